Source: an optimization exercise on an open RTL-to-GDS flow (aim: small area, a short achievable clock period and few clock cycles per item). Production flows keep margins and buffers that such runs may drop. At most, simulation tests tie the RTL to the original design; equivalence was not proved. The runs stand in the order in which they began. Some may have run side by side, so a run need not build on the results above it, and the first need not be the original design. Some runs may be left out. An edit can pass the tests and still lose a function that they never use. No functional check of the RTL was part of runs 2 to 5 and 21.

## flow/design.v

```verilog
package i8mvz_pkg;
   typedef enum logic [0:0] {
      CMD_LOAD_VECTOR   = 1'b0,
      CMD_MATRIX_ELEMENT = 1'b1
   } cmd_type;
   localparam logic [1:0] CSR_ZERO_POINT  = 2'd0;
   localparam logic [1:0] CSR_COLS_IN_USE = 2'd1;
   localparam logic [1:0] CSR_ROWS_IN_USE = 2'd2;
   localparam int ElemWidth  = 8;
   localparam int IndexWidth = 10;
   localparam int ColsWidth  = 11;
   localparam int RowsWidth  = 16;
   localparam int SumWidth   = 32;
   localparam int CsrWidth   = 16;
   localparam logic [ColsWidth-1:0] ColsReset = 11'd1024;
   localparam logic [RowsWidth-1:0] RowsReset = 16'd1;
endpackage
module i8mvz_ram #(
   parameter int WIDTH = 8,
   parameter int DEPTH = 1024
) (
   input  logic                     clock,
   input  logic                     wr_en,
   input  logic [$clog2(DEPTH)-1:0] wr_addr,
   input  logic [WIDTH-1:0]         wr_data,
   input  logic                     rd_en,
   input  logic [$clog2(DEPTH)-1:0] rd_addr,
   output logic [WIDTH-1:0]         rd_data
);
   logic [WIDTH-1:0] mem_ff [DEPTH];
   logic [WIDTH-1:0] rd_data_ff;
   always_ff @(posedge clock) begin
      if (wr_en) begin
         mem_ff[wr_addr] <= wr_data;
      end
   end
   always_ff @(posedge clock) begin
      if (rd_en) begin
         rd_data_ff <= mem_ff[rd_addr];
      end
   end
   assign rd_data = rd_data_ff;
endmodule
module int8_matrix_vector_zero_point_core #(
   parameter int MAX_COLS = 256
) (
   input  logic                                  clock,
   input  logic                                  reset,
   input  logic                                  req_valid,
   output logic                                  req_ready,
   input  logic                                  req_command,
   input  logic signed [i8mvz_pkg::ElemWidth-1:0] req_element,
   input  logic [i8mvz_pkg::IndexWidth-1:0]      req_element_index,
   output logic                                  rsp_valid,
   input  logic                                  rsp_ready,
   output logic signed [i8mvz_pkg::SumWidth-1:0] rsp_row_sum,
   output logic [i8mvz_pkg::RowsWidth-1:0]       rsp_row_index,
   output logic                                  rsp_last_row,
   input  logic                                  csr_write_enable,
   input  logic [1:0]                            csr_index,
   input  logic [i8mvz_pkg::CsrWidth-1:0]        csr_write_data
);
   localparam int AW = $clog2(MAX_COLS);
   localparam int CW = i8mvz_pkg::ColsWidth;
   localparam int RW = i8mvz_pkg::RowsWidth;
   localparam int EW = i8mvz_pkg::ElemWidth;
   localparam int SW = i8mvz_pkg::SumWidth;
   logic [EW-1:0] zero_point_ff;
   logic [CW-1:0] cols_in_use_ff;
   logic [RW-1:0] rows_in_use_ff;
   always_ff @(posedge clock) begin
      if (reset) begin
         zero_point_ff  <= '0;
         cols_in_use_ff <= i8mvz_pkg::ColsReset;
         rows_in_use_ff <= i8mvz_pkg::RowsReset;
      end else if (csr_write_enable) begin
         if (csr_index == i8mvz_pkg::CSR_ZERO_POINT) begin
            zero_point_ff <= csr_write_data[EW-1:0];
         end
         if (csr_index == i8mvz_pkg::CSR_COLS_IN_USE) begin
            cols_in_use_ff <= csr_write_data[CW-1:0];
         end
         if (csr_index == i8mvz_pkg::CSR_ROWS_IN_USE) begin
            rows_in_use_ff <= csr_write_data[RW-1:0];
         end
      end
   end
   logic [CW-1:0] eff_cols;
   logic [RW-1:0] eff_rows;
   always_comb begin
      eff_cols = cols_in_use_ff;
      if (cols_in_use_ff == '0) begin
         eff_cols = CW'(1);
      end else if (32'(cols_in_use_ff) > MAX_COLS) begin
         eff_cols = CW'(MAX_COLS);
      end
      eff_rows = (rows_in_use_ff == '0) ? RW'(1) : rows_in_use_ff;
   end
   logic [CW-1:0] column_count_ff, column_count_in;
   logic [RW-1:0] row_count_ff, row_count_in;
   logic                  s1_valid_ff, s1_valid_in;
   i8mvz_pkg::cmd_type    s1_cmd_ff;
   logic signed [EW-1:0]  s1_element_ff;
   logic                  s1_row_end_ff;
   logic [RW-1:0]         s1_row_index_ff;
   logic                  s1_last_ff;
   logic [SW-1:0] acc_ff, acc_in;
   logic          rsp_valid_ff, rsp_valid_in;
   logic [SW-1:0] rsp_row_sum_ff;
   logic [RW-1:0] rsp_row_index_ff;
   logic          rsp_last_row_ff;
   logic               req_take;
   logic               s1_free;
   logic               s1_consume;
   i8mvz_pkg::cmd_type req_cmd;
   logic [CW-1:0]      col;
   logic               col_last;
   logic               row_last;
   logic          ram_wr_en;
   logic [AW-1:0] ram_wr_addr;
   logic          ram_rd_en;
   logic [AW-1:0] ram_rd_addr;
   logic [EW-1:0] ram_rd_data;
   assign req_cmd = i8mvz_pkg::cmd_type'(req_command);
   assign s1_free    = !s1_valid_ff || !s1_row_end_ff || !rsp_valid_ff || rsp_ready;
   assign s1_consume = s1_valid_ff && s1_free;
   assign req_ready  = s1_free;
   assign req_take   = req_valid && req_ready;
   always_comb begin
      col      = (column_count_ff >= eff_cols) ? (eff_cols - CW'(1)) : column_count_ff;
      col_last = (col == (eff_cols - CW'(1)));
      row_last = ({1'b0, row_count_ff} + 17'd1) >= {1'b0, eff_rows};
   end
   always_comb begin
      column_count_in = column_count_ff;
      row_count_in    = row_count_ff;
      if (req_take) begin
         unique case (req_cmd)
            i8mvz_pkg::CMD_LOAD_VECTOR: begin
               column_count_in = '0;
               row_count_in    = '0;
            end
            i8mvz_pkg::CMD_MATRIX_ELEMENT: begin
               if (!col_last) begin
                  column_count_in = col + CW'(1);
               end else begin
                  column_count_in = '0;
                  row_count_in    = row_last ? '0 : (row_count_ff + RW'(1));
               end
            end
            default: begin
               column_count_in = column_count_ff;
               row_count_in    = row_count_ff;
            end
         endcase
      end
   end
   always_ff @(posedge clock) begin
      if (reset) begin
         column_count_ff <= '0;
         row_count_ff    <= '0;
      end else begin
         column_count_ff <= column_count_in;
         row_count_ff    <= row_count_in;
      end
   end
   assign ram_wr_en   = req_take && (req_cmd == i8mvz_pkg::CMD_LOAD_VECTOR)
                        && (32'(req_element_index) < MAX_COLS);
   assign ram_wr_addr = AW'(req_element_index);
   assign ram_rd_en   = req_take && (req_cmd == i8mvz_pkg::CMD_MATRIX_ELEMENT);
   assign ram_rd_addr = AW'(col);
   i8mvz_ram #(
      .WIDTH(EW),
      .DEPTH(MAX_COLS)
   ) u_vector_ram (
      .clock  (clock),
      .wr_en  (ram_wr_en),
      .wr_addr(ram_wr_addr),
      .wr_data(req_element),
      .rd_en  (ram_rd_en),
      .rd_addr(ram_rd_addr),
      .rd_data(ram_rd_data)
   );
   assign s1_valid_in = req_take ? 1'b1 : (s1_consume ? 1'b0 : s1_valid_ff);
   always_ff @(posedge clock) begin
      if (reset) begin
         s1_valid_ff <= 1'b0;
      end else begin
         s1_valid_ff <= s1_valid_in;
      end
   end
   always_ff @(posedge clock) begin
      if (req_take) begin
         s1_cmd_ff       <= req_cmd;
         s1_element_ff   <= req_element;
         s1_row_end_ff   <= (req_cmd == i8mvz_pkg::CMD_MATRIX_ELEMENT) && col_last;
         s1_row_index_ff <= row_count_ff;
         s1_last_ff      <= row_last;
      end
   end
   logic signed [EW:0]   diff;
   logic signed [2*EW:0] prod;
   logic [SW-1:0]        sum;
   always_comb begin
      diff = $signed({ram_rd_data[EW-1], ram_rd_data})
             - $signed({zero_point_ff[EW-1], zero_point_ff});
      prod = s1_element_ff * diff;
      sum  = acc_ff + SW'(prod);
   end
   always_comb begin
      acc_in = acc_ff;
      if (s1_consume) begin
         unique case (s1_cmd_ff)
            i8mvz_pkg::CMD_LOAD_VECTOR:    acc_in = '0;
            i8mvz_pkg::CMD_MATRIX_ELEMENT: acc_in = s1_row_end_ff ? '0 : sum;
            default:                       acc_in = acc_ff;
         endcase
      end
   end
   always_ff @(posedge clock) begin
      if (reset) begin
         acc_ff <= '0;
      end else begin
         acc_ff <= acc_in;
      end
   end
   assign rsp_valid_in = (s1_consume && s1_row_end_ff) ? 1'b1
                         : (rsp_ready ? 1'b0 : rsp_valid_ff);
   always_ff @(posedge clock) begin
      if (reset) begin
         rsp_valid_ff <= 1'b0;
      end else begin
         rsp_valid_ff <= rsp_valid_in;
      end
   end
   always_ff @(posedge clock) begin
      if (s1_consume && s1_row_end_ff) begin
         rsp_row_sum_ff   <= sum;
         rsp_row_index_ff <= s1_row_index_ff;
         rsp_last_row_ff  <= s1_last_ff;
      end
   end
   assign rsp_valid     = rsp_valid_ff;
   assign rsp_row_sum   = $signed(rsp_row_sum_ff);
   assign rsp_row_index = rsp_row_index_ff;
   assign rsp_last_row  = rsp_last_row_ff;
endmodule
```

## flow/run.sh

```bash
#!/bin/bash
# synth_recipe.tcl (not shown) runs the flow's synth.tcl, then flattens the netlist and writes it again
# the make line also repeats each setting of config.mk as NAME=value (left out here)
make -C /OpenROAD-flow-scripts/flow DESIGN_CONFIG=/design/flow/config.mk WORK_HOME=/design/flow/orfs CLKGATE_MAP_FILE= SYNTH_SCRIPT=/design/flow/synth_recipe.tcl finish
```

## flow/config.mk

```make
export PLATFORM = sky130hd
export DESIGN_NAME = int8_matrix_vector_zero_point_core
export DESIGN_NICKNAME = int8_matrix_vector_zero_point_core
export VERILOG_FILES = /design/flow/design.v
export SDC_FILE = /design/flow/constraint.sdc
export NUM_CORES = 4
export LEC_CHECK = 0
export CAP_MARGIN = 20
export CORE_MARGIN = 2
export CORE_UTILIZATION = 30
export PLACE_DENSITY = 0.38
export SETUP_SLACK_MARGIN = 0.3
export SLEW_MARGIN = 20
export SYNTH_MEMORY_MAX_BITS = 16384
```

## flow/constraint.sdc

```tcl
create_clock -name core_clock -period 10.0 [get_ports {clock}]
set_input_delay 2.0000 -clock core_clock [delete_from_list [all_inputs] [get_ports {clock}]]
set_output_delay 2.0000 -clock core_clock [all_outputs]
set_load 0.01 [all_outputs]
```

==> notes.md, run 1 <==
- Run status: no timing/DRC/antenna violations
- Rel. slew slack: 0.135
- Vias: 62600
- Fin crit share: 0.890
- Share of cells above drive strength 1: 0.0812
- Crit path from: u_vector_ram.rd_data_ff[1]
- #FFs+latches synth: 2228
- Worst skew pair latency: 0.90 ns
- Post-synth EDFFs: 2132
- Crit Path Max Fanout: 16
- Post-DP HPWL: 213 mm
- Type of origin of the critical path: register
- Critical path class: reg -> reg
- Hold Startpoint: s1_row_index_ff[7]
- Setup Viol. Count Final: 0
- FF+latch area: 0.0659 mm²
- Worst slew pin tran: 1.30 ns
- Total core area: 0.314 mm²
- Critical path endpoint category: register
- Distinct cells, synth: 82
- Root buffer cell: clkbuf_16
- Register-to-Register Setup Slack: 1.10 ns
- Worst reg2reg startpoint: u_vector_ram.rd_data_ff[1]
- Final GP Congestion: 0.830
- # IOs: 93
- Fmax: 112 MHz
- Most frequent cells after synthesis: 2132 x edfxtp_1, 1760 x nand2_1, 477 x nand3_1
- CTS clock-pin slew for the worst setup and hold paths: 0.05 ns
- Via density: 5.26
- Worst path required time: 10.76 ns
- Most frequent cell after synthesis: edfxtp_1
- Top cell type's share of synthesized area: 0.676
- Reg2Reg Depth: 38
- Peak per-stage delay on the critical path: 0.53 ns
- Largest net degree at the start of global routing: 169
- First-pass GRT wire length: 496 mm
- Vias in the first global route: 60900
- Top cells by area, synth: edfxtp_1 68%, nand2_1 7.0%, nand3_1 2.5%
- Gr busiest metal: met2
- Filler cell count in the final layout: 30900
- Clock tree sinks: 2228
- DR iter-0 viols: 5875
- Layout Nets: 7733
- WP data arrival: 9.67 ns
- M3 GR Usage: 0.0280
- Rows: 206
- Multi-input gate area: 0.0259 mm²
- Total track usage: 0.218
- CTS Buffer Depth: 4
- Area Growth Syn to Fin: 14.8%
- Worst reg2reg path endpoint: acc_ff[31]
- Yosys top cell by area: edfxtp_1
- DRT antenna net count: 0
- Mean area per synthesized cell: 12.7 µm²
- Average wire per standard cell: 29.8 µm
- IO buf count: 92
- Slowest cell on crit path: fa_1
- Mapped Cells: 7467
- Min-Delay Path Class: reg -> reg
- Min Tclk post-route: 8.90 ns
- Die Footprint: 0.320 mm²
- Number of CTS-inserted buffers: 272
- Layout Skew: 0.0238 ns
- Final Max Tran Viols: 0
- Seq/Total Area, Yosys: 0.697
- Hold Violations, Final: 0
- Initial antenna violation count: 24
- Met1 usage in global routing: 0.302
- RSZ-0062 raised after global routing: no
- Synth warnings: 2
- Die Y: 566 µm
- Residual DRC: 0
- # H-tree levels: 5
- Routed WL: 354 mm
- Initial core utilization: 0.301
- Cell Area, Synth: 0.0947 mm²
- Setup tns final: 0 ns
- Main synth FF type: edfxtp_1
- M2 GR Usage: 0.354
- Congestion Overflow GR: 0
- Max-cap violations: 0
- CTS tree: built
- TritonRoute pass-1 iters: 8
- CP endpoint: acc_ff[31]
- Most frequent CP cell: a21oi_1
- Die W: 566 µm
- Fraction of registers with async set/reset: 0
-- cells in the final DEF (no fill, tap or decap), types with 24 or more instances in the layout --
master / n
edfxtp_1: 2132
nand2_1: 1749
nand3_1: 471
nor2_1: 412
and3_1: 321
clkbuf_16: 277
a31oi_1: 228
a211oi_1: 226
buf_4: 164
a21oi_1: 162
a311oi_1: 157
inv_1: 142
ha_1: 101
dfxtp_1: 96
clkdlybuf4s50_1: 83
o21ai_0: 66
fa_1: 63
clkbuf_1: 62
xnor2_1: 55
clkinv_1: 51
a22oi_1: 49
mux2i_1: 43
and2_1: 39
a32oi_1: 37
o22ai_1: 34
clkinv_2: 32
nand4_1: 31
a21o_1: 25
nor3_1: 25
nor2b_1: 24
xor2_1: 24
buf_12: 24
-- cells by family after synthesis --
kind of cell    after synthesis  share of synthesized area
compound gates             1128                     0.0840
xor+xnor                     82                    0.00759
fa+ha+maj                   164                     0.0267
buf+inv                     640                     0.0330
flops                      2228                      0.697
mux                          58                    0.00637
other cells                   1                  0.0000396
simple gates               3166                      0.146
-- routing by layer --
| metal | wire (µm) | vias up | part of all wire |
|---|---|---|---|
| li1 | - | 27900 | - |
| met1 | 159000 | 32500 | 0.45 |
| met2 | 166000 | 1860 | 0.47 |
| met3 | 18000 | 430 | 0.051 |
| met4 | 10900 | 2 | 0.031 |
| met5 | 13 | - | 0.000037 |
-- what timing repair did --
action                     in CTS  in global routing
gates resized for setup         0                  4
setup endpoints to repair       0                  2
setup buffers                   0                  0
hold buffers                    0                  0
-- worst min path at each step --
stage	endpoint	cells past startpoint
2_1_floorplan	rsp_last_row_ff	0
3_3_place_gp	rsp_row_index_ff[10]	0
3_5_place_dp	rsp_row_index_ff[5]	0
4_1_cts	rsp_row_index_ff[0]	0
5_1_grt	rsp_row_index_ff[14]	0
6_report	rsp_row_index_ff[7]	0
-- cell type report --
| type | count | share of cell area |
|---|---|---|
| clock buffer | 345 | 0.0667 |
| timing repair buffer | 280 | 0.0248 |
| clock inverter | 125 | 0.00956 |
| multi-input combinational | 4600 | 0.238 |
| tap | 4160 | 0.0479 |
| inverter | 145 | 0.00531 |
| antenna | 14 | 0.000322 |
| sequential | 2228 | 0.607 |
-- worst max-delay path: cells and delay by family, from the launching register on --
| family | cells | cell delay [ns] |
|---|---|---|
| buffers and inverters | 4 | 0.42 |
| XOR/XNOR | 3 | 0.61 |
| AO/OA/AOI/OAI | 23 | 4.23 |
| flip-flops | 1 | 0.41 |
| adder cells (fa/ha/maj) | 7 | 2.97 |
| AND/OR/NAND/NOR | 1 | 0.13 |
-- through the flow --
stage | utilization | hold WS (ns) | cells | setup slack (ns) | instance area [µm²]
3_5_place_dp | 0.319 | 0.405 | 11400 | 0.690 | 100000
6_report | 0.346 | 0.419 | 11900 | 1.10 | 109000
4_1_cts | 0.345 | 0.419 | 11900 | 0.675 | 109000
2_1_floorplan | - | 0.400 | 7468 | 1.47 | 94700
3_3_place_gp | 0.319 | 0.405 | 11400 | 0.669 | 100000
5_1_grt | 0.345 | 0.424 | 11900 | 0.386 | 109000
-- sequential cells by signal, summed over array words and instances (netlist names) --
register                 count
rows_in_use_ff              16
u_vector_ram.rd_data_ff      8
s1_last_ff                   1
rsp_last_row_ff              1
s1_cmd_ff                    1
acc_ff                      32
rsp_row_sum_ff              32
s1_valid_ff                  1
rsp_valid_ff                 1
s1_row_end_ff                1
u_vector_ram.mem_ff       2048
row_count_ff                16
rsp_row_index_ff            16
cols_in_use_ff              11
s1_row_index_ff             16
s1_element_ff                8
zero_point_ff                8
column_count_ff             11
Testbench counts, summed over its fixed seeds: cycles 71,665, items 71,425.
Power of run 1 is not shown: the default activity estimate is doubtful for this run.
==> inputs of run 2 (changes only) <==
==> flow/design.v (replaced) <==
package i8mvz_pkg;
   typedef enum logic [0:0] {
      CMD_LOAD_VECTOR   = 1'b0,
      CMD_MATRIX_ELEMENT = 1'b1
   } cmd_type;
   localparam logic [1:0] CSR_ZERO_POINT  = 2'd0;
   localparam logic [1:0] CSR_COLS_IN_USE = 2'd1;
   localparam logic [1:0] CSR_ROWS_IN_USE = 2'd2;
   localparam int ElemWidth  = 8;
   localparam int IndexWidth = 10;
   localparam int ColsWidth  = 11;
   localparam int RowsWidth  = 16;
   localparam int SumWidth   = 32;
   localparam int CsrWidth   = 16;
   localparam logic [ColsWidth-1:0] ColsReset = 11'd1024;
   localparam logic [RowsWidth-1:0] RowsReset = 16'd1;
endpackage
module i8mvz_ram #(
   parameter int WIDTH = 8,
   parameter int DEPTH = 256
) (
   input  logic                     clock,
   input  logic                     wr_en,
   input  logic [$clog2(DEPTH)-1:0] wr_addr,
   input  logic [WIDTH-1:0]         wr_data,
   input  logic [$clog2(DEPTH)-1:0] rd_addr,
   output logic [WIDTH-1:0]         rd_data
);
   logic [WIDTH-1:0] mem_ff [DEPTH];
   always_ff @(posedge clock) begin
      if (wr_en) begin
         mem_ff[wr_addr] <= wr_data;
      end
   end
   assign rd_data = mem_ff[rd_addr];
endmodule
module int8_matrix_vector_zero_point_core #(
   parameter int MAX_COLS = 256
) (
   input  logic                                  clock,
   input  logic                                  reset,
   input  logic                                  req_valid,
   output logic                                  req_ready,
   input  logic                                  req_command,
   input  logic signed [i8mvz_pkg::ElemWidth-1:0] req_element,
   input  logic [i8mvz_pkg::IndexWidth-1:0]      req_element_index,
   output logic                                  rsp_valid,
   input  logic                                  rsp_ready,
   output logic signed [i8mvz_pkg::SumWidth-1:0] rsp_row_sum,
   output logic [i8mvz_pkg::RowsWidth-1:0]       rsp_row_index,
   output logic                                  rsp_last_row,
   input  logic                                  csr_write_enable,
   input  logic [1:0]                            csr_index,
   input  logic [i8mvz_pkg::CsrWidth-1:0]        csr_write_data
);
   localparam int AW = $clog2(MAX_COLS);
   localparam int CW = i8mvz_pkg::ColsWidth;
   localparam int RW = i8mvz_pkg::RowsWidth;
   localparam int EW = i8mvz_pkg::ElemWidth;
   localparam int SW = i8mvz_pkg::SumWidth;
   localparam int AccW = 24;
   localparam int PW = 2 * EW + 1;
   logic [EW-1:0] zero_point_ff;
   logic [AW-1:0] last_col_ff;
   logic [RW-1:0] last_row_ff;
   logic [CW-1:0] csr_cols;
   logic [RW-1:0] csr_rows;
   assign csr_cols = csr_write_data[CW-1:0];
   assign csr_rows = csr_write_data[RW-1:0];
   always_ff @(posedge clock) begin
      if (reset) begin
         zero_point_ff <= '0;
         last_col_ff   <= AW'(MAX_COLS - 1);
         last_row_ff   <= '0;
      end else if (csr_write_enable) begin
         if (csr_index == i8mvz_pkg::CSR_ZERO_POINT) begin
            zero_point_ff <= csr_write_data[EW-1:0];
         end
         if (csr_index == i8mvz_pkg::CSR_COLS_IN_USE) begin
            if (csr_cols == '0) begin
               last_col_ff <= '0;
            end else if (32'(csr_cols) > MAX_COLS) begin
               last_col_ff <= AW'(MAX_COLS - 1);
            end else begin
               last_col_ff <= AW'(csr_cols - CW'(1));
            end
         end
         if (csr_index == i8mvz_pkg::CSR_ROWS_IN_USE) begin
            last_row_ff <= (csr_rows == '0) ? '0 : (csr_rows - RW'(1));
         end
      end
   end
   logic          adv;
   logic          x_rowend_ff;
   logic          rsp_valid_ff;
   assign adv = !(rsp_valid_ff && !rsp_ready && x_rowend_ff);
   logic          req_ready_ff;      
   logic          req_take;
   logic          k_valid_ff;
   logic          k_cmd_ff;
   logic [EW-1:0] k_elem_ff;
   logic [AW-1:0] k_idx_ff;
   logic          k_hi_ff;
   logic          f_valid_ff;
   logic          f_cmd_ff;
   logic [EW-1:0] f_elem_ff;
   logic [AW-1:0] f_idx_ff;
   logic          f_hi_ff;
   logic          req_hi;
   assign req_ready = req_ready_ff;
   assign req_take  = req_valid && req_ready_ff;
   assign req_hi    = (32'(req_element_index) >= MAX_COLS);
   always_ff @(posedge clock) begin
      if (reset) begin
         f_valid_ff   <= 1'b0;
         k_valid_ff   <= 1'b0;
         req_ready_ff <= 1'b1;
      end else if (adv) begin
         f_valid_ff   <= k_valid_ff || req_take;
         k_valid_ff   <= 1'b0;
         req_ready_ff <= 1'b1;
      end else if (!k_valid_ff) begin
         k_valid_ff   <= req_take;
         req_ready_ff <= !req_take;
      end
   end
   always_ff @(posedge clock) begin
      if (adv) begin
         if (k_valid_ff) begin
            f_cmd_ff  <= k_cmd_ff;
            f_elem_ff <= k_elem_ff;
            f_idx_ff  <= k_idx_ff;
            f_hi_ff   <= k_hi_ff;
         end else begin
            f_cmd_ff  <= req_command;
            f_elem_ff <= req_element;
            f_idx_ff  <= AW'(req_element_index);
            f_hi_ff   <= req_hi;
         end
      end
   end
   always_ff @(posedge clock) begin
      if (!k_valid_ff) begin
         k_cmd_ff  <= req_command;
         k_elem_ff <= req_element;
         k_idx_ff  <= AW'(req_element_index);
         k_hi_ff   <= req_hi;
      end
   end
   logic          f_mat;
   logic          f_load;
   logic [AW-1:0] col_ff;
   logic          col_first;
   logic          col_last;
   logic [EW-1:0] ram_rd_data;
   assign f_mat     = f_valid_ff && (f_cmd_ff == i8mvz_pkg::CMD_MATRIX_ELEMENT);
   assign f_load    = f_valid_ff && (f_cmd_ff == i8mvz_pkg::CMD_LOAD_VECTOR);
   assign col_first = (col_ff == '0);
   assign col_last  = (col_ff == last_col_ff);
   always_ff @(posedge clock) begin
      if (reset) begin
         col_ff <= '0;
      end else if (adv) begin
         if (f_load || (f_mat && col_last)) begin
            col_ff <= '0;
         end else if (f_mat) begin
            col_ff <= col_ff + AW'(1);
         end
      end
   end
   i8mvz_ram #(
      .WIDTH(EW),
      .DEPTH(MAX_COLS)
   ) u_vector_ram (
      .clock  (clock),
      .wr_en  (f_load && !f_hi_ff),
      .wr_addr(f_idx_ff),
      .wr_data(f_elem_ff),
      .rd_addr(col_ff),
      .rd_data(ram_rd_data)
   );
   logic          s1_mat_ff, s1_load_ff, s1_first_ff, s1_last_ff;
   logic [EW-1:0] s1_elem_ff;
   logic [EW-1:0] s1_rd_ff;
   always_ff @(posedge clock) begin
      if (reset) begin
         s1_mat_ff  <= 1'b0;
         s1_load_ff <= 1'b0;
      end else if (adv) begin
         s1_mat_ff  <= f_mat;
         s1_load_ff <= f_load;
      end
   end
   always_ff @(posedge clock) begin
      if (adv) begin
         s1_first_ff <= col_first;
         s1_last_ff  <= col_last;
         s1_elem_ff  <= f_elem_ff;
         s1_rd_ff    <= ram_rd_data;
      end
   end
   logic          s2_mat_ff, s2_load_ff, s2_first_ff, s2_last_ff;
   logic [EW-1:0] s2_elem_ff;
   logic [EW:0]   s2_diff_ff;
   always_ff @(posedge clock) begin
      if (reset) begin
         s2_mat_ff  <= 1'b0;
         s2_load_ff <= 1'b0;
      end else if (adv) begin
         s2_mat_ff  <= s1_mat_ff;
         s2_load_ff <= s1_load_ff;
      end
   end
   always_ff @(posedge clock) begin
      if (adv) begin
         s2_first_ff <= s1_first_ff;
         s2_last_ff  <= s1_last_ff;
         s2_elem_ff  <= s1_elem_ff;
         s2_diff_ff  <= $signed({s1_rd_ff[EW-1], s1_rd_ff})
                        - $signed({zero_point_ff[EW-1], zero_point_ff});
      end
   end
   logic          s3_mat_ff, s3_load_ff, s3_first_ff, s3_last_ff;
   logic signed [PW-1:0] s3_prod_ff;
   logic signed [PW-1:0] s2_elem_x;
   logic signed [PW-1:0] s2_diff_x;
   assign s2_elem_x = {{(PW-EW){s2_elem_ff[EW-1]}}, s2_elem_ff};
   assign s2_diff_x = {{(PW-EW-1){s2_diff_ff[EW]}}, s2_diff_ff};
   always_ff @(posedge clock) begin
      if (reset) begin
         s3_mat_ff  <= 1'b0;
         s3_load_ff <= 1'b0;
      end else if (adv) begin
         s3_mat_ff  <= s2_mat_ff;
         s3_load_ff <= s2_load_ff;
      end
   end
   always_ff @(posedge clock) begin
      if (adv) begin
         s3_first_ff <= s2_first_ff;
         s3_last_ff  <= s2_last_ff;
         s3_prod_ff  <= s2_elem_x * s2_diff_x;
      end
   end
   logic [AccW-1:0] acc_ff;
   logic [AccW-1:0] s3_prod_x;
   logic            x_load_ff;
   assign s3_prod_x = {{(AccW-PW){s3_prod_ff[PW-1]}}, s3_prod_ff};
   always_ff @(posedge clock) begin
      if (reset) begin
         x_rowend_ff <= 1'b0;
         x_load_ff   <= 1'b0;
      end else if (adv) begin
         x_rowend_ff <= s3_mat_ff && s3_last_ff;
         x_load_ff   <= s3_load_ff;
      end
   end
   always_ff @(posedge clock) begin
      if (adv && s3_mat_ff) begin
         acc_ff <= (s3_first_ff ? AccW'(0) : acc_ff) + s3_prod_x;
      end
   end
   logic [AccW-1:0] rsp_row_sum_ff;
   logic [RW-1:0]   rsp_row_index_ff;
   logic            rsp_last_row_ff;
   logic            row_zero_ff;       
   logic            r_load;
   logic [RW-1:0]   next_index;
   logic            next_last;
   assign r_load     = adv && x_rowend_ff;
   assign next_index = row_zero_ff ? '0 : (rsp_row_index_ff + RW'(1));
   assign next_last  = (next_index >= last_row_ff);
   always_ff @(posedge clock) begin
      if (reset) begin
         rsp_valid_ff <= 1'b0;
         row_zero_ff  <= 1'b1;
      end else begin
         if (r_load) begin
            rsp_valid_ff <= 1'b1;
         end else if (rsp_ready) begin
            rsp_valid_ff <= 1'b0;
         end
         if (r_load) begin
            row_zero_ff <= next_last;
         end else if (adv && x_load_ff) begin
            row_zero_ff <= 1'b1;
         end
      end
   end
   always_ff @(posedge clock) begin
      if (r_load) begin
         rsp_row_sum_ff   <= acc_ff;
         rsp_row_index_ff <= next_index;
         rsp_last_row_ff  <= next_last;
      end
   end
   assign rsp_valid     = rsp_valid_ff;
   assign rsp_row_sum   = {{(SW-AccW){rsp_row_sum_ff[AccW-1]}}, rsp_row_sum_ff};
   assign rsp_row_index = rsp_row_index_ff;
   assign rsp_last_row  = rsp_last_row_ff;
endmodule
==> notes.md, run 2 <==
- Congestion Overflow GR: 0 (unchanged)
- Post-synthesis mux area share: 0.161 (+0.154)
- Critical path class: reg -> reg
- Most common cell after layout, fill and taps aside: edfxtp_1
- Clock tree sinks: 2258 (+1.3%)
- Residual DRC: 0 (unchanged)
- Area Growth Syn to Fin: 15.8%
- Multi-input gate area: 0.0224 mm² (-13%)
- Average wire per standard cell: 29.2 µm (-2.0%)
- Setup Viol. Count Final: 0 (unchanged)
- Post-CTS Hold Buffers: 0 (unchanged)
- Most frequent cell after synthesis: edfxtp_1
- Min-Delay Path Class: reg -> reg
- Main combinational cell family by area after synthesis: multiplexers
- Max reg flops: 2048 (unchanged)
- Total track usage: 0.166 (-0.0514)
- Post-synthesis compound-gate area fraction: 0.0179 (-0.0662)
- Run status: no timing/DRC/antenna violations
- Post-synth EDFFs: 2187 (+2.6%)
- Pre-CTS WS: 5.12 ns (+4.43 ns)
- CTS clock-pin slew for the worst setup and hold paths: 0.06 ns (about the same)
- Min Tclk post-route: 4.76 ns (-4.14 ns)
- Yosys top cell by area: edfxtp_1
- Biggest regs: u_vector_ram.mem_ff: 2048 flops, acc_ff: 24 flops, rsp_row_sum_ff: 24 flops
- FF+latch area: 0.0671 mm² (+1.8%)
- Mapped Cells: 4405 (-41%)
- Worst skew pair latency: 0.88 ns (-0.02 ns)
- Routed WL: 258 mm (-27%)
- Setup ws final: 5.24 ns (+4.14 ns)
- Final GP Congestion: 0.743 (-11%)
- Fin crit share: 0.476 (-0.414)
- Most frequent cells after synthesis: 2187 x edfxtp_1, 634 x mux4_2, 353 x nor2_1
- Fraction of registers with async set/reset: 0 (unchanged)
- Register-to-Register Setup Slack: 5.24 ns (+4.14 ns)
- Post-CTS setup buffers: 0 (unchanged)
- Filler cell count in the final layout: 28100 (-9.0%)
- Most frequent cells in the layout: 2187 x edfxtp_1, 634 x mux4_2, 326 x nor2_1
- Critical path endpoint category: register
- Max-cap violations: 0 (unchanged)
- Reg2Reg Depth: 7 (-82%)
- Number of CTS-inserted buffers: 269 (-1.1%)
- CTS tree: built
- TritonRoute pass-1 iters: 5 (-3)
- DR iter-0 viols: 3518 (-40%)
- Worst reg2reg startpoint: col_ff[1]
- Cell count of the worst hold path: 0 (unchanged)
- Vias in the first global route: 45600 (-25%)
- Xor/xnor share of the synthesized area: 0.00800 (+0.000416)
- Initial antenna violation count: 15 (-38%)
- Share of cells above drive strength 1: 0.239 (+0.157)
- Die Footprint: 0.307 mm² (-4.0%)
- Distinct cells, synth: 60 (-27%)
- Hold Startpoint: s1_elem_ff[1]
- Seq/Total Area, Yosys: 0.739 (+0.0420)
- Setup tns final: 0 ns (unchanged)
- Via density: 4.90 (-6.9%)
- Top cell type's share of synthesized area: 0.723 (+0.0467)
- Worst reg2reg path endpoint: s1_rd_ff[2]
- IO buf count: 92 (unchanged)
- Rows: 202 (-1.9%)
- Layout Nets: 4827 (-38%)
- Top cells by area, synth: edfxtp_1 72%, mux4_2 16%, dfxtp_1 1.6%
- Hold Path Sink: s2_elem_ff[1]
- Worst path required time: 10.62 ns (-0.14 ns)
- Vias: 43200 (-31%)
- Die Y: 554 µm (-2.0%)
- First-pass GRT wire length: 364 mm (-27%)
- #FFs+latches synth: 2258 (+1.3%)
- Most flops, register: u_vector_ram.mem_ff
- # IOs: 93 (unchanged)
- Synth warnings: 2 (unchanged)
- Simple-Gate Fraction of Synth Area: 0.0331 (-0.113)
- Main synth FF type: edfxtp_1
- CTS Buffer Depth: 4 (unchanged)
- Fmax: 210 MHz (+87%)
- Hold Violations, Final: 0 (unchanged)
- Die W: 554 µm (-2.0%)
- Initial core utilization: 0.301 (about the same)
- Cts repair resizes: 0 (unchanged)
- Mean area per synthesized cell: 20.6 µm² (+63%)
- WP data arrival: 5.38 ns (-4.29 ns)
- Cell Area, Synth: 0.0908 mm² (-4.0%)
- Type of origin of the critical path: register
- Worst slew pin tran: 1.17 ns (-0.131 ns)
- Crit Path Max Fanout: 104 (+88)
- Adder-cell area share of the yosys netlist: 0.0253 (-0.00135)
- RSZ-0062 raised after global routing: no
- Rel. slew slack: 0.223 (+0.0874)
- # H-tree levels: 5 (unchanged)
- Crit path from: col_ff[1]
- Total core area: 0.302 mm² (-4.0%)
- DRT antenna net count: 0 (unchanged)
- Final Max Tran Viols: 0 (unchanged)
- Largest net degree at the start of global routing: 189 (+12%)
- Post-DP HPWL: 152 mm (-28%)
- Layout Skew: 0.0406 ns (+0.0168 ns)
- Root buffer cell: clkbuf_16
## run 2: changes by cell type after synthesis, sizes merged, moves of 70 or more
cell / change
mux4: +633
buf: -243
a311oi: -159
nor2: -70
and3: -314
a31oi: -227
a21oi: -100
a211oi: -214
nand3: -438
nand2: -1662
## run 2: stage by stage
| step | cell area, µm² | hold slack, ns | instances | utilization |
|---|---|---|---|---|
| floorplan | 90800 | 0.400 | 4405 | - |
| global placement | 96700 | 0.402 | 8340 | 0.320 |
| detailed placement | 96700 | 0.407 | 8343 | 0.320 |
| CTS | 105000 | 0.419 | 8816 | 0.348 |
| global route | 105000 | 0.422 | 8821 | 0.348 |
| finish | 105000 | 0.418 | 8822 | 0.348 |
## run 2: cell type report
| type | instances | area share |
|---|---|---|
| flip-flops and latches | 2258 | 0.638 |
| multi-input cells | 1795 | 0.213 |
| clock buffers | 339 | 0.0680 |
| well taps | 3978 | 0.0473 |
| repair buffers | 185 | 0.0171 |
| clock inverters | 134 | 0.0114 |
| inverters | 130 | 0.00466 |
| diodes | 3 | 0.0000714 |
## run 2: cell families after synthesis
family | Yosys count
AOI/OAI and AO/OA | 234
xor gates and xnor gates | 83
adders and majority gates | 146
buffers and inverters | 352
DFF | 2258
muxes | 663
and+or+nand+nor | 669
## run 2: worst max path at each step
stage	to	slack, ns	cells after the start
after global routing	s1_rd_ff[3]	5.00	8
final	s1_rd_ff[2]	5.24	7
after detailed placement	col_ff[4]	5.12	9
after floorplan	acc_ff[0]	4.03	6
after global placement	col_ff[4]	5.04	9
after CTS	s1_rd_ff[3]	5.12	8
## run 2: metal layers
metal,up-vias,share of wire,track usage
li1,18500,-,-
met1,23500,0.46,0.237
met2,957,0.48,0.270
met3,289,0.045,0.0263
met4,0,0.017,0.0309
met5,-,0,0
## run 2: critical path, cell delays in order, from the launching register on
cell and delay [ns]:
dfxtp_4 0.71, buf_12 0.54, buf_4 0.72, mux4_2 0.45
mux4_2 0.56, a22oi_1 0.72, nand3_1 0.27, and4_1 0.26
Power of run 2 is not shown: the default activity estimate is doubtful for this run.
==> inputs of run 3 (changes only) <==
--- a/flow/design.v
+++ b/flow/design.v
@@ -17,22 +17,31 @@
 endpackage
 module i8mvz_ram #(
    parameter int WIDTH = 8,
-   parameter int DEPTH = 256
+   parameter int DEPTH = 256,
+   parameter int STEP  = 32
 ) (
-   input  logic                     clock,
-   input  logic                     wr_en,
-   input  logic [$clog2(DEPTH)-1:0] wr_addr,
-   input  logic [WIDTH-1:0]         wr_data,
-   input  logic [$clog2(DEPTH)-1:0] rd_addr,
-   output logic [WIDTH-1:0]         rd_data
+   input  logic                            clock,
+   input  logic                            wr_en,
+   input  logic [$clog2(DEPTH/STEP)-1:0]   wr_point,
+   input  logic [WIDTH-1:0]                wr_data,
+   input  logic [$clog2(DEPTH)-1:0]        rd_pos,
+   output logic [WIDTH-1:0]                rd_data
 );
-   logic [WIDTH-1:0] mem_ff [DEPTH];
-   always_ff @(posedge clock) begin
-      if (wr_en) begin
-         mem_ff[wr_addr] <= wr_data;
+   localparam int NP = DEPTH / STEP;
+   logic [DEPTH*WIDTH-1:0] ring_ff;
+   logic [DEPTH*WIDTH-1:0] ring_next;
+   always_comb begin
+      ring_next = {ring_ff[WIDTH-1:0], ring_ff[DEPTH*WIDTH-1:WIDTH]};
+      for (int k = 0; k < NP; k++) begin
+         if (wr_en && (32'(wr_point) == k)) begin
+            ring_next[k*STEP*WIDTH +: WIDTH] = wr_data;
+         end
       end
    end
-   assign rd_data = mem_ff[rd_addr];
+   always_ff @(posedge clock) begin
+      ring_ff <= ring_next;
+   end
+   assign rd_data = ring_ff[rd_pos*WIDTH +: WIDTH];
 endmodule
 module int8_matrix_vector_zero_point_core #(
    parameter int MAX_COLS = 256
@@ -94,6 +103,7 @@
    logic          x_rowend_ff;
    logic          rsp_valid_ff;
    assign adv = !(rsp_valid_ff && !rsp_ready && x_rowend_ff);
+   logic          f_go;              
    logic          req_ready_ff;      
    logic          req_take;
    logic          k_valid_ff;
@@ -115,7 +125,7 @@
          f_valid_ff   <= 1'b0;
          k_valid_ff   <= 1'b0;
          req_ready_ff <= 1'b1;
-      end else if (adv) begin
+      end else if (f_go) begin
          f_valid_ff   <= k_valid_ff || req_take;
          k_valid_ff   <= 1'b0;
          req_ready_ff <= 1'b1;
@@ -125,7 +135,7 @@
       end
    end
    always_ff @(posedge clock) begin
-      if (adv) begin
+      if (f_go) begin
          if (k_valid_ff) begin
             f_cmd_ff  <= k_cmd_ff;
             f_elem_ff <= k_elem_ff;
@@ -147,9 +157,16 @@
          k_hi_ff   <= req_hi;
       end
    end
+   localparam int STEP = 32;
+   localparam int PB   = $clog2(STEP);
    logic          f_mat;
    logic          f_load;
+   logic          f_write;
+   logic          f_block;
+   logic [AW-1:0] phase_ff;
    logic [AW-1:0] col_ff;
+   logic [AW-1:0] rd_pos_ff;
+   logic [AW-1:0] wr_pos;
    logic          col_first;
    logic          col_last;
    logic [EW-1:0] ram_rd_data;
@@ -157,10 +174,21 @@
    assign f_load    = f_valid_ff && (f_cmd_ff == i8mvz_pkg::CMD_LOAD_VECTOR);
    assign col_first = (col_ff == '0);
    assign col_last  = (col_ff == last_col_ff);
+   assign wr_pos  = f_idx_ff + ~phase_ff;
+   assign f_write = f_load && !f_hi_ff && (wr_pos[PB-1:0] == '0);
+   assign f_block = f_load && !f_hi_ff && (wr_pos[PB-1:0] != '0);
+   assign f_go    = adv && !f_block;
+   always_ff @(posedge clock) begin
+      if (reset) begin
+         phase_ff <= '0;
+      end else begin
+         phase_ff <= phase_ff + AW'(1);
+      end
+   end
    always_ff @(posedge clock) begin
       if (reset) begin
          col_ff <= '0;
-      end else if (adv) begin
+      end else if (f_go) begin
          if (f_load || (f_mat && col_last)) begin
             col_ff <= '0;
          end else if (f_mat) begin
@@ -168,16 +196,24 @@
          end
       end
    end
+   always_ff @(posedge clock) begin
+      if (f_go && (f_load || (f_mat && col_last))) begin
+         rd_pos_ff <= ~phase_ff;
+      end else if (!(f_go && f_mat)) begin
+         rd_pos_ff <= rd_pos_ff - AW'(1);
+      end
+   end
    i8mvz_ram #(
       .WIDTH(EW),
-      .DEPTH(MAX_COLS)
+      .DEPTH(MAX_COLS),
+      .STEP (STEP)
    ) u_vector_ram (
-      .clock  (clock),
-      .wr_en  (f_load && !f_hi_ff),
-      .wr_addr(f_idx_ff),
-      .wr_data(f_elem_ff),
-      .rd_addr(col_ff),
-      .rd_data(ram_rd_data)
+      .clock   (clock),
+      .wr_en   (f_write),
+      .wr_point(wr_pos[AW-1:PB]),
+      .wr_data (f_elem_ff),
+      .rd_pos  (rd_pos_ff),
+      .rd_data (ram_rd_data)
    );
    logic          s1_mat_ff, s1_load_ff, s1_first_ff, s1_last_ff;
    logic [EW-1:0] s1_elem_ff;
@@ -188,7 +224,7 @@
          s1_load_ff <= 1'b0;
       end else if (adv) begin
          s1_mat_ff  <= f_mat;
-         s1_load_ff <= f_load;
+         s1_load_ff <= f_load && !f_block;
       end
    end
    always_ff @(posedge clock) begin
==> notes.md, run 3 <==
- Worst reg2reg path endpoint: s3_prod_ff[16]
- Max-cap violations: 0 (unchanged)
- Critical path class: reg -> reg
- TritonRoute pass-1 iters: 5 (unchanged)
- Final core occ: 0.354 (+0.00591)
- Residual DRC: 0 (unchanged)
- Synth warnings: 2 (unchanged)
- Setup tns final: 0 ns (unchanged)
- Share of cells above drive strength 1: 0.210 (-0.0284)
- Clock tree sinks: 2274 (+0.71%)
- Post-DP HPWL: 120 mm (-21%)
- Seq/Total Area, Yosys: 0.653 (-0.0854)
- Min Tclk post-route: 4.75 ns (-0.00522 ns)
- Type of origin of the critical path: register
- Most common cell after layout, fill and taps aside: dfxtp_1
- # IOs: 93 (unchanged)
- Post-CTS Hold Buffers: 0 (unchanged)
- CTS clock-pin slew for the worst setup and hold paths: 0.06 ns (about the same)
- Layout Nets: 5130 (+6.3%)
- Critical path endpoint category: register
- Average wire per standard cell: 22.6 µm (-23%)
- Post-CTS setup buffers: 0 (unchanged)
- Final GP Congestion: 0.728 (-1.9%)
- Most flops, register: u_vector_ram.ring_ff
- Biggest regs: u_vector_ram.ring_ff: 2048 flops, acc_ff: 24 flops, rsp_row_sum_ff: 24 flops
- Pre-CTS WS: 4.52 ns (-0.603 ns)
- Setup ws final: 5.25 ns (+0.00522 ns)
- Min-Delay Path Class: reg -> reg
- Final Max Tran Viols: 0 (unchanged)
- Worst path required time: 10.59 ns (-0.03 ns)
- WP data arrival: 5.34 ns (-0.04 ns)
- Die W: 494 µm (-11%)
- Layout Skew: 0.0577 ns (+0.0171 ns)
- Cell Area, Synth: 0.0719 mm² (-21%)
- Rel. slew slack: 0.255 (+0.0320)
- Total track usage: 0.155 (-0.0112)
- Hold Startpoint: u_vector_ram.ring_ff[225]
- DR iter-0 viols: 1864 (-47%)
- Top cell type's share of synthesized area: 0.592 (-0.131)
- Routed WL: 188 mm (-27%)
- Die Footprint: 0.244 mm² (-21%)
- Crit Path Max Fanout: 9 (-91%)
- Vias in the first global route: 40100 (-12%)
- Cts repair resizes: 0 (unchanged)
- Main synth FF type: dfxtp_1
- Via density: 4.54 (-7.3%)
- Congestion Overflow GR: 0 (unchanged)
- Fraction of registers with async set/reset: 0 (unchanged)
- Initial antenna violation count: 19 (+4)
- First-pass GRT wire length: 277 mm (-24%)
- Most frequent cells in the layout: 2127 x dfxtp_1, 485 x mux4_2, 235 x clkbuf_16
- Root buffer cell: clkbuf_16
- Distinct cells, synth: 74 (+23%)
- Worst slew pin tran: 1.12 ns (-0.0481 ns)
- Hold WS: 0.303 ns (-0.116 ns)
- Mean area per synthesized cell: 15.2 µm² (-26%)
- Area Growth Syn to Fin: 17.2%
- Worst reg2reg startpoint: s2_elem_ff[1]
- Rows: 179 (-11%)
- Number of CTS-inserted buffers: 233 (-13%)
- Worst skew pair latency: 0.88 ns (about the same)
- Fin crit share: 0.475 (-0.000522)
- Max reg flops: 2048 (unchanged)
- Hold Violations, Final: 0 (unchanged)
- Run status: no timing/DRC/antenna violations
- Post-synth EDFFs: 147 (-93%)
- Initial core utilization: 0.302 (+0.00141)
- RSZ-0062 raised after global routing: no
- CTS tree: built
- Fmax: 210 MHz (+0.11%)
- Reg2Reg Depth: 16 (+9)
- Largest net degree at the start of global routing: 103 (-46%)
- DRT antenna net count: 0 (unchanged)
- CTS Buffer Depth: 3 (-1)
- IO buf count: 92 (unchanged)
- Top cells by area, synth: dfxtp_1 59%, mux4_2 15%, edfxtp_1 6.1%
- #FFs+latches synth: 2274 (+0.71%)
- Most frequent cells after synthesis: 2127 x dfxtp_1, 485 x mux4_2, 199 x nand2_1
- Yosys top cell by area: dfxtp_1
- Cell count of the worst hold path: 0 (unchanged)
- # H-tree levels: 4 (-1)
- Hold Path Sink: u_vector_ram.ring_ff[217]
- Mapped Cells: 4744 (+7.7%)
- Die Y: 494 µm (-11%)
- Setup Viol. Count Final: 0 (unchanged)
- Most frequent cell after synthesis: dfxtp_1
- Register-to-Register Setup Slack: 5.25 ns (about the same)
- Total core area: 0.238 mm² (-21%)
- Vias: 37700 (-13%)
[run 3: final cells by class]
cell class / count / area [µm²]
Fill cell: 22700 / 154000
Sequential cell: 2274 / 47000
Multi-Input combinational cell: 2092 / 23100
Clock buffer: 357 / 7040
Tap cell: 3167 / 3960
Timing Repair Buffer: 179 / 1660
Clock inverter: 75 / 975
Inverter: 152 / 583
Antenna cell: 6 / 15.0
[run 3: how the worst max path moves through the flow]
stage,start,endpoint,cells past startpoint
2_1_floorplan,rsp_ready,acc_ff[0],6
3_3_place_gp,rsp_ready,col_ff[2],8
3_5_place_dp,rsp_ready,col_ff[2],8
4_1_cts,s2_elem_ff[1],s3_prod_ff[16],16
5_1_grt,s2_elem_ff[7],s3_prod_ff[16],16
6_report,s2_elem_ff[1],s3_prod_ff[16],16
[run 3: cells by family after synthesis]
kind of cell,synth area share
xor+xnor,0.0124
compound gates,0.0424
fa+ha+maj,0.0338
mux,0.191
buf+inv,0.0272
simple gates,0.0400
flops,0.653
[run 3: layer usage]
| metal | up-vias | routed length (µm) | GRT usage |
|---|---|---|---|
| met2 | 604 | 87100 | 0.250 |
| met5 | - | 0 | 0 |
| met1 | 19200 | 89100 | 0.214 |
| met3 | 280 | 6330 | 0.0235 |
| li1 | 17600 | - | - |
| met4 | 0 | 5100 | 0.0495 |
[run 3: worst max-delay path, cell delays in order (launching register included)]
cell and delay (ns):
edfxtp_1 0.52, and2_1 0.22, ha_1 0.29, fa_1 0.53, inv_1 0.06, fa_1 0.49, fa_1 0.49, inv_1 0.04
ha_1 0.30, nor2b_1 0.14, o21a_1 0.18, o21ai_0 0.16, nand2b_1 0.11, a31o_2 0.27, and4_1 0.22, o31a_1 0.31
xnor2_1 0.12
[run 3: metrics by stage]
step           std cells  area, µm²
3_3_place_gp        7863      76200
6_report            8302      84300
3_5_place_dp        7864      76300
5_1_grt             8297      84300
2_1_floorplan       4744      71900
4_1_cts             8296      84300
Power of run 3 is not shown: the default activity estimate is doubtful for this run.
==> inputs of run 4 (changes only) <==
--- a/flow/design.v
+++ b/flow/design.v
@@ -18,14 +18,15 @@
 module i8mvz_ram #(
    parameter int WIDTH = 8,
    parameter int DEPTH = 256,
-   parameter int STEP  = 32
+   parameter int STEP  = 32,
+   parameter int NR    = 4
 ) (
    input  logic                            clock,
    input  logic                            wr_en,
    input  logic [$clog2(DEPTH/STEP)-1:0]   wr_point,
    input  logic [WIDTH-1:0]                wr_data,
-   input  logic [$clog2(DEPTH)-1:0]        rd_pos,
-   output logic [WIDTH-1:0]                rd_data
+   input  logic [$clog2(DEPTH/NR)-1:0]     rd_pos,
+   output logic [NR*WIDTH-1:0]             rd_part
 );
    localparam int NP = DEPTH / STEP;
    logic [DEPTH*WIDTH-1:0] ring_ff;
@@ -41,7 +42,12 @@
    always_ff @(posedge clock) begin
       ring_ff <= ring_next;
    end
-   assign rd_data = ring_ff[rd_pos*WIDTH +: WIDTH];
+   localparam int SEG = DEPTH / NR;
+   for (genvar j = 0; j < NR; j++) begin : g_part
+      logic [SEG*WIDTH-1:0] seg;
+      assign seg = ring_ff[j*SEG*WIDTH +: SEG*WIDTH];
+      assign rd_part[j*WIDTH +: WIDTH] = seg[rd_pos*WIDTH +: WIDTH];
+   end
 endmodule
 module int8_matrix_vector_zero_point_core #(
    parameter int MAX_COLS = 256
@@ -169,7 +175,9 @@
    logic [AW-1:0] wr_pos;
    logic          col_first;
    logic          col_last;
-   logic [EW-1:0] ram_rd_data;
+   localparam int NR = 4;
+   localparam int RB = $clog2(NR);
+   logic [NR*EW-1:0] ram_rd_part;
    assign f_mat     = f_valid_ff && (f_cmd_ff == i8mvz_pkg::CMD_MATRIX_ELEMENT);
    assign f_load    = f_valid_ff && (f_cmd_ff == i8mvz_pkg::CMD_LOAD_VECTOR);
    assign col_first = (col_ff == '0);
@@ -206,18 +214,20 @@
    i8mvz_ram #(
       .WIDTH(EW),
       .DEPTH(MAX_COLS),
-      .STEP (STEP)
+      .STEP (STEP),
+      .NR   (NR)
    ) u_vector_ram (
       .clock   (clock),
       .wr_en   (f_write),
       .wr_point(wr_pos[AW-1:PB]),
       .wr_data (f_elem_ff),
-      .rd_pos  (rd_pos_ff),
-      .rd_data (ram_rd_data)
+      .rd_pos  (rd_pos_ff[AW-RB-1:0]),
+      .rd_part (ram_rd_part)
    );
    logic          s1_mat_ff, s1_load_ff, s1_first_ff, s1_last_ff;
    logic [EW-1:0] s1_elem_ff;
-   logic [EW-1:0] s1_rd_ff;
+   logic [NR*EW-1:0] s1_part_ff;
+   logic [RB-1:0]    s1_sel_ff;
    always_ff @(posedge clock) begin
       if (reset) begin
          s1_mat_ff  <= 1'b0;
@@ -232,9 +242,12 @@
          s1_first_ff <= col_first;
          s1_last_ff  <= col_last;
          s1_elem_ff  <= f_elem_ff;
-         s1_rd_ff    <= ram_rd_data;
+         s1_part_ff  <= ram_rd_part;
+         s1_sel_ff   <= rd_pos_ff[AW-1:AW-RB];
       end
    end
+   logic [EW-1:0] s1_rd;
+   assign s1_rd = s1_part_ff[s1_sel_ff*EW +: EW];
    logic          s2_mat_ff, s2_load_ff, s2_first_ff, s2_last_ff;
    logic [EW-1:0] s2_elem_ff;
    logic [EW:0]   s2_diff_ff;
@@ -252,16 +265,38 @@
          s2_first_ff <= s1_first_ff;
          s2_last_ff  <= s1_last_ff;
          s2_elem_ff  <= s1_elem_ff;
-         s2_diff_ff  <= $signed({s1_rd_ff[EW-1], s1_rd_ff})
+         s2_diff_ff  <= $signed({s1_rd[EW-1], s1_rd})
                         - $signed({zero_point_ff[EW-1], zero_point_ff});
       end
    end
    logic          s3_mat_ff, s3_load_ff, s3_first_ff, s3_last_ff;
-   logic signed [PW-1:0] s3_prod_ff;
-   logic signed [PW-1:0] s2_elem_x;
-   logic signed [PW-1:0] s2_diff_x;
-   assign s2_elem_x = {{(PW-EW){s2_elem_ff[EW-1]}}, s2_elem_ff};
-   assign s2_diff_x = {{(PW-EW-1){s2_diff_ff[EW]}}, s2_diff_ff};
+   logic [PW-1:0] s3_prod_ff;
+   logic [PW-1:0] booth_pp [4];
+   logic [PW-1:0] booth_corr;
+   logic [PW-1:0] s2_prod;
+   logic [2:0]    booth_bits [4];
+   logic          booth_one  [4];
+   logic          booth_two  [4];
+   logic          booth_neg  [4];
+   logic [EW+1:0] booth_mag  [4];
+   always_comb begin
+      booth_corr = '0;
+      for (int j = 0; j < 4; j++) begin
+         booth_bits[j] = {s2_elem_ff[2*j+1], s2_elem_ff[2*j],
+                          (j == 0) ? 1'b0 : s2_elem_ff[(j == 0) ? 0 : 2*j-1]};
+         booth_one[j]  = booth_bits[j][1] ^ booth_bits[j][0];
+         booth_two[j]  = (booth_bits[j] == 3'b011) || (booth_bits[j] == 3'b100);
+         booth_neg[j]  = booth_bits[j][2];
+         booth_mag[j]  = booth_one[j] ? {s2_diff_ff[EW], s2_diff_ff}
+                         : (booth_two[j] ? {s2_diff_ff, 1'b0} : '0);
+         if (booth_neg[j]) begin
+            booth_mag[j] = ~booth_mag[j];
+         end
+         booth_pp[j] = PW'({{(PW-EW-2){booth_mag[j][EW+1]}}, booth_mag[j]} << (2 * j));
+         booth_corr[2*j] = booth_neg[j];
+      end
+      s2_prod = booth_pp[0] + booth_pp[1] + booth_pp[2] + booth_pp[3] + booth_corr;
+   end
    always_ff @(posedge clock) begin
       if (reset) begin
          s3_mat_ff  <= 1'b0;
@@ -275,7 +310,7 @@
       if (adv) begin
          s3_first_ff <= s2_first_ff;
          s3_last_ff  <= s2_last_ff;
-         s3_prod_ff  <= s2_elem_x * s2_diff_x;
+         s3_prod_ff  <= s2_prod;
       end
    end
    logic [AccW-1:0] acc_ff;
==> flow/flow/run.sh (new file) <==
#!/bin/bash
set -euo pipefail
bash standard.sh SETUP_SLACK_MARGIN=6.5 finish > make.log 2>&1
==> flow/standard.sh (new file) <==
#!/bin/bash
# synth_recipe.tcl (not shown) runs the flow's synth.tcl, then flattens the netlist and writes it again
# the make line also repeats each setting of config.mk as NAME=value (left out here)
make -C /OpenROAD-flow-scripts/flow DESIGN_CONFIG=/design/flow/config.mk WORK_HOME=/design/flow/orfs CLKGATE_MAP_FILE= SYNTH_SCRIPT=/design/flow/synth_recipe.tcl "${@:-finish}"
removed: flow/run.sh
==> notes.md, run 4 <==
- Run status: no timing/DRC/antenna violations
- Min-Delay Path Class: reg -> reg
- Peak per-stage delay on the critical path: 0.54 ns (about the same)
- Post-synth EDFFs: 173 (+18%)
- Critical path class: reg -> reg
- CTS Buffer Depth: 3 (unchanged)
- Distinct cells, synth: 78 (+5.4%)
- Root buffer cell: clkbuf_16
- Pre-CTS WS: 4.81 ns (+0.285 ns)
- Initial antenna violation count: 6 (-13)
- # H-tree levels: 4 (unchanged)
- Max-cap violations: 0 (unchanged)
- DR iter-0 viols: 1574 (-16%)
- Vias in the first global route: 38200 (-4.7%)
- Crit Path Max Fanout: 9 (unchanged)
- CP Cell Sequence: inv_4, ha_4, buf_4, a221oi_4, a21oi_2, fa_1, inv_1, fa_1, inv_1, ha_1, ha_2, or3_4, a211oi_4, nor3b_4, o21a_1, o2111ai_1, nand3_1
- Top cells by area, synth: dfxtp_1 59%, mux4_2 20%, edfxtp_1 7.2%
- Fin crit share: 0.425 (-0.0499)
- Average wire per standard cell: 20.4 µm (-9.9%)
- Vias: 35800 (-5.2%)
- #FFs+latches synth: 2300 (+1.1%)
- Rows: 179 (unchanged)
- Area Growth Syn to Fin: 18.7%
- Register-to-Register Setup Slack: 5.75 ns (+0.50 ns)
- Rel. slew slack: 0.261 (+0.00608)
- Most frequent cells in the layout: 2125 x dfxtp_1, 648 x mux4_2, 243 x clkbuf_16
- Main synth FF type: dfxtp_1
- Die Footprint: 0.243 mm² (-0.11%)
- CTS tree: built
- Setup ws final: 5.75 ns (+0.499 ns)
- Layout Nets: 4761 (-7.2%)
- Number of CTS-inserted buffers: 235 (+0.86%)
- Via density: 4.49 (-1.2%)
- Type of origin of the critical path: register
- TritonRoute pass-1 iters: 5 (unchanged)
- Most frequent cell after synthesis: dfxtp_1
- Min Tclk post-route: 4.25 ns (-0.499 ns)
- Total core area: 0.238 mm² (unchanged)
- Residual DRC: 0 (unchanged)
- Routed WL: 162 mm (-14%)
- Fmax: 235 MHz (+12%)
- Mapped Cells: 4372 (-7.8%)
- # IOs: 93 (unchanged)
- Final Max Tran Viols: 0 (unchanged)
- Most frequent cells after synthesis: 2127 x dfxtp_1, 648 x mux4_2, 173 x edfxtp_1
- IO buf count: 92 (unchanged)
- Setup Viol. Count Final: 0 (unchanged)
- Total track usage: 0.133 (-0.0218)
- Post-DP HPWL: 93.4 mm (-22%)
- Max reg flops: 2048 (unchanged)
- Most flops, register: u_vector_ram.ring_ff
- Post-CTS Hold Buffers: 0 (unchanged)
- DRT antenna net count: 0 (unchanged)
- Congestion Overflow GR: 0 (unchanged)
- Biggest regs: u_vector_ram.ring_ff: 2048 flops, s1_part_ff: 32 flops
- Filler cell count in the final layout: 22300 (-1.6%)
- Initial core utilization: 0.302 (-0.000347)
- Layout Skew: 0.0473 ns (-0.0104 ns)
- WP data arrival: 4.84 ns (-0.50 ns)
- Fraction of registers with async set/reset: 0 (unchanged)
- Seq/Total Area, Yosys: 0.665 (+0.0116)
- Cell Area, Synth: 0.0718 mm² (-0.11%)
- Most common cell after layout, fill and taps aside: dfxtp_1
- Share of cells above drive strength 1: 0.285 (+0.0744)
- Worst slew pin tran: 1.11 ns (-0.00913 ns)
- Synth warnings: 8 (+6)
- First-pass GRT wire length: 246 mm (-11%)
- CTS clock-pin slew for the worst setup and hold paths: 0.06 ns (about the same)
- Worst path required time: 10.58 ns (about the same)
- Die Y: 493 µm (about the same)
- Largest net degree at the start of global routing: 132 (+28%)
- Yosys top cell by area: dfxtp_1
- Worst skew pair latency: 0.86 ns (-0.02 ns)
- Die W: 493 µm (about the same)
- Hold Violations, Final: 0 (unchanged)
- RSZ-0062 raised after global routing: yes
- Top cell type's share of synthesized area: 0.593 (+0.000680)
- Setup tns final: 0 ns (unchanged)
- Clock tree sinks: 2300 (+1.1%)
- Critical path endpoint category: register
- Final GP Congestion: 0.730 (+0.15%)
- Mean area per synthesized cell: 16.4 µm² (+8.4%)
- Slowest cell on crit path: fa_1
==> run 4: cell count changes after synthesis, moves of 40 or more <==
cell,before,now
a21oi_1,120,73
and2_1,53,13
clkbuf_1,71,151
inv_1,148,94
mux2i_1,187,11
mux4_2,485,648
nand2_1,199,108
==> run 4: kinds of logic after synthesis <==
kind of cell	share of synthesized area
AO/OA/AOI/OAI	0.0329
XOR/XNOR	0.0108
adder cells (fa/ha/maj)	0.0239
buffers and inverters	0.0180
flip-flops	0.665
multiplexers	0.218
AND/OR/NAND/NOR	0.0311
==> run 4: path summary, 6_finish.rpt <==
kind / start / endpoint / cells past startpoint
hold reg to reg: u_vector_ram.ring_ff[274] / u_vector_ram.ring_ff[266] / 0
setup / recovery: s2_elem_ff[3] / s3_prod_ff[16] / 17
setup reg to reg: s2_elem_ff[3] / s3_prod_ff[16] / 17
hold / removal: u_vector_ram.ring_ff[274] / u_vector_ram.ring_ff[266] / 0
==> run 4: area by class of cell <==
type / count / area [µm²] / share of cell area
timing repair buffer: 211 / 2060 / 0.0242
sequential: 2300 / 47800 / 0.560
inverter: 97 / 378 / 0.00443
clock buffer: 362 / 6990 / 0.0820
antenna: 6 / 15.0 / 0.000176
multi-input combinational: 1752 / 23300 / 0.273
tap: 3167 / 3960 / 0.0464
clock inverter: 71 / 832 / 0.00975
==> run 4: what timing repair did <==
action | CTS | global route
pin swaps | 25 | 10
setup buffers | 57 | 11
setup endpoints to repair | 166 | 171
gates resized for setup | 283 | 45
cloned | 4 | 3
==> run 4: stage by stage <==
step	cells	area [µm²]	hold slack [ns]	util
detailed placement	7452	76500	0.331	0.321
CTS	7946	85000	0.308	0.357
floorplan	4372	72100	0.326	-
finish	7966	85300	0.311	0.358
global placement	7451	76500	0.326	0.321
global route	7961	85300	0.311	0.358
==> run 4: worst max-delay path: cells and delay by family (launching register included) <==
kind / cells / cell delay [ns]
AOI/OAI and AO/OA: 5 / 0.96
adders and majority gates: 5 / 1.70
buffers and inverters: 4 / 0.35
DFF: 1 / 0.44
and+or+nand+nor: 3 / 0.53
==> run 4: routing by layer <==
| layer | vias up | routed length [µm] | GRT usage |
|---|---|---|---|
| li1 | 16700 | - | - |
| met1 | 18300 | 79800 | 0.190 |
| met2 | 547 | 73300 | 0.206 |
| met3 | 242 | 5630 | 0.0233 |
| met4 | 0 | 3520 | 0.0408 |
| met5 | - | 0 | 0 |
Power of run 4 is not shown: the default activity estimate is doubtful for this run.
==> inputs of run 5 (changes only) <==
==> flow/run.sh (new file) <==
#!/bin/bash
# synth_recipe.tcl (not shown) runs the flow's synth.tcl, then flattens the netlist and writes it again
# the make line also repeats each setting of config.mk as NAME=value (left out here)
make -C /OpenROAD-flow-scripts/flow DESIGN_CONFIG=/design/flow/config.mk WORK_HOME=/design/flow/orfs CLKGATE_MAP_FILE= SYNTH_SCRIPT=/design/flow/synth_recipe.tcl finish
removed: flow/flow/run.sh
removed: flow/standard.sh
==> notes.md, run 5 <==
- First-pass GRT wire length: 245 mm (-0.40%)
- Hold WS: 0.294 ns (-0.0171 ns)
- Most frequent cells in the layout: 2127 x dfxtp_1, 648 x mux4_2, 244 x clkbuf_16
- Area after DPL: 0.0764 mm² (-0.18%)
- Layout Skew: 0.0685 ns (+0.0212 ns)
- Final GP Congestion: 0.737 (+1.1%)
- Average wire per standard cell: 20.2 µm (-0.84%)
- Root buffer cell: clkbuf_16
- Fin crit share: 0.558 (+0.132)
- Top cells by area, synth: dfxtp_1 59%, mux4_2 20%, edfxtp_1 7.2%
- Worst slew pin tran: 1.04 ns (-0.0680 ns)
- DRT antenna net count: 0 (unchanged)
- Post-route cell area: 0.0849 mm² (-0.51%)
- Final Max Tran Viols: 0 (unchanged)
- Critical path endpoint category: register
- Run status: no timing/DRC/antenna violations
- Type of origin of the critical path: register
- Fmax: 179 MHz (-24%)
- Cell Area, Synth: 0.0718 mm² (unchanged)
- DR iter-0 viols: 1737 (+10%)
- Clock tree sinks: 2300 (unchanged)
- Area Growth Syn to Fin: 18.1%
- Seq/Total Area, Yosys: 0.665 (unchanged)
- Min-Delay Path Class: reg -> reg
- #FFs+latches synth: 2300 (unchanged)
- CTS tree: built
- Post-CTS Hold Buffers: 0 (unchanged)
- Mapped Cells: 4372 (unchanged)
- Routed WL: 160 mm (-1.6%)
- # H-tree levels: 4 (unchanged)
- Congestion Overflow GR: 0 (unchanged)
- Residual DRC: 0 (unchanged)
- Rel. slew slack: 0.303 (+0.0423)
- Rows: 179 (unchanged)
- IO buf count: 92 (unchanged)
- Max reg flops: 2048 (unchanged)
- Biggest regs: u_vector_ram.ring_ff: 2048 flops, s1_part_ff: 32 flops
- Most flops, register: u_vector_ram.ring_ff
- Post-DP HPWL: 94.3 mm (+0.97%)
- Synth warnings: 8 (unchanged)
- Largest net degree at the start of global routing: 111 (-16%)
- Vias in the first global route: 38400 (+0.40%)
- Total core area: 0.238 mm² (unchanged)
- CTS Buffer Depth: 3 (unchanged)
- Pre-CTS WS: 4.42 ns (-0.384 ns)
- Most frequent cell after synthesis: dfxtp_1
- Critical path class: reg -> reg
- Die Footprint: 0.243 mm² (unchanged)
- Post-CTS setup buffers: 0 (-100%)
- Main synth FF type: dfxtp_1
- Post-synth EDFFs: 173 (unchanged)
- Mean area per synthesized cell: 16.4 µm² (unchanged)
- Worst path required time: 10.61 ns (+0.03 ns)
- WP data arrival: 6.19 ns (+1.35 ns)
- Top cell type's share of synthesized area: 0.593 (unchanged)
- TritonRoute pass-1 iters: 5 (unchanged)
- Layout Nets: 4692 (-1.4%)
- Via density: 4.50 (+0.16%)
- Worst skew pair latency: 0.88 ns (+0.02 ns)
- Setup ws final: 4.42 ns (-1.32 ns)
- Setup tns final: 0 ns (unchanged)
- Initial core utilization: 0.302 (unchanged)
- Number of CTS-inserted buffers: 240 (+2.1%)
- Distinct cells, synth: 78 (unchanged)
- # IOs: 93 (unchanged)
- Hold Violations, Final: 0 (unchanged)
- Fraction of registers with async set/reset: 0 (unchanged)
- Cts repair resizes: 0 (-100%)
- RSZ-0062 raised after global routing: no
- Setup Viol. Count Final: 0 (unchanged)
- Yosys top cell by area: dfxtp_1
- Die W: 493 µm (unchanged)
- Max-cap violations: 0 (unchanged)
- Crit Path Max Fanout: 24 (+15)
- Most common cell after layout, fill and taps aside: dfxtp_1
- Most frequent cells after synthesis: 2127 x dfxtp_1, 648 x mux4_2, 173 x edfxtp_1
- Min Tclk post-route: 5.58 ns (+1.32 ns)
- Share of cells above drive strength 1: 0.255 (-0.0300)
- CTS clock-pin slew for the worst setup and hold paths: 0.06 ns (about the same)
- Die Y: 493 µm (unchanged)
- Initial antenna violation count: 12 (+6)
- Total track usage: 0.133 (-0.000781)
- Vias: 35500 (-0.65%)
==> run 5: cell count changes in the layout (fill, tap and decap cells not counted), sizes merged <==
cell           before  now
buf               164   46
clkdlybuf4s50      40   91
clkbuf            365  344
bufinv             14   30
clkinv             47   58
inv               103  109
diode               6    1
bufbuf              4    0
==> run 5: layout make-up <==
class / count / area, µm²
inverters: 97 / 367
well taps: 3167 / 3960
flip-flops and latches: 2300 / 47800
fillers: 22300 / 153000
diodes: 1 / 2.50
multi-input cells: 1752 / 22900
clock inverters: 104 / 1540
repair buffers: 137 / 1390
clock buffers: 344 / 6980
==> run 5: cell families (layout without fill, tap and decap cells) <==
| group | count (synthesis) | count (layout) | share of synthesized area |
|---|---|---|---|
| XOR/XNOR | 89 | 89 | 0.0108 |
| AND/OR/NAND/NOR | 449 | 449 | 0.0311 |
| flip-flops | 2300 | 2300 | 0.665 |
| other | 0 | 1 | 0 |
| adder cells (fa/ha/maj) | 122 | 122 | 0.0239 |
| AO/OA/AOI/OAI | 351 | 351 | 0.0329 |
| buffers and inverters | 320 | 682 | 0.0180 |
| multiplexers | 741 | 741 | 0.218 |
==> run 5: final timing paths <==
kind              depth (start not counted)                       start                         end  slack, ns
setup / recovery                         17               s2_elem_ff[1]              s3_prod_ff[16]       4.42
hold / removal                            0  u_vector_ram.ring_ff[1930]  u_vector_ram.ring_ff[1922]       0.29
setup reg to reg                         17               s2_elem_ff[1]              s3_prod_ff[16]       4.42
hold reg to reg                           0  u_vector_ram.ring_ff[1930]  u_vector_ram.ring_ff[1922]       0.29
==> run 5: metrics by stage <==
stage	cells	utilization
floorplan	4372	-
global placement	7453	0.321
detailed placement	7453	0.321
CTS	7901	0.357
global route	7902	0.357
finish	7902	0.357
==> run 5: routing by layer <==
| layer | up-vias | GRT usage | wire [µm] |
|---|---|---|---|
| li1 | 16600 | - | - |
| met1 | 18100 | 0.188 | 78400 |
| met5 | - | 0 | 19 |
| met4 | 2 | 0.0461 | 4650 |
| met2 | 568 | 0.202 | 70700 |
| met3 | 272 | 0.0247 | 5870 |
==> run 5: critical path, stage by stage (launching register included) <==
cell and delay, ns:
edfxtp_1 0.70, clkinv_1 0.37, ha_1 0.78, nor2b_1 0.20, a221oi_1 0.27, a21oi_1 0.10, fa_1 0.53, inv_1 0.05
fa_1 0.47, inv_1 0.04, ha_1 0.27, ha_1 0.23, or3_1 0.35, a211oi_1 0.33, nor3b_1 0.16, o21a_1 0.21
o2111ai_1 0.17, nand3_1 0.08
Power of run 5 is not shown: the default activity estimate is doubtful for this run.
==> inputs of run 6 (changes only) <==
--- a/flow/design.v
+++ b/flow/design.v
@@ -18,36 +18,36 @@
 module i8mvz_ram #(
    parameter int WIDTH = 8,
    parameter int DEPTH = 256,
-   parameter int STEP  = 32,
-   parameter int NR    = 4
+   parameter int WSTEP = 32,
+   parameter int RSTEP = 4
 ) (
-   input  logic                            clock,
-   input  logic                            wr_en,
-   input  logic [$clog2(DEPTH/STEP)-1:0]   wr_point,
-   input  logic [WIDTH-1:0]                wr_data,
-   input  logic [$clog2(DEPTH/NR)-1:0]     rd_pos,
-   output logic [NR*WIDTH-1:0]             rd_part
+   input  logic                             clock,
+   input  logic                             wr_en,
+   input  logic [$clog2(DEPTH/WSTEP)-1:0]   wr_point,
+   input  logic [WIDTH-1:0]                 wr_data,
+   input  logic [$clog2(DEPTH/RSTEP)-1:0]   rd_tap,
+   output logic [WIDTH-1:0]                 rd_data
 );
-   localparam int NP = DEPTH / STEP;
+   localparam int NW = DEPTH / WSTEP;
+   localparam int NT = DEPTH / RSTEP;
    logic [DEPTH*WIDTH-1:0] ring_ff;
    logic [DEPTH*WIDTH-1:0] ring_next;
+   logic [NT*WIDTH-1:0]    taps;
    always_comb begin
       ring_next = {ring_ff[WIDTH-1:0], ring_ff[DEPTH*WIDTH-1:WIDTH]};
-      for (int k = 0; k < NP; k++) begin
+      for (int k = 0; k < NW; k++) begin
          if (wr_en && (32'(wr_point) == k)) begin
-            ring_next[k*STEP*WIDTH +: WIDTH] = wr_data;
+            ring_next[k*WSTEP*WIDTH +: WIDTH] = wr_data;
          end
       end
    end
    always_ff @(posedge clock) begin
       ring_ff <= ring_next;
    end
-   localparam int SEG = DEPTH / NR;
-   for (genvar j = 0; j < NR; j++) begin : g_part
-      logic [SEG*WIDTH-1:0] seg;
-      assign seg = ring_ff[j*SEG*WIDTH +: SEG*WIDTH];
-      assign rd_part[j*WIDTH +: WIDTH] = seg[rd_pos*WIDTH +: WIDTH];
+   for (genvar t = 0; t < NT; t++) begin : g_tap
+      assign taps[t*WIDTH +: WIDTH] = ring_ff[t*RSTEP*WIDTH +: WIDTH];
    end
+   assign rd_data = taps[rd_tap*WIDTH +: WIDTH];
 endmodule
 module int8_matrix_vector_zero_point_core #(
    parameter int MAX_COLS = 256
@@ -68,47 +68,51 @@
    input  logic [1:0]                            csr_index,
    input  logic [i8mvz_pkg::CsrWidth-1:0]        csr_write_data
 );
-   localparam int AW = $clog2(MAX_COLS);
-   localparam int CW = i8mvz_pkg::ColsWidth;
-   localparam int RW = i8mvz_pkg::RowsWidth;
-   localparam int EW = i8mvz_pkg::ElemWidth;
-   localparam int SW = i8mvz_pkg::SumWidth;
+   localparam int AW   = $clog2(MAX_COLS);
+   localparam int CW   = i8mvz_pkg::ColsWidth;
+   localparam int RW   = i8mvz_pkg::RowsWidth;
+   localparam int EW   = i8mvz_pkg::ElemWidth;
+   localparam int SW   = i8mvz_pkg::SumWidth;
    localparam int AccW = 24;
-   localparam int PW = 2 * EW + 1;
+   localparam int PW   = 2 * EW + 1;
+   localparam int WSTEP = 32;
+   localparam int WB    = $clog2(WSTEP);
+   localparam int RSTEP = 4;
+   localparam int TB    = $clog2(RSTEP);
    logic [EW-1:0] zero_point_ff;
-   logic [AW-1:0] last_col_ff;
-   logic [RW-1:0] last_row_ff;
+   logic [AW:0]   cols_ff;
+   logic [RW-1:0] rows_ff;
    logic [CW-1:0] csr_cols;
-   logic [RW-1:0] csr_rows;
    assign csr_cols = csr_write_data[CW-1:0];
-   assign csr_rows = csr_write_data[RW-1:0];
    always_ff @(posedge clock) begin
       if (reset) begin
          zero_point_ff <= '0;
-         last_col_ff   <= AW'(MAX_COLS - 1);
-         last_row_ff   <= '0;
+         cols_ff       <= (AW+1)'(MAX_COLS);
+         rows_ff       <= i8mvz_pkg::RowsReset;
       end else if (csr_write_enable) begin
          if (csr_index == i8mvz_pkg::CSR_ZERO_POINT) begin
             zero_point_ff <= csr_write_data[EW-1:0];
          end
          if (csr_index == i8mvz_pkg::CSR_COLS_IN_USE) begin
             if (csr_cols == '0) begin
-               last_col_ff <= '0;
+               cols_ff <= (AW+1)'(1);
             end else if (32'(csr_cols) > MAX_COLS) begin
-               last_col_ff <= AW'(MAX_COLS - 1);
+               cols_ff <= (AW+1)'(MAX_COLS);
             end else begin
-               last_col_ff <= AW'(csr_cols - CW'(1));
+               cols_ff <= (AW+1)'(csr_cols);
             end
          end
          if (csr_index == i8mvz_pkg::CSR_ROWS_IN_USE) begin
-            last_row_ff <= (csr_rows == '0) ? '0 : (csr_rows - RW'(1));
+            rows_ff <= csr_write_data[RW-1:0];
          end
       end
    end
    logic          adv;
    logic          x_rowend_ff;
    logic          rsp_valid_ff;
-   assign adv = !(rsp_valid_ff && !rsp_ready && x_rowend_ff);
+   logic          out_full;
+   assign out_full = rsp_valid_ff && x_rowend_ff;
+   assign adv      = rsp_ready || !out_full;
    logic          f_go;              
    logic          req_ready_ff;      
    logic          req_take;
@@ -163,29 +167,34 @@
          k_hi_ff   <= req_hi;
       end
    end
-   localparam int STEP = 32;
-   localparam int PB   = $clog2(STEP);
    logic          f_mat;
    logic          f_load;
    logic          f_write;
    logic          f_block;
    logic [AW-1:0] phase_ff;
-   logic [AW-1:0] col_ff;
+   logic [AW:0]   colp_ff;
    logic [AW-1:0] rd_pos_ff;
-   logic [AW-1:0] wr_pos;
+   logic [AW-1:0] wr_pos_ff;
+   logic [AW-1:0] wr_pos_new;
    logic          col_first;
    logic          col_last;
-   localparam int NR = 4;
-   localparam int RB = $clog2(NR);
-   logic [NR*EW-1:0] ram_rd_part;
+   logic [EW-1:0] ram_rd_data;
    assign f_mat     = f_valid_ff && (f_cmd_ff == i8mvz_pkg::CMD_MATRIX_ELEMENT);
    assign f_load    = f_valid_ff && (f_cmd_ff == i8mvz_pkg::CMD_LOAD_VECTOR);
-   assign col_first = (col_ff == '0);
-   assign col_last  = (col_ff == last_col_ff);
-   assign wr_pos  = f_idx_ff + ~phase_ff;
-   assign f_write = f_load && !f_hi_ff && (wr_pos[PB-1:0] == '0);
-   assign f_block = f_load && !f_hi_ff && (wr_pos[PB-1:0] != '0);
+   assign col_first = (colp_ff == (AW+1)'(1));
+   assign col_last  = (colp_ff == cols_ff);
+   assign f_write = f_load && !f_hi_ff && (wr_pos_ff[WB-1:0] == '0);
+   assign f_block = (f_load && !f_hi_ff && (wr_pos_ff[WB-1:0] != '0))
+                    || (f_mat && (rd_pos_ff[TB-1:0] != '0));
    assign f_go    = adv && !f_block;
+   assign wr_pos_new = (k_valid_ff ? k_idx_ff : AW'(req_element_index)) + ~phase_ff - AW'(1);
+   always_ff @(posedge clock) begin
+      if (f_go) begin
+         wr_pos_ff <= wr_pos_new;
+      end else begin
+         wr_pos_ff <= wr_pos_ff - AW'(1);
+      end
+   end
    always_ff @(posedge clock) begin
       if (reset) begin
          phase_ff <= '0;
@@ -195,12 +204,12 @@
    end
    always_ff @(posedge clock) begin
       if (reset) begin
-         col_ff <= '0;
+         colp_ff <= (AW+1)'(1);
       end else if (f_go) begin
          if (f_load || (f_mat && col_last)) begin
-            col_ff <= '0;
+            colp_ff <= (AW+1)'(1);
          end else if (f_mat) begin
-            col_ff <= col_ff + AW'(1);
+            colp_ff <= colp_ff + (AW+1)'(1);
          end
       end
    end
@@ -214,26 +223,25 @@
    i8mvz_ram #(
       .WIDTH(EW),
       .DEPTH(MAX_COLS),
-      .STEP (STEP),
-      .NR   (NR)
+      .WSTEP(WSTEP),
+      .RSTEP(RSTEP)
    ) u_vector_ram (
       .clock   (clock),
       .wr_en   (f_write),
-      .wr_point(wr_pos[AW-1:PB]),
+      .wr_point(wr_pos_ff[AW-1:WB]),
       .wr_data (f_elem_ff),
-      .rd_pos  (rd_pos_ff[AW-RB-1:0]),
-      .rd_part (ram_rd_part)
+      .rd_tap  (rd_pos_ff[AW-1:TB]),
+      .rd_data (ram_rd_data)
    );
    logic          s1_mat_ff, s1_load_ff, s1_first_ff, s1_last_ff;
    logic [EW-1:0] s1_elem_ff;
-   logic [NR*EW-1:0] s1_part_ff;
-   logic [RB-1:0]    s1_sel_ff;
+   logic [EW-1:0] s1_rd_ff;
    always_ff @(posedge clock) begin
       if (reset) begin
          s1_mat_ff  <= 1'b0;
          s1_load_ff <= 1'b0;
       end else if (adv) begin
-         s1_mat_ff  <= f_mat;
+         s1_mat_ff  <= f_mat && !f_block;
          s1_load_ff <= f_load && !f_block;
       end
    end
@@ -242,15 +250,41 @@
          s1_first_ff <= col_first;
          s1_last_ff  <= col_last;
          s1_elem_ff  <= f_elem_ff;
-         s1_part_ff  <= ram_rd_part;
-         s1_sel_ff   <= rd_pos_ff[AW-1:AW-RB];
+         s1_rd_ff    <= ram_rd_data;
+      end
+   end
+   logic [3:0]    b_p1, b_m1, b_p2, b_m2;
+   logic [3:0]    b2, b1, b0;
+   logic [EW:0]   s1_d, s1_nd;
+   logic [PW-1:0] d_x, nd_x;
+   logic [PW-1:0] pp [4];
+   logic [PW-1:0] cs1_s, cs1_c;
+   assign b2 = {s1_elem_ff[7], s1_elem_ff[5], s1_elem_ff[3], s1_elem_ff[1]};
+   assign b1 = {s1_elem_ff[6], s1_elem_ff[4], s1_elem_ff[2], s1_elem_ff[0]};
+   assign b0 = {s1_elem_ff[5], s1_elem_ff[3], s1_elem_ff[1], 1'b0};
+   assign b_p1 = {4{s1_mat_ff}} & ~b2 & (b1 ^ b0);
+   assign b_m1 = {4{s1_mat_ff}} & b2 & (b1 ^ b0);
+   assign b_p2 = {4{s1_mat_ff}} & ~b2 & b1 & b0;
+   assign b_m2 = {4{s1_mat_ff}} & b2 & ~b1 & ~b0;
+   assign s1_d  = $signed({s1_rd_ff[EW-1], s1_rd_ff})
+                  - $signed({zero_point_ff[EW-1], zero_point_ff});
+   assign s1_nd = $signed({zero_point_ff[EW-1], zero_point_ff})
+                  - $signed({s1_rd_ff[EW-1], s1_rd_ff});
+   assign d_x   = {{(PW-EW-1){s1_d[EW]}}, s1_d};
+   assign nd_x  = {{(PW-EW-1){s1_nd[EW]}}, s1_nd};
+   always_comb begin
+      for (int j = 0; j < 4; j++) begin
+         pp[j] = (({PW{b_p1[j]}} & d_x) | ({PW{b_m1[j]}} & nd_x)
+                  | ({PW{b_p2[j]}} & (d_x << 1)) | ({PW{b_m2[j]}} & (nd_x << 1)))
+                 << (2 * j);
       end
+      cs1_s = pp[0] ^ pp[1] ^ pp[2];
+      cs1_c = (pp[0] & pp[1]) | (pp[0] & pp[2]) | (pp[1] & pp[2]);
    end
-   logic [EW-1:0] s1_rd;
-   assign s1_rd = s1_part_ff[s1_sel_ff*EW +: EW];
    logic          s2_mat_ff, s2_load_ff, s2_first_ff, s2_last_ff;
-   logic [EW-1:0] s2_elem_ff;
-   logic [EW:0]   s2_diff_ff;
+   logic [PW-1:0] s2_cs1_s_ff;
+   logic [PW-2:2] s2_cs1_c_ff;
+   logic [PW-1:6] s2_pp3_ff;
    always_ff @(posedge clock) begin
       if (reset) begin
          s2_mat_ff  <= 1'b0;
@@ -262,41 +296,23 @@
    end
    always_ff @(posedge clock) begin
       if (adv) begin
-         s2_first_ff <= s1_first_ff;
+         s2_first_ff <= s1_first_ff && s1_mat_ff;
          s2_last_ff  <= s1_last_ff;
-         s2_elem_ff  <= s1_elem_ff;
-         s2_diff_ff  <= $signed({s1_rd[EW-1], s1_rd})
-                        - $signed({zero_point_ff[EW-1], zero_point_ff});
+         s2_cs1_s_ff <= cs1_s;
+         s2_cs1_c_ff <= cs1_c[PW-2:2];
+         s2_pp3_ff   <= pp[3][PW-1:6];
       end
    end
+   logic [PW-1:0] c1_x, p3_x;
+   logic [PW-1:0] cs2_s, cs2_c;
+   logic [PW-1:0] s2_prod;
+   assign c1_x    = {s2_cs1_c_ff, 3'b000};
+   assign p3_x    = {s2_pp3_ff, 6'b000000};
+   assign cs2_s   = s2_cs1_s_ff ^ c1_x ^ p3_x;
+   assign cs2_c   = ((s2_cs1_s_ff & c1_x) | (s2_cs1_s_ff & p3_x) | (c1_x & p3_x)) << 1;
+   assign s2_prod = cs2_s + cs2_c;
    logic          s3_mat_ff, s3_load_ff, s3_first_ff, s3_last_ff;
    logic [PW-1:0] s3_prod_ff;
-   logic [PW-1:0] booth_pp [4];
-   logic [PW-1:0] booth_corr;
-   logic [PW-1:0] s2_prod;
-   logic [2:0]    booth_bits [4];
-   logic          booth_one  [4];
-   logic          booth_two  [4];
-   logic          booth_neg  [4];
-   logic [EW+1:0] booth_mag  [4];
-   always_comb begin
-      booth_corr = '0;
-      for (int j = 0; j < 4; j++) begin
-         booth_bits[j] = {s2_elem_ff[2*j+1], s2_elem_ff[2*j],
-                          (j == 0) ? 1'b0 : s2_elem_ff[(j == 0) ? 0 : 2*j-1]};
-         booth_one[j]  = booth_bits[j][1] ^ booth_bits[j][0];
-         booth_two[j]  = (booth_bits[j] == 3'b011) || (booth_bits[j] == 3'b100);
-         booth_neg[j]  = booth_bits[j][2];
-         booth_mag[j]  = booth_one[j] ? {s2_diff_ff[EW], s2_diff_ff}
-                         : (booth_two[j] ? {s2_diff_ff, 1'b0} : '0);
-         if (booth_neg[j]) begin
-            booth_mag[j] = ~booth_mag[j];
-         end
-         booth_pp[j] = PW'({{(PW-EW-2){booth_mag[j][EW+1]}}, booth_mag[j]} << (2 * j));
-         booth_corr[2*j] = booth_neg[j];
-      end
-      s2_prod = booth_pp[0] + booth_pp[1] + booth_pp[2] + booth_pp[3] + booth_corr;
-   end
    always_ff @(posedge clock) begin
       if (reset) begin
          s3_mat_ff  <= 1'b0;
@@ -327,7 +343,7 @@
       end
    end
    always_ff @(posedge clock) begin
-      if (adv && s3_mat_ff) begin
+      if (adv) begin
          acc_ff <= (s3_first_ff ? AccW'(0) : acc_ff) + s3_prod_x;
       end
    end
@@ -340,7 +356,8 @@
    logic            next_last;
    assign r_load     = adv && x_rowend_ff;
    assign next_index = row_zero_ff ? '0 : (rsp_row_index_ff + RW'(1));
-   assign next_last  = (next_index >= last_row_ff);
+   assign next_last  = row_zero_ff ? (rows_ff <= RW'(1))
+                       : ({1'b0, rsp_row_index_ff} + (RW+1)'(2) >= {1'b0, rows_ff});
    always_ff @(posedge clock) begin
       if (reset) begin
          rsp_valid_ff <= 1'b0;
==> flow/flow/run.sh (new file) <==
#!/bin/bash
# the standard flow (standard.sh, standard synthesis unchanged) with two
# changes to how the layout is made:
#  - timing repair aims at a shorter clock period than the design's (a larger setup
#    margin); the design is still laid out and signed off at the design's period
#  - ports are buffered with buf_4 instead of the cell buffer_ports picks by default
# make's output goes to make.log; each ORFS step keeps its own log under orfs/logs.
set -euo pipefail
bash standard.sh SETUP_SLACK_MARGIN=6.5 \
   "BUFFER_PORTS_ARGS=-buffer_cell sky130_fd_sc_hd__buf_4" \
   finish > make.log 2>&1
==> flow/standard.sh (new file) <==
#!/bin/bash
# synth_recipe.tcl (not shown) runs the flow's synth.tcl, then flattens the netlist and writes it again
# the make line also repeats each setting of config.mk as NAME=value (left out here)
make -C /OpenROAD-flow-scripts/flow DESIGN_CONFIG=/design/flow/config.mk WORK_HOME=/design/flow/orfs CLKGATE_MAP_FILE= SYNTH_SCRIPT=/design/flow/synth_recipe.tcl "${@:-finish}"
removed: flow/run.sh
==> notes.md, run 6 <==
- # H-tree levels: 4 (unchanged)
- DRT antenna net count: 0 (unchanged)
- Most frequent CP cell: buf_6
- Max reg flops: 2048 (unchanged)
- Die W: 450 µm (-8.8%)
- RSZ-0062 raised after global routing: yes
- Peak per-stage delay on the critical path: 0.41 ns (-0.37 ns)
- Distinct cells, synth: 75 (-3.8%)
- Crit Path Max Fanout: 5 (-79%)
- Setup Viol. Count Final: 0 (unchanged)
- Critical path endpoint category: output port
- Reg2Reg Depth: 14 (-3)
- Crit path from: rsp_row_sum_ff[23]
- Initial core utilization: 0.302 (+0.000413)
- CTS tree: built
- Via density: 3.96 (-12%)
- Largest net degree at the start of global routing: 109 (-1.8%)
- Most frequent cell after synthesis: dfxtp_1
- Post-DP HPWL: 65.6 mm (-30%)
- M2 GR Usage: 0.177 (-0.0256)
- Min Tclk post-route: 3.53 ns (-2.05 ns)
- Gr busiest metal: met2
- TritonRoute pass-1 iters: 7 (+2)
- Post-synth EDFFs: 158 (-8.7%)
- Hold Violations, Final: 0 (unchanged)
- Main synth FF type: dfxtp_1
- Average wire per standard cell: 16.3 µm (-19%)
- Worst skew pair latency: 0.85 ns (-0.03 ns)
- Most flops, register: u_vector_ram.ring_ff
- CP endpoint: rsp_row_sum[23]
- DR iter-0 viols: 1347 (-22%)
- Layout Nets: 4124 (-12%)
- Vias in the first global route: 28100 (-27%)
- Area Growth Syn to Fin: 20.4%
- Clock tree sinks: 2295 (-0.22%)
- Slowest cell on crit path: edfxtp_1
- Rows: 163 (-8.9%)
- Synth warnings: 3 (-5)
- Top cells by area, synth: dfxtp_1 72%, edfxtp_1 8.0%, mux4_2 6.1%
- Mapped Cells: 3694 (-16%)
- Top cell type's share of synthesized area: 0.717 (+0.124)
- Critical path class: reg -> out
- Total track usage: 0.111 (-0.0215)
- Residual DRC: 0 (unchanged)
- Register-to-Register Setup Slack: 6.65 ns (+2.23 ns)
- Congestion Overflow GR: 0 (unchanged)
- Met1 usage in global routing: 0.148 (-0.0398)
- Min-Delay Path Class: reg -> reg
- Rel. slew slack: 0.327 (+0.0237)
- Routed WL: 111 mm (-30%)
- M3 GR Usage: 0.0238 (-0.000944)
- Worst reg2reg path endpoint: rsp_last_row_ff
- Die Y: 450 µm (-8.8%)
- Worst slew pin tran: 1.01 ns (-0.0310 ns)
- CP Cell Sequence: buf_6, buf_6
- Total core area: 0.197 mm² (-17%)
- Number of CTS-inserted buffers: 226 (-5.8%)
- Yosys top cell by area: dfxtp_1
- CTS Buffer Depth: 3 (unchanged)
- Die Footprint: 0.202 mm² (-17%)
- Setup tns final: 0 ns (unchanged)
- Run status: no timing/DRC/antenna violations
- Fmax: 283 MHz (+58%)
- First-pass GRT wire length: 173 mm (-29%)
- Most common cell after layout, fill and taps aside: dfxtp_1
- WP data arrival: 1.53 ns (-4.66 ns)
- # IOs: 93 (unchanged)
- Cell Area, Synth: 0.0597 mm² (-17%)
- #FFs+latches synth: 2295 (-0.22%)
- Pre-CTS WS: 5.90 ns (+1.47 ns)
- CTS clock-pin slew for the worst setup and hold paths: 0.06 ns (about the same)
- Worst reg2reg startpoint: rsp_row_index_ff[1]
- Biggest regs: u_vector_ram.ring_ff: 2048 flops, acc_ff: 24 flops, rsp_row_sum_ff: 24 flops
- Max-cap violations: 0 (unchanged)
- Mean area per synthesized cell: 16.2 µm² (-1.7%)
- Worst path required time: 8.00 ns (-2.61 ns)
- Seq/Total Area, Yosys: 0.797 (+0.132)
- Root buffer cell: clkbuf_16
- Layout Skew: 0.0434 ns (-0.0251 ns)
- Most frequent cells in the layout: 2136 x dfxtp_1, 233 x clkbuf_16, 161 x mux4_2
- IO buf count: 92 (unchanged)
- Setup ws final: 6.47 ns (+2.05 ns)
- Most frequent cells after synthesis: 2137 x dfxtp_1, 161 x mux4_2, 158 x edfxtp_1
- Share of cells above drive strength 1: 0.194 (-0.0605)
- Final Max Tran Viols: 0 (unchanged)
- Final GP Congestion: 0.781 (+5.9%)
- Initial antenna violation count: 1 (-11)
- Type of origin of the critical path: register
- Fraction of registers with async set/reset: 0 (unchanged)
- Fin crit share: 0.353 (-0.205)
- Vias: 26900 (-24%)
run 6: worst max-delay path: cells and delay by family (launching register included):
kind                   cells  cell delay [ns]
DFF                        1             0.41
buffers and inverters      2             0.28
run 6: layer usage:
| metal | share of wire | vias to the layer above |
|---|---|---|
| met1 | 0.48 | 13000 |
| met3 | 0.037 | 227 |
| met2 | 0.46 | 460 |
| li1 | - | 13200 |
| met5 | 0 | - |
| met4 | 0.026 | 0 |
run 6: repair_timing:
item / in CTS / in global routing
cloned: 1 / 0
resized for setup: 45 / 9
hold buffers: 0 / 0
pin swaps: 0 / 2
setup endpoints to repair: 55 / 30
setup buffers: 22 / 6
run 6: cells by family after synthesis:
logic type | synth area share
flops | 0.797
buf+inv | 0.0135
simple gates | 0.0341
xor+xnor | 0.0161
mux | 0.0801
compound gates | 0.0319
fa+ha+maj | 0.0277
run 6: worst min path at each step:
stage | startpoint | end | cells past startpoint
2_1_floorplan | u_vector_ram.ring_ff[1008] | u_vector_ram.ring_ff[1000] | 0
5_1_grt | u_vector_ram.ring_ff[497] | u_vector_ram.ring_ff[489] | 0
3_5_place_dp | u_vector_ram.ring_ff[143] | u_vector_ram.ring_ff[135] | 0
4_1_cts | u_vector_ram.ring_ff[497] | u_vector_ram.ring_ff[489] | 0
3_3_place_gp | u_vector_ram.ring_ff[49] | u_vector_ram.ring_ff[41] | 0
6_report | u_vector_ram.ring_ff[497] | u_vector_ram.ring_ff[489] | 0
run 6: per-stage QoR:
step,util,std cells,hold slack [ns],cell area (µm²)
6_report,0.364,6794,0.290,71900
5_1_grt,0.364,6793,0.301,71900
4_1_cts,0.364,6787,0.291,71800
3_5_place_dp,0.322,6348,0.312,63500
3_3_place_gp,0.322,6348,0.310,63500
2_1_floorplan,-,3694,0.310,59700
run 6: cell type report:
| cell class | instances | area (µm²) |
|---|---|---|
| Antenna cell | 1 | 2.50 |
| Clock buffer | 343 | 6930 |
| Clock inverter | 73 | 941 |
| Fill cell | 18700 | 126000 |
| Inverter | 95 | 383 |
| Multi-Input combinational cell | 1202 | 11500 |
| Sequential cell | 2295 | 47500 |
| Tap cell | 2640 | 3300 |
| Timing Repair Buffer | 145 | 1270 |
Testbench counts for the RTL of run 6, summed over its fixed seeds: cycles 74,927, items 71,425.
Power of run 6 is not shown: the default activity estimate is doubtful for this run.
==> inputs of run 7 (changes only) <==
--- a/flow/design.v
+++ b/flow/design.v
@@ -109,10 +109,7 @@
    end
    logic          adv;
    logic          x_rowend_ff;
-   logic          rsp_valid_ff;
-   logic          out_full;
-   assign out_full = rsp_valid_ff && x_rowend_ff;
-   assign adv      = rsp_ready || !out_full;
+   assign adv = rsp_ready || !x_rowend_ff;
    logic          f_go;              
    logic          req_ready_ff;      
    logic          req_take;
@@ -171,11 +168,11 @@
    logic          f_load;
    logic          f_write;
    logic          f_block;
-   logic [AW-1:0] phase_ff;
+   logic [AW-1:0] mphase_ff;
    logic [AW:0]   colp_ff;
    logic [AW-1:0] rd_pos_ff;
-   logic [AW-1:0] wr_pos_ff;
-   logic [AW-1:0] wr_pos_new;
+   logic [AW-1:0] wr_q_ff;
+   logic [AW-1:0] wr_q_new;
    logic          col_first;
    logic          col_last;
    logic [EW-1:0] ram_rd_data;
@@ -183,23 +180,23 @@
    assign f_load    = f_valid_ff && (f_cmd_ff == i8mvz_pkg::CMD_LOAD_VECTOR);
    assign col_first = (colp_ff == (AW+1)'(1));
    assign col_last  = (colp_ff == cols_ff);
-   assign f_write = f_load && !f_hi_ff && (wr_pos_ff[WB-1:0] == '0);
-   assign f_block = (f_load && !f_hi_ff && (wr_pos_ff[WB-1:0] != '0))
+   assign f_write = f_load && !f_hi_ff && (wr_q_ff[WB-1:0] == WB'(1));
+   assign f_block = (f_load && !f_hi_ff && (wr_q_ff[WB-1:0] != WB'(1)))
                     || (f_mat && (rd_pos_ff[TB-1:0] != '0));
    assign f_go    = adv && !f_block;
-   assign wr_pos_new = (k_valid_ff ? k_idx_ff : AW'(req_element_index)) + ~phase_ff - AW'(1);
+   assign wr_q_new = (k_valid_ff ? k_idx_ff : AW'(req_element_index)) + mphase_ff;
    always_ff @(posedge clock) begin
       if (f_go) begin
-         wr_pos_ff <= wr_pos_new;
+         wr_q_ff <= wr_q_new;
       end else begin
-         wr_pos_ff <= wr_pos_ff - AW'(1);
+         wr_q_ff <= wr_q_ff - AW'(1);
       end
    end
    always_ff @(posedge clock) begin
       if (reset) begin
-         phase_ff <= '0;
+         mphase_ff <= '1;
       end else begin
-         phase_ff <= phase_ff + AW'(1);
+         mphase_ff <= mphase_ff - AW'(1);
       end
    end
    always_ff @(posedge clock) begin
@@ -215,7 +212,7 @@
    end
    always_ff @(posedge clock) begin
       if (f_go && (f_load || (f_mat && col_last))) begin
-         rd_pos_ff <= ~phase_ff;
+         rd_pos_ff <= mphase_ff;
       end else if (!(f_go && f_mat)) begin
          rd_pos_ff <= rd_pos_ff - AW'(1);
       end
@@ -228,7 +225,7 @@
    ) u_vector_ram (
       .clock   (clock),
       .wr_en   (f_write),
-      .wr_point(wr_pos_ff[AW-1:WB]),
+      .wr_point(wr_q_ff[AW-1:WB]),
       .wr_data (f_elem_ff),
       .rd_tap  (rd_pos_ff[AW-1:TB]),
       .rd_data (ram_rd_data)
@@ -331,15 +328,18 @@
    end
    logic [AccW-1:0] acc_ff;
    logic [AccW-1:0] s3_prod_x;
-   logic            x_load_ff;
+   logic [RW-1:0]   rsp_row_index_ff;
+   logic            rsp_last_row_ff;
+   logic            row_zero_ff;       
+   logic            x_end;             
+   logic [RW-1:0]   next_index;
+   logic            next_last;
    assign s3_prod_x = {{(AccW-PW){s3_prod_ff[PW-1]}}, s3_prod_ff};
    always_ff @(posedge clock) begin
       if (reset) begin
          x_rowend_ff <= 1'b0;
-         x_load_ff   <= 1'b0;
       end else if (adv) begin
          x_rowend_ff <= s3_mat_ff && s3_last_ff;
-         x_load_ff   <= s3_load_ff;
       end
    end
    always_ff @(posedge clock) begin
@@ -347,43 +347,27 @@
          acc_ff <= (s3_first_ff ? AccW'(0) : acc_ff) + s3_prod_x;
       end
    end
-   logic [AccW-1:0] rsp_row_sum_ff;
-   logic [RW-1:0]   rsp_row_index_ff;
-   logic            rsp_last_row_ff;
-   logic            row_zero_ff;       
-   logic            r_load;
-   logic [RW-1:0]   next_index;
-   logic            next_last;
-   assign r_load     = adv && x_rowend_ff;
+   assign x_end      = adv && s3_mat_ff && s3_last_ff;
    assign next_index = row_zero_ff ? '0 : (rsp_row_index_ff + RW'(1));
    assign next_last  = row_zero_ff ? (rows_ff <= RW'(1))
                        : ({1'b0, rsp_row_index_ff} + (RW+1)'(2) >= {1'b0, rows_ff});
    always_ff @(posedge clock) begin
       if (reset) begin
-         rsp_valid_ff <= 1'b0;
-         row_zero_ff  <= 1'b1;
-      end else begin
-         if (r_load) begin
-            rsp_valid_ff <= 1'b1;
-         end else if (rsp_ready) begin
-            rsp_valid_ff <= 1'b0;
-         end
-         if (r_load) begin
-            row_zero_ff <= next_last;
-         end else if (adv && x_load_ff) begin
-            row_zero_ff <= 1'b1;
-         end
+         row_zero_ff <= 1'b1;
+      end else if (x_end) begin
+         row_zero_ff <= next_last;
+      end else if (adv && s3_load_ff) begin
+         row_zero_ff <= 1'b1;
       end
    end
    always_ff @(posedge clock) begin
-      if (r_load) begin
-         rsp_row_sum_ff   <= acc_ff;
+      if (x_end) begin
          rsp_row_index_ff <= next_index;
          rsp_last_row_ff  <= next_last;
       end
    end
-   assign rsp_valid     = rsp_valid_ff;
-   assign rsp_row_sum   = {{(SW-AccW){rsp_row_sum_ff[AccW-1]}}, rsp_row_sum_ff};
+   assign rsp_valid     = x_rowend_ff;
+   assign rsp_row_sum   = {{(SW-AccW){acc_ff[AccW-1]}}, acc_ff};
    assign rsp_row_index = rsp_row_index_ff;
    assign rsp_last_row  = rsp_last_row_ff;
 endmodule
--- a/flow/flow/run.sh
+++ b/flow/flow/run.sh
@@ -6,6 +6,6 @@
 #  - ports are buffered with buf_4 instead of the cell buffer_ports picks by default
 # make's output goes to make.log; each ORFS step keeps its own log under orfs/logs.
 set -euo pipefail
-bash standard.sh SETUP_SLACK_MARGIN=6.5 \
+bash standard.sh SETUP_SLACK_MARGIN=7.0 \
    "BUFFER_PORTS_ARGS=-buffer_cell sky130_fd_sc_hd__buf_4" \
    finish > make.log 2>&1
--- a/flow/config.mk
+++ b/flow/config.mk
@@ -8,6 +8,8 @@
 export CAP_MARGIN = 20
 export CORE_MARGIN = 2
 export CORE_UTILIZATION = 30
+export CTS_CLUSTER_DIAMETER = 60
+export CTS_CLUSTER_SIZE = 30
 export PLACE_DENSITY = 0.38
 export SETUP_SLACK_MARGIN = 0.3
 export SLEW_MARGIN = 20
==> notes.md, run 7 <==
- Run status: no timing/DRC/antenna violations
- Seq/Total Area, Yosys: 0.789 (-0.00799)
- Crit Path Max Fanout: 5 (unchanged)
- Average wire per standard cell: 17.1 µm (+4.9%)
- Adder-cell area share of the yosys netlist: 0.0268 (-0.000887)
- #FFs+latches synth: 2269 (-1.1%)
- # IOs: 93 (unchanged)
- Initial antenna violation count: 5 (+4)
- Congestion Overflow GR: 0 (unchanged)
- Vias in the first global route: 27800 (-0.86%)
- Die W: 449 µm (-0.30%)
- CTS Buffer Depth: 3 (unchanged)
- DR iter-0 viols: 1266 (-6.0%)
- Max reg flops: 2048 (unchanged)
- Die Y: 449 µm (-0.30%)
- CTS tree: built
- Post-DP HPWL: 69.2 mm (+5.5%)
- Final GP Congestion: 0.784 (+0.33%)
- Critical path class: reg -> out
- Filler cell count in the final layout: 18700 (-0.11%)
- Xor/xnor share of the synthesized area: 0.0147 (-0.00142)
- Rows: 163 (unchanged)
- Fin crit share: 0.349 (-0.00393)
- Biggest regs: u_vector_ram.ring_ff: 2048 flops, acc_ff: 24 flops, s3_prod_ff: 17 flops
- Fmax: 287 MHz (+1.1%)
- Initial core utilization: 0.301 (-0.000891)
- Synth warnings: 3 (unchanged)
- Die Footprint: 0.201 mm² (-0.60%)
- Number of CTS-inserted buffers: 149 (-34%)
- Max-cap violations: 0 (unchanged)
- Root buffer cell: clkbuf_16
- Most frequent cells after synthesis: 2135 x dfxtp_1, 171 x nor2_1, 160 x mux4_2
- Final core occ: 0.359 (-0.00460)
- Top cells by area, synth: dfxtp_1 72%, edfxtp_1 6.8%, mux4_2 6.1%
- Final Max Tran Viols: 0 (unchanged)
- FF+latch area: 0.0468 mm² (-1.6%)
- Reg2Reg Depth: 13 (-1)
- Min Tclk post-route: 3.49 ns (-0.0393 ns)
- Area Growth Syn to Fin: 19.3%
- Main synth FF type: dfxtp_1
- TritonRoute pass-1 iters: 5 (-2)
- First-pass GRT wire length: 176 mm (+2.1%)
- Setup Viol. Count Final: 0 (unchanged)
- Clock tree sinks: 2269 (-1.1%)
- Type of origin of the critical path: register
- Residual DRC: 0 (unchanged)
- Total core area: 0.197 mm² (-0.31%)
- Simple-Gate Fraction of Synth Area: 0.0420 (+0.00791)
- Post-synthesis compound-gate area fraction: 0.0353 (+0.00344)
- Mean area per synthesized cell: 15.8 µm² (-2.3%)
- Fraction of registers with async set/reset: 0 (unchanged)
- Setup tns final: 0 ns (unchanged)
- Worst path required time: 8.00 ns (about the same)
- Layout Skew: 0.0564 ns (+0.0129 ns)
- Post-synthesis mux area share: 0.0798 (-0.000336)
- Largest net degree at the start of global routing: 109 (unchanged)
- Top cell type's share of synthesized area: 0.721 (+0.00368)
- Cell Area, Synth: 0.0593 mm² (-0.60%)
- Share of cells above drive strength 1: 0.212 (+0.0178)
- RSZ-0062 raised after global routing: yes
- Worst slew pin tran: 0.982 ns (-0.0276 ns)
- Hold Violations, Final: 0 (unchanged)
- Main combinational cell family by area after synthesis: multiplexers
- Rel. slew slack: 0.342 (+0.0155)
- Layout Nets: 4174 (+1.2%)
- Routed WL: 116 mm (+4.8%)
- Hold WS: 0.291 ns (+0.000932 ns)
- Yosys top cell by area: dfxtp_1
- Most frequent cells in the layout: 2133 x dfxtp_1, 162 x nor2_1, 160 x mux4_2
- CTS clock-pin slew for the worst setup and hold paths: 0.08 ns (+0.02 ns)
- Min-Delay Path Class: reg -> reg
- Post-CTS Hold Buffers: 0 (unchanged)
- DRT antenna net count: 0 (unchanged)
- Most frequent cell after synthesis: dfxtp_1
- Critical path endpoint category: output port
- Most flops, register: u_vector_ram.ring_ff
- Mapped Cells: 3759 (+1.8%)
- # H-tree levels: 4 (unchanged)
- Via density: 4.03 (+1.8%)
- Cell count of the worst hold path: 0 (unchanged)
- IO buf count: 92 (unchanged)
- Most common cell after layout, fill and taps aside: dfxtp_1
- Multi-input gate area: 0.0127 mm² (+10%)
- Total track usage: 0.116 (+0.00465)
- Post-synth EDFFs: 134 (-15%)
- WP data arrival: 1.49 ns (-0.04 ns)
- Vias: 27300 (+1.7%)
- Worst skew pair latency: 0.81 ns (-0.04 ns)
- Distinct cells, synth: 82 (+9.3%)
run 7: metrics by stage:
step / setup WS [ns] / cells / instance area [µm²]
2_1_floorplan: 6.27 / 3759 / 59600
3_3_place_gp: 5.76 / 6405 / 63300
3_5_place_dp: 5.73 / 6405 / 63300
4_1_cts: 6.43 / 6750 / 70100
5_1_grt: 6.41 / 6785 / 70700
6_report: 6.51 / 6788 / 70700
run 7: worst paths after layout:
path                         startpoint                    endpoint  slack [ns]
max reg2reg                 s1_rd_ff[0]             s2_cs1_s_ff[15]        6.74
min reg2reg  u_vector_ram.ring_ff[1066]  u_vector_ram.ring_ff[1058]        0.29
min          u_vector_ram.ring_ff[1066]  u_vector_ram.ring_ff[1058]        0.29
max                          acc_ff[23]             rsp_row_sum[28]        6.51
run 7: repair_timing:
item,in CTS,in global routing
gates cloned,4,2
gates resized for setup,147,82
setup endpoints to repair,155,94
pin swaps,51,44
setup buffers,66,32
run 7: routing by layer:
metal	GRT usage	wire length (µm)
met1	0.159	56600
met3	0.0251	4280
met2	0.181	52600
met5	0	0
met4	0.0359	2820
run 7: kinds of logic after synthesis:
kind of cell	count (synthesis)
buf+inv	182
xor+xnor	98
fa+ha+maj	112
compound gates	325
mux	262
simple gates	511
flops	2269
run 7: layout make-up:
cell class,count,area share
inverters,72,0.00437
repair buffers,220,0.0304
flip-flops and latches,2269,0.661
well taps,2640,0.0467
multi-input cells,1308,0.179
clock inverters,110,0.0223
clock buffers,165,0.0559
diodes,4,0.000142
run 7: critical path: stages (launching register included):
cell and delay, ns:
edfxtp_1 0.42, buf_6 0.16, buf_6 0.11
Testbench counts for the RTL of run 7, summed over its fixed seeds: cycles 74,919, items 71,425.
Power of run 7 is not shown: the default activity estimate is doubtful for this run.
==> inputs of run 8 (changes only) <==
--- a/flow/config.mk
+++ b/flow/config.mk
@@ -8,8 +8,8 @@
 export CAP_MARGIN = 20
 export CORE_MARGIN = 2
 export CORE_UTILIZATION = 30
-export CTS_CLUSTER_DIAMETER = 60
-export CTS_CLUSTER_SIZE = 30
+export CTS_CLUSTER_DIAMETER = 50
+export CTS_CLUSTER_SIZE = 20
 export PLACE_DENSITY = 0.38
 export SETUP_SLACK_MARGIN = 0.3
 export SLEW_MARGIN = 20
==> notes.md, run 8 <==
- Post-synthesis mux area share: 0.0798 (unchanged)
- Met2 wire length: 52.8 mm (+0.45%)
- Largest net degree at the start of global routing: 109 (unchanged)
- Critical path class: reg -> out
- DR iter-0 viols: 1209 (-4.5%)
- Hold Violations, Final: 0 (unchanged)
- Peak per-stage delay on the critical path: 0.42 ns (about the same)
- Worst path required time: 8.00 ns (about the same)
- IO buf count: 92 (unchanged)
- #FFs+latches synth: 2269 (unchanged)
- Residual DRC: 0 (unchanged)
- Post-synthesis compound-gate area fraction: 0.0353 (unchanged)
- Bufs and invs on worst path: 2 (unchanged)
- Slowest cell on crit path: edfxtp_1
- Final Max Tran Viols: 0 (unchanged)
- Mapped Cells: 3759 (unchanged)
- Top cells by area, synth: dfxtp_1 72%, edfxtp_1 6.8%, mux4_2 6.1%
- Post-DP HPWL: 69.2 mm (unchanged)
- Top sig layer: met4
- Min Tclk post-route: 3.50 ns (+0.00677 ns)
- Layout Nets: 4211 (+0.89%)
- Crit Path Max Fanout: 5 (unchanged)
- Total core area: 0.197 mm² (unchanged)
- Type of origin of the critical path: register
- Clock tree sinks: 2269 (unchanged)
- Initial core utilization: 0.301 (unchanged)
- Post-route cell area: 0.0718 mm² (+1.6%)
- Worst slew pin tran: 0.995 ns (+0.0124 ns)
- Max-cap violations: 0 (unchanged)
- Area after DPL: 0.0633 mm² (unchanged)
- Run status: no timing/DRC/antenna violations
- First-pass GRT wire length: 178 mm (+0.91%)
- Max reg flops: 2048 (unchanged)
- TritonRoute pass-1 iters: 5 (unchanged)
- Die W: 449 µm (unchanged)
- Metal3 WL: 4.66 mm (+8.9%)
- Number of CTS-inserted buffers: 188 (+26%)
- Synth warnings: 3 (unchanged)
- Initial antenna violation count: 6 (+1)
- Final GP Congestion: 0.784 (unchanged)
- Setup tns final: 0 ns (unchanged)
- CTS clock-pin slew for the worst setup and hold paths: 0.08 ns (about the same)
- Post-CTS Hold Buffers: 0 (unchanged)
- # IOs: 93 (unchanged)
- Yosys top cell by area: dfxtp_1
- Setup ws final: 6.50 ns (-0.00677 ns)
- Die Y: 449 µm (unchanged)
- Fmax: 286 MHz (-0.19%)
- Most frequent CP cell: buf_6
- # H-tree levels: 4 (unchanged)
- M1 WL: 56.6 mm (-0.15%)
- Setup Viol. Count Final: 0 (unchanged)
- CP Cell Sequence: buf_6, buf_6
- Rel. slew slack: 0.334 (-0.00827)
- Hold WS: 0.302 ns (+0.0108 ns)
- CTS tree: built
- Via density: 4.02 (-0.14%)
- Area Growth Syn to Fin: 21.2%
- Most frequent cells in the layout: 2133 x dfxtp_1, 196 x clkbuf_16, 162 x nor2_1
- Congestion Overflow GR: 0 (unchanged)
- Most common cell after layout, fill and taps aside: dfxtp_1
- WP data arrival: 1.50 ns (about the same)
- Main combinational cell family by area after synthesis: multiplexers
- CTS Buffer Depth: 3 (unchanged)
- DRT antenna net count: 0 (unchanged)
- Biggest regs: u_vector_ram.ring_ff: 2048 flops, acc_ff: 24 flops, s3_prod_ff: 17 flops
- Die Footprint: 0.201 mm² (unchanged)
- Root buffer cell: clkbuf_16
- Distinct cells, synth: 82 (unchanged)
- Fraction of registers with async set/reset: 0 (unchanged)
- Simple-Gate Fraction of Synth Area: 0.0420 (unchanged)
- Xor/xnor share of the synthesized area: 0.0147 (unchanged)
- Adder-cell area share of the yosys netlist: 0.0268 (unchanged)
- Top cell type's share of synthesized area: 0.721 (unchanged)
- Filler cell count in the final layout: 18600 (-0.37%)
- Most flops, register: u_vector_ram.ring_ff
- Most frequent cells after synthesis: 2135 x dfxtp_1, 171 x nor2_1, 160 x mux4_2
- Post-synth EDFFs: 134 (unchanged)
- Layout Skew: 0.0346 ns (-0.0217 ns)
- Most frequent cell after synthesis: dfxtp_1
- Seq/Total Area, Yosys: 0.789 (unchanged)
- Min-Delay Path Class: reg -> reg
- Worst skew pair latency: 0.83 ns (+0.02 ns)
- Rows: 163 (unchanged)
- Critical path endpoint category: output port
- Cell Area, Synth: 0.0593 mm² (unchanged)
- Share of cells above drive strength 1: 0.225 (+0.0131)
- RSZ-0062 raised after global routing: yes
- Pre-CTS WS: 5.73 ns (unchanged)
- Vias: 27600 (+0.87%)
- CP top delay family: flip-flops
- Average wire per standard cell: 17.1 µm (-0.44%)
- Routed WL: 117 mm (+0.57%)
- Main synth FF type: dfxtp_1
- Mean area per synthesized cell: 15.8 µm² (unchanged)
- Fin crit share: 0.350 (+0.000677)
- Total track usage: 0.116 (+0.000745)
- Vias in the first global route: 28200 (+1.4%)
## run 8: cell counts after synthesis
Identical to the previous run, type by type.
## run 8: area by class of cell
class / count / area [µm²] / share of cell area
multi-input cells: 1308 / 12700 / 0.176
inverters: 72 / 309 / 0.00430
well taps: 2640 / 3300 / 0.0460
clock buffers: 209 / 4960 / 0.0691
flip-flops and latches: 2269 / 46800 / 0.651
clock inverters: 138 / 1680 / 0.0233
diodes: 3 / 7.51 / 0.000104
repair buffers: 218 / 2170 / 0.0302
## run 8: worst paths after layout
| path | start | endpoint | slack, ns | cells past startpoint |
|---|---|---|---|---|
| setup / recovery | acc_ff[23] | rsp_row_sum[28] | 6.50 | 2 |
| hold / removal | u_vector_ram.ring_ff[1044] | u_vector_ram.ring_ff[1036] | 0.30 | 0 |
| setup reg to reg | s1_rd_ff[0] | s2_cs1_s_ff[12] | 6.77 | 12 |
| hold reg to reg | u_vector_ram.ring_ff[1044] | u_vector_ram.ring_ff[1036] | 0.30 | 0 |
## run 8: timing repair
action	in CTS	in global routing
setup buffers	66	31
cloned	4	1
pin swaps	50	47
gates resized for setup	144	84
endpoints found under the setup margin	156	91
## run 8: per-layer routing
layer / vias to the layer above / global-route usage
met4: 0 / 0.0405
li1: 13500 / -
met3: 203 / 0.0255
met2: 400 / 0.182
met5: - / 0
met1: 13500 / 0.159
## run 8: kinds of logic after synthesis
logic type,Yosys count
muxes,262
adders and majority gates,112
and+or+nand+nor,511
DFF,2269
xor gates and xnor gates,98
AOI/OAI and AO/OA,325
buffers and inverters,182
## run 8: through the flow
stage                      util  cells
after CTS                 0.362   6822
after floorplan               -   3759
after detailed placement  0.321   6405
after global routing      0.365   6855
final                     0.365   6857
after global placement    0.321   6405
## run 8: worst register-to-register path: stages, from the launching register on
cell      delay (ns)
edfxtp_1        0.41
buf_12          0.17
clkinv_8        0.07
ha_4            0.12
inv_2           0.03
fa_2            0.37
a211oi_4        0.25
o21a_1          0.16
o211a_1         0.21
nor2_4          0.09
or3_4           0.36
a21oi_4         0.24
fa_2            0.47
Power of run 8 is not shown: the default activity estimate is doubtful for this run.
==> inputs of run 9 (changes only) <==
--- a/flow/config.mk
+++ b/flow/config.mk
@@ -7,10 +7,11 @@
 export LEC_CHECK = 0
 export CAP_MARGIN = 20
 export CORE_MARGIN = 2
-export CORE_UTILIZATION = 30
-export CTS_CLUSTER_DIAMETER = 50
-export CTS_CLUSTER_SIZE = 20
-export PLACE_DENSITY = 0.38
+export CORE_UTILIZATION = 55
+export CTS_BUF_LIST = sky130_fd_sc_hd__clkbuf_8 sky130_fd_sc_hd__clkbuf_16
+export CTS_CLUSTER_DIAMETER = 60
+export CTS_CLUSTER_SIZE = 30
+export PLACE_DENSITY = 0.65
 export SETUP_SLACK_MARGIN = 0.3
 export SLEW_MARGIN = 20
 export SYNTH_MEMORY_MAX_BITS = 16384
==> notes.md, run 9 <==
- Most frequent cell after synthesis: dfxtp_1
- CTS tree: built
- Most frequent cells after synthesis: 2135 x dfxtp_1, 171 x nor2_1, 160 x mux4_2
- Met2 wire length: 44.5 mm (-16%)
- Critical path endpoint category: output port
- CTS Buffer Depth: 3 (unchanged)
- Setup Viol. Count Final: 0 (unchanged)
- Post-synth EDFFs: 134 (unchanged)
- Critical path class: reg -> out
- Vias: 27200 (-1.5%)
- Total track usage: 0.178 (+0.0613)
- #FFs+latches synth: 2269 (unchanged)
- Synth warnings: 3 (unchanged)
- Final GP Congestion: 0.883 (+13%)
- Share of cells above drive strength 1: 0.193 (-0.0320)
- CTS clock-pin slew for the worst setup and hold paths: 0.10 ns (+0.02 ns)
- Area Growth Syn to Fin: 13.8%
- DRT antenna net count: 0 (unchanged)
- Post-synthesis compound-gate area fraction: 0.0353 (unchanged)
- Post-DP HPWL: 59.1 mm (-15%)
- Rel. slew slack: 0.270 (-0.0642)
- Worst slew pin tran: 1.09 ns (+0.0957 ns)
- DR iter-0 viols: 1718 (+42%)
- Average wire per standard cell: 18.3 µm (+7.0%)
- Min Tclk post-route: 3.39 ns (-0.105 ns)
- Register-to-Register Setup Slack: 6.75 ns (-0.02 ns)
- RSZ-0062 raised after global routing: yes
- Initial core utilization: 0.554 (+0.253)
- Vias in the first global route: 26500 (-6.1%)
- Mean area per synthesized cell: 15.8 µm² (unchanged)
- Adder-cell area share of the yosys netlist: 0.0268 (unchanged)
- Fraction of registers with async set/reset: 0 (unchanged)
- # IOs: 93 (unchanged)
- Congestion Overflow GR: 0 (unchanged)
- Mapped Cells: 3759 (unchanged)
- Cell Area, Synth: 0.0593 mm² (unchanged)
- Seq/Total Area, Yosys: 0.789 (unchanged)
- Residual DRC: 0 (unchanged)
- CP top delay family: flip-flops
- Simple-Gate Fraction of Synth Area: 0.0420 (unchanged)
- Die W: 332 µm (-26%)
- Main combinational cell family by area after synthesis: multiplexers
- Final Max Tran Viols: 0 (unchanged)
- CP Cell Sequence: buf_6, buf_6
- Xor/xnor share of the synthesized area: 0.0147 (unchanged)
- Layout Nets: 4122 (-2.1%)
- Initial antenna violation count: 4 (-2)
- Most frequent cells in the layout: 2131 x dfxtp_1, 160 x mux4_2, 160 x nor2_1
- Slowest cell on crit path: edfxtp_1
- Most frequent CP cell: buf_6
- Via density: 4.97 (+24%)
- Fin crit share: 0.339 (-0.0105)
- Routed WL: 99.8 mm (-15%)
- Yosys top cell by area: dfxtp_1
- Top cell type's share of synthesized area: 0.721 (unchanged)
- Worst skew pair latency: 0.71 ns (-0.12 ns)
- Most flops, register: u_vector_ram.ring_ff
- Fmax: 295 MHz (+3.1%)
- # H-tree levels: 3 (-1)
- Max-cap violations: 0 (unchanged)
- Biggest regs: u_vector_ram.ring_ff: 2048 flops, acc_ff: 24 flops, s3_prod_ff: 17 flops
- Worst path required time: 8.00 ns (about the same)
- IO buf count: 92 (unchanged)
- Total core area: 0.107 mm² (-46%)
- Rows: 120 (-26%)
- Post-synthesis mux area share: 0.0798 (unchanged)
- Largest net degree at the start of global routing: 109 (unchanged)
- Metal3 WL: 4.14 mm (-11%)
- Setup tns final: 0 ns (unchanged)
- Top sig layer: met4
- ANT cells: 0 (-3)
- Root buffer cell: clkbuf_16
- Peak per-stage delay on the critical path: 0.43 ns (about the same)
- Bufs and invs on worst path: 2 (unchanged)
- Hold Violations, Final: 0 (unchanged)
- Run status: no timing/DRC/antenna violations
- Clock tree sinks: 2269 (unchanged)
- Type of origin of the critical path: register
- Crit Path Max Fanout: 5 (unchanged)
- Min-Delay Path Class: reg -> reg
- WP data arrival: 1.39 ns (-0.11 ns)
- Top cells by area, synth: dfxtp_1 72%, edfxtp_1 6.8%, mux4_2 6.1%
- Distinct cells, synth: 82 (unchanged)
- Most common cell after layout, fill and taps aside: dfxtp_1
- Number of CTS-inserted buffers: 114 (-39%)
- M1 WL: 48.9 mm (-14%)
- Die Y: 332 µm (-26%)
- Die Footprint: 0.110 mm² (-45%)
- TritonRoute pass-1 iters: 5 (unchanged)
- Max reg flops: 2048 (unchanged)
- Main synth FF type: dfxtp_1
- Layout Skew: 0.0289 ns (-0.00573 ns)
- First-pass GRT wire length: 153 mm (-14%)
run 9: cell count changes in the layout (fill, tap and decap cells not counted), moves of 6 or more:
| cell | before | now |
|---|---|---|
| inv_8 | 20 | 13 |
| clkinvlp_4 | 16 | 9 |
| inv_1 | 66 | 72 |
| clkinv_4 | 17 | 6 |
| clkinv_2 | 10 | 4 |
| buf_12 | 10 | 3 |
| o21ai_0 | 35 | 41 |
| clkinv_8 | 16 | 5 |
| inv_6 | 34 | 16 |
| clkbuf_16 | 196 | 121 |
| clkbuf_1 | 11 | 0 |
| buf_4 | 138 | 129 |
run 9: worst reg2reg max path, stage by stage, from the launching register on:
cell and delay (ns):
edfxtp_1 0.49, inv_1 0.10, ha_2 0.19, inv_2 0.04
fa_2 0.38, a211oi_4 0.28, o21a_1 0.19, o211a_1 0.21
nor2_4 0.07, or3_4 0.35, a21oi_4 0.25, fa_1 0.46
run 9: metrics by stage:
stage | hold slack (ns) | area (µm²) | worst slack [ns] | utilization | cells
2_1_floorplan | 0.310 | 59600 | 6.27 | - | 3759
3_3_place_gp | 0.310 | 61700 | 5.83 | 0.576 | 5160
3_5_place_dp | 0.312 | 61700 | 5.81 | 0.576 | 5160
4_1_cts | 0.322 | 66900 | 6.58 | 0.624 | 5429
5_1_grt | 0.320 | 67500 | 6.56 | 0.631 | 5466
6_report | 0.321 | 67500 | 6.61 | 0.631 | 5466
run 9: path summary, 6_finish.rpt:
check	from	end	cells after the start
max	acc_ff[23]	rsp_row_sum[26]	2
max reg2reg	s1_rd_ff[0]	s2_cs1_s_ff[15]	11
min	u_vector_ram.ring_ff[1936]	u_vector_ram.ring_ff[1928]	0
min reg2reg	u_vector_ram.ring_ff[1936]	u_vector_ram.ring_ff[1928]	0
run 9: kinds of logic (layout without fill, tap and decap cells):
| logic type | count (synthesis) | in the layout |
|---|---|---|
| multiplexers | 262 | 262 |
| AO/OA/AOI/OAI | 325 | 325 |
| flip-flops | 2269 | 2269 |
| AND/OR/NAND/NOR | 511 | 511 |
| adder cells (fa/ha/maj) | 112 | 112 |
| buffers and inverters | 182 | 486 |
| XOR/XNOR | 98 | 98 |
run 9: layer usage:
layer	global-route usage	vias up
li1	-	13200
met3	0.0271	155
met4	0.0520	0
met5	0	-
met2	0.272	545
met1	0.264	13300
run 9: cell type report:
cell class                      instances  area, µm²
Fill cell                            7786      39600
Timing Repair Buffer                  203       1960
Inverter                               72        297
Clock buffer                          126       3060
Tap cell                             1403       1760
Sequential cell                      2269      46800
Clock inverter                         85       1180
Multi-Input combinational cell       1308      12500
run 9: timing repair:
action / 4_1_cts / 5_1_grt
cloned: 1 / 3
resized for setup: 113 / 73
hold buffers: 0 / 0
endpoints found under the setup margin: 120 / 96
pin swaps: 41 / 37
setup buffers: 57 / 34
Power of run 9 is not shown: the default activity estimate is doubtful for this run.
==> inputs of run 10 (changes only) <==
--- a/flow/config.mk
+++ b/flow/config.mk
@@ -7,11 +7,10 @@
 export LEC_CHECK = 0
 export CAP_MARGIN = 20
 export CORE_MARGIN = 2
-export CORE_UTILIZATION = 55
-export CTS_BUF_LIST = sky130_fd_sc_hd__clkbuf_8 sky130_fd_sc_hd__clkbuf_16
+export CORE_UTILIZATION = 70
 export CTS_CLUSTER_DIAMETER = 60
 export CTS_CLUSTER_SIZE = 30
-export PLACE_DENSITY = 0.65
+export PLACE_DENSITY = 0.8
 export SETUP_SLACK_MARGIN = 0.3
 export SLEW_MARGIN = 20
 export SYNTH_MEMORY_MAX_BITS = 16384
==> notes.md, run 10 <==
- Biggest regs: u_vector_ram.ring_ff: 2048 flops, acc_ff: 24 flops, s3_prod_ff: 17 flops
- Worst skew pair latency: 0.71 ns (about the same)
- Vias in the first global route: 29400 (+11%)
- WP data arrival: 1.39 ns (about the same)
- Max-cap violations: 0 (unchanged)
- DRT antenna net count: 0 (unchanged)
- Vias: 28300 (+4.1%)
- Hold Violations, Final: 0 (unchanged)
- Most common cell after layout, fill and taps aside: dfxtp_1
- Layout Skew: 0.0358 ns (+0.00693 ns)
- Top cells by area, synth: dfxtp_1 72%, edfxtp_1 6.8%, mux4_2 6.1%
- Congestion Overflow GR: 0 (unchanged)
- Type of origin of the critical path: register
- Critical path endpoint category: output port
- Fmax: 295 MHz (about the same)
- Average wire per standard cell: 23.6 µm (+29%)
- Cell count of the worst hold path: 0 (unchanged)
- RSZ-0062 raised after global routing: yes
- Reg2Reg Depth: 13 (+2)
- Die W: 295 µm (-11%)
- CTS tree: built
- Clock tree sinks: 2269 (unchanged)
- #FFs+latches synth: 2269 (unchanged)
- Most frequent CP cell: buf_6
- Worst path required time: 8.00 ns (about the same)
- Critical path class: reg -> out
- Worst reg2reg path endpoint: s2_cs1_s_ff[9]
- DR iter-0 viols: 2002 (+17%)
- Total track usage: 0.279 (+0.102)
- Post-CTS Hold Buffers: 0 (unchanged)
- CTS Buffer Depth: 3 (unchanged)
- Share of cells above drive strength 1: 0.183 (-0.00976)
- Mean area per synthesized cell: 15.8 µm² (unchanged)
- Distinct cells, synth: 82 (unchanged)
- Root buffer cell: clkbuf_16
- Rows: 106 (-12%)
- Run status: no timing/DRC/antenna violations
- # H-tree levels: 3 (unchanged)
- Most frequent cells after synthesis: 2135 x dfxtp_1, 171 x nor2_1, 160 x mux4_2
- Worst slew pin tran: 1.08 ns (-0.00608 ns)
- Initial antenna violation count: 3 (-1)
- Seq/Total Area, Yosys: 0.789 (unchanged)
- Crit Path Max Fanout: 5 (unchanged)
- Final GP Congestion: 0.913 (+3.3%)
- Top cell type's share of synthesized area: 0.721 (unchanged)
- Initial core utilization: 0.707 (+0.154)
- CP Cell Sequence: buf_6, buf_6
- Via density: 5.49 (+11%)
- Area Growth Syn to Fin: 11.9%
- Final Max Tran Viols: 0 (unchanged)
- Most flops, register: u_vector_ram.ring_ff
- Synth warnings: 3 (unchanged)
- Max reg flops: 2048 (unchanged)
- Total core area: 0.0838 mm² (-22%)
- Bufs and invs on worst path: 2 (unchanged)
- Routed WL: 121 mm (+22%)
- TritonRoute pass-1 iters: 6 (+1)
- IO buf count: 92 (unchanged)
- Setup Viol. Count Final: 0 (unchanged)
- Most frequent cells in the layout: 2131 x dfxtp_1, 161 x nor2_1, 160 x mux4_2
- Yosys top cell by area: dfxtp_1
- # IOs: 93 (unchanged)
- Hold Path Sink: u_vector_ram.ring_ff[429]
- Hold Startpoint: u_vector_ram.ring_ff[437]
- Rel. slew slack: 0.277 (+0.00734)
- Largest net degree at the start of global routing: 109 (unchanged)
- Main synth FF type: dfxtp_1
- Register-to-Register Setup Slack: 6.86 ns (+0.11 ns)
- Mapped Cells: 3759 (unchanged)
- Fraction of registers with async set/reset: 0 (unchanged)
- Die Footprint: 0.0871 mm² (-21%)
- Post-synth EDFFs: 134 (unchanged)
- Filler cell count in the final layout: 4225 (-46%)
- CP top delay family: flip-flops
- First-pass GRT wire length: 182 mm (+19%)
- Die Y: 295 µm (-11%)
- Slowest cell on crit path: edfxtp_1
- Cell Area, Synth: 0.0593 mm² (unchanged)
- Min Tclk post-route: 3.39 ns (+0.00192 ns)
- Post-DP HPWL: 60.3 mm (+2.1%)
- Peak per-stage delay on the critical path: 0.43 ns (about the same)
- Fin crit share: 0.339 (about the same)
- CTS clock-pin slew for the worst setup and hold paths: 0.12 ns (+0.02 ns)
- Most frequent cell after synthesis: dfxtp_1
- Number of CTS-inserted buffers: 102 (-11%)
- Layout Nets: 4100 (-0.53%)
- Worst reg2reg startpoint: s1_rd_ff[0]
- Residual DRC: 0 (unchanged)
- Min-Delay Path Class: reg -> reg
- Setup tns final: 0 ns (unchanged)
-- run 10: worst register-to-register path: stages, from the launching register on --
cell and delay (ns):
edfxtp_1 0.39, buf_4 0.13, buf_6 0.09, ha_4 0.12, inv_1 0.04, fa_2 0.36
a211oi_2 0.29, o21a_1 0.24, o211ai_1 0.16, nand2_2 0.18, nand2_2 0.09, a21oi_4 0.22
buf_12 0.14, fa_1 0.42
-- run 10: kinds of logic (layout without fill, tap and decap cells) --
logic type      count (synthesis)  count (layout)  share of synthesized area
other cells                     0               2                          0
mux                           262             262                     0.0798
xor+xnor                       98              98                     0.0147
simple gates                  511             511                     0.0420
fa+ha+maj                     112             112                     0.0268
buf+inv                       182             435                     0.0128
compound gates                325             325                     0.0353
flops                        2269            2269                      0.789
-- run 10: area by class of cell --
cell class / instances / area [µm²] / share of cell area
inverters: 72 / 297 / 0.00447
well taps: 1134 / 1420 / 0.0214
multi-input cells: 1308 / 12500 / 0.188
clock buffers: 113 / 2670 / 0.0402
flip-flops and latches: 2269 / 46800 / 0.705
diodes: 2 / 5.00 / 0.0000754
clock inverters: 57 / 815 / 0.0123
repair buffers: 193 / 1910 / 0.0288
-- run 10: stage by stage --
step	util	area [µm²]	std cells	setup WS, ns	hold slack (ns)
2_1_floorplan	-	59600	3759	6.27	0.310
3_3_place_gp	0.731	61300	4888	5.91	0.310
3_5_place_dp	0.731	61300	4888	5.85	0.312
4_1_cts	0.785	65800	5121	6.60	0.321
5_1_grt	0.792	66400	5146	6.57	0.323
6_report	0.792	66400	5148	6.61	0.316
-- run 10: worst max path at each step --
stage	start	end	slack, ns	cells past startpoint
finish	acc_ff[23]	rsp_row_sum[31]	6.61	2
global route	acc_ff[23]	rsp_row_sum[31]	6.57	2
CTS	acc_ff[23]	rsp_row_sum[28]	6.60	2
detailed placement	rsp_ready	colp_ff[0]	5.85	7
global placement	rsp_ready	colp_ff[0]	5.91	7
floorplan	req_element_index[0]	wr_q_ff[6]	6.27	10
-- run 10: metal layers --
layer | GRT usage | share of wire
met1 | 0.384 | 0.43
met4 | 0.0742 | 0.026
met3 | 0.0362 | 0.046
met5 | 0 | 0
met2 | 0.475 | 0.50
-- run 10: timing repair --
item                                    CTS  global route
pin swaps                                36            38
resized for setup                        98            84
setup buffers                            59            23
endpoints found under the hold margin     0             0
endpoints found under the setup margin  129           101
cloned                                    4             2
Power of run 10 is not shown: the default activity estimate is doubtful for this run.
==> inputs of run 11 (changes only) <==
--- a/flow/config.mk
+++ b/flow/config.mk
@@ -7,10 +7,10 @@
 export LEC_CHECK = 0
 export CAP_MARGIN = 20
 export CORE_MARGIN = 2
-export CORE_UTILIZATION = 70
+export CORE_UTILIZATION = 55
 export CTS_CLUSTER_DIAMETER = 60
 export CTS_CLUSTER_SIZE = 30
-export PLACE_DENSITY = 0.8
+export PLACE_DENSITY = 0.65
 export SETUP_SLACK_MARGIN = 0.3
 export SLEW_MARGIN = 20
 export SYNTH_MEMORY_MAX_BITS = 16384
==> notes.md, run 11 <==
- Vias in the first global route: 26500 (-9.9%)
- Root buffer cell: clkbuf_16
- Slowest cell on crit path: edfxtp_1
- Clock tree sinks: 2269 (unchanged)
- Post-synth EDFFs: 134 (unchanged)
- Main synth FF type: dfxtp_1
- # H-tree levels: 3 (unchanged)
- Die W: 332 µm (+13%)
- WP data arrival: 1.39 ns (about the same)
- Most flops, register: u_vector_ram.ring_ff
- Fmax: 295 MHz (about the same)
- Run status: no timing/DRC/antenna violations
- Hold Violations, Final: 0 (unchanged)
- Top cell type's share of synthesized area: 0.721 (unchanged)
- Vias: 27200 (-3.9%)
- CP top delay family: flip-flops
- Top cells by area, synth: dfxtp_1 72%, edfxtp_1 6.8%, mux4_2 6.1%
- Synth warnings: 3 (unchanged)
- Total core area: 0.107 mm² (+28%)
- Most frequent CP cell: buf_6
- Peak per-stage delay on the critical path: 0.43 ns (about the same)
- Area Growth Syn to Fin: 13.8%
- Congestion Overflow GR: 0 (unchanged)
- Type of origin of the critical path: register
- Layout Nets: 4122 (+0.54%)
- Fin crit share: 0.339 (about the same)
- Final Max Tran Viols: 0 (unchanged)
- Worst slew pin tran: 1.09 ns (+0.00263 ns)
- Most frequent cell after synthesis: dfxtp_1
- Critical path endpoint category: output port
- Via density: 4.97 (-9.5%)
- Initial core utilization: 0.554 (-0.154)
- Number of CTS-inserted buffers: 114 (+12%)
- Bufs and invs on worst path: 2 (unchanged)
- Most common cell after layout, fill and taps aside: dfxtp_1
- First-pass GRT wire length: 153 mm (-16%)
- Mapped Cells: 3759 (unchanged)
- Min Tclk post-route: 3.39 ns (-0.00202 ns)
- IO buf count: 92 (unchanged)
- Largest net degree at the start of global routing: 109 (unchanged)
- Residual DRC: 0 (unchanged)
- Initial antenna violation count: 4 (+1)
- DRT antenna net count: 0 (unchanged)
- Most frequent cells after synthesis: 2135 x dfxtp_1, 171 x nor2_1, 160 x mux4_2
- Post-DP HPWL: 59.1 mm (-2.0%)
- Rel. slew slack: 0.272 (-0.00503)
- Max reg flops: 2048 (unchanged)
- Critical path class: reg -> out
- #FFs+latches synth: 2269 (unchanged)
- Yosys top cell by area: dfxtp_1
- Total track usage: 0.178 (-0.102)
- Die Y: 332 µm (+13%)
- Min-Delay Path Class: reg -> reg
- Cell Area, Synth: 0.0593 mm² (unchanged)
- Crit Path Max Fanout: 5 (unchanged)
- Average wire per standard cell: 18.3 µm (-23%)
- Routed WL: 99.8 mm (-18%)
- Setup Viol. Count Final: 0 (unchanged)
- Final GP Congestion: 0.883 (-3.2%)
- Hold WS: 0.321 ns (+0.00479 ns)
- Biggest regs: u_vector_ram.ring_ff: 2048 flops, acc_ff: 24 flops, s3_prod_ff: 17 flops
- Rows: 120 (+13%)
- Die Footprint: 0.110 mm² (+27%)
- Worst skew pair latency: 0.71 ns (about the same)
- # IOs: 93 (unchanged)
- Seq/Total Area, Yosys: 0.789 (unchanged)
- DR iter-0 viols: 1713 (-14%)
- Most frequent cells in the layout: 2131 x dfxtp_1, 160 x mux4_2, 160 x nor2_1
- Setup tns final: 0 ns (unchanged)
- CP Cell Sequence: buf_6, buf_6
- RSZ-0062 raised after global routing: yes
- CTS clock-pin slew for the worst setup and hold paths: 0.10 ns (-0.02 ns)
- Share of cells above drive strength 1: 0.193 (+0.00976)
- Mean area per synthesized cell: 15.8 µm² (unchanged)
- CTS tree: built
- Register-to-Register Setup Slack: 6.75 ns (-0.11 ns)
- CTS Buffer Depth: 3 (unchanged)
- Max-cap violations: 0 (unchanged)
- Layout Skew: 0.0292 ns (-0.00668 ns)
- Distinct cells, synth: 82 (unchanged)
- Fraction of registers with async set/reset: 0 (unchanged)
- Worst path required time: 8.00 ns (about the same)
- ANT cells: 0 (-2)
- TritonRoute pass-1 iters: 5 (-1)
## run 11: cell types whose count changed in the layout (fill, tap and decap cells not counted), sizes merged
cell	change
inv	+9
diode	-2
clkbuf	+19
buf	+10
clkinv	+4
bufbuf	-1
bufinv	+2
clkinvlp	+8
## run 11: path summary, 6_finish.rpt
check	start	end	cells past startpoint
worst max-delay path	acc_ff[23]	rsp_row_sum[26]	2
worst min-delay path	u_vector_ram.ring_ff[1936]	u_vector_ram.ring_ff[1928]	0
worst max register to register	s1_rd_ff[0]	s2_cs1_s_ff[15]	11
worst min register to register	u_vector_ram.ring_ff[1936]	u_vector_ram.ring_ff[1928]	0
## run 11: per-layer routing
metal  wire [µm]  vias up  global-route usage
met5           0        -                   0
met4        2230        0              0.0520
met3        4160      151              0.0271
met2       44600      555               0.272
met1       48900    13300               0.264
li1            -    13200                   -
## run 11: cells by family after synthesis
kind of cell,after synthesis,synth area share
flops,2269,0.789
simple gates,511,0.0420
compound gates,325,0.0353
mux,262,0.0798
buf+inv,182,0.0128
fa+ha+maj,112,0.0268
xor+xnor,98,0.0147
## run 11: layout make-up
type | instances | area [µm²]
clock buffers | 131 | 3080
clock inverters | 80 | 1160
fillers | 7786 | 39600
inverters | 72 | 297
multi-input cells | 1308 | 12500
flip-flops and latches | 2269 | 46800
well taps | 1403 | 1760
repair buffers | 203 | 1960
## run 11: through the flow
step	util	cell area, µm²	setup slack (ns)	std cells
2_1_floorplan	-	59600	6.27	3759
3_3_place_gp	0.576	61700	5.83	5160
3_5_place_dp	0.576	61700	5.81	5160
4_1_cts	0.624	66900	6.58	5429
5_1_grt	0.631	67500	6.56	5466
6_report	0.631	67500	6.61	5466
## run 11: repair_timing
action                     CTS  global route
setup buffers               57            34
hold buffers                 0             0
setup endpoints to repair  120            96
gates cloned                 1             3
pin swaps                   41            37
gates resized for setup    113            73
Power of run 11 is not shown: the default activity estimate is doubtful for this run.
==> inputs of run 12 (changes only) <==
--- a/flow/flow/run.sh
+++ b/flow/flow/run.sh
@@ -6,6 +6,6 @@
 #  - ports are buffered with buf_4 instead of the cell buffer_ports picks by default
 # make's output goes to make.log; each ORFS step keeps its own log under orfs/logs.
 set -euo pipefail
-bash standard.sh SETUP_SLACK_MARGIN=7.0 \
+bash standard.sh SETUP_SLACK_MARGIN=6.6 \
    "BUFFER_PORTS_ARGS=-buffer_cell sky130_fd_sc_hd__buf_4" \
    finish > make.log 2>&1
==> notes.md, run 12 <==
- Die W: 332 µm (unchanged)
- #FFs+latches synth: 2269 (unchanged)
- Register-to-Register Setup Slack: 6.67 ns (-0.08 ns)
- Worst reg2reg path endpoint: s2_cs1_s_ff[11]
- Main synth FF type: dfxtp_1
- TritonRoute pass-1 iters: 6 (+1)
- Vias: 26700 (-1.8%)
- Final Max Tran Viols: 0 (unchanged)
- Run status: no timing/DRC/antenna violations
- Most frequent cells after synthesis: 2135 x dfxtp_1, 171 x nor2_1, 160 x mux4_2
- CP Cell Sequence: buf_6, buf_6
- Largest net degree at the start of global routing: 117 (+7.3%)
- Most frequent CP cell: buf_6
- Most frequent cells in the layout: 2134 x dfxtp_1, 169 x nor2_1, 160 x mux4_2
- Rows: 120 (unchanged)
- Max-cap violations: 0 (unchanged)
- Clock tree sinks: 2269 (unchanged)
- Layout Skew: 0.0311 ns (+0.00198 ns)
- IO buf count: 92 (unchanged)
- Most common cell after layout, fill and taps aside: dfxtp_1
- Most frequent cell after synthesis: dfxtp_1
- Initial core utilization: 0.554 (unchanged)
- Crit Path Max Fanout: 5 (unchanged)
- Total core area: 0.107 mm² (unchanged)
- WP data arrival: 1.39 ns (about the same)
- Mapped Cells: 3759 (unchanged)
- Rel. slew slack: 0.309 (+0.0369)
- Reg2Reg Depth: 11 (unchanged)
- Min-Delay Path Class: reg -> reg
- Cell Area, Synth: 0.0593 mm² (unchanged)
- Die Footprint: 0.110 mm² (unchanged)
- CTS Buffer Depth: 3 (unchanged)
- Final GP Congestion: 0.884 (about the same)
- Number of CTS-inserted buffers: 113 (-0.88%)
- CTS tree: built
- DR iter-0 viols: 1841 (+7.5%)
- Fin crit share: 0.339 (about the same)
- Filler cell count in the final layout: 7814 (+0.36%)
- Max reg flops: 2048 (unchanged)
- DRT antenna net count: 0 (unchanged)
- Top cells by area, synth: dfxtp_1 72%, edfxtp_1 6.8%, mux4_2 6.1%
- Initial antenna violation count: 4 (unchanged)
- Cell count of the worst hold path: 0 (unchanged)
- Critical path class: reg -> out
- Fmax: 295 MHz (about the same)
- Setup Viol. Count Final: 0 (unchanged)
- Bufs and invs on worst path: 2 (unchanged)
- Average wire per standard cell: 17.9 µm (-2.2%)
- Root buffer cell: clkbuf_16
- # IOs: 93 (unchanged)
- Share of cells above drive strength 1: 0.161 (-0.0324)
- Hold Startpoint: u_vector_ram.ring_ff[712]
- Critical path endpoint category: output port
- Vias in the first global route: 26400 (-0.55%)
- # H-tree levels: 3 (unchanged)
- CTS clock-pin slew for the worst setup and hold paths: 0.10 ns (about the same)
- Hold Violations, Final: 0 (unchanged)
- Via density: 4.94 (-0.52%)
- Area Growth Syn to Fin: 11.6%
- Peak per-stage delay on the critical path: 0.43 ns (about the same)
- Biggest regs: u_vector_ram.ring_ff: 2048 flops, acc_ff: 24 flops, s3_prod_ff: 17 flops
- Layout Nets: 4055 (-1.6%)
- Mean area per synthesized cell: 15.8 µm² (unchanged)
- Fraction of registers with async set/reset: 0 (unchanged)
- Synth warnings: 3 (unchanged)
- Congestion Overflow GR: 0 (unchanged)
- Worst reg2reg startpoint: s1_rd_ff[0]
- Hold Path Sink: u_vector_ram.ring_ff[704]
- Most flops, register: u_vector_ram.ring_ff
- Post-DP HPWL: 57.6 mm (-2.4%)
- Worst slew pin tran: 1.04 ns (-0.0504 ns)
- Routed WL: 96.4 mm (-3.5%)
- Distinct cells, synth: 82 (unchanged)
- Slowest cell on crit path: edfxtp_1
- Total track usage: 0.174 (-0.00382)
- Type of origin of the critical path: register
- First-pass GRT wire length: 150 mm (-1.9%)
- Top cell type's share of synthesized area: 0.721 (unchanged)
- Residual DRC: 0 (unchanged)
- Seq/Total Area, Yosys: 0.789 (unchanged)
- CP top delay family: flip-flops
- Worst skew pair latency: 0.71 ns (about the same)
- Yosys top cell by area: dfxtp_1
- Setup tns final: 0 ns (unchanged)
- Worst path required time: 8.00 ns (about the same)
- Min Tclk post-route: 3.39 ns (-0.000250 ns)
- Post-synth EDFFs: 134 (unchanged)
- RSZ-0062 raised after global routing: yes
- ANT cells: 0 (unchanged)
- Die Y: 332 µm (unchanged)
[run 12: cells by family (layout without fill, tap and decap cells)]
logic type                 count (synthesis)  after routing  synth area share
muxes                                    262            262            0.0798
and+or+nand+nor                          511            511            0.0420
buffers and inverters                    182            416            0.0128
AOI/OAI and AO/OA                        325            325            0.0353
adders and majority gates                112            112            0.0268
DFF                                     2269           2269             0.789
xor gates and xnor gates                  98             98            0.0147
[run 12: cell type report]
type,count,area (µm²),share of cell area
clock inverter,85,1240,0.0188
timing repair buffer,137,1180,0.0178
clock buffer,122,2930,0.0443
inverter,72,297,0.00448
sequential,2269,46800,0.707
tap,1403,1760,0.0265
multi-input combinational,1308,12000,0.182
[run 12: what timing repair did]
| item | 4_1_cts | 5_1_grt |
|---|---|---|
| setup buffers | 25 | 5 |
| cloned | 1 | 0 |
| pin swaps | 1 | 7 |
| endpoints found under the setup margin | 63 | 29 |
| hold buffers | 0 | 0 |
| gates resized for setup | 26 | 26 |
[run 12: worst max-delay path by stage]
stage	start	end	slack, ns	depth (start not counted)
CTS	acc_ff[23]	rsp_row_sum[27]	6.54	2
floorplan	req_element_index[0]	wr_q_ff[6]	6.26	10
detailed placement	rsp_ready	colp_ff[1]	5.64	7
finish	acc_ff[23]	rsp_row_sum[30]	6.61	2
global placement	rsp_ready	colp_ff[1]	5.76	7
global route	acc_ff[23]	rsp_row_sum[27]	6.56	2
[run 12: metal layers]
| layer | routed length, µm | up-vias | track usage |
|---|---|---|---|
| met5 | 0 | - | 0 |
| met1 | 47500 | 12900 | 0.257 |
| met2 | 42000 | 543 | 0.263 |
| met4 | 2640 | 0 | 0.0574 |
| li1 | - | 13100 | - |
| met3 | 4220 | 165 | 0.0282 |
[run 12: metrics by stage]
step                      utilization  hold WS (ns)  cell area [µm²]  std cells  setup slack (ns)
after floorplan                     -         0.310            59400       3759              6.26
after global placement          0.574         0.310            61500       5158              5.76
after detailed placement        0.574         0.312            61500       5158              5.64
after CTS                       0.617         0.311            66000       5391              6.54
after global routing            0.618         0.307            66200       5396              6.56
final                           0.618         0.308            66200       5396              6.61
Power of run 12 is not shown: the default activity estimate is doubtful for this run.
==> inputs of run 13 (changes only) <==
--- a/flow/flow/run.sh
+++ b/flow/flow/run.sh
@@ -6,6 +6,6 @@
 #  - ports are buffered with buf_4 instead of the cell buffer_ports picks by default
 # make's output goes to make.log; each ORFS step keeps its own log under orfs/logs.
 set -euo pipefail
-bash standard.sh SETUP_SLACK_MARGIN=6.6 \
+bash standard.sh SETUP_SLACK_MARGIN=6.8 \
    "BUFFER_PORTS_ARGS=-buffer_cell sky130_fd_sc_hd__buf_4" \
    finish > make.log 2>&1
==> notes.md, run 13 <==
- Fin crit share: 0.339 (-0.000476)
- Distinct cells, synth: 82 (unchanged)
- CTS tree: built
- TritonRoute pass-1 iters: 6 (unchanged)
- Die W: 332 µm (unchanged)
- Final core occ: 0.624 (+0.00571)
- Cell Area, Synth: 0.0593 mm² (unchanged)
- Worst slew pin tran: 1.07 ns (+0.0300 ns)
- Mapped Cells: 3759 (unchanged)
- Routed WL: 97.9 mm (+1.6%)
- Die Footprint: 0.110 mm² (unchanged)
- Fmax: 295 MHz (+0.14%)
- Initial antenna violation count: 2 (-2)
- Worst path required time: 8.00 ns (about the same)
- Setup tns final: 0 ns (unchanged)
- Post-synth EDFFs: 134 (unchanged)
- Critical path endpoint category: output port
- Congestion Overflow GR: 0 (unchanged)
- Seq/Total Area, Yosys: 0.789 (unchanged)
- DR iter-0 viols: 1867 (+1.4%)
- Simple-Gate Fraction of Synth Area: 0.0420 (unchanged)
- Post-synthesis mux area share: 0.0798 (unchanged)
- Hold Violations, Final: 0 (unchanged)
- Root buffer cell: clkbuf_16
- Worst reg2reg path endpoint: s2_cs1_s_ff[11]
- Fraction of registers with async set/reset: 0 (unchanged)
- Rel. slew slack: 0.289 (-0.0200)
- Total core area: 0.107 mm² (unchanged)
- DRT antenna net count: 0 (unchanged)
- Register-to-Register Setup Slack: 6.82 ns (+0.15 ns)
- Cell count of the worst hold path: 0 (unchanged)
- Type of origin of the critical path: register
- Area after DPL: 0.0616 mm² (+0.14%)
- Post-synthesis compound-gate area fraction: 0.0353 (unchanged)
- Most frequent cells in the layout: 2132 x dfxtp_1, 166 x nor2_1, 160 x mux4_2
- Synth warnings: 3 (unchanged)
- Setup Viol. Count Final: 0 (unchanged)
- Worst reg2reg startpoint: s1_rd_ff[0]
- Residual DRC: 0 (unchanged)
- Rows: 120 (unchanged)
- Top cells by area, synth: dfxtp_1 72%, edfxtp_1 6.8%, mux4_2 6.1%
- Final GP Congestion: 0.884 (about the same)
- CTS clock-pin slew for the worst setup and hold paths: 0.10 ns (about the same)
- Mean area per synthesized cell: 15.8 µm² (unchanged)
- Clock tree sinks: 2269 (unchanged)
- Yosys top cell by area: dfxtp_1
- Max-cap violations: 0 (unchanged)
- Most frequent cell after synthesis: dfxtp_1
- Vias: 26800 (+0.45%)
- Reg2Reg Depth: 11 (unchanged)
- Hold WS: 0.299 ns (-0.00886 ns)
- Layout Nets: 4089 (+0.84%)
- RSZ-0062 raised after global routing: yes
- Most common cell after layout, fill and taps aside: dfxtp_1
- # H-tree levels: 3 (unchanged)
- Area Growth Syn to Fin: 12.7%
- Min-Delay Path Class: reg -> reg
- Biggest regs: u_vector_ram.ring_ff: 2048 flops, acc_ff: 24 flops, s3_prod_ff: 17 flops
- Vias in the first global route: 26300 (-0.17%)
- Initial core utilization: 0.554 (unchanged)
- Adder-cell area share of the yosys netlist: 0.0268 (unchanged)
- Hold Path Sink: u_vector_ram.ring_ff[960]
- Largest net degree at the start of global routing: 55 (-53%)
- Main synth FF type: dfxtp_1
- Layout Skew: 0.0286 ns (-0.00259 ns)
- Worst skew pair latency: 0.71 ns (about the same)
- Number of CTS-inserted buffers: 112 (-0.88%)
- Run status: no timing/DRC/antenna violations
- Die Y: 332 µm (unchanged)
- Final Max Tran Viols: 0 (unchanged)
- Max reg flops: 2048 (unchanged)
- Post-route cell area: 0.0668 mm² (+0.92%)
- Total track usage: 0.177 (+0.00259)
- Most flops, register: u_vector_ram.ring_ff
- WP data arrival: 1.39 ns (about the same)
- Post-DP HPWL: 58.5 mm (+1.6%)
- Crit Path Max Fanout: 5 (unchanged)
- CTS Buffer Depth: 3 (unchanged)
- Most frequent cells after synthesis: 2135 x dfxtp_1, 171 x nor2_1, 160 x mux4_2
- Via density: 4.93 (-0.29%)
- First-pass GRT wire length: 151 mm (+1.0%)
- IO buf count: 92 (unchanged)
- Filler cell count in the final layout: 7869 (+0.70%)
- Critical path class: reg -> out
- # IOs: 93 (unchanged)
- Average wire per standard cell: 18.0 µm (+0.83%)
- Top cell type's share of synthesized area: 0.721 (unchanged)
- Xor/xnor share of the synthesized area: 0.0147 (unchanged)
- Share of cells above drive strength 1: 0.176 (+0.0158)
- Main combinational cell family by area after synthesis: multiplexers
- Min Tclk post-route: 3.39 ns (-0.00476 ns)
- Hold Startpoint: u_vector_ram.ring_ff[968]
- #FFs+latches synth: 2269 (unchanged)
==> run 13: layout make-up <==
cell class                      count  area, µm²  share of cell area
Multi-Input combinational cell   1308      12200               0.183
Inverter                           72        297             0.00444
Tap cell                         1403       1760              0.0263
Clock buffer                      128       2990              0.0447
Antenna cell                        1       2.50           0.0000375
Timing Repair Buffer              171       1590              0.0238
Timing Repair inverter              1       16.3            0.000243
Clock inverter                     83       1170              0.0175
Sequential cell                  2269      46800               0.700
==> run 13: critical path, cell delays in order (launching register included) <==
cell	delay (ns)
edfxtp_1	0.42
buf_6	0.16
buf_6	0.11
==> run 13: what timing repair did <==
action	in CTS	in global routing
cloned	2	1
setup buffers	36	25
setup endpoints to repair	94	96
hold buffers	0	0
resized for setup	77	50
pin swaps	15	26
==> run 13: worst max path at each step <==
| stage | from | end | cells past startpoint |
|---|---|---|---|
| final | acc_ff[23] | rsp_row_sum[26] | 2 |
| after global routing | acc_ff[23] | rsp_row_sum[26] | 2 |
| after CTS | acc_ff[23] | rsp_row_sum[31] | 2 |
| after detailed placement | rsp_ready | colp_ff[0] | 7 |
| after global placement | rsp_ready | colp_ff[0] | 7 |
| after floorplan | req_element_index[0] | wr_q_ff[6] | 10 |
==> run 13: cells by family after synthesis <==
logic type | after synthesis
buffers and inverters | 182
multiplexers | 262
adder cells (fa/ha/maj) | 112
AO/OA/AOI/OAI | 325
XOR/XNOR | 98
AND/OR/NAND/NOR | 511
flip-flops | 2269
==> run 13: per-layer routing <==
| metal | track usage | wire (µm) | vias up |
|---|---|---|---|
| met3 | 0.0268 | 3770 | 154 |
| met2 | 0.273 | 43600 | 466 |
| met4 | 0.0560 | 2360 | 0 |
| met1 | 0.258 | 48200 | 13000 |
| met5 | 0 | 0 | - |
| li1 | - | - | 13100 |
==> run 13: stage by stage <==
stage	cells	worst slack, ns
2_1_floorplan	3759	6.26
3_3_place_gp	5160	5.85
3_5_place_dp	5160	5.78
4_1_cts	5409	6.57
5_1_grt	5435	6.55
6_report	5436	6.61
Power of run 13 is not shown: the default activity estimate is doubtful for this run.
==> inputs of run 14 (changes only) <==
--- a/flow/flow/run.sh
+++ b/flow/flow/run.sh
@@ -6,6 +6,6 @@
 #  - ports are buffered with buf_4 instead of the cell buffer_ports picks by default
 # make's output goes to make.log; each ORFS step keeps its own log under orfs/logs.
 set -euo pipefail
-bash standard.sh SETUP_SLACK_MARGIN=6.8 \
+bash standard.sh SETUP_SLACK_MARGIN=6.5 \
    "BUFFER_PORTS_ARGS=-buffer_cell sky130_fd_sc_hd__buf_4" \
    finish > make.log 2>&1
==> notes.md, run 14 <==
- Run status: no timing/DRC/antenna violations
- Most frequent cells in the layout: 2135 x dfxtp_1, 170 x nor2_1, 160 x mux4_2
- CP Cell Sequence: buf_4
- Fin crit share: 0.343 (+0.00413)
- Mean area per synthesized cell: 15.8 µm² (unchanged)
- Routed WL: 95.2 mm (-2.8%)
- Min Tclk post-route: 3.43 ns (+0.0413 ns)
- Initial antenna violation count: 4 (+2)
- Worst slew pin tran: 1.02 ns (-0.0457 ns)
- DR iter-0 viols: 1866 (-0.054%)
- Most common cell after layout, fill and taps aside: dfxtp_1
- Average wire per standard cell: 17.7 µm (-1.8%)
- Largest net degree at the start of global routing: 109 (+98%)
- Slowest cell on crit path: edfxtp_1
- Yosys top cell by area: dfxtp_1
- Main synth FF type: dfxtp_1
- Most flops, register: u_vector_ram.ring_ff
- IO buf count: 92 (unchanged)
- Multi-input gate area: 0.0119 mm² (-2.4%)
- CTS clock-pin slew for the worst setup and hold paths: 0.10 ns (about the same)
- Final GP Congestion: 0.889 (+0.50%)
- Top cells by area, synth: dfxtp_1 72%, edfxtp_1 6.8%, mux4_2 6.1%
- Type of origin of the critical path: register
- CTS tree: built
- First-pass GRT wire length: 148 mm (-2.3%)
- Total core area: 0.107 mm² (unchanged)
- Vias in the first global route: 25800 (-2.1%)
- Bufs and invs on worst path: 1 (-1)
- Share of cells above drive strength 1: 0.154 (-0.0227)
- Hold Path Sink: u_vector_ram.ring_ff[1952]
- Seq/Total Area, Yosys: 0.789 (unchanged)
- Distinct cells, synth: 82 (unchanged)
- Register-to-Register Setup Slack: 6.65 ns (-0.17 ns)
- Root buffer cell: clkbuf_16
- Rows: 120 (unchanged)
- Biggest regs: u_vector_ram.ring_ff: 2048 flops, acc_ff: 24 flops, s3_prod_ff: 17 flops
- Die W: 332 µm (unchanged)
- Post-synth EDFFs: 134 (unchanged)
- Worst reg2reg startpoint: s1_rd_ff[0]
- Worst path required time: 8.00 ns (about the same)
- Min-Delay Path Class: reg -> reg
- RSZ-0062 raised after global routing: yes
- Filler cell count in the final layout: 7956 (+1.1%)
- Area after DPL: 0.0615 mm² (-0.11%)
- Max-cap violations: 0 (unchanged)
- Peak per-stage delay on the critical path: 0.53 ns (+0.11 ns)
- DRT antenna net count: 0 (unchanged)
- Post-CTS Hold Buffers: 0 (unchanged)
- Critical path endpoint category: output port
- Crit Path Max Fanout: 7 (+2)
- Initial core utilization: 0.554 (unchanged)
- # IOs: 93 (unchanged)
- WP data arrival: 1.43 ns (+0.04 ns)
- Synth warnings: 3 (unchanged)
- Most frequent cells after synthesis: 2135 x dfxtp_1, 171 x nor2_1, 160 x mux4_2
- Critical path class: reg -> out
- Fmax: 292 MHz (-1.2%)
- Layout Skew: 0.0257 ns (-0.00288 ns)
- Via density: 4.91 (-0.32%)
- Hold Violations, Final: 0 (unchanged)
- Rel. slew slack: 0.320 (+0.0305)
- Die Footprint: 0.110 mm² (unchanged)
- Vias: 26400 (-1.3%)
- Most frequent cell after synthesis: dfxtp_1
- #FFs+latches synth: 2269 (unchanged)
- CTS Buffer Depth: 3 (unchanged)
- Cell Area, Synth: 0.0593 mm² (unchanged)
- FF+latch area: 0.0468 mm² (about the same)
- Post-DP HPWL: 58.2 mm (-0.58%)
- Total track usage: 0.172 (-0.00444)
- Setup Viol. Count Final: 0 (unchanged)
- Hold Startpoint: u_vector_ram.ring_ff[1960]
- Post-route cell area: 0.0658 mm² (-1.5%)
- Die Y: 332 µm (unchanged)
- Max reg flops: 2048 (unchanged)
- TritonRoute pass-1 iters: 5 (-1)
- Clock tree sinks: 2269 (unchanged)
- Cell count of the worst hold path: 0 (unchanged)
- Final Max Tran Viols: 0 (unchanged)
- # H-tree levels: 3 (unchanged)
- Reg2Reg Depth: 11 (unchanged)
- Congestion Overflow GR: 0 (unchanged)
- Top cell type's share of synthesized area: 0.721 (unchanged)
- Number of CTS-inserted buffers: 111 (-0.89%)
- Layout Nets: 4041 (-1.2%)
- Fraction of registers with async set/reset: 0 (unchanged)
- Worst reg2reg path endpoint: s2_cs1_s_ff[11]
- Mapped Cells: 3759 (unchanged)
- Setup tns final: 0 ns (unchanged)
- Final core occ: 0.615 (-0.00919)
- Worst skew pair latency: 0.71 ns (about the same)
- Residual DRC: 0 (unchanged)
- Area Growth Syn to Fin: 11.0%
- CP top delay family: flip-flops
run 14: what timing repair did:
| action | CTS | global route |
|---|---|---|
| resized for setup | 15 | 11 |
| pin swaps | 0 | 2 |
| setup endpoints to repair | 26 | 17 |
| setup buffers | 2 | 8 |
run 14: layout make-up:
cell class	instances	share of cell area
antenna	1	0.0000380
clock buffer	126	0.0446
clock inverter	78	0.0176
inverter	72	0.00451
multi-input combinational	1308	0.181
sequential	2269	0.711
tap	1403	0.0267
timing repair buffer	125	0.0148
run 14: routing by layer:
metal  wire length, µm  track usage  vias up
met5                 0            0        -
met1             47400        0.256    12800
met4              2070       0.0507        0
li1                  -            -    13000
met3              3670       0.0254      132
met2             42000        0.263      447
run 14: worst reg2reg max path, stage by stage, from the launching register on:
cell	delay, ns
edfxtp_1	0.48
inv_1	0.09
ha_1	0.15
inv_1	0.05
fa_2	0.40
a211oi_2	0.27
o21a_1	0.21
o211a_1	0.20
nor2_1	0.13
or3_1	0.43
a21oi_4	0.22
fa_1	0.46
run 14: kinds of logic after synthesis:
group / count (synthesis) / synth area share
AOI/OAI and AO/OA: 325 / 0.0353
DFF: 2269 / 0.789
adders and majority gates: 112 / 0.0268
buffers and inverters: 182 / 0.0128
xor gates and xnor gates: 98 / 0.0147
muxes: 262 / 0.0798
and+or+nand+nor: 511 / 0.0420
run 14: how the worst max path moves through the flow:
| stage | start | endpoint | cells after the start |
|---|---|---|---|
| after floorplan | req_element_index[0] | wr_q_ff[6] | 10 |
| final | rsp_row_index_ff[8] | rsp_row_index[8] | 1 |
| after detailed placement | rsp_ready | colp_ff[1] | 7 |
| after global routing | rsp_row_index_ff[2] | row_zero_ff | 11 |
| after global placement | rsp_ready | colp_ff[1] | 7 |
| after CTS | rsp_row_index_ff[3] | rsp_row_index[3] | 1 |
run 14: stage by stage:
step | std cells | setup WS (ns) | hold WS [ns]
after global routing | 5381 | 6.43 | 0.317
after floorplan | 3759 | 6.26 | 0.310
after CTS | 5373 | 6.50 | 0.309
after detailed placement | 5167 | 5.55 | 0.312
after global placement | 5167 | 5.59 | 0.310
final | 5382 | 6.57 | 0.314
Power of run 14 is not shown: the default activity estimate is doubtful for this run.
==> inputs of run 15 (changes only) <==
--- a/flow/flow/run.sh
+++ b/flow/flow/run.sh
@@ -6,6 +6,6 @@
 #  - ports are buffered with buf_4 instead of the cell buffer_ports picks by default
 # make's output goes to make.log; each ORFS step keeps its own log under orfs/logs.
 set -euo pipefail
-bash standard.sh SETUP_SLACK_MARGIN=6.5 \
+bash standard.sh SETUP_SLACK_MARGIN=6.6 \
    "BUFFER_PORTS_ARGS=-buffer_cell sky130_fd_sc_hd__buf_4" \
    finish > make.log 2>&1
--- a/flow/config.mk
+++ b/flow/config.mk
@@ -7,10 +7,10 @@
 export LEC_CHECK = 0
 export CAP_MARGIN = 20
 export CORE_MARGIN = 2
-export CORE_UTILIZATION = 55
+export CORE_UTILIZATION = 62
 export CTS_CLUSTER_DIAMETER = 60
 export CTS_CLUSTER_SIZE = 30
-export PLACE_DENSITY = 0.65
+export PLACE_DENSITY = 0.72
 export SETUP_SLACK_MARGIN = 0.3
 export SLEW_MARGIN = 20
 export SYNTH_MEMORY_MAX_BITS = 16384
==> notes.md, run 15 <==
- Run status: no timing/DRC/antenna violations
- Slowest cell on crit path: edfxtp_1
- Main combinational cell family by area after synthesis: multiplexers
- Main synth FF type: dfxtp_1
- Most flops, register: u_vector_ram.ring_ff
- Reg2Reg Depth: 12 (+1)
- Biggest regs: u_vector_ram.ring_ff: 2048 flops, acc_ff: 24 flops, s3_prod_ff: 17 flops
- Most frequent cells after synthesis: 2135 x dfxtp_1, 171 x nor2_1, 160 x mux4_2
- TritonRoute pass-1 iters: 5 (unchanged)
- Vias: 26600 (+0.42%)
- Total core area: 0.0949 mm² (-11%)
- Hold Violations, Final: 0 (unchanged)
- Initial core utilization: 0.625 (+0.0711)
- Initial antenna violation count: 2 (-2)
- Post-synthesis mux area share: 0.0798 (unchanged)
- Post-DP HPWL: 58.0 mm (-0.28%)
- Bufs and invs on worst path: 2 (+1)
- Min Tclk post-route: 3.40 ns (-0.0224 ns)
- Min-Delay Path Class: reg -> reg
- # H-tree levels: 3 (unchanged)
- Most frequent cell after synthesis: dfxtp_1
- Rel. slew slack: 0.270 (-0.0498)
- Most frequent cells in the layout: 2135 x dfxtp_1, 169 x nor2_1, 160 x mux4_2
- Distinct cells, synth: 82 (unchanged)
- Layout Nets: 4047 (+0.15%)
- CTS clock-pin slew for the worst setup and hold paths: 0.11 ns (about the same)
- Setup tns final: 0 ns (unchanged)
- Hold Startpoint: u_vector_ram.ring_ff[1982]
- IO buf count: 92 (unchanged)
- Final core occ: 0.692 (+0.0773)
- Adder-cell area share of the yosys netlist: 0.0268 (unchanged)
- Fmax: 294 MHz (+0.66%)
- Met2 wire length: 41.8 mm (-0.55%)
- Post-route cell area: 0.0657 mm² (-0.23%)
- Mapped Cells: 3759 (unchanged)
- Yosys top cell by area: dfxtp_1
- Congestion Overflow GR: 0 (unchanged)
- Worst path required time: 8.00 ns (about the same)
- Xor/xnor share of the synthesized area: 0.0147 (unchanged)
- Largest net degree at the start of global routing: 126 (+16%)
- Worst slew pin tran: 1.09 ns (+0.0711 ns)
- Type of origin of the critical path: register
- Average wire per standard cell: 18.2 µm (+2.9%)
- Area after DPL: 0.0613 mm² (-0.35%)
- Routed WL: 95.4 mm (+0.24%)
- Final GP Congestion: 0.894 (+0.61%)
- Register-to-Register Setup Slack: 6.73 ns (+0.08 ns)
- Cell count of the worst hold path: 0 (unchanged)
- Post-synthesis compound-gate area fraction: 0.0353 (unchanged)
- Max-cap violations: 0 (unchanged)
- Worst reg2reg path endpoint: s2_cs1_s_ff[12]
- Die W: 313 µm (-5.7%)
- M1 WL: 47.1 mm (-0.66%)
- Final Max Tran Viols: 0 (unchanged)
- Top sig layer: met4
- Seq/Total Area, Yosys: 0.789 (unchanged)
- Die Footprint: 0.0981 mm² (-11%)
- Most frequent CP cell: buf_6
- CTS tree: built
- Simple-Gate Fraction of Synth Area: 0.0420 (unchanged)
- Cell Area, Synth: 0.0593 mm² (unchanged)
- DR iter-0 viols: 1777 (-4.8%)
- Most common cell after layout, fill and taps aside: dfxtp_1
- Worst skew pair latency: 0.72 ns (about the same)
- Total track usage: 0.195 (+0.0228)
- Vias in the first global route: 26200 (+1.5%)
- First-pass GRT wire length: 148 mm (+0.32%)
- ANT cells: 0 (-1)
- Via density: 5.07 (+3.1%)
- Max reg flops: 2048 (unchanged)
- Worst reg2reg startpoint: s1_rd_ff[0]
- #FFs+latches synth: 2269 (unchanged)
- Rows: 113 (-5.8%)
- DRT antenna net count: 0 (unchanged)
- Crit Path Max Fanout: 5 (-2)
- Setup Viol. Count Final: 0 (unchanged)
- # IOs: 93 (unchanged)
- CP top delay family: flip-flops
- Area Growth Syn to Fin: 10.7%
- Critical path class: reg -> out
- Top cell type's share of synthesized area: 0.721 (unchanged)
- Root buffer cell: clkbuf_16
- WP data arrival: 1.40 ns (-0.03 ns)
- Layout Skew: 0.0425 ns (+0.0168 ns)
- Number of CTS-inserted buffers: 107 (-3.6%)
- Residual DRC: 0 (unchanged)
- Peak per-stage delay on the critical path: 0.43 ns (-0.10 ns)
- Die Y: 313 µm (-5.7%)
- Fin crit share: 0.340 (-0.00224)
- Hold Path Sink: u_vector_ram.ring_ff[1974]
- Critical path endpoint category: output port
- Fraction of registers with async set/reset: 0 (unchanged)
- Metal3 WL: 4.16 mm (+13%)
- Post-synth EDFFs: 134 (unchanged)
- Post-CTS Hold Buffers: 0 (unchanged)
- CP Cell Sequence: buf_6, buf_6
- Synth warnings: 3 (unchanged)
- RSZ-0062 raised after global routing: yes
- Filler cell count in the final layout: 6263 (-21%)
- Share of cells above drive strength 1: 0.157 (+0.00327)
- Clock tree sinks: 2269 (unchanged)
- Top cells by area, synth: dfxtp_1 72%, edfxtp_1 6.8%, mux4_2 6.1%
- CTS Buffer Depth: 3 (unchanged)
- Mean area per synthesized cell: 15.8 µm² (unchanged)
==> run 15: kinds of logic after synthesis <==
kind of cell | after synthesis
buffers and inverters | 182
XOR/XNOR | 98
multiplexers | 262
flip-flops | 2269
adder cells (fa/ha/maj) | 112
AO/OA/AOI/OAI | 325
AND/OR/NAND/NOR | 511
==> run 15: stage by stage <==
stage               hold WS [ns]  cells  setup slack [ns]
finish                     0.310   5243              6.60
global route               0.309   5243              6.55
CTS                        0.302   5236              6.53
detailed placement         0.312   5017              5.56
global placement           0.310   5017              5.63
floorplan                  0.310   3759              6.26
==> run 15: worst max path at each step <==
stage | start | end | slack [ns] | cells past startpoint
3_5_place_dp | rsp_ready | colp_ff[1] | 5.56 | 7
6_report | acc_ff[23] | rsp_row_sum[28] | 6.60 | 2
2_1_floorplan | req_element_index[0] | wr_q_ff[6] | 6.26 | 10
5_1_grt | acc_ff[23] | rsp_row_sum[23] | 6.55 | 2
4_1_cts | s1_rd_ff[0] | s2_cs1_s_ff[11] | 6.53 | 11
3_3_place_gp | rsp_ready | colp_ff[1] | 5.63 | 7
==> run 15: routing by layer <==
metal | track usage | vias up
met5 | 0 | -
met4 | 0.0598 | 0
met2 | 0.297 | 485
li1 | - | 13000
met3 | 0.0292 | 160
met1 | 0.291 | 12900
==> run 15: final cells by class <==
class,instances,area [µm²],share of cell area
inverter,72,297,0.00452
timing repair buffer,135,1140,0.0174
sequential,2269,46800,0.712
tap,1265,1580,0.0241
clock inverter,70,980,0.0149
multi-input combinational,1308,12000,0.183
clock buffer,124,2880,0.0438
==> run 15: timing repair <==
item	CTS	global route
setup buffers	24	7
gates resized for setup	37	14
setup endpoints to repair	68	31
gates cloned	1	0
pin swaps	8	9
Power of run 15 is not shown: the default activity estimate is doubtful for this run.
==> inputs of run 16 (changes only) <==
--- a/flow/config.mk
+++ b/flow/config.mk
@@ -8,8 +8,8 @@
 export CAP_MARGIN = 20
 export CORE_MARGIN = 2
 export CORE_UTILIZATION = 62
-export CTS_CLUSTER_DIAMETER = 60
-export CTS_CLUSTER_SIZE = 30
+export CTS_CLUSTER_DIAMETER = 65
+export CTS_CLUSTER_SIZE = 35
 export PLACE_DENSITY = 0.72
 export SETUP_SLACK_MARGIN = 0.3
 export SLEW_MARGIN = 20
==> notes.md, run 16 <==
- Run status: no timing/DRC/antenna violations
- CTS tree: built
- Routed WL: 95.0 mm (-0.45%)
- Hold Violations, Final: 0 (unchanged)
- Post-synth EDFFs: 134 (unchanged)
- Layout Nets: 4030 (-0.42%)
- Pre-CTS WS: 5.56 ns (unchanged)
- # H-tree levels: 3 (unchanged)
- Share of cells above drive strength 1: 0.150 (-0.00731)
- Initial core utilization: 0.625 (unchanged)
- Seq/Total Area, Yosys: 0.789 (unchanged)
- Biggest regs: u_vector_ram.ring_ff: 2048 flops, acc_ff: 24 flops, s3_prod_ff: 17 flops
- Setup tns final: 0 ns (unchanged)
- Die W: 313 µm (unchanged)
- Fin crit share: 0.337 (-0.00344)
- Initial antenna violation count: 3 (+1)
- Final GP Congestion: 0.894 (unchanged)
- Mapped Cells: 3759 (unchanged)
- TritonRoute pass-1 iters: 5 (unchanged)
- DRT antenna net count: 0 (unchanged)
- Min-Delay Path Class: reg -> reg
- Yosys top cell by area: dfxtp_1
- Hold WS: 0.320 ns (+0.00999 ns)
- Fmax: 297 MHz (+1.0%)
- Average wire per standard cell: 18.2 µm (+0.18%)
- Layout Skew: 0.0403 ns (-0.00224 ns)
- Crit Path Max Fanout: 5 (unchanged)
- Cell Area, Synth: 0.0593 mm² (unchanged)
- Fraction of registers with async set/reset: 0 (unchanged)
- Number of CTS-inserted buffers: 94 (-12%)
- Congestion Overflow GR: 0 (unchanged)
- Worst path required time: 8.00 ns (about the same)
- Worst reg2reg path endpoint: s2_cs1_s_ff[9]
- Reg2Reg Depth: 11 (-1)
- CTS Buffer Depth: 3 (unchanged)
- Die Footprint: 0.0981 mm² (unchanged)
- Largest net degree at the start of global routing: 126 (unchanged)
- Cell count of the worst hold path: 0 (unchanged)
- Residual DRC: 0 (unchanged)
- Multi-input gate area: 0.0120 mm² (about the same)
- Min Tclk post-route: 3.37 ns (-0.0344 ns)
- Worst slew pin tran: 1.14 ns (+0.0439 ns)
- Max reg flops: 2048 (unchanged)
- # IOs: 93 (unchanged)
- Main synth FF type: dfxtp_1
- Vias: 26500 (-0.28%)
- Max-cap violations: 0 (unchanged)
- Hold Path Sink: u_vector_ram.ring_ff[392]
- Most frequent cell after synthesis: dfxtp_1
- Most frequent cells after synthesis: 2135 x dfxtp_1, 171 x nor2_1, 160 x mux4_2
- #FFs+latches synth: 2269 (unchanged)
- Mean area per synthesized cell: 15.8 µm² (unchanged)
- Rel. slew slack: 0.240 (-0.0294)
- First-pass GRT wire length: 148 mm (-0.31%)
- Vias in the first global route: 26000 (-0.71%)
- Most flops, register: u_vector_ram.ring_ff
- Setup ws final: 6.63 ns (+0.0344 ns)
- Distinct cells, synth: 82 (unchanged)
- DR iter-0 viols: 2052 (+15%)
- Via density: 5.08 (+0.35%)
- Post-DP HPWL: 58.0 mm (unchanged)
- Rows: 113 (unchanged)
- Total track usage: 0.194 (-0.000710)
- Final Max Tran Viols: 0 (unchanged)
- Type of origin of the critical path: register
- IO buf count: 92 (unchanged)
- Critical path endpoint category: output port
- Synth warnings: 3 (unchanged)
- Most frequent cells in the layout: 2135 x dfxtp_1, 169 x nor2_1, 160 x mux4_2
- Hold Startpoint: u_vector_ram.ring_ff[400]
- Worst skew pair latency: 0.69 ns (-0.03 ns)
- Setup Viol. Count Final: 0 (unchanged)
- ANT cells: 0 (unchanged)
- Root buffer cell: clkbuf_16
- Worst reg2reg startpoint: s1_rd_ff[0]
- WP data arrival: 1.37 ns (-0.03 ns)
- Total core area: 0.0949 mm² (unchanged)
- Filler cell count in the final layout: 6324 (+0.97%)
- Most common cell after layout, fill and taps aside: dfxtp_1
- Clock tree sinks: 2269 (unchanged)
- Top cells by area, synth: dfxtp_1 72%, edfxtp_1 6.8%, mux4_2 6.1%
- Area Growth Syn to Fin: 9.84%
- RSZ-0062 raised after global routing: yes
- Critical path class: reg -> out
- CTS clock-pin slew for the worst setup and hold paths: 0.12 ns (about the same)
- Register-to-Register Setup Slack: 6.67 ns (-0.06 ns)
- Final core occ: 0.687 (-0.00555)
- FF+latch area: 0.0468 mm² (unchanged)
- Die Y: 313 µm (unchanged)
- Top cell type's share of synthesized area: 0.721 (unchanged)
[run 16: cell counts after synthesis]
No cell type changed its count.
[run 16: timing repair]
item                                    in CTS  in global routing
hold buffers                                 0                  0
cloned                                       1                  0
endpoints found under the setup margin      63                 31
pin swaps                                    6                  7
setup buffers                               21                  6
resized for setup                           30                 20
[run 16: how the worst max path moves through the flow]
stage | startpoint | endpoint | slack, ns | cells after the start
after floorplan | req_element_index[0] | wr_q_ff[6] | 6.26 | 10
after global placement | rsp_ready | colp_ff[1] | 5.63 | 7
after detailed placement | rsp_ready | colp_ff[1] | 5.56 | 7
after CTS | s1_rd_ff[0] | s2_cs1_s_ff[15] | 6.56 | 11
after global routing | acc_ff[23] | rsp_row_sum[23] | 6.58 | 2
final | acc_ff[23] | rsp_row_sum[23] | 6.63 | 2
[run 16: cell type report]
cell class	count	share of cell area
sequential	2269	0.718
multi-input combinational	1308	0.185
clock buffer	106	0.0382
tap	1265	0.0243
timing repair buffer	131	0.0171
clock inverter	59	0.0134
inverter	72	0.00455
[run 16: kinds of logic (layout without fill, tap and decap cells)]
kind of cell / count (synthesis) / count (layout) / share of synthesized area
adder cells (fa/ha/maj): 112 / 112 / 0.0268
XOR/XNOR: 98 / 98 / 0.0147
AND/OR/NAND/NOR: 511 / 511 / 0.0420
buffers and inverters: 182 / 368 / 0.0128
multiplexers: 262 / 262 / 0.0798
flip-flops: 2269 / 2269 / 0.789
AO/OA/AOI/OAI: 325 / 325 / 0.0353
[run 16: critical path: stages, from the launching register on]
cell and delay (ns):
edfxtp_1 0.42, buf_6 0.16, buf_6 0.12
[run 16: stage by stage]
step	area [µm²]	std cells
6_report	65100	5210
5_1_grt	65100	5210
4_1_cts	65000	5204
3_5_place_dp	61300	5017
3_3_place_gp	61300	5017
2_1_floorplan	59400	3759
[run 16: per-layer routing]
metal | vias to the layer above | wire, µm | track usage
met5 | - | 0 | 0
met4 | 0 | 2340 | 0.0588
met3 | 139 | 4190 | 0.0280
met2 | 483 | 41700 | 0.295
met1 | 12900 | 46800 | 0.292
li1 | 13000 | - | -
Power of run 16 is not shown: the default activity estimate is doubtful for this run.
==> inputs of run 17 (changes only) <==
--- a/flow/config.mk
+++ b/flow/config.mk
@@ -9,7 +9,7 @@
 export CORE_MARGIN = 2
 export CORE_UTILIZATION = 62
 export CTS_CLUSTER_DIAMETER = 65
-export CTS_CLUSTER_SIZE = 35
+export CTS_CLUSTER_SIZE = 32
 export PLACE_DENSITY = 0.72
 export SETUP_SLACK_MARGIN = 0.3
 export SLEW_MARGIN = 20
==> notes.md, run 17 <==
- Run status: no timing/DRC/antenna violations
- Total core area: 0.0949 mm² (unchanged)
- Rows: 113 (unchanged)
- Area Growth Syn to Fin: 9.80% (about the same)
- TritonRoute pass-1 iters: 6 (+1)
- Type of origin of the critical path: register
- Total track usage: 0.195 (+0.000883)
- Main synth FF type: dfxtp_1
- RSZ-0062 raised after global routing: yes
- Seq/Total Area, Yosys: 0.789 (unchanged)
- Distinct cells, synth: 82 (unchanged)
- Synth warnings: 3 (unchanged)
- M3 GR Usage: 0.0279 (-0.0000662)
- CTS clock-pin slew for the worst setup and hold paths: 0.10 ns (-0.02 ns)
- Top cell type's share of synthesized area: 0.721 (unchanged)
- Number of CTS-inserted buffers: 97 (+3.2%)
- DRT antenna net count: 0 (unchanged)
- Peak per-stage delay on the critical path: 0.43 ns (about the same)
- Min-Delay Path Class: reg -> reg
- Largest net degree at the start of global routing: 126 (unchanged)
- Final core occ: 0.686 (about the same)
- Worst slew pin tran: 1.12 ns (-0.0169 ns)
- Die W: 313 µm (unchanged)
- Setup Viol. Count Final: 0 (unchanged)
- Residual DRC: 0 (unchanged)
- Initial core utilization: 0.625 (unchanged)
- Crit Path Max Fanout: 5 (unchanged)
- WP data arrival: 1.40 ns (+0.03 ns)
- Gr busiest metal: met2
- CTS tree: built
- Most common cell after layout, fill and taps aside: dfxtp_1
- Setup tns final: 0 ns (unchanged)
- Min Tclk post-route: 3.40 ns (+0.0255 ns)
- Max-cap violations: 0 (unchanged)
- Met1 usage in global routing: 0.292 (about the same)
- Vias: 26500 (+0.10%)
- Mapped Cells: 3759 (unchanged)
- Hold Violations, Final: 0 (unchanged)
- Clock tree sinks: 2269 (unchanged)
- DR iter-0 viols: 1922 (-6.3%)
- Root buffer cell: clkbuf_16
- Most frequent cell after synthesis: dfxtp_1
- Share of cells above drive strength 1: 0.149 (-0.000712)
- Final GP Congestion: 0.894 (unchanged)
- Slowest cell on crit path: edfxtp_1
- Yosys top cell by area: dfxtp_1
- Biggest regs: u_vector_ram.ring_ff: 2048 flops, acc_ff: 24 flops, s3_prod_ff: 17 flops
- Fraction of registers with async set/reset: 0 (unchanged)
- Die Y: 313 µm (unchanged)
- Worst skew pair latency: 0.70 ns (about the same)
- CTS Buffer Depth: 3 (unchanged)
- # IOs: 93 (unchanged)
- Vias in the first global route: 26100 (+0.47%)
- Final Max Tran Viols: 0 (unchanged)
- Most frequent cells in the layout: 2135 x dfxtp_1, 169 x nor2_1, 160 x mux4_2
- Rel. slew slack: 0.252 (+0.0113)
- Mean area per synthesized cell: 15.8 µm² (unchanged)
- Most flops, register: u_vector_ram.ring_ff
- Max reg flops: 2048 (unchanged)
- Worst path required time: 8.00 ns (about the same)
- Critical path endpoint category: output port
- IO buf count: 92 (unchanged)
- Congestion Overflow GR: 0 (unchanged)
- Most frequent cells after synthesis: 2135 x dfxtp_1, 171 x nor2_1, 160 x mux4_2
- Via density: 5.10 (+0.24%)
- Cell Area, Synth: 0.0593 mm² (unchanged)
- First-pass GRT wire length: 149 mm (+0.37%)
- Post-synth EDFFs: 134 (unchanged)
- Initial antenna violation count: 3 (unchanged)
- Fmax: 295 MHz (-0.75%)
- # H-tree levels: 3 (unchanged)
- Critical path class: reg -> out
- Layout Nets: 4034 (+0.099%)
- Die Footprint: 0.0981 mm² (unchanged)
- Top cells by area, synth: dfxtp_1 72%, edfxtp_1 6.8%, mux4_2 6.1%
- CP Cell Sequence: buf_6, buf_4
- Post-DP HPWL: 58.0 mm (unchanged)
- #FFs+latches synth: 2269 (unchanged)
- Average wire per standard cell: 18.3 µm (+0.37%)
- Fin crit share: 0.340 (+0.00255)
- Routed WL: 95.2 mm (+0.23%)
- Layout Skew: 0.0544 ns (+0.0142 ns)
- M2 GR Usage: 0.298 (+0.00342)
[run 17: cell counts after synthesis]
Identical to the previous run, type by type.
[run 17: worst paths after layout]
path                        startpoint                        end  slack, ns  depth (start not counted)
max                         acc_ff[23]            rsp_row_sum[27]       6.60                          2
min          u_vector_ram.ring_ff[374]  u_vector_ram.ring_ff[366]       0.31                          0
max reg2reg                s1_rd_ff[0]             s2_cs1_s_ff[9]       6.63                         11
min reg2reg  u_vector_ram.ring_ff[374]  u_vector_ram.ring_ff[366]       0.31                          0
[run 17: cell type report]
type / instances / area, µm²
fill: 6325 / 29800
timing repair buffer: 132 / 1110
antenna: 1 / 2.50
sequential: 2269 / 46800
inverter: 72 / 297
multi-input combinational: 1308 / 12000
clock inverter: 49 / 773
clock buffer: 107 / 2560
tap: 1265 / 1580
[run 17: logic make-up after synthesis]
family                     share of synthesized area
muxes                                         0.0798
DFF                                            0.789
buffers and inverters                         0.0128
AOI/OAI and AO/OA                             0.0353
and+or+nand+nor                               0.0420
adders and majority gates                     0.0268
xor gates and xnor gates                      0.0147
[run 17: through the flow]
step | area (µm²) | worst slack, ns | std cells | hold slack, ns
finish | 65100 | 6.60 | 5203 | 0.310
global route | 65100 | 6.56 | 5202 | 0.305
CTS | 65000 | 6.56 | 5195 | 0.314
detailed placement | 61300 | 5.56 | 5017 | 0.312
global placement | 61300 | 5.63 | 5017 | 0.310
floorplan | 59400 | 6.26 | 3759 | 0.310
[run 17: timing repair]
| action | CTS | global route |
|---|---|---|
| hold buffers | 0 | 0 |
| hold endpoints to repair | 0 | 0 |
| endpoints found under the setup margin | 66 | 34 |
| setup buffers | 21 | 7 |
| cloned | 1 | 0 |
| pin swaps | 7 | 9 |
| resized for setup | 32 | 15 |
[run 17: routing by layer]
metal / share of wire / wire, µm
met1: 0.49 / 46700
met2: 0.44 / 42100
met4: 0.022 / 2140
met3: 0.045 / 4280
met5: 0 / 0
[run 17: critical path, delay by kind of cell, from the launching register on]
family,cells,cell delay (ns)
flops,1,0.43
buf+inv,2,0.28
Power of run 17 is not shown: the default activity estimate is doubtful for this run.
==> inputs of run 18 (changes only) <==
--- a/flow/config.mk
+++ b/flow/config.mk
@@ -8,8 +8,8 @@
 export CAP_MARGIN = 20
 export CORE_MARGIN = 2
 export CORE_UTILIZATION = 62
-export CTS_CLUSTER_DIAMETER = 65
-export CTS_CLUSTER_SIZE = 32
+export CTS_CLUSTER_DIAMETER = 60
+export CTS_CLUSTER_SIZE = 35
 export PLACE_DENSITY = 0.72
 export SETUP_SLACK_MARGIN = 0.3
 export SLEW_MARGIN = 20
==> notes.md, run 18 <==
- Area after DPL: 0.0613 mm² (unchanged)
- Via density: 5.09 (about the same)
- Final GP Congestion: 0.894 (unchanged)
- Cell count of the worst hold path: 0 (unchanged)
- Number of CTS-inserted buffers: 107 (+10%)
- # H-tree levels: 3 (unchanged)
- Type of origin of the critical path: register
- Run status: no timing/DRC/antenna violations
- Crit path from: acc_ff[23]
- Post-synth EDFFs: 134 (unchanged)
- Rel. slew slack: 0.247 (-0.00513)
- Seq/Total Area, Yosys: 0.789 (unchanged)
- CP endpoint: rsp_row_sum[28]
- Initial antenna violation count: 2 (-1)
- Vias in the first global route: 26200 (+0.34%)
- Most common cell after layout, fill and taps aside: dfxtp_1
- Critical path endpoint category: output port
- Worst skew pair latency: 0.73 ns (+0.03 ns)
- Layout Skew: 0.0555 ns (+0.00104 ns)
- Most frequent cells in the layout: 2135 x dfxtp_1, 169 x nor2_1, 160 x mux4_2
- DRT antenna net count: 0 (unchanged)
- Main synth FF type: dfxtp_1
- Rows: 113 (unchanged)
- TritonRoute pass-1 iters: 6 (unchanged)
- FF+latch area: 0.0468 mm² (unchanged)
- Hold Violations, Final: 0 (unchanged)
- Crit Path Max Fanout: 5 (unchanged)
- Cell Area, Synth: 0.0593 mm² (unchanged)
- Setup tns final: 0 ns (unchanged)
- Fraction of registers with async set/reset: 0 (unchanged)
- #FFs+latches synth: 2269 (unchanged)
- WP data arrival: 1.41 ns (about the same)
- First-pass GRT wire length: 149 mm (+0.28%)
- Distinct cells, synth: 82 (unchanged)
- Final cell count without fillers: 5254 (+0.98%)
- ANT cells: 0 (-1)
- Congestion Overflow GR: 0 (unchanged)
- Worst reg2reg path endpoint: s2_cs1_s_ff[15]
- Total core area: 0.0949 mm² (unchanged)
- Most frequent cells after synthesis: 2135 x dfxtp_1, 171 x nor2_1, 160 x mux4_2
- Initial core utilization: 0.625 (unchanged)
- Placed Cells: 5017 (unchanged)
- Multi-input gate area: 0.0121 mm² (+0.23%)
- Yosys top cell by area: dfxtp_1
- Post-DP HPWL: 58.0 mm (unchanged)
- Biggest regs: u_vector_ram.ring_ff: 2048 flops, acc_ff: 24 flops, s3_prod_ff: 17 flops
- Total track usage: 0.196 (+0.000589)
- Layout Nets: 4050 (+0.40%)
- CTS tree: built
- Mapped Cells: 3759 (unchanged)
- Average wire per standard cell: 18.1 µm (-0.87%)
- Root buffer cell: clkbuf_16
- Setup Viol. Count Final: 0 (unchanged)
- Fin crit share: 0.341 (+0.00162)
- Worst slew pin tran: 1.13 ns (+0.00767 ns)
- Largest net degree at the start of global routing: 126 (unchanged)
- Routed WL: 95.3 mm (about the same)
- Residual DRC: 0 (unchanged)
- Max reg flops: 2048 (unchanged)
- Die W: 313 µm (unchanged)
- Most flops, register: u_vector_ram.ring_ff
- Die Y: 313 µm (unchanged)
- Max-cap violations: 0 (unchanged)
- Clock tree sinks: 2269 (unchanged)
- Min-Delay Path Class: reg -> reg
- DR iter-0 viols: 1763 (-8.3%)
- CTS clock-pin slew for the worst setup and hold paths: 0.12 ns (+0.02 ns)
- Worst path required time: 8.00 ns (about the same)
- # IOs: 93 (unchanged)
- Most frequent cell after synthesis: dfxtp_1
- IO buf count: 92 (unchanged)
- Final core occ: 0.695 (+0.00888)
- Top cell type's share of synthesized area: 0.721 (unchanged)
- Min Tclk post-route: 3.41 ns (+0.0163 ns)
- Synth warnings: 3 (unchanged)
- Filler cell count in the final layout: 6202 (-1.9%)
- Register-to-Register Setup Slack: 6.65 ns (+0.02 ns)
- Worst reg2reg startpoint: s1_rd_ff[0]
- Vias: 26800 (+0.94%)
- RSZ-0062 raised after global routing: yes
- Final Max Tran Viols: 0 (unchanged)
- CTS Buffer Depth: 3 (unchanged)
- Reg2Reg Depth: 12 (+1)
- Top cells by area, synth: dfxtp_1 72%, edfxtp_1 6.8%, mux4_2 6.1%
- Die Footprint: 0.0981 mm² (unchanged)
- Fmax: 293 MHz (-0.48%)
- Mean area per synthesized cell: 15.8 µm² (unchanged)
- Share of cells above drive strength 1: 0.161 (+0.0121)
- Area Growth Syn to Fin: 11.2%
- Post-route cell area: 0.0660 mm² (+1.3%)
- Critical path class: reg -> out
==> run 18: cell counts after synthesis <==
No cell type changed its count.
==> run 18: worst min-delay path by stage <==
stage | end | slack, ns | from
global placement | u_vector_ram.ring_ff[46] | 0.31 | u_vector_ram.ring_ff[54]
floorplan | u_vector_ram.ring_ff[1000] | 0.31 | u_vector_ram.ring_ff[1008]
CTS | u_vector_ram.ring_ff[1926] | 0.29 | u_vector_ram.ring_ff[1934]
finish | u_vector_ram.ring_ff[1350] | 0.30 | u_vector_ram.ring_ff[1358]
detailed placement | u_vector_ram.ring_ff[1142] | 0.31 | u_vector_ram.ring_ff[1150]
global route | u_vector_ram.ring_ff[1926] | 0.30 | u_vector_ram.ring_ff[1934]
==> run 18: worst max-delay path, stage by stage (launching register included) <==
cell and delay [ns]:
edfxtp_1 0.43, buf_6 0.16, buf_6 0.12
==> run 18: cell type report <==
type / count / area share
clock inverters: 86 / 0.0195
flip-flops and latches: 2269 / 0.709
multi-input cells: 1308 / 0.183
well taps: 1265 / 0.0240
clock buffers: 116 / 0.0422
inverters: 72 / 0.00453
repair buffers: 138 / 0.0179
==> run 18: repair_timing <==
action / in CTS / in global routing
setup buffers: 24 / 10
pin swaps: 9 / 9
cloned: 1 / 0
resized for setup: 43 / 22
hold buffers: 0 / 0
setup endpoints to repair: 65 / 33
==> run 18: routing by layer <==
metal / part of all wire / track usage / wire, µm / up-vias
met1: 0.49 / 0.293 / 46700 / 13000
met2: 0.44 / 0.298 / 42000 / 507
met4: 0.025 / 0.0610 / 2350 / 0
met3: 0.044 / 0.0276 / 4180 / 155
met5: 0 / 0 / 0 / -
li1: - / - / - / 13100
==> run 18: kinds of logic (layout without fill, tap and decap cells) <==
kind of cell	Yosys count	count (layout)	synth area share
multiplexers	262	262	0.0798
AND/OR/NAND/NOR	511	511	0.0420
AO/OA/AOI/OAI	325	325	0.0353
adder cells (fa/ha/maj)	112	112	0.0268
flip-flops	2269	2269	0.789
XOR/XNOR	98	98	0.0147
buffers and inverters	182	412	0.0128
==> run 18: stage by stage <==
step                      setup slack (ns)  hold WS, ns
after global placement                5.63        0.310
after detailed placement              5.56        0.312
after floorplan                       6.26        0.310
after global routing                  6.54        0.303
final                                 6.59        0.296
after CTS                             6.53        0.291
Power of run 18 is not shown: the default activity estimate is doubtful for this run.
==> inputs of run 19 (changes only) <==
--- a/flow/design.v
+++ b/flow/design.v
@@ -171,8 +171,9 @@
    logic [AW-1:0] mphase_ff;
    logic [AW:0]   colp_ff;
    logic [AW-1:0] rd_pos_ff;
-   logic [AW-1:0] wr_q_ff;
-   logic [AW-1:0] wr_q_new;
+   logic [WB-1:0]    wlo_ff;         
+   logic [AW-WB-1:0] whi_ff;         
+   logic             f_wpoint_ok;
    logic          col_first;
    logic          col_last;
    logic [EW-1:0] ram_rd_data;
@@ -180,24 +181,17 @@
    assign f_load    = f_valid_ff && (f_cmd_ff == i8mvz_pkg::CMD_LOAD_VECTOR);
    assign col_first = (colp_ff == (AW+1)'(1));
    assign col_last  = (colp_ff == cols_ff);
-   assign f_write = f_load && !f_hi_ff && (wr_q_ff[WB-1:0] == WB'(1));
-   assign f_block = (f_load && !f_hi_ff && (wr_q_ff[WB-1:0] != WB'(1)))
-                    || (f_mat && (rd_pos_ff[TB-1:0] != '0));
-   assign f_go    = adv && !f_block;
-   assign wr_q_new = (k_valid_ff ? k_idx_ff : AW'(req_element_index)) + mphase_ff;
+   assign f_wpoint_ok = (f_idx_ff[WB-1:0] == wlo_ff);
+   assign f_write     = f_load && !f_hi_ff && f_wpoint_ok;
+   assign f_block     = (f_load && !f_hi_ff && !f_wpoint_ok)
+                        || (f_mat && (rd_pos_ff[TB-1:0] != '0));
+   assign f_go        = adv && !f_block;
+   logic [AW-1:0] mphase_next;
+   assign mphase_next = reset ? '1 : (mphase_ff - AW'(1));
    always_ff @(posedge clock) begin
-      if (f_go) begin
-         wr_q_ff <= wr_q_new;
-      end else begin
-         wr_q_ff <= wr_q_ff - AW'(1);
-      end
-   end
-   always_ff @(posedge clock) begin
-      if (reset) begin
-         mphase_ff <= '1;
-      end else begin
-         mphase_ff <= mphase_ff - AW'(1);
-      end
+      mphase_ff <= mphase_next;
+      wlo_ff    <= WB'(~mphase_next) + WB'(1);
+      whi_ff    <= mphase_next[AW-1:WB] + (AW-WB)'(mphase_next[WB-1:0] != '0);
    end
    always_ff @(posedge clock) begin
       if (reset) begin
@@ -225,7 +219,7 @@
    ) u_vector_ram (
       .clock   (clock),
       .wr_en   (f_write),
-      .wr_point(wr_q_ff[AW-1:WB]),
+      .wr_point(f_idx_ff[AW-1:WB] + whi_ff),
       .wr_data (f_elem_ff),
       .rd_tap  (rd_pos_ff[AW-1:TB]),
       .rd_data (ram_rd_data)
--- a/flow/config.mk
+++ b/flow/config.mk
@@ -8,7 +8,7 @@
 export CAP_MARGIN = 20
 export CORE_MARGIN = 2
 export CORE_UTILIZATION = 62
-export CTS_CLUSTER_DIAMETER = 60
+export CTS_CLUSTER_DIAMETER = 65
 export CTS_CLUSTER_SIZE = 35
 export PLACE_DENSITY = 0.72
 export SETUP_SLACK_MARGIN = 0.3
==> notes.md, run 19 <==
- Run status: no timing/DRC/antenna violations
- Biggest regs: u_vector_ram.ring_ff: 2048 flops, acc_ff: 24 flops, s3_prod_ff: 17 flops
- #FFs+latches synth: 2276 (+0.31%)
- Fmax: 294 MHz (+0.33%)
- # IOs: 93 (unchanged)
- IO buf count: 92 (unchanged)
- Adder-cell area share of the yosys netlist: 0.0262 (-0.000611)
- Critical path endpoint category: output port
- WP data arrival: 1.40 ns (about the same)
- Main combinational cell family by area after synthesis: multiplexers
- Simple-Gate Fraction of Synth Area: 0.0374 (-0.00458)
- Number of CTS-inserted buffers: 94 (-12%)
- Residual DRC: 0 (unchanged)
- Cell Area, Synth: 0.0588 mm² (-0.89%)
- Fin crit share: 0.340 (-0.00111)
- Top cell type's share of synthesized area: 0.727 (+0.00613)
- Total track usage: 0.190 (-0.00564)
- Rows: 112 (-0.88%)
- Slowest cell on crit path: edfxtp_1
- Most frequent cells in the layout: 2134 x dfxtp_1, 168 x mux4_2, 142 x edfxtp_1
- Distinct cells, synth: 74 (-9.8%)
- Die Footprint: 0.0973 mm² (-0.88%)
- Post-CTS Hold Buffers: 0 (unchanged)
- Final Max Tran Viols: 0 (unchanged)
- Die W: 312 µm (-0.44%)
- Max reg flops: 2048 (unchanged)
- Register-to-Register Setup Slack: 6.65 ns (about the same)
- Share of cells above drive strength 1: 0.151 (-0.00979)
- Final GP Congestion: 0.893 (-0.10%)
- Post-DP HPWL: 56.0 mm (-3.5%)
- Worst skew pair latency: 0.72 ns (about the same)
- # H-tree levels: 3 (unchanged)
- Vias: 25600 (-4.2%)
- Peak per-stage delay on the critical path: 0.43 ns (about the same)
- Worst slew pin tran: 1.16 ns (+0.0347 ns)
- TritonRoute pass-1 iters: 6 (unchanged)
- Clock tree sinks: 2276 (+0.31%)
- Vias in the first global route: 25400 (-3.2%)
- Mean area per synthesized cell: 16.2 µm² (+3.0%)
- Critical path class: reg -> out
- Most frequent cell after synthesis: dfxtp_1
- Max-cap violations: 0 (unchanged)
- Congestion Overflow GR: 0 (unchanged)
- Layout Skew: 0.0361 ns (-0.0194 ns)
- Setup tns final: 0 ns (unchanged)
- Root buffer cell: clkbuf_16
- CTS tree: built
- Setup Viol. Count Final: 0 (unchanged)
- Xor/xnor share of the synthesized area: 0.0149 (+0.000175)
- Die Y: 312 µm (-0.44%)
- Initial antenna violation count: 3 (+1)
- Most frequent CP cell: buf_6
- Rel. slew slack: 0.225 (-0.0215)
- ANT cells: 0 (unchanged)
- Yosys top cell by area: dfxtp_1
- Crit Path Max Fanout: 5 (unchanged)
- Main synth FF type: dfxtp_1
- Post-synth EDFFs: 142 (+6.0%)
- Most flops, register: u_vector_ram.ring_ff
- Top cells by area, synth: dfxtp_1 73%, edfxtp_1 7.3%, mux4_2 6.4%
- Seq/Total Area, Yosys: 0.799 (+0.0108)
- DRT antenna net count: 0 (unchanged)
- Worst path required time: 8.00 ns (about the same)
- Fraction of registers with async set/reset: 0 (unchanged)
- Most frequent cells after synthesis: 2134 x dfxtp_1, 168 x mux4_2, 142 x edfxtp_1
- CTS Buffer Depth: 3 (unchanged)
- Most common cell after layout, fill and taps aside: dfxtp_1
- Type of origin of the critical path: register
- DR iter-0 viols: 1591 (-9.8%)
- Total core area: 0.0936 mm² (-1.3%)
- CP Cell Sequence: buf_6, buf_6
- RSZ-0062 raised after global routing: yes
- Via density: 5.05 (-0.85%)
- Routed WL: 92.2 mm (-3.3%)
- Mapped Cells: 3618 (-3.8%)
- Area Growth Syn to Fin: 9.94%
- Min Tclk post-route: 3.40 ns (-0.0111 ns)
- Min-Delay Path Class: reg -> reg
- Filler cell count in the final layout: 6164 (-0.61%)
- Initial core utilization: 0.628 (+0.00277)
- CTS clock-pin slew for the worst setup and hold paths: 0.12 ns (about the same)
- Hold Violations, Final: 0 (unchanged)
- Average wire per standard cell: 18.2 µm (about the same)
- Post-synthesis mux area share: 0.0813 (+0.00146)
- Largest net degree at the start of global routing: 131 (+4.0%)
- Synth warnings: 3 (unchanged)
- Post-synthesis compound-gate area fraction: 0.0295 (-0.00581)
- First-pass GRT wire length: 144 mm (-3.5%)
- Layout Nets: 3909 (-3.5%)
[run 19: cell types whose count changed after synthesis, sizes merged, moves of 8 or more]
cell,change
a211oi,-16
a21oi,-15
and3,+8
buf,-17
edfxtp,+8
mux2i,-8
mux4,+8
nand2,-18
nand3,+18
nor2,-48
o21ai,-13
o22ai,-9
[run 19: final cells by class]
| class | instances | area [µm²] | share of cell area |
|---|---|---|---|
| Sequential cell | 2276 | 47000 | 0.727 |
| Multi-Input combinational cell | 1178 | 11300 | 0.175 |
| Clock inverter | 56 | 893 | 0.0138 |
| Tap cell | 1254 | 1570 | 0.0243 |
| Timing Repair Buffer | 135 | 1170 | 0.0181 |
| Clock buffer | 105 | 2420 | 0.0375 |
| Inverter | 74 | 282 | 0.00436 |
[run 19: repair_timing]
action	CTS	global route
endpoints found under the setup margin	42	26
resized for setup	19	23
setup buffers	20	6
pin swaps	3	6
cloned	1	1
[run 19: cell families after synthesis]
logic type | Yosys count
and+or+nand+nor | 448
AOI/OAI and AO/OA | 265
muxes | 257
DFF | 2276
buffers and inverters | 164
xor gates and xnor gates | 100
adders and majority gates | 108
[run 19: worst max-delay path, delay by kind of cell (launching register included)]
kind / cells / cell delay [ns]
buffers and inverters: 2 / 0.27
DFF: 1 / 0.43
[run 19: final timing paths]
path,start,to,depth (start not counted)
min reg2reg,u_vector_ram.ring_ff[505],u_vector_ram.ring_ff[497],0
max,acc_ff[23],rsp_row_sum[26],2
max reg2reg,s1_rd_ff[2],s2_cs1_s_ff[11],10
min,u_vector_ram.ring_ff[505],u_vector_ram.ring_ff[497],0
[run 19: layer usage]
metal  global-route usage  wire length [µm]  share of wire
met3               0.0286              3460          0.038
met4               0.0540              2280          0.025
met5                    0                 0              0
met2                0.296             41500           0.45
met1                0.280             45000           0.49
[run 19: stage by stage]
step / cells / utilization / hold WS [ns] / area (µm²) / setup WS [ns]
finish: 5078 / 0.690 / 0.308 / 64600 / 6.60
global route: 5078 / 0.690 / 0.322 / 64600 / 6.53
CTS: 5071 / 0.688 / 0.312 / 64400 / 6.54
detailed placement: 4889 / 0.650 / 0.312 / 60800 / 5.90
global placement: 4889 / 0.650 / 0.310 / 60800 / 5.91
floorplan: 3618 / - / 0.310 / 58800 / 5.93
Testbench counts for the RTL of run 19, summed over its fixed seeds: cycles 74,919, items 71,425.
Power of run 19 is not shown: the default activity estimate is doubtful for this run.
==> inputs of run 20 (changes only) <==
--- a/flow/config.mk
+++ b/flow/config.mk
@@ -9,7 +9,7 @@
 export CORE_MARGIN = 2
 export CORE_UTILIZATION = 62
 export CTS_CLUSTER_DIAMETER = 65
-export CTS_CLUSTER_SIZE = 35
+export CTS_CLUSTER_SIZE = 32
 export PLACE_DENSITY = 0.72
 export SETUP_SLACK_MARGIN = 0.3
 export SLEW_MARGIN = 20
==> notes.md, run 20 <==
- Crit path from: acc_ff[23]
- DRT antenna net count: 0 (unchanged)
- Die Footprint: 0.0973 mm² (unchanged)
- Setup tns final: 0 ns (unchanged)
- Most frequent cells after synthesis: 2134 x dfxtp_1, 168 x mux4_2, 142 x edfxtp_1
- Congestion Overflow GR: 0 (unchanged)
- Routed WL: 92.7 mm (+0.58%)
- Post-synth EDFFs: 142 (unchanged)
- Total track usage: 0.191 (+0.00134)
- WP data arrival: 1.41 ns (about the same)
- Via density: 5.07 (+0.48%)
- Most flops, register: u_vector_ram.ring_ff
- Yosys top cell by area: dfxtp_1
- Worst skew pair latency: 0.70 ns (-0.02 ns)
- Largest net degree at the start of global routing: 131 (unchanged)
- Synth warnings: 3 (unchanged)
- Rows: 112 (unchanged)
- Fin crit share: 0.341 (+0.000609)
- Cell count of the worst hold path: 0 (unchanged)
- Layout Skew: 0.0407 ns (+0.00464 ns)
- Most frequent cell after synthesis: dfxtp_1
- Type of origin of the critical path: register
- Setup Viol. Count Final: 0 (unchanged)
- Vias in the first global route: 25500 (+0.58%)
- DR iter-0 viols: 1747 (+9.8%)
- Critical path class: reg -> out
- Main synth FF type: dfxtp_1
- Worst path required time: 8.00 ns (about the same)
- Peak per-stage delay on the critical path: 0.44 ns (about the same)
- CP Cell Sequence: buf_6, buf_6
- #FFs+latches synth: 2276 (unchanged)
- Average wire per standard cell: 18.3 µm (+0.66%)
- Mapped Cells: 3618 (unchanged)
- Reg2Reg Depth: 10 (unchanged)
- Max-cap violations: 0 (unchanged)
- Min Tclk post-route: 3.41 ns (+0.00609 ns)
- Hold Startpoint: u_vector_ram.ring_ff[342]
- Min-Delay Path Class: reg -> reg
- Slowest cell on crit path: edfxtp_1
- Hold WS: 0.315 ns (+0.00699 ns)
- Post-DP HPWL: 56.0 mm (unchanged)
- Die W: 312 µm (unchanged)
- # IOs: 93 (unchanged)
- Crit Path Max Fanout: 5 (unchanged)
- Mean area per synthesized cell: 16.2 µm² (unchanged)
- Die Y: 312 µm (unchanged)
- Total core area: 0.0936 mm² (unchanged)
- IO buf count: 92 (unchanged)
- Vias: 25700 (+0.40%)
- Metal3 WL: 3.23 mm (-6.8%)
- Cell Area, Synth: 0.0588 mm² (unchanged)
- Initial core utilization: 0.628 (unchanged)
- M1 WL: 44.8 mm (-0.36%)
- Distinct cells, synth: 74 (unchanged)
- Top sig layer: met4
- Top cells by area, synth: dfxtp_1 73%, edfxtp_1 7.3%, mux4_2 6.4%
- Run status: no timing/DRC/antenna violations
- Register-to-Register Setup Slack: 6.68 ns (+0.03 ns)
- Critical path endpoint category: output port
- Final core occ: 0.689 (-0.000935)
- Fmax: 294 MHz (-0.18%)
- First-pass GRT wire length: 145 mm (+0.67%)
- Area Growth Syn to Fin: 9.79%
- Initial antenna violation count: 3 (unchanged)
- CTS clock-pin slew for the worst setup and hold paths: 0.11 ns (about the same)
- Final Max Tran Viols: 0 (unchanged)
- # H-tree levels: 3 (unchanged)
- Bufs and invs on worst path: 2 (unchanged)
- Worst slew pin tran: 1.23 ns (+0.0638 ns)
- Most common cell after layout, fill and taps aside: dfxtp_1
- Layout Nets: 3914 (+0.13%)
- Number of CTS-inserted buffers: 96 (+2.1%)
- Most frequent cells in the layout: 2134 x dfxtp_1, 168 x mux4_2, 142 x edfxtp_1
- Root buffer cell: clkbuf_16
- Biggest regs: u_vector_ram.ring_ff: 2048 flops, acc_ff: 24 flops, s3_prod_ff: 17 flops
- Post-CTS Hold Buffers: 0 (unchanged)
- Residual DRC: 0 (unchanged)
- Most frequent CP cell: buf_6
- RSZ-0062 raised after global routing: yes
- CTS Buffer Depth: 3 (unchanged)
- CTS tree: built
- Fraction of registers with async set/reset: 0 (unchanged)
- Hold Path Sink: u_vector_ram.ring_ff[334]
- Worst reg2reg path endpoint: s2_cs1_s_ff[11]
- Max reg flops: 2048 (unchanged)
- Worst reg2reg startpoint: s1_rd_ff[2]
- Hold Violations, Final: 0 (unchanged)
- Met2 wire length: 42.4 mm (+2.2%)
- Clock tree sinks: 2276 (unchanged)
- Rel. slew slack: 0.182 (-0.0426)
- Top cell type's share of synthesized area: 0.727 (unchanged)
- Share of cells above drive strength 1: 0.151 (-0.000326)
- Seq/Total Area, Yosys: 0.799 (unchanged)
- TritonRoute pass-1 iters: 6 (unchanged)
- CP top delay family: flip-flops
- Final GP Congestion: 0.893 (unchanged)
## run 20: cell counts after synthesis
No cell type changed its count.
## run 20: routing by layer
layer / vias to the layer above / global-route usage
li1: 12500 / -
met1: 12600 / 0.279
met2: 454 / 0.302
met3: 144 / 0.0281
met4: 0 / 0.0552
met5: - / 0
## run 20: stage by stage
step           area [µm²]  std cells  worst slack, ns
2_1_floorplan       58800       3618             5.93
3_3_place_gp        60800       4889             5.91
3_5_place_dp        60800       4889             5.90
4_1_cts             64300       5063             6.57
5_1_grt             64500       5073             6.53
6_report            64500       5074             6.59
## run 20: cells by family (layout without fill, tap and decap cells)
kind of cell	after synthesis	in the layout	share of synthesized area
XOR/XNOR	100	100	0.0149
AO/OA/AOI/OAI	265	265	0.0295
adder cells (fa/ha/maj)	108	108	0.0262
AND/OR/NAND/NOR	448	448	0.0374
other	0	1	0
buffers and inverters	164	365	0.0113
flip-flops	2276	2276	0.799
multiplexers	257	257	0.0813
## run 20: final cells by class
| class | count | area, µm² |
|---|---|---|
| antenna | 1 | 2.50 |
| tap | 1254 | 1570 |
| clock inverter | 47 | 709 |
| fill | 6230 | 29100 |
| clock buffer | 106 | 2480 |
| timing repair buffer | 138 | 1190 |
| inverter | 74 | 282 |
| multi-input combinational | 1178 | 11300 |
| sequential | 2276 | 47000 |
## run 20: timing repair
action / in CTS / in global routing
endpoints found under the setup margin: 42 / 28
pin swaps: 3 / 7
setup buffers: 20 / 9
endpoints found under the hold margin: 0 / 0
gates resized for setup: 14 / 31
cloned: 1 / 1
## run 20: how the worst max path moves through the flow
stage	end	cells after the start
final	rsp_row_sum[26]	2
after global routing	rsp_row_sum[26]	2
after CTS	rsp_row_sum[26]	2
after detailed placement	acc_ff[10]	4
after global placement	acc_ff[11]	4
after floorplan	acc_ff[0]	2
Power of run 20 is not shown: the default activity estimate is doubtful for this run.
==> inputs of run 21 (changes only) <==
--- a/flow/design.v
+++ b/flow/design.v
@@ -326,7 +326,6 @@
    logic            rsp_last_row_ff;
    logic            row_zero_ff;       
    logic            x_end;             
-   logic [RW-1:0]   next_index;
    logic            next_last;
    assign s3_prod_x = {{(AccW-PW){s3_prod_ff[PW-1]}}, s3_prod_ff};
    always_ff @(posedge clock) begin
@@ -337,12 +336,10 @@
       end
    end
    always_ff @(posedge clock) begin
-      if (adv) begin
-         acc_ff <= (s3_first_ff ? AccW'(0) : acc_ff) + s3_prod_x;
-      end
+      acc_ff <= ((adv && s3_first_ff) ? AccW'(0) : acc_ff)
+                + (adv ? s3_prod_x : AccW'(0));
    end
    assign x_end      = adv && s3_mat_ff && s3_last_ff;
-   assign next_index = row_zero_ff ? '0 : (rsp_row_index_ff + RW'(1));
    assign next_last  = row_zero_ff ? (rows_ff <= RW'(1))
                        : ({1'b0, rsp_row_index_ff} + (RW+1)'(2) >= {1'b0, rows_ff});
    always_ff @(posedge clock) begin
@@ -355,9 +352,15 @@
       end
    end
    always_ff @(posedge clock) begin
+      if (x_end && row_zero_ff) begin
+         rsp_row_index_ff <= '0;
+      end else begin
+         rsp_row_index_ff <= rsp_row_index_ff + RW'(x_end);
+      end
+   end
+   always_ff @(posedge clock) begin
       if (x_end) begin
-         rsp_row_index_ff <= next_index;
-         rsp_last_row_ff  <= next_last;
+         rsp_last_row_ff <= next_last;
       end
    end
    assign rsp_valid     = x_rowend_ff;
==> notes.md, run 21 <==
- Die Y: 311 µm (-0.39%)
- Worst path required time: 10.57 ns (+2.57 ns)
- Setup tns final: 0 ns (unchanged)
- ANT cells: 0 (-1)
- Routed WL: 97.0 mm (+4.6%)
- Biggest regs: u_vector_ram.ring_ff: 2048 flops, acc_ff: 24 flops, s3_prod_ff: 17 flops
- Most flops, register: u_vector_ram.ring_ff
- Register-to-Register Setup Slack: 6.70 ns (+0.02 ns)
- DR iter-0 viols: 1600 (-8.4%)
- Congestion Overflow GR: 0 (unchanged)
- # IOs: 93 (unchanged)
- Filler cell count in the final layout: 6120 (-1.8%)
- CTS Buffer Depth: 3 (unchanged)
- Hold Path Sink: u_vector_ram.ring_ff[1394]
- Vias in the first global route: 27000 (+5.9%)
- Via density: 5.08 (about the same)
- WP data arrival: 4.40 ns (+2.99 ns)
- Run status: no timing/DRC/antenna violations
- Critical path class: in -> reg
- Min-Delay Path Class: reg -> reg
- Initial antenna violation count: 2 (-1)
- DRT antenna net count: 0 (unchanged)
- FF+latch area: 0.0466 mm² (-0.83%)
- IO buf count: 92 (unchanged)
- Main synth FF type: dfxtp_1
- Setup Viol. Count Final: 0 (unchanged)
- Clock tree sinks: 2276 (unchanged)
- Most frequent cell after synthesis: dfxtp_1
- Mean area per synthesized cell: 16.3 µm² (+0.24%)
- Crit Path Max Fanout: 4 (-1)
- Slowest cell on crit path: fa_2
- Total core area: 0.0933 mm² (-0.30%)
- Max-cap violations: 0 (unchanged)
- #FFs+latches synth: 2276 (unchanged)
- Max reg flops: 2048 (unchanged)
- Peak per-stage delay on the critical path: 0.43 ns (about the same)
- Vias: 25700 (-0.33%)
- Average wire per standard cell: 19.2 µm (+5.0%)
- Fin crit share: 0.383 (+0.0427)
- Cell count of the worst hold path: 0 (unchanged)
- Distinct cells, synth: 64 (-14%)
- Synth warnings: 3 (unchanged)
- TritonRoute pass-1 iters: 6 (unchanged)
- Final Max Tran Viols: 0 (unchanged)
- Worst reg2reg path endpoint: s2_cs1_s_ff[7]
- Largest net degree at the start of global routing: 66 (-50%)
- First-pass GRT wire length: 153 mm (+5.7%)
- Hold Violations, Final: 0 (unchanged)
- Top cells by area, synth: dfxtp_1 75%, mux4_2 6.5%, edfxtp_1 5.3%
- Final GP Congestion: 0.860 (-3.7%)
- Layout Nets: 3893 (-0.54%)
- Number of CTS-inserted buffers: 96 (unchanged)
- Post-synth EDFFs: 102 (-28%)
- Root buffer cell: clkbuf_16
- Yosys top cell by area: dfxtp_1
- Rows: 112 (unchanged)
- Rel. slew slack: 0.292 (+0.109)
- Die Footprint: 0.0965 mm² (-0.77%)
- Most frequent cells in the layout: 2167 x dfxtp_1, 168 x mux4_2, 134 x buf_4
- Most common cell after layout, fill and taps aside: dfxtp_1
- Die W: 311 µm (-0.39%)
- Mapped Cells: 3581 (-1.0%)
- Fraction of registers with async set/reset: 0 (unchanged)
- CP Cell Sequence: buf_8, nor2b_4, buf_6, inv_4, and2_4, fa_2, a21oi_4, o211ai_1, a211oi_2, buf_4, o31ai_4, a21boi_2, nor3_2, a311o_1
- Reg2Reg Depth: 8 (-2)
- Cell Area, Synth: 0.0583 mm² (-0.78%)
- Hold Startpoint: u_vector_ram.ring_ff[1402]
- Min Tclk post-route: 3.83 ns (+0.427 ns)
- Worst slew pin tran: 1.06 ns (-0.163 ns)
- Multi-input gate area: 0.0117 mm² (+3.2%)
- Share of cells above drive strength 1: 0.164 (+0.0131)
- RSZ-0062 raised after global routing: yes
- Fmax: 261 MHz (-11%)
- Initial core utilization: 0.625 (-0.00303)
- Critical path endpoint category: register
- Seq/Total Area, Yosys: 0.799 (about the same)
- Residual DRC: 0 (unchanged)
- CTS tree: built
- Most frequent cells after synthesis: 2174 x dfxtp_1, 168 x mux4_2, 107 x nand2_1
- Type of origin of the critical path: primary input
- # H-tree levels: 3 (unchanged)
- Worst skew pair latency: 0.70 ns (about the same)
- Top cell type's share of synthesized area: 0.746 (+0.0195)
- Layout Skew: 0.0371 ns (-0.00357 ns)
- Area Growth Syn to Fin: 11.1%
- Total track usage: 0.201 (+0.00962)
- Worst reg2reg startpoint: s1_rd_ff[6]
- CTS clock-pin slew for the worst setup and hold paths: 0.11 ns (about the same)
- Post-DP HPWL: 57.5 mm (+2.7%)
-- run 21: changes by cell type after synthesis, sizes merged, moves of 9 or more --
cell	change
a21o	+14
a21oi	-9
and2	+45
dfxtp	+40
edfxtp	-40
nand3	-15
nor2	-19
nor2b	-22
nor3	-14
-- run 21: cell type report --
| cell class | count | share of cell area |
|---|---|---|
| clock buffer | 108 | 0.0399 |
| clock inverter | 49 | 0.0112 |
| inverter | 68 | 0.00405 |
| multi-input combinational | 1144 | 0.180 |
| sequential | 2276 | 0.719 |
| tap | 1254 | 0.0242 |
| timing repair buffer | 154 | 0.0213 |
| timing repair inverter | 2 | 0.000193 |
-- run 21: cell families (layout without fill, tap and decap cells) --
| group | Yosys count | after routing | share of synthesized area |
|---|---|---|---|
| XOR/XNOR | 105 | 105 | 0.0158 |
| AO/OA/AOI/OAI | 257 | 257 | 0.0291 |
| multiplexers | 254 | 254 | 0.0814 |
| AND/OR/NAND/NOR | 418 | 419 | 0.0360 |
| buffers and inverters | 162 | 381 | 0.0123 |
| adder cells (fa/ha/maj) | 109 | 109 | 0.0266 |
| flip-flops | 2276 | 2276 | 0.799 |
-- run 21: per-layer routing --
layer	wire, µm	vias up	track usage
met5	0	-	0
met4	2090	0	0.0575
met3	3140	140	0.0274
met2	46000	451	0.330
met1	45800	12700	0.282
li1	-	12400	-
-- run 21: per-stage QoR --
step / utilization / std cells / setup slack (ns) / hold WS (ns) / area, µm²
floorplan: - / 3581 / 5.51 / 0.310 / 58500
global placement: 0.647 / 4849 / 4.40 / 0.310 / 60400
detailed placement: 0.647 / 4849 / 4.31 / 0.312 / 60400
CTS: 0.690 / 5034 / 6.21 / 0.315 / 64400
global route: 0.694 / 5055 / 6.11 / 0.320 / 64800
finish: 0.694 / 5055 / 6.17 / 0.321 / 64800
-- run 21: how the worst max path moves through the flow --
stage,from,end,slack [ns],cells after the start
after detailed placement,rsp_ready,acc_ff[21],4.31,13
final,rsp_ready,acc_ff[20],6.17,14
after CTS,rsp_ready,acc_ff[20],6.21,14
after global placement,rsp_ready,acc_ff[21],4.40,13
after floorplan,rsp_ready,acc_ff[20],5.51,13
after global routing,rsp_ready,acc_ff[20],6.11,14
-- run 21: timing repair --
| action | in CTS | in global routing |
|---|---|---|
| hold buffers | 0 | 0 |
| setup endpoints to repair | 78 | 65 |
| cloned | 6 | 0 |
| pin swaps | 34 | 31 |
| setup buffers | 22 | 20 |
| gates resized for setup | 71 | 40 |
-- run 21: critical path, delay by kind of cell --
| family | cells | cell delay [ns] |
|---|---|---|
| adder cells (fa/ha/maj) | 1 | 0.43 |
| buffers and inverters | 4 | 0.44 |
| AND/OR/NAND/NOR | 3 | 0.42 |
| AO/OA/AOI/OAI | 6 | 1.11 |
Power of run 21 is not shown: the default activity estimate is doubtful for this run.
==> inputs of run 22 (changes only) <==
--- a/flow/design.v
+++ b/flow/design.v
@@ -326,6 +326,7 @@
    logic            rsp_last_row_ff;
    logic            row_zero_ff;       
    logic            x_end;             
+   logic [RW-1:0]   next_index;
    logic            next_last;
    assign s3_prod_x = {{(AccW-PW){s3_prod_ff[PW-1]}}, s3_prod_ff};
    always_ff @(posedge clock) begin
@@ -336,10 +337,12 @@
       end
    end
    always_ff @(posedge clock) begin
-      acc_ff <= ((adv && s3_first_ff) ? AccW'(0) : acc_ff)
-                + (adv ? s3_prod_x : AccW'(0));
+      if (adv) begin
+         acc_ff <= (s3_first_ff ? AccW'(0) : acc_ff) + s3_prod_x;
+      end
    end
    assign x_end      = adv && s3_mat_ff && s3_last_ff;
+   assign next_index = row_zero_ff ? '0 : (rsp_row_index_ff + RW'(1));
    assign next_last  = row_zero_ff ? (rows_ff <= RW'(1))
                        : ({1'b0, rsp_row_index_ff} + (RW+1)'(2) >= {1'b0, rows_ff});
    always_ff @(posedge clock) begin
@@ -352,15 +355,9 @@
       end
    end
    always_ff @(posedge clock) begin
-      if (x_end && row_zero_ff) begin
-         rsp_row_index_ff <= '0;
-      end else begin
-         rsp_row_index_ff <= rsp_row_index_ff + RW'(x_end);
-      end
-   end
-   always_ff @(posedge clock) begin
       if (x_end) begin
-         rsp_last_row_ff <= next_last;
+         rsp_row_index_ff <= next_index;
+         rsp_last_row_ff  <= next_last;
       end
    end
    assign rsp_valid     = x_rowend_ff;
--- a/flow/config.mk
+++ b/flow/config.mk
@@ -7,10 +7,10 @@
 export LEC_CHECK = 0
 export CAP_MARGIN = 20
 export CORE_MARGIN = 2
-export CORE_UTILIZATION = 62
-export CTS_CLUSTER_DIAMETER = 65
-export CTS_CLUSTER_SIZE = 32
-export PLACE_DENSITY = 0.72
+export CORE_UTILIZATION = 70
+export CTS_CLUSTER_DIAMETER = 55
+export CTS_CLUSTER_SIZE = 28
+export PLACE_DENSITY = 0.8
 export SETUP_SLACK_MARGIN = 0.3
 export SLEW_MARGIN = 20
 export SYNTH_MEMORY_MAX_BITS = 16384
==> notes.md, run 22 <==
- Run status: no timing/DRC/antenna violations
- Routed WL: 122 mm (+26%)
- Total core area: 0.0834 mm² (-11%)
- Biggest regs: u_vector_ram.ring_ff: 2048 flops, acc_ff: 24 flops, s3_prod_ff: 17 flops
- Die W: 294 µm (-5.4%)
- DR iter-0 viols: 1791 (+12%)
- Most frequent CP cell: buf_6
- M2 GR Usage: 0.508 (+0.178)
- Peak per-stage delay on the critical path: 0.44 ns (about the same)
- CP top delay family: flip-flops
- Cell Area, Synth: 0.0588 mm² (+0.79%)
- Worst reg2reg startpoint: rd_pos_ff[2]
- CTS clock-pin slew for the worst setup and hold paths: 0.13 ns (+0.02 ns)
- Critical path class: reg -> out
- Final Max Tran Viols: 0 (unchanged)
- Initial core utilization: 0.705 (+0.0797)
- Rel. slew slack: 0.299 (+0.00739)
- Seq/Total Area, Yosys: 0.799 (about the same)
- Distinct cells, synth: 74 (+16%)
- First-pass GRT wire length: 187 mm (+22%)
- Multi-input gate area: 0.0113 mm² (-3.0%)
- Post-DP HPWL: 63.3 mm (+10%)
- Worst skew pair latency: 0.75 ns (+0.05 ns)
- Final cell count without fillers: 4964 (-1.8%)
- Post-synth EDFFs: 142 (+39%)
- Filler cell count in the final layout: 4060 (-34%)
- Root buffer cell: clkbuf_16
- Share of cells above drive strength 1: 0.165 (+0.00130)
- Final GP Congestion: 0.856 (-0.49%)
- Die Footprint: 0.0863 mm² (-11%)
- Most common cell after layout, fill and taps aside: dfxtp_1
- Mapped Cells: 3618 (+1.0%)
- Top cells by area, synth: dfxtp_1 73%, edfxtp_1 7.3%, mux4_2 6.4%
- Bufs and invs on worst path: 2 (-2)
- Layout Skew: 0.0605 ns (+0.0233 ns)
- FF+latch area: 0.0470 mm² (+0.84%)
- IO buf count: 92 (unchanged)
- Average wire per standard cell: 24.7 µm (+29%)
- Layout Nets: 3938 (+1.2%)
- CTS tree: built
- Area Growth Syn to Fin: 11.2%
- # IOs: 93 (unchanged)
- Most frequent cells after synthesis: 2134 x dfxtp_1, 168 x mux4_2, 142 x edfxtp_1
- Initial antenna violation count: 5 (+3)
- Fin crit share: 0.343 (-0.0406)
- Worst path required time: 8.00 ns (-2.57 ns)
- Via density: 5.53 (+8.9%)
- Total track usage: 0.289 (+0.0881)
- Most frequent cells in the layout: 2134 x dfxtp_1, 168 x mux4_2, 142 x edfxtp_1
- RSZ-0062 raised after global routing: yes
- Post-route cell area: 0.0654 mm² (+0.90%)
- CTS Buffer Depth: 3 (unchanged)
- Most frequent cell after synthesis: dfxtp_1
- Vias: 27400 (+6.9%)
- Congestion Overflow GR: 0 (unchanged)
- WP data arrival: 1.43 ns (-2.97 ns)
- Fraction of registers with async set/reset: 0 (unchanged)
- Max reg flops: 2048 (unchanged)
- Synth warnings: 3 (unchanged)
- Clock tree sinks: 2276 (unchanged)
- Vias in the first global route: 29700 (+9.9%)
- Die Y: 294 µm (-5.4%)
- Register-to-Register Setup Slack: 6.70 ns (about the same)
- CP Cell Sequence: buf_6, buf_6
- Rows: 106 (-5.4%)
- Cell count of the worst hold path: 0 (unchanged)
- DRT antenna net count: 0 (unchanged)
- TritonRoute pass-1 iters: 5 (-1)
- Mean area per synthesized cell: 16.2 µm² (-0.24%)
- Type of origin of the critical path: register
- Main synth FF type: dfxtp_1
- Hold Path Sink: u_vector_ram.ring_ff[1137]
- Worst reg2reg path endpoint: s1_rd_ff[7]
- Hold Startpoint: u_vector_ram.ring_ff[1145]
- Crit Path Max Fanout: 5 (+1)
- Hold WS: 0.301 ns (-0.0201 ns)
- Hold Violations, Final: 0 (unchanged)
- #FFs+latches synth: 2276 (unchanged)
- M3 GR Usage: 0.0361 (+0.00871)
- Setup Viol. Count Final: 0 (unchanged)
- Area after DPL: 0.0606 mm² (+0.39%)
- # H-tree levels: 3 (unchanged)
- Fmax: 292 MHz (+12%)
- Worst slew pin tran: 1.05 ns (-0.0157 ns)
- Yosys top cell by area: dfxtp_1
- Min Tclk post-route: 3.43 ns (-0.406 ns)
- Reg2Reg Depth: 5 (-3)
- Top cell type's share of synthesized area: 0.727 (-0.0195)
- Placed Cells: 4719 (-2.7%)
- Max-cap violations: 0 (unchanged)
- Gr busiest metal: met2
- Slowest cell on crit path: edfxtp_1
- Setup tns final: 0 ns (unchanged)
- Residual DRC: 0 (unchanged)
- Number of CTS-inserted buffers: 116 (+21%)
- Met1 usage in global routing: 0.378 (+0.0960)
- Most flops, register: u_vector_ram.ring_ff
- Min-Delay Path Class: reg -> reg
- Critical path endpoint category: output port
- Largest net degree at the start of global routing: 131 (+98%)
-- run 22: changes by cell type after synthesis, moves of 17 or more --
| cell | delta |
|---|---|
| edfxtp_1 | +40 |
| mux2_1 | -40 |
| nor2_1 | +19 |
| o21ai_0 | +17 |
| mux2_2 | +40 |
| and2_1 | -45 |
| dfxtp_1 | -40 |
| nor2b_1 | +22 |
-- run 22: area by class of cell --
class,count,share of cell area
sequential,2276,0.719
clock buffer,133,0.0474
multi-input combinational,1178,0.173
clock inverter,77,0.0172
antenna,4,0.000153
tap,1080,0.0207
timing repair buffer,142,0.0184
inverter,74,0.00431
-- run 22: logic make-up (layout without fill, tap and decap cells) --
family                   Yosys count  count (layout)  synth area share
AO/OA/AOI/OAI                    265             265            0.0295
XOR/XNOR                         100             100            0.0149
adder cells (fa/ha/maj)          108             108            0.0262
buffers and inverters            164             426            0.0113
flip-flops                      2276            2276             0.799
multiplexers                     257             257            0.0813
other                              0               4                 0
AND/OR/NAND/NOR                  448             448            0.0374
-- run 22: what timing repair did --
| action | 4_1_cts | 5_1_grt |
|---|---|---|
| gates cloned | 1 | 0 |
| endpoints found under the setup margin | 50 | 43 |
| setup buffers | 19 | 10 |
| pin swaps | 3 | 2 |
| resized for setup | 19 | 31 |
| hold buffers | 0 | 0 |
-- run 22: per-layer routing --
layer  wire length [µm]  up-vias
li1                   -    12600
met1              51200    14000
met2              63300      663
met3               4650      174
met4               3340        2
met5                 11        -
-- run 22: worst max path at each step --
stage | start | to | slack [ns] | depth (start not counted)
4_1_cts | acc_ff[23] | rsp_row_sum[23] | 6.55 | 2
6_report | acc_ff[23] | rsp_row_sum[26] | 6.57 | 2
3_3_place_gp | rsp_ready | acc_ff[17] | 5.99 | 4
3_5_place_dp | rsp_ready | acc_ff[17] | 5.93 | 4
5_1_grt | s3_first_ff | acc_ff[21] | 6.52 | 10
2_1_floorplan | rsp_ready | acc_ff[0] | 5.93 | 2
-- run 22: stage by stage --
step / setup WS, ns / utilization
4_1_cts: 6.55 / 0.781
3_5_place_dp: 5.93 / 0.727
2_1_floorplan: 5.93 / -
3_3_place_gp: 5.99 / 0.727
5_1_grt: 6.52 / 0.784
6_report: 6.57 / 0.784
Testbench counts for the RTL of run 22, summed over its fixed seeds: cycles 74,919, items 71,425.
Power of run 22 is not shown: the default activity estimate is doubtful for this run.
==> inputs of run 23 (changes only) <==
--- a/flow/config.mk
+++ b/flow/config.mk
@@ -7,10 +7,10 @@
 export LEC_CHECK = 0
 export CAP_MARGIN = 20
 export CORE_MARGIN = 2
-export CORE_UTILIZATION = 70
-export CTS_CLUSTER_DIAMETER = 55
-export CTS_CLUSTER_SIZE = 28
-export PLACE_DENSITY = 0.8
+export CORE_UTILIZATION = 62
+export CTS_CLUSTER_DIAMETER = 65
+export CTS_CLUSTER_SIZE = 32
+export PLACE_DENSITY = 0.85
 export SETUP_SLACK_MARGIN = 0.3
 export SLEW_MARGIN = 20
 export SYNTH_MEMORY_MAX_BITS = 16384
==> notes.md, run 23 <==
- Post-CTS Hold Buffers: 0 (unchanged)
- Via density: 5.33 (-3.5%)
- Crit Path Max Fanout: 7 (+2)
- Rows: 112 (+5.7%)
- Initial antenna violation count: 1 (-4)
- Final Max Tran Viols: 0 (unchanged)
- Seq/Total Area, Yosys: 0.799 (unchanged)
- Critical path class: reg -> out
- Bufs and invs on worst path: 1 (-1)
- Fin crit share: 0.336 (-0.00670)
- Yosys top cell by area: dfxtp_1
- Register-to-Register Setup Slack: 6.68 ns (-0.02 ns)
- First-pass GRT wire length: 176 mm (-5.9%)
- Rel. slew slack: 0.332 (+0.0323)
- Adder-cell area share of the yosys netlist: 0.0262 (unchanged)
- Post-synth EDFFs: 142 (unchanged)
- Most flops, register: u_vector_ram.ring_ff
- Type of origin of the critical path: register
- TritonRoute pass-1 iters: 6 (+1)
- WP data arrival: 1.36 ns (-0.07 ns)
- Xor/xnor share of the synthesized area: 0.0149 (unchanged)
- Peak per-stage delay on the critical path: 0.50 ns (+0.06 ns)
- #FFs+latches synth: 2276 (unchanged)
- Share of cells above drive strength 1: 0.145 (-0.0198)
- Total core area: 0.0936 mm² (+12%)
- Hold Startpoint: u_vector_ram.ring_ff[1276]
- Vias: 27000 (-1.6%)
- Worst reg2reg path endpoint: u_vector_ram.ring_ff[1793]
- IO buf count: 92 (unchanged)
- Max-cap violations: 0 (unchanged)
- Biggest regs: u_vector_ram.ring_ff: 2048 flops, acc_ff: 24 flops, s3_prod_ff: 17 flops
- Synth warnings: 3 (unchanged)
- Initial core utilization: 0.628 (-0.0767)
- CP Cell Sequence: buf_4
- Cell Area, Synth: 0.0588 mm² (unchanged)
- Clock tree sinks: 2276 (unchanged)
- Post-synthesis mux area share: 0.0813 (unchanged)
- Hold Path Sink: u_vector_ram.ring_ff[1268]
- Hold WS: 0.288 ns (-0.0124 ns)
- Root buffer cell: clkbuf_16
- Mean area per synthesized cell: 16.2 µm² (unchanged)
- CTS tree: built
- Cell count of the worst hold path: 0 (unchanged)
- Top cell type's share of synthesized area: 0.727 (unchanged)
- CTS clock-pin slew for the worst setup and hold paths: 0.11 ns (-0.02 ns)
- Max reg flops: 2048 (unchanged)
- Worst skew pair latency: 0.70 ns (-0.05 ns)
- Number of CTS-inserted buffers: 90 (-22%)
- Layout Skew: 0.0526 ns (-0.00785 ns)
- Average wire per standard cell: 22.8 µm (-7.6%)
- CP top delay family: flip-flops
- Main combinational cell family by area after synthesis: multiplexers
- Die Y: 312 µm (+6.2%)
- Most frequent cells in the layout: 2134 x dfxtp_1, 168 x mux4_2, 142 x edfxtp_1
- Top cells by area, synth: dfxtp_1 73%, edfxtp_1 7.3%, mux4_2 6.4%
- Most frequent cell after synthesis: dfxtp_1
- Fraction of registers with async set/reset: 0 (unchanged)
- Main synth FF type: dfxtp_1
- RSZ-0062 raised after global routing: yes
- Routed WL: 115 mm (-5.8%)
- Worst slew pin tran: 1.00 ns (-0.0470 ns)
- Most frequent cells after synthesis: 2134 x dfxtp_1, 168 x mux4_2, 142 x edfxtp_1
- Setup tns final: 0 ns (unchanged)
- Mapped Cells: 3618 (unchanged)
- Worst path required time: 8.00 ns (about the same)
- Setup Viol. Count Final: 0 (unchanged)
- DR iter-0 viols: 2082 (+16%)
- Die Footprint: 0.0973 mm² (+13%)
- Worst reg2reg startpoint: f_idx_ff[5]
- Congestion Overflow GR: 0 (unchanged)
- Run status: no timing/DRC/antenna violations
- Vias in the first global route: 28400 (-4.3%)
- Layout Nets: 3911 (-0.69%)
- Filler cell count in the final layout: 5588 (+38%)
- Area Growth Syn to Fin: 9.02%
- Fmax: 298 MHz (+2.0%)
- Final GP Congestion: 0.883 (+3.2%)
- Most common cell after layout, fill and taps aside: dfxtp_1
- Min Tclk post-route: 3.36 ns (-0.0670 ns)
- Die W: 312 µm (+6.2%)
- Hold Violations, Final: 0 (unchanged)
- # H-tree levels: 3 (unchanged)
- Distinct cells, synth: 74 (unchanged)
- Min-Delay Path Class: reg -> reg
- Critical path endpoint category: output port
- Largest net degree at the start of global routing: 131 (unchanged)
- Post-DP HPWL: 64.5 mm (+1.9%)
- Residual DRC: 0 (unchanged)
- Total track usage: 0.238 (-0.0514)
- Post-synthesis compound-gate area fraction: 0.0295 (unchanged)
- Slowest cell on crit path: edfxtp_1
- Simple-Gate Fraction of Synth Area: 0.0374 (unchanged)
- DRT antenna net count: 0 (unchanged)
- CTS Buffer Depth: 3 (unchanged)
- Reg2Reg Depth: 7 (+2)
- # IOs: 93 (unchanged)
run 23: cell types whose count changed in the layout (fill, tap and decap cells not counted), sizes merged:
cell      before  now
bufinv         9    4
clkinvlp      10    2
clkbuf       133  102
diode          4    2
clkinv        24   12
buf          141  140
inv          108   88
run 23: worst max-delay path by stage:
stage / slack, ns / from / to / cells after the start
6_report: 6.64 / rsp_row_index_ff[14] / rsp_row_index[14] / 1
5_1_grt: 6.51 / zero_point_ff[1] / s2_cs1_s_ff[10] / 10
4_1_cts: 6.60 / rsp_row_index_ff[7] / rsp_row_index[7] / 1
3_5_place_dp: 5.82 / rsp_ready / f_valid_ff / 7
3_3_place_gp: 5.87 / rsp_ready / f_valid_ff / 7
2_1_floorplan: 5.93 / rsp_ready / acc_ff[0] / 2
run 23: metrics by stage:
step | cells | area, µm² | setup slack (ns) | utilization
finish | 5059 | 64100 | 6.64 | 0.684
global route | 5057 | 64100 | 6.51 | 0.684
CTS | 5035 | 63800 | 6.60 | 0.682
detailed placement | 4890 | 60800 | 5.82 | 0.650
global placement | 4890 | 60800 | 5.87 | 0.650
floorplan | 3618 | 58800 | 5.93 | -
run 23: cell families after synthesis:
logic type | after synthesis
multiplexers | 257
AO/OA/AOI/OAI | 265
XOR/XNOR | 100
adder cells (fa/ha/maj) | 108
flip-flops | 2276
buffers and inverters | 164
AND/OR/NAND/NOR | 448
run 23: layout make-up:
type	instances	area, µm²	area share
Sequential cell	2276	47000	0.733
Multi-Input combinational cell	1178	11300	0.176
Clock buffer	102	2340	0.0365
Tap cell	1254	1570	0.0245
Timing Repair Buffer	141	1170	0.0182
Clock inverter	32	458	0.00715
Inverter	74	282	0.00439
Antenna cell	2	5.00	0.0000781
run 23: per-layer routing:
layer | GRT usage | vias to the layer above | wire [µm]
met2 | 0.415 | 749 | 58800
met4 | 0.0837 | 0 | 4150
li1 | - | 12500 | -
met5 | 0 | - | 0
met3 | 0.0303 | 221 | 4520
met1 | 0.306 | 13500 | 47800
run 23: what timing repair did:
action	4_1_cts	5_1_grt
setup endpoints to repair	127	120
hold endpoints to repair	0	0
cloned	1	0
setup buffers	10	21
pin swaps	2	6
resized for setup	12	14
Power of run 23 is not shown: the default activity estimate is doubtful for this run.
==> inputs of run 24 (changes only) <==
--- a/flow/config.mk
+++ b/flow/config.mk
@@ -8,8 +8,8 @@
 export CAP_MARGIN = 20
 export CORE_MARGIN = 2
 export CORE_UTILIZATION = 62
-export CTS_CLUSTER_DIAMETER = 65
-export CTS_CLUSTER_SIZE = 32
+export CTS_CLUSTER_DIAMETER = 58
+export CTS_CLUSTER_SIZE = 30
 export PLACE_DENSITY = 0.85
 export SETUP_SLACK_MARGIN = 0.3
 export SLEW_MARGIN = 20
==> notes.md, run 24 <==
- Worst slew pin tran: 1.14 ns (+0.144 ns)
- Reg2Reg Depth: 7 (unchanged)
- Max reg flops: 2048 (unchanged)
- Die Y: 312 µm (unchanged)
- Top cell type's share of synthesized area: 0.727 (unchanged)
- Setup Viol. Count Final: 0 (unchanged)
- Initial core utilization: 0.628 (unchanged)
- Multi-input gate area: 0.0113 mm² (about the same)
- Slowest cell on crit path: nor3b_4
- Seq/Total Area, Yosys: 0.799 (unchanged)
- #FFs+latches synth: 2276 (unchanged)
- Hold Startpoint: u_vector_ram.ring_ff[1228]
- Worst reg2reg startpoint: f_idx_ff[5]
- RSZ-0062 raised after global routing: yes
- Most frequent cells after synthesis: 2134 x dfxtp_1, 168 x mux4_2, 142 x edfxtp_1
- CP Depth: 7 (+6)
- Post-synthesis mux area share: 0.0813 (unchanged)
- Post-CTS Hold Buffers: 0 (unchanged)
- CP Cell Sequence: ha_1, fa_1, xnor2_1, nand2_1, nor3b_4, buf_4, mux2_2
- Post-synth EDFFs: 142 (unchanged)
- Peak per-stage delay on the critical path: 0.63 ns (+0.13 ns)
- Adder-cell area share of the yosys netlist: 0.0262 (unchanged)
- Initial antenna violation count: 0 (-1)
- CTS clock-pin slew for the worst setup and hold paths: 0.11 ns (about the same)
- Run status: no timing/DRC/antenna violations
- Routed WL: 118 mm (+2.7%)
- Area Growth Syn to Fin: 9.87%
- Vias: 27100 (+0.41%)
- Top cells by area, synth: dfxtp_1 73%, edfxtp_1 7.3%, mux4_2 6.4%
- Fmax: 290 MHz (-2.6%)
- Congestion Overflow GR: 0 (unchanged)
- Min-Delay Path Class: reg -> reg
- Most common cell after layout, fill and taps aside: dfxtp_1
- Post-DP HPWL: 64.5 mm (unchanged)
- Synth warnings: 3 (unchanged)
- Main combinational cell family by area after synthesis: multiplexers
- Yosys top cell by area: dfxtp_1
- Clock tree sinks: 2276 (unchanged)
- Critical path class: reg -> reg
- Share of cells above drive strength 1: 0.154 (+0.00866)
- Max-cap violations: 0 (unchanged)
- ANT cells: 0 (-2)
- Root buffer cell: clkbuf_16
- Hold Path Sink: u_vector_ram.ring_ff[1220]
- Filler cell count in the final layout: 5533 (-0.98%)
- Hold WS: 0.298 ns (+0.00958 ns)
- Biggest regs: u_vector_ram.ring_ff: 2048 flops, acc_ff: 24 flops, s3_prod_ff: 17 flops
- Largest net degree at the start of global routing: 131 (unchanged)
- DR iter-0 viols: 2260 (+8.5%)
- # H-tree levels: 3 (unchanged)
- Worst path required time: 10.59 ns (+2.59 ns)
- Main synth FF type: dfxtp_1
- CP top delay family: simple AND/OR/NAND/NOR gates
- Final GP Congestion: 0.883 (unchanged)
- Via density: 5.32 (-0.20%)
- Cell Area, Synth: 0.0588 mm² (unchanged)
- Layout Skew: 0.0437 ns (-0.00890 ns)
- Average wire per standard cell: 23.3 µm (+2.1%)
- First-pass GRT wire length: 176 mm (about the same)
- Setup tns final: 0 ns (unchanged)
- Worst reg2reg path endpoint: u_vector_ram.ring_ff[1543]
- Critical path endpoint category: register
- # IOs: 93 (unchanged)
- WP data arrival: 4.04 ns (+2.68 ns)
- Mean area per synthesized cell: 16.2 µm² (unchanged)
- Xor/xnor share of the synthesized area: 0.0149 (unchanged)
- Vias in the first global route: 28800 (+1.4%)
- Worst skew pair latency: 0.72 ns (+0.02 ns)
- Mapped Cells: 3618 (unchanged)
- DRT antenna net count: 0 (unchanged)
- Simple-Gate Fraction of Synth Area: 0.0374 (unchanged)
- IO buf count: 92 (unchanged)
- Most frequent cells in the layout: 2134 x dfxtp_1, 168 x mux4_2, 142 x edfxtp_1
- CTS tree: built
- Most flops, register: u_vector_ram.ring_ff
- Cell count of the worst hold path: 0 (unchanged)
- Most frequent cell after synthesis: dfxtp_1
- TritonRoute pass-1 iters: 6 (unchanged)
- Number of CTS-inserted buffers: 104 (+16%)
- FF+latch area: 0.0470 mm² (unchanged)
- CTS Buffer Depth: 3 (unchanged)
- Rel. slew slack: 0.238 (-0.0941)
- Rows: 112 (unchanged)
- Crit Path Max Fanout: 5 (-2)
- Min Tclk post-route: 3.45 ns (+0.0895 ns)
- Post-synthesis compound-gate area fraction: 0.0295 (unchanged)
- Fraction of registers with async set/reset: 0 (unchanged)
- Fin crit share: 0.345 (+0.00895)
- Bufs and invs on worst path: 1 (unchanged)
- Residual DRC: 0 (unchanged)
- Final Max Tran Viols: 0 (unchanged)
- Hold Violations, Final: 0 (unchanged)
- Distinct cells, synth: 74 (unchanged)
- Die Footprint: 0.0973 mm² (unchanged)
- Die W: 312 µm (unchanged)
- Total track usage: 0.238 (about the same)
- Type of origin of the critical path: register
- Register-to-Register Setup Slack: 6.55 ns (-0.13 ns)
- Total core area: 0.0936 mm² (unchanged)
- Layout Nets: 3922 (+0.28%)
==> run 24: how the worst max path moves through the flow <==
stage / slack, ns / from / end
floorplan: 5.93 / rsp_ready / acc_ff[0]
global placement: 5.87 / rsp_ready / f_valid_ff
detailed placement: 5.82 / rsp_ready / f_valid_ff
CTS: 6.57 / rd_pos_ff[2] / s1_rd_ff[5]
global route: 6.51 / f_idx_ff[5] / u_vector_ram.ring_ff[1543]
finish: 6.55 / f_idx_ff[5] / u_vector_ram.ring_ff[1543]
==> run 24: area by class of cell <==
| cell class | count | area share |
|---|---|---|
| Tap cell | 1254 | 0.0243 |
| Timing Repair Buffer | 138 | 0.0176 |
| Multi-Input combinational cell | 1178 | 0.175 |
| Sequential cell | 2276 | 0.728 |
| Inverter | 74 | 0.00436 |
| Clock inverter | 58 | 0.0104 |
| Clock buffer | 112 | 0.0411 |
==> run 24: cells by family (layout without fill, tap and decap cells) <==
family	after synthesis	in the layout
XOR/XNOR	100	100
flip-flops	2276	2276
adder cells (fa/ha/maj)	108	108
AND/OR/NAND/NOR	448	448
AO/OA/AOI/OAI	265	265
buffers and inverters	164	382
multiplexers	257	257
==> run 24: worst register-to-register path, delay by kind of cell (launching register included) <==
kind                       cells  cell delay [ns]
adders and majority gates      2             0.63
DFF                            1             0.39
muxes                          1             0.39
xor gates and xnor gates       1             0.57
buffers and inverters          1             0.36
and+or+nand+nor                2             1.00
==> run 24: metal layers <==
metal | vias up | GRT usage | wire length, µm
met3 | 222 | 0.0296 | 4310
met1 | 13600 | 0.298 | 48400
met4 | 0 | 0.0781 | 4210
li1 | 12600 | - | -
met5 | - | 0 | 0
met2 | 720 | 0.427 | 61400
==> run 24: repair_timing <==
action | CTS | global route
hold endpoints to repair | 0 | 0
setup endpoints to repair | 122 | 39
resized for setup | 11 | 17
cloned | 1 | 0
setup buffers | 12 | 17
pin swaps | 1 | 8
==> run 24: per-stage QoR <==
stage | setup slack [ns] | util | std cells | instance area, µm²
final | 6.55 | 0.690 | 5090 | 64600
after global routing | 6.51 | 0.690 | 5090 | 64600
after CTS | 6.57 | 0.687 | 5073 | 64400
after detailed placement | 5.82 | 0.650 | 4890 | 60800
after global placement | 5.87 | 0.650 | 4890 | 60800
after floorplan | 5.93 | - | 3618 | 58800
Power of run 24 is not shown: the default activity estimate is doubtful for this run.
==> inputs of run 25 (changes only) <==
--- a/flow/design.v
+++ b/flow/design.v
@@ -171,9 +171,9 @@
    logic [AW-1:0] mphase_ff;
    logic [AW:0]   colp_ff;
    logic [AW-1:0] rd_pos_ff;
-   logic [WB-1:0]    wlo_ff;         
-   logic [AW-WB-1:0] whi_ff;         
-   logic             f_wpoint_ok;
+   logic [WB-1:0]    wlo_ff;      
+   logic [AW-WB-1:0] whi_ff;      
+   logic          f_wpoint_ok;
    logic          col_first;
    logic          col_last;
    logic [EW-1:0] ram_rd_data;
--- a/flow/config.mk
+++ b/flow/config.mk
@@ -8,9 +8,9 @@
 export CAP_MARGIN = 20
 export CORE_MARGIN = 2
 export CORE_UTILIZATION = 62
-export CTS_CLUSTER_DIAMETER = 58
-export CTS_CLUSTER_SIZE = 30
-export PLACE_DENSITY = 0.85
+export CTS_CLUSTER_DIAMETER = 65
+export CTS_CLUSTER_SIZE = 32
+export PLACE_DENSITY = 0.72
 export SETUP_SLACK_MARGIN = 0.3
 export SLEW_MARGIN = 20
 export SYNTH_MEMORY_MAX_BITS = 16384
==> notes.md, run 25 <==
- Hold WS: 0.315 ns (+0.0171 ns)
- Critical path class: reg -> out
- #FFs+latches synth: 2276 (unchanged)
- Initial core utilization: 0.628 (unchanged)
- # IOs: 93 (unchanged)
- Most common cell after layout, fill and taps aside: dfxtp_1
- Worst skew pair latency: 0.70 ns (-0.02 ns)
- Register-to-Register Setup Slack: 6.68 ns (+0.13 ns)
- Worst reg2reg path endpoint: s2_cs1_s_ff[11]
- Mean area per synthesized cell: 16.2 µm² (unchanged)
- Setup tns final: 0 ns (unchanged)
- CTS tree: built
- Total core area: 0.0936 mm² (unchanged)
- Vias: 25700 (-5.0%)
- Mapped Cells: 3618 (unchanged)
- Most flops, register: u_vector_ram.ring_ff
- Layout Skew: 0.0407 ns (-0.00301 ns)
- Reg2Reg Depth: 10 (+3)
- Main synth FF type: dfxtp_1
- Via density: 5.07 (-4.7%)
- Largest net degree at the start of global routing: 131 (unchanged)
- Critical path endpoint category: output port
- Run status: no timing/DRC/antenna violations
- Share of cells above drive strength 1: 0.151 (-0.00324)
- Crit path from: acc_ff[23]
- Top cell type's share of synthesized area: 0.727 (unchanged)
- Worst path required time: 8.00 ns (-2.59 ns)
- Final core occ: 0.689 (about the same)
- Fin crit share: 0.341 (-0.00434)
- Filler cell count in the final layout: 6230 (+13%)
- CP endpoint: rsp_row_sum[26]
- Final GP Congestion: 0.893 (+1.1%)
- Layout Nets: 3914 (-0.20%)
- FF+latch area: 0.0470 mm² (unchanged)
- Hold Startpoint: u_vector_ram.ring_ff[342]
- CP Cell Sequence: buf_6, buf_6
- CP top delay family: flip-flops
- Worst reg2reg startpoint: s1_rd_ff[2]
- Post-CTS Hold Buffers: 0 (unchanged)
- Max-cap violations: 0 (unchanged)
- # H-tree levels: 3 (unchanged)
- Residual DRC: 0 (unchanged)
- Most frequent cells after synthesis: 2134 x dfxtp_1, 168 x mux4_2, 142 x edfxtp_1
- RSZ-0062 raised after global routing: yes
- Crit Path Max Fanout: 5 (unchanged)
- Rel. slew slack: 0.182 (-0.0551)
- Post-synth EDFFs: 142 (unchanged)
- Bufs and invs on worst path: 2 (+1)
- Root buffer cell: clkbuf_16
- Type of origin of the critical path: register
- Min-Delay Path Class: reg -> reg
- CTS clock-pin slew for the worst setup and hold paths: 0.11 ns (about the same)
- Die Y: 312 µm (unchanged)
- Most frequent CP cell: buf_6
- Cell count of the worst hold path: 0 (unchanged)
- Post-DP HPWL: 56.0 mm (-13%)
- DRT antenna net count: 0 (unchanged)
- Placed Cells: 4889 (-0.020%)
- Vias in the first global route: 25500 (-12%)
- Peak per-stage delay on the critical path: 0.44 ns (-0.19 ns)
- Synth warnings: 3 (unchanged)
- Hold Violations, Final: 0 (unchanged)
- Final cell count without fillers: 5074 (-0.31%)
- Most frequent cells in the layout: 2134 x dfxtp_1, 168 x mux4_2, 142 x edfxtp_1
- Slowest cell on crit path: edfxtp_1
- Fraction of registers with async set/reset: 0 (unchanged)
- Min Tclk post-route: 3.41 ns (-0.0434 ns)
- Total track usage: 0.191 (-0.0462)
- Area Growth Syn to Fin: 9.79% (about the same)
- Biggest regs: u_vector_ram.ring_ff: 2048 flops, acc_ff: 24 flops, s3_prod_ff: 17 flops
- Yosys top cell by area: dfxtp_1
- Rows: 112 (unchanged)
- CP Depth: 2 (-5)
- CTS Buffer Depth: 3 (unchanged)
- Most frequent cell after synthesis: dfxtp_1
- Die W: 312 µm (unchanged)
- Congestion Overflow GR: 0 (unchanged)
- Final Max Tran Viols: 0 (unchanged)
- DR iter-0 viols: 1747 (-23%)
- Setup Viol. Count Final: 0 (unchanged)
- Distinct cells, synth: 74 (unchanged)
- Cell Area, Synth: 0.0588 mm² (unchanged)
- Seq/Total Area, Yosys: 0.799 (unchanged)
- Fmax: 294 MHz (+1.3%)
- Initial antenna violation count: 3 (+3)
- Multi-input gate area: 0.0113 mm² (+0.24%)
- First-pass GRT wire length: 145 mm (-18%)
- Average wire per standard cell: 18.3 µm (-21%)
- WP data arrival: 1.41 ns (-2.63 ns)
- TritonRoute pass-1 iters: 6 (unchanged)
- Number of CTS-inserted buffers: 96 (-7.7%)
- Routed WL: 92.7 mm (-22%)
- Top cells by area, synth: dfxtp_1 73%, edfxtp_1 7.3%, mux4_2 6.4%
- IO buf count: 92 (unchanged)
- Worst slew pin tran: 1.23 ns (+0.0814 ns)
- Clock tree sinks: 2276 (unchanged)
- Die Footprint: 0.0973 mm² (unchanged)
- Max reg flops: 2048 (unchanged)
run 25: cell counts after synthesis:
No cell type changed its count.
run 25: logic make-up after synthesis:
group / share of synthesized area
DFF: 0.799
xor gates and xnor gates: 0.0149
AOI/OAI and AO/OA: 0.0295
buffers and inverters: 0.0113
and+or+nand+nor: 0.0374
adders and majority gates: 0.0262
muxes: 0.0813
run 25: metal layers:
metal  vias up  track usage  routed length [µm]  part of all wire
li1      12500            -                   -                 -
met1     12600        0.279               44800              0.48
met2       454        0.302               42400              0.46
met3       144       0.0281                3230             0.035
met4         0       0.0552                2310             0.025
met5         -            0                   0                 0
run 25: worst min path at each step:
| stage | to | slack (ns) |
|---|---|---|
| 2_1_floorplan | u_vector_ram.ring_ff[1000] | 0.31 |
| 3_3_place_gp | u_vector_ram.ring_ff[1544] | 0.31 |
| 3_5_place_dp | u_vector_ram.ring_ff[1239] | 0.31 |
| 4_1_cts | u_vector_ram.ring_ff[142] | 0.31 |
| 5_1_grt | u_vector_ram.ring_ff[142] | 0.32 |
| 6_report | u_vector_ram.ring_ff[334] | 0.32 |
run 25: metrics by stage:
step	setup WS [ns]	area (µm²)
final	6.59	64500
after global routing	6.53	64500
after global placement	5.91	60800
after floorplan	5.93	58800
after detailed placement	5.90	60800
after CTS	6.57	64300
run 25: layout make-up:
class	count	area share
Sequential cell	2276	0.728
Inverter	74	0.00436
Clock buffer	106	0.0385
Tap cell	1254	0.0243
Multi-Input combinational cell	1178	0.175
Antenna cell	1	0.0000388
Clock inverter	47	0.0110
Timing Repair Buffer	138	0.0185
run 25: timing repair:
item                       CTS  global route
gates cloned                 1             1
resized for setup           14            31
pin swaps                    3             7
setup buffers               20             9
setup endpoints to repair   42            28
run 25: worst reg2reg max path: cells and delay by family, from the launching register on:
kind                       cells  cell delay (ns)
AOI/OAI and AO/OA              5             0.78
adders and majority gates      2             1.04
buffers and inverters          1             0.15
DFF                            1             0.49
and+or+nand+nor                2             0.56
Testbench counts for the RTL of run 25, summed over its fixed seeds: cycles 74,919, items 71,425.
Power of run 25 is not shown: the default activity estimate is doubtful for this run.

## port drivers added, routing unchanged
In the flow no input, the clock included, has a driving cell. The finished layouts below were timed again as built, in two steps.
Step 1 (the two cells are an assumption about what drives the block):
set clk [get_ports {clock}]
set_driving_cell -lib_cell sky130_fd_sc_hd__clkbuf_16 $clk
set_driving_cell -lib_cell sky130_fd_sc_hd__buf_2 [delete_from_list [all_inputs] $clk]
Step 2 times the ports against the registers' clock, not the clock port: input delays grow and output delays shrink by t, the midpoint of the rising clock arrivals with the driver on.
Three values: ideal ports, drivers, drivers and shift; two values: the first two.
run | t, ns | setup slack, ns | latest minus earliest clock arrival (ns) | worst slew at a driven data input, ns
run 1 | 0.976 | 1.096 / 1.096 / 1.096 | 0.038 / 0.037 | 0.14
run 2 | 0.947 | 5.241 / 5.241 / 5.197 | 0.040 / 0.040 | 0.08
run 3 | 0.941 | 5.246 / 5.246 / 4.718 | 0.066 / 0.066 | 0.08
run 4 | 0.924 | 5.745 / 5.745 / 5.700 | 0.049 / 0.049 | 0.09
run 5 | 0.928 | 4.423 / 4.423 / 4.423 | 0.078 / 0.077 | 0.09
run 6 | 0.909 | 6.472 / 6.390 / 5.824 | 0.045 / 0.045 | 0.05
run 7 | 0.864 | 6.511 / 6.433 / 6.107 | 0.060 / 0.060 | 0.05
run 8 | 0.887 | 6.504 / 6.426 / 6.068 | 0.040 / 0.039 | 0.05
run 9 | 0.765 | 6.610 / 6.544 / 6.064 | 0.032 / 0.032 | 0.06
run 10 | 0.760 | 6.608 / 6.541 / 6.084 | 0.041 / 0.041 | 0.09
run 11 | 0.765 | 6.610 / 6.544 / 6.064 | 0.032 / 0.032 | 0.06
run 12 | 0.759 | 6.610 / 6.546 / 6.029 | 0.039 / 0.040 | 0.05
run 13 | 0.762 | 6.615 / 6.551 / 6.008 | 0.034 / 0.033 | 0.04
run 14 | 0.754 | 6.574 / 6.508 / 6.030 | 0.036 / 0.036 | 0.08
run 15 | 0.758 | 6.596 / 6.533 / 6.005 | 0.045 / 0.046 | 0.08
run 16 | 0.742 | 6.630 / 6.567 / 6.022 | 0.048 / 0.047 | 0.07
run 17 | 0.742 | 6.605 / 6.541 / 6.037 | 0.059 / 0.060 | 0.08
run 18 | 0.768 | 6.589 / 6.526 / 6.010 | 0.057 / 0.057 | 0.08
run 19 | 0.750 | 6.600 / 6.538 / 6.074 | 0.053 / 0.053 | 0.07
run 20 | 0.750 | 6.594 / 6.532 / 6.051 | 0.054 / 0.054 | 0.06
run 21 | 0.748 | 6.167 / 6.189 / 5.441 | 0.038 / 0.037 | 0.07
run 22 | 0.778 | 6.573 / 6.504 / 5.955 | 0.074 / 0.074 | 0.05
run 23 | 0.748 | 6.640 / 6.570 / 6.049 | 0.058 / 0.057 | 0.06
run 24 | 0.764 | 6.550 / 6.550 / 5.924 | 0.051 / 0.051 | 0.05
run 25 | 0.750 | 6.594 / 6.532 / 6.051 | 0.054 / 0.054 | 0.06
After both steps setup and hold are still met in every run listed. For run 21, which loses most, drivers alone change the setup slack by +0.022 ns; drivers and shift together by -0.726 ns.
